From an optimization exercise on the open Yosys and OpenROAD flow, aimed at small area; shortcuts taken in it are not production practice.
Where RTL was checked, it was by simulation tests only, not by an equivalence proof against the original.
Order is by start time. A run may have started before the one above it ended, and the first run may already hold edits.
Not every run is shown, and edits may drop behaviour that the tests do not exercise.
Function not checked in runs 1, 4 to 7, 16, 19 and 20: the RTL went through the layout flow alone.
No activity file was given, so power comes from the tool's default toggle rates.

<file path="design.v">
`default_nettype none
package rv_isa_pkg;
    typedef logic [4:0] reg_idx_t;
    localparam reg_idx_t ZERO_REG = 5'd0;
    localparam logic [6:0] OPC_I      = 7'b0010011;
    localparam logic [6:0] OPC_R      = 7'b0110011;  
    localparam logic [6:0] OPC_LUI    = 7'b0110111;
    localparam logic [6:0] OPC_AUIPC  = 7'b0010111;
    localparam logic [6:0] OPC_S      = 7'b0100011;
    localparam logic [6:0] OPC_L      = 7'b0000011;
    localparam logic [6:0] OPC_B      = 7'b1100011;
    localparam logic [6:0] OPC_JAL    = 7'b1101111;
    localparam logic [6:0] OPC_JALR   = 7'b1100111;
    localparam logic [6:0] OPC_SYSTEM = 7'b1110011;
    localparam logic [2:0] F3_ADD  = 3'b000;  
    localparam logic [2:0] F3_SLL  = 3'b001;
    localparam logic [2:0] F3_SLT  = 3'b010;
    localparam logic [2:0] F3_SLTU = 3'b011;
    localparam logic [2:0] F3_XOR  = 3'b100;
    localparam logic [2:0] F3_SR   = 3'b101;  
    localparam logic [2:0] F3_OR   = 3'b110;
    localparam logic [2:0] F3_AND  = 3'b111;
    localparam logic [2:0] F3_BEQ  = 3'b000;
    localparam logic [2:0] F3_BNE  = 3'b001;
    localparam logic [2:0] F3_BLT  = 3'b100;
    localparam logic [2:0] F3_BGE  = 3'b101;
    localparam logic [2:0] F3_BLTU = 3'b110;
    localparam logic [2:0] F3_BGEU = 3'b111;
    localparam logic [2:0] F3_LB  = 3'b000;
    localparam logic [2:0] F3_LH  = 3'b001;
    localparam logic [2:0] F3_LW  = 3'b010;
    localparam logic [2:0] F3_LBU = 3'b100;
    localparam logic [2:0] F3_LHU = 3'b101;
    localparam logic [2:0] F3_SB = 3'b000;
    localparam logic [2:0] F3_SH = 3'b001;
    localparam logic [2:0] F3_SW = 3'b010;
    localparam logic [6:0] F7_BASE = 7'b0000000;
    localparam logic [6:0] F7_ALT  = 7'b0100000;  
endpackage
`default_nettype wire
`default_nettype none
package exe_pkg;
    localparam int XLEN_DEF = 32;
    localparam logic [3:0] MEM_NOP = 4'd0;
    localparam logic [3:0] LB      = 4'd1;
    localparam logic [3:0] LH      = 4'd2;
    localparam logic [3:0] LW      = 4'd3;
    localparam logic [3:0] LBU     = 4'd4;
    localparam logic [3:0] LHU     = 4'd5;
    localparam logic [3:0] SB      = 4'd6;
    localparam logic [3:0] SH      = 4'd7;
    localparam logic [3:0] SW      = 4'd8;
endpackage
`default_nettype wire
`timescale 1ns/1ps
`default_nettype none
module exe_top #(
    parameter int XLEN = exe_pkg::XLEN_DEF
) (
    input  wire                  clk_i,
    input  wire                  rst_i,
    input  wire                  in_valid_i,
    output logic                 in_ready_o,
    input  wire [31:0]           inst_i,
    input  wire [XLEN-1:0]       inst_addr_i,
    input  wire [XLEN-1:0]       op1_i,
    input  wire [XLEN-1:0]       op2_i,
    input  wire [4:0]            reg_waddr_i,
    input  wire                  reg_we_i,
    output logic                 out_valid_o,
    input  wire                  out_ready_i,
    output logic                 reg_we_o,
    output logic [4:0]           reg_waddr_o,
    output logic [XLEN-1:0]      reg_wdata_o,
    output logic                 mem_we_o,
    output logic [XLEN-1:0]      mem_addr_o,
    output logic [XLEN-1:0]      mem_wdata_o,
    output logic [3:0]           mem_op_o,
    output logic                 jump_en_o,
    output logic [XLEN-1:0]      jump_addr_o
);
    function automatic logic [32:0] carries_bk(input logic [31:0] p_in, input logic [31:0] g_in, input logic cin);
        logic [31:0] p, g;
        logic [32:0] c;
        p = p_in;
        g = g_in;
        g[0] = g[0] | (p[0] & cin);
        for (int i = 1; i <= 5; i++) begin
            for (int j = 2**i - 1; j < 32; j = j + 2**i) begin
                g[j] = g[j] | (p[j] & g[j - 2**(i-1)]);
                p[j] = p[j] & p[j - 2**(i-1)];
            end
        end
        for (int i = 5; i > 0; i--) begin
            for (int j = 2**i + 2**(i-1) - 1; j < 32; j = j + 2**i) begin
                g[j] = g[j] | (p[j] & g[j - 2**(i-1)]);
                p[j] = p[j] & p[j - 2**(i-1)];
            end
        end
        c = {g, cin};
        carries_bk = c;
    endfunction
    logic [6:0] opc;
    logic [2:0] f3;
    logic       f7_zero, f7_alt;
    logic       is_opi, is_opr, is_lui, is_ld, is_st, is_br, is_jmp;
    logic       alu_ok;
    assign opc     = inst_i[6:0];
    assign f3      = inst_i[14:12];
    assign f7_zero = inst_i[31:25] == 7'b0000000;
    assign f7_alt  = inst_i[31:25] == 7'b0100000;
    assign is_opi  = opc == rv_isa_pkg::OPC_I;
    assign is_opr  = opc == rv_isa_pkg::OPC_R;
    assign is_lui  = opc == rv_isa_pkg::OPC_LUI || opc == rv_isa_pkg::OPC_AUIPC;
    assign is_ld   = opc == rv_isa_pkg::OPC_L;
    assign is_st   = opc == rv_isa_pkg::OPC_S;
    assign is_br   = opc == rv_isa_pkg::OPC_B;
    assign is_jmp  = opc == rv_isa_pkg::OPC_JAL || opc == rv_isa_pkg::OPC_JALR;
    assign alu_ok = (is_opr & (f7_zero | f7_alt)) |
                    (is_opi & ~(f3 == 3'b001 & ~f7_zero) & ~(f3 == 3'b101 & ~f7_zero & ~f7_alt));
    logic sub, use_imm, s_fmt, sel_alu, sel_pc4;
    assign sub     = ~opc[2] & (opc[6] | (opc[4] & ((f3[2:1] == 2'b01) | (f3 == 3'b000 & opc[5] & inst_i[30]))));
    assign use_imm = ~opc[4] & (~opc[6] | opc[2]);
    assign s_fmt   = opc[5] & ~opc[2];
    assign sel_alu = opc[4] & ~opc[2];
    assign sel_pc4 = opc[6];
    logic [31:0] imm_a, b_a, p_a, g_a, sum_a;
    logic [32:0] c_a;
    logic        lt_u, lt_s, eq;
    assign imm_a = {{20{inst_i[31]}}, inst_i[31:25], s_fmt ? inst_i[11:7] : inst_i[24:20]};
    logic e_imm, e_pos, e_neg;
    assign e_imm = use_imm;
    assign e_pos = ~use_imm & ~sub;
    assign e_neg = ~use_imm & sub;
    assign b_a   = (imm_a & {32{e_imm}}) | (op2_i & {32{e_pos}}) | (~op2_i & {32{e_neg}});
    assign p_a   = op1_i ^ b_a;
    assign g_a   = op1_i & b_a;
    assign c_a   = carries_bk(p_a, g_a, sub);
    assign sum_a = p_a ^ c_a[31:0];
    assign lt_u = ~c_a[32];
    assign lt_s = lt_u ^ op1_i[31] ^ op2_i[31];
    assign eq   = &p_a;  
    logic [31:0] imm_b, sum_b, pc4;
    logic [32:0] c_b;
    assign imm_b = opc[2] ? {{12{inst_i[31]}}, inst_i[19:12], inst_i[20], inst_i[30:21], 1'b0}
                          : {{20{inst_i[31]}}, inst_i[7], inst_i[30:25], inst_i[11:8], 1'b0};
    assign c_b   = carries_bk(inst_addr_i ^ imm_b, inst_addr_i & imm_b, 1'b0);
    assign sum_b = inst_addr_i ^ imm_b ^ c_b[31:0];
    assign pc4[1:0] = inst_addr_i[1:0];
    assign pc4[2]   = ~inst_addr_i[2];
    for (genvar i = 3; i < 32; i++) begin : g_pc4
        assign pc4[i] = inst_addr_i[i] ^ (&inst_addr_i[i-1:2]);
    end
    logic cond, taken;
    assign cond  = f3[2] ? (f3[1] ? lt_u : lt_s) : eq;
    assign taken = is_br & (f3[2] | ~f3[1]) & (cond ^ f3[0]);
    logic [31:0] sh_in, s0, s1, s2, s3, s4;
    logic        fill;
    logic [4:0]  shamt;
    assign shamt = op2_i[4:0];
    assign fill  = f3[2] & inst_i[30] & op1_i[31];
    always_comb begin
        for (int i = 0; i < 32; i++) sh_in[i] = (op1_i[i] & f3[2]) | (op1_i[31-i] & ~f3[2]);
    end
    assign s0 = shamt[0] ? {{1{fill}},  sh_in[31:1]}  : sh_in;
    assign s1 = shamt[1] ? {{2{fill}},  s0[31:2]}     : s0;
    assign s2 = shamt[2] ? {{4{fill}},  s1[31:4]}     : s1;
    assign s3 = shamt[3] ? {{8{fill}},  s2[31:8]}     : s2;
    assign s4 = shamt[4] ? {{16{fill}}, s3[31:16]}    : s3;
    logic [31:0] w1_d, w2_d;
    logic e_add, e_p, e_g, e_shr, e_shl, e_slt, e_sltu;
    assign e_add  = ~sel_pc4 & (~sel_alu | f3 == 3'b000);
    assign e_p    = ~sel_pc4 & sel_alu & f3[2] & ~f3[0];
    assign e_g    = ~sel_pc4 & sel_alu & f3[2] & f3[1];
    assign e_shr  = ~sel_pc4 & sel_alu & f3 == 3'b101;
    assign e_shl  = ~sel_pc4 & sel_alu & f3 == 3'b001;
    assign e_slt  = ~sel_pc4 & sel_alu & f3 == 3'b010;
    assign e_sltu = ~sel_pc4 & sel_alu & f3 == 3'b011;
    always_comb begin
        for (int i = 0; i < 32; i++)
            w1_d[i] = (sum_a[i] & e_add) | (p_a[i] & e_p) | (g_a[i] & e_g) |
                      (s4[i] & e_shr) | (s4[31-i] & e_shl) | (pc4[i] & sel_pc4);
        w1_d[0] = w1_d[0] | (lt_s & e_slt) | (lt_u & e_sltu);
    end
    logic e_op2, e_sb, e_sa;
    assign e_op2 = ~opc[6];
    assign e_sb  = opc[6] & (opc[3] | ~opc[2]);
    assign e_sa  = opc[6] & ~opc[3] & opc[2];
    assign w2_d  = (op2_i & {32{e_op2}}) | (sum_b & {32{e_sb}}) | ({sum_a[31:1], 1'b0} & {32{e_sa}});
    logic       reg_we_d, wb_d, jump_en_d;
    logic [4:0] waddr_d;
    logic [3:0] mem_op_d;
    assign reg_we_d  = alu_ok | is_ld | is_jmp | (is_lui & reg_we_i);
    assign wb_d      = alu_ok | is_lui | is_jmp;
    assign waddr_d   = (alu_ok | is_lui | is_ld | is_st | is_jmp) ? reg_waddr_i : 5'd0;
    assign jump_en_d = taken | is_jmp;
    always_comb begin
        mem_op_d = exe_pkg::MEM_NOP;
        if (is_ld) begin
            case (f3)
                3'b000:  mem_op_d = exe_pkg::LB;
                3'b001:  mem_op_d = exe_pkg::LH;
                3'b010:  mem_op_d = exe_pkg::LW;
                3'b100:  mem_op_d = exe_pkg::LBU;
                3'b101:  mem_op_d = exe_pkg::LHU;
                default: mem_op_d = exe_pkg::MEM_NOP;
            endcase
        end else if (is_st) begin
            case (f3)
                3'b000:  mem_op_d = exe_pkg::SB;
                3'b001:  mem_op_d = exe_pkg::SH;
                3'b010:  mem_op_d = exe_pkg::SW;
                default: mem_op_d = exe_pkg::MEM_NOP;
            endcase
        end
    end
    logic [31:0] w1_n, w2_n;
    logic        wb_n;
    assign in_ready_o = ~out_valid_o | out_ready_i;
    always_ff @(posedge clk_i) begin
        if (rst_i) begin
            out_valid_o <= 1'b0;
        end else if (in_ready_o) begin
            out_valid_o <= in_valid_i;
        end
    end
    always_ff @(posedge clk_i) begin
        if (in_ready_o) begin
            w1_n        <= ~w1_d;
            w2_n        <= ~w2_d;
            wb_n        <= ~wb_d;
            reg_we_o    <= reg_we_d;
            reg_waddr_o <= waddr_d;
            mem_we_o    <= is_st;
            mem_op_o    <= mem_op_d;
            jump_en_o   <= jump_en_d;
        end
    end
    logic mem_n, st_n;
    assign mem_n = ~|mem_op_o;
    assign st_n  = ~(mem_op_o[3] | (mem_op_o[2] & mem_op_o[1]));
    assign reg_wdata_o = ~(w1_n | {32{wb_n}});
    assign mem_addr_o  = ~(w1_n | {32{mem_n}});
    assign mem_wdata_o = ~(w2_n | {32{st_n}});
    assign jump_addr_o = ~(w2_n | {32{~jump_en_o}});
endmodule
`default_nettype wire
</file>
<file path="flow/run.sh">
#!/bin/bash
# Standard ORFS layout (standard.sh), except that the port buffers
# are made from the smallest buffer cell. Tool output goes to standard.log and
# to ORFS's own per-step logs under orfs/logs.
export BUFFER_PORTS_ARGS="-buffer_cell sky130_fd_sc_hd__buf_1"
bash standard.sh > standard.log 2>&1
</file>
<file path="standard.sh">
#!/bin/bash
# synth_recipe.tcl (not shown) runs the flow's synth.tcl, then flattens the netlist and writes it again
# the make line also repeats each setting of config.mk as NAME=value (left out here)
make -C /OpenROAD-flow-scripts/flow DESIGN_CONFIG=/design/flow/config.mk WORK_HOME=/design/flow/orfs CLKGATE_MAP_FILE= SYNTH_SCRIPT=/design/flow/synth_recipe.tcl "${@:-finish}"
</file>
<file path="config.mk">
export PLATFORM = sky130hd
export DESIGN_NAME = exe_top
export DESIGN_NICKNAME = exe_top
export VERILOG_FILES = /design/flow/design.v
export SDC_FILE = /design/flow/constraint.sdc
export NUM_CORES = 4
export LEC_CHECK = 0
export ABC_AREA = 1
export CAP_MARGIN = 20
export CORE_MARGIN = 2
export CORE_UTILIZATION = 60
export GPL_TIMING_DRIVEN = 0
export SLEW_MARGIN = 20
</file>
<file path="constraint.sdc">
create_clock -name core_clock -period 5.0 [get_ports {clk_i}]
set_input_delay 1.0000 -clock core_clock [delete_from_list [all_inputs] [get_ports {clk_i}]]
set_output_delay 1.0000 -clock core_clock [all_outputs]
set_load 0.01 [all_outputs]
</file>
==> results of run 1 <==
[sequential cells by signal, summed over array words and instances (netlist names)]
register / flops
wb_n: 1
reg_we_o: 1
mem_op_o: 4
mem_we_o: 1
w2_n: 32
w1_n: 32
jump_en_o: 1
out_valid_o: 1
reg_waddr_o: 5
[where the power goes]
| group | switching [W] | internal [W] |
|---|---|---|
| Combinational | 0.000988 | 0.000488 |
| Clock | 0.000298 | 0.000438 |
| Sequential | 0.0000563 | 0.000841 |
| Total | 0.00134 | 0.00177 |
[Yosys cell counts (all sizes together) (35+ instances only)]
cell type / number
a21oi: 82
clkbuf: 38
inv: 160
o22ai: 35
nor3: 36
o21ai: 80
ha: 66
nand2: 296
nor2: 258
nand3: 298
edfxtp: 77
buf: 49
[area by class of cell]
cell class	instances	area (um2)	area share [%]
clock buffers	10	229	1.79
inverters	161	622	4.86
plain buffers	87	395	3.09
repair buffers	292	1180	9.25
multi-input cells	1323	7660	59.9
clock inverters	6	87.6	0.684
flip-flops and latches	78	2330	18.2
well taps	229	287	2.24
[per-layer routing]
metal  part of all wire (%)  global-route usage [%]  vias up
li1                       -                       -     6241
met1                     34                    64.5     6402
met2                     41                    73.6     1440
met3                     16                    13.1      387
met4                    8.7                    32.0        2
met5                  0.020                       0        -
[worst max-delay path: stages]
cell and delay, ps:
buf_2 340, clkinvlp_4 310, nor2_1 370, clkbuf_4 320, a21oi_1 60, o21ai_0 160, ha_1 320, buf_4 150
a21oi_1 180, nand2_1 110, a21oi_1 230, nand2_4 120, inv_4 90, o21bai_4 90, a21oi_2 170, nor2_1 60
nor2_1 150, fa_2 480, nor2_2 130, a221oi_2 50, nand3_1 170, nor2_1 60
[placed cells by master, fill, tap and decap left out, drive strengths merged, types with 52 or more instances in the layout]
| cell type | netlist | layout |
|---|---|---|
| ha | 66 | 66 |
| inv | 160 | 158 |
| edfxtp | 77 | 77 |
| nand3 | 298 | 298 |
| a21oi | 82 | 82 |
| nand2 | 296 | 296 |
| o21ai | 80 | 80 |
| nor2 | 258 | 258 |
| clkbuf | 38 | 52 |
| buf | 49 | 337 |
[worst max path at each step]
stage | from | endpoint | slack [ps] | depth (start not counted)
3_3_place_gp | inst_i[14] | w2_n[31] | -1210 | 29
6_report | inst_i[31] | w1_n[30] | -30 | 22
5_1_grt | inst_i[31] | w1_n[30] | -50 | 22
2_1_floorplan | inst_i[2] | w1_n[31] | 120 | 29
4_1_cts | inst_i[14] | w2_n[30] | 20 | 29
3_5_place_dp | inst_i[14] | w2_n[31] | -1280 | 29
[timing repair]
action	4_1_cts	5_1_grt
setup buffers	5	7
pin swaps	11	13
gates resized for setup	23	46
setup endpoints to repair	39	33
[kinds of logic after synthesis]
family	after synthesis	share of synthesized area, %
DFF	78	21.6
buffers and inverters	248	9.08
AOI/OAI and AO/OA	267	15.0
xor gates and xnor gates	40	3.24
and+or+nand+nor	915	37.2
muxes	3	0.278
adders and majority gates	98	13.6
[metrics by stage]
stage / std cells / TNS, ps / total power, W / instance area, um2 / util, %
2_1_floorplan: 1649 / 0 / 0.00175 / 10800 / -
3_3_place_gp: 2156 / -28880 / 0.00218 / 12100 / 68.0
3_5_place_dp: 2158 / -31630 / 0.00223 / 12200 / 68.3
4_1_cts: 2179 / 0 / 0.00297 / 12600 / 70.7
5_1_grt: 2186 / -262 / 0.00322 / 12800 / 71.7
6_report: 2186 / -45.9 / 0.00311 / 12800 / 71.7
==> impl_metrics.toml, run 1 <==
[setup_path]
critPathLaunchType = "input port"
crit_type = "input port to flop"
crit_arrival_ps = 5130
path_max_fanout = 15
cp-end-kind = "flop"
r2r_cells = 2
reg2reg_to = "w2_n[6]"
reg2reg_setup_slack_ps = 3650
rr_startpoint = "out_valid_o"
cp.required_ps = 5100

[run_status]
status = "complete, but fails checks"
so.violations = "negative setup slack"

[synth]
synthFlopType = "edfxtp_1"
ys_async_sr_fraction_pct = 0
avgSynthCellArea_um2 = 6.55
ys_seq_area_share_pct = 21.6
yosysWarnings = 1
synth_top_cell_by_area = "edfxtp_1"
syn_area_um2 = 10800
synthCells = 1649
synth.top_cell.area_share_pct = 21.4
ys_ff_latch = 78
synth.top_cells.by_area = "edfxtp_1, nand3_1, nand2_1"
synth-edff-count = 77
synth.net_count = 1885
synth.distinct_cells = 48

[timing]
worst_slack_ps = -29.1
fmax_mhz = 199
skew_ps = 8.59
period_minus_slack_ps = 5030
relSlewSlack_pct = 28.8
final_hold_viol_count = 0
worst_slew_pin_slew_ps = 1060
setup_viol = 3
maxSlewViolCount = 0
holdWs_ps = 788
period_share_pct = 101

[place]
post-place-ws_ps = -1280
gp_congestion = 1.10
dpl.hpwl_mm = 39.3
io_buffers = 278

[drt]
drtPass1Iterations = 13
vias_per_cell = 6.62
drtAntennaViolNets = 0
drtIter0Drc = 2794
drc = 0
wl_per_cell_um = 22.8
wl_mm = 49.8
via_count = 14500

[layout]
syn_to_final_growth_pct = 18.5
finalNetCount = 2188
insertedDiodeCount = 0
n_fill_cell = 1474
drive_gt1_share_pct = 7.41

[global_route]
grt-ovfl-total = 0
antenna_found_initial = 1
grt_pass1_vias = 13200
grt_pass1_wl_mm = 73.5
grt_max_degree = 58
gr-usage-all-layers_pct = 49.6

[power_and_ir_drop]
power_density_nw_per_um2 = 243
vdd.ir_drop.worst_uv = 182
p_leak_nw = 5.71

[die]
fp.dieH_um = 138
die_w_um = 138
core-area_um2 = 17800
io_pins = 280
start_util_pct = 60.5
rows = 49
die-area_um2 = 19100

[clock_network]
cts-root-buf = "clkbuf_16"
clkTransAtPathRegs_ps = 60
clock_path_buffers = 2
clk_latency_ps = 360
clock-sinks = 78
hold_buffers = 0
h-tree-depth = 3
cts_buffers = 9
cts_tree = "built"

[job]
cap_violations = 0

[hold_path]
hold-path-cell-count = 2
hold_path_class = "input port to flop"
hold_start = "rst_i"
hold_end = "out_valid_o"
==> run 2: changes to the inputs <==
--- a/design.v
+++ b/design.v
@@ -102,2 +102,5 @@
     endfunction
+    logic ld, hd;
+    assign ld = ~out_valid_o | out_ready_i;
+    assign hd = ~ld;
     logic [6:0] opc;
@@ -185,6 +188,6 @@
     logic e_op2, e_sb, e_sa;
-    assign e_op2 = ~opc[6];
-    assign e_sb  = opc[6] & (opc[3] | ~opc[2]);
-    assign e_sa  = opc[6] & ~opc[3] & opc[2];
-    assign w2_d  = (op2_i & {32{e_op2}}) | (sum_b & {32{e_sb}}) | ({sum_a[31:1], 1'b0} & {32{e_sa}});
+    assign e_op2 = ~opc[6] & ld;
+    assign e_sb  = opc[6] & (opc[3] | ~opc[2]) & ld;
+    assign e_sa  = opc[6] & ~opc[3] & opc[2] & ld;
+    assign w2_d  = (op2_i & {32{e_op2}}) | (sum_b & {32{e_sb}}) | ({sum_a[31:1], 1'b0} & {32{e_sa}}) | (~w2_n & {32{hd}});
     logic       reg_we_d, wb_d, jump_en_d;
@@ -227,12 +230,10 @@
     always_ff @(posedge clk_i) begin
-        if (in_ready_o) begin
-            w1_n        <= ~w1_d;
-            w2_n        <= ~w2_d;
-            wb_n        <= ~wb_d;
-            reg_we_o    <= reg_we_d;
-            reg_waddr_o <= waddr_d;
-            mem_we_o    <= is_st;
-            mem_op_o    <= mem_op_d;
-            jump_en_o   <= jump_en_d;
-        end
+        w1_n        <= (~w1_d & {32{ld}}) | (w1_n & {32{hd}});
+        w2_n        <= ~w2_d;
+        wb_n        <= (~wb_d & ld) | (wb_n & hd);
+        reg_we_o    <= (reg_we_d & ld) | (reg_we_o & hd);
+        reg_waddr_o <= (waddr_d & {5{ld}}) | (reg_waddr_o & {5{hd}});
+        mem_we_o    <= (is_st & ld) | (mem_we_o & hd);
+        mem_op_o    <= (mem_op_d & {4{ld}}) | (mem_op_o & {4{hd}});
+        jump_en_o   <= (jump_en_d & ld) | (jump_en_o & hd);
     end
==> flow/run.sh (replaced) <==
#!/bin/bash
# Standard ORFS layout (standard.sh) with these changes:
#  - synthesis buffers are removed before global placement (as the
#    timing-driven mode does);
#  - the port buffers are made from the smallest buffer cell;
#  - clock tree synthesis uses small clock buffers and no dummy loads.
# Tool output goes to standard.log and ORFS's per-step logs under orfs/logs.
here=$(pwd)
export BUFFER_PORTS_ARGS="-buffer_cell sky130_fd_sc_hd__buf_1"
export PRE_GLOBAL_PLACE_TCL="$here/flow/pre_gpl.tcl"
export CTS_ARGS="-sink_clustering_enable -repair_clock_nets -dont_use_dummy_load -buf_list sky130_fd_sc_hd__clkbuf_8 -root_buf sky130_fd_sc_hd__clkbuf_8 -sink_clustering_size 10"
bash standard.sh > standard.log 2>&1
==> flow/pre_gpl.tcl (new file) <==
# drop synthesis buffers; repair_design re-buffers where slew or load needs it
if { !$::env(GPL_TIMING_DRIVEN) } {
  remove_buffers
}
--- a/config.mk
+++ b/config.mk
@@ -7,7 +7,8 @@
 export LEC_CHECK = 0
-export ABC_AREA = 1
+export ABC_AREA = 0
 export CAP_MARGIN = 20
 export CORE_MARGIN = 2
-export CORE_UTILIZATION = 60
+export CORE_UTILIZATION = 45
 export GPL_TIMING_DRIVEN = 0
+export SETUP_SLACK_MARGIN = 0.15
 export SLEW_MARGIN = 20
==> run 2 against run 1 <==
Effect of this change: the layout still fails its checks (negative setup slack); flip-flop and latch count unchanged; combinational power grew 9%; synthesized area is 2.5% lower; highest routed layer unchanged.
==> impl_metrics.toml, run 2 <==
[run_status]
status = "complete, but fails checks"
so.violations = "negative setup slack"

[die]
die_w_um = 157
io_pins = 280
start_util_pct = 46.2
die-area_um2 = 24600
fp.dieH_um = 157
rows = 55
core-area_um2 = 22800

[setup_path]
slowest_delay_ps = 690
crit_type = "input port to flop"
crit_path_top_delay_cell = "a221oi_1"
cp-end-kind = "flop"
cp.required_ps = 5230
path_buf_inv = 5
path_max_fanout = 4
critPathLaunchType = "input port"
critPathTopFamily = "compound AO/OA/AOI/OAI gates"
rr_startpoint = "out_valid_o"
reg2reg_setup_slack_ps = 2890
reg2reg_to = "w2_n[28]"
crit_arrival_ps = 5290
path_cells = "buf_12 -> clkinv_8 -> a31oi_4 -> nor3b_4 -> o21ai_4 -> and2_4 -> nor2_1 -> a21oi_1 -> or2_4 -> inv_2 -> fa_2 -> inv_2 -> fa_2 -> nand3_4 -> buf_4 -> nand2_1 -> a21o_1 -> a21o_1 -> fa_1 -> a21oi_1 -> a21oi_1 -> a221oi_1 -> o221a_1"
cpMostUsedCell = "a21oi_1"
r2r_cells = 4

[job]
cap_violations = 0

[timing]
rsz0062_at_grt = "yes"
period_minus_slack_ps = 5060
final_hold_viol_count = 0
setup_viol = 2
fin_setup_tns_ps = -62.9
fmax_mhz = 198
period_share_pct = 101
worst_slew_pin_slew_ps = 1130
maxSlewViolCount = 0
worst_slack_ps = -60.6
relSlewSlack_pct = 24.8
skew_ps = 26.3

[place]
gp_congestion = 0.985
dpl.hpwl_mm = 33.9
io_buffers = 279
place_area_um2 = 12000

[global_route]
grt_max_degree = 62
grt-ovfl-total = 0
antenna_found_initial = 2
gr-usage-all-layers_pct = 35.5
grt_pass1_wl_mm = 65.1
grt_pass1_vias = 10800

[layout]
drive_gt1_share_pct = 13.7
n_fill_cell = 2213
final_area_um2 = 13000
syn_to_final_growth_pct = 23.2
final_common_cell = "buf_1"
insertedDiodeCount = 0
finalNetCount = 1808
final_cell_mix = "buf_1, nor2_1, a21oi_1, nand2_1, ha_1"

[drt]
vias_per_cell = 6.20
wl_per_cell_um = 23.5
drtPass1Iterations = 8
drc = 0
drtAntennaViolNets = 0
wl_mm = 44.2
via_count = 11700
drtIter0Drc = 1148

[synth]
yosysMostFrequentCell = "nor2_1"
synth.top_cells.by_area = "edfxtp_1, nor2_1, ha_1"
avgSynthCellArea_um2 = 7.99
ys_ff_latch = 78
synthCells = 1318
synth-edff-count = 45
synth_top_cell_by_area = "edfxtp_1"
synthFlopType = "edfxtp_1"
yosysWarnings = 1
ys_seq_area_share_pct = 19.1
ys_async_sr_fraction_pct = 0
synth.top_cell.area_share_pct = 12.8
syn_area_um2 = 10500
synth_commonest_cells = "nor2_1, a21oi_1, clkbuf_1, nand2_1, ha_1"
synth.net_count = 1554
synth.distinct_cells = 67

[clock_network]
cts-root-buf = "clkbuf_8"
h-tree-depth = 3
cts_tree = "built"
hold_buffers = 0
clkTransAtPathRegs_ps = 70
clk_latency_ps = 400
cts_buffers = 9
clock_path_buffers = 2
clock-sinks = 78

[power_and_ir_drop]
p_leak_nw = 5.06
vdd.ir_drop.worst_uv = 123
power_density_nw_per_um2 = 223
report.power.total_w = 0.00290

[hold_path]
hold_path_class = "flop to flop"
hold_start = "w2_n[29]"
hold-path-cell-count = 2
hold_end = "w2_n[29]"
[run 2: worst max-delay path by stage]
stage | start | endpoint | cells past startpoint
2_1_floorplan | inst_i[12] | flop | 27
3_3_place_gp | inst_i[14] | flop | 24
3_5_place_dp | inst_i[2] | flop | 24
4_1_cts | inst_i[12] | flop | 26
5_1_grt | inst_i[12] | flop | 24
6_report | inst_i[12] | flop | 23
[run 2: per-layer routing]
metal / track usage, % / up-vias / share of wire [%]
met1: 47.6 / 5534 / 41
met3: 9.17 / 112 / 11
met4: 15.6 / 2 / 4.8
met2: 54.1 / 656 / 44
li1: - / 5378 / -
met5: 0 / - / 0.025
[run 2: worst register-to-register path, stage by stage (launching register included)]
cell and delay [ps]:
dfxtp_1 340, nand2b_4 530, nand3_1 680, o221ai_1 380, nor2_1 70
[run 2: metrics by stage]
stage | hold WS [ps] | util, % | setup slack [ps] | std cells
final | 575 | 56.9 | -60.6 | 1883
after floorplan | 526 | - | -25.8 | 1318
after global routing | 608 | 56.9 | -110 | 1883
after detailed placement | 557 | 52.5 | -2390 | 1829
after global placement | 553 | 51.2 | -4400 | 1816
after CTS | 574 | 54.9 | 151 | 1858
[run 2: logic make-up (layout without fill, tap and decap cells)]
group / count (synthesis) / count (layout) / synth area share [%]
flops: 78 / 78 / 19.1
xor+xnor: 61 / 61 / 5.07
buf+inv: 145 / 395 / 5.54
simple gates: 487 / 488 / 20.8
compound gates: 371 / 372 / 24.1
fa+ha+maj: 98 / 98 / 13.9
mux: 78 / 78 / 11.4
[run 2: timing repair]
action	4_1_cts	5_1_grt
setup endpoints to repair	63	25
gates resized for setup	60	50
setup buffers	18	25
pin swaps	26	45
gates cloned	2	0
[run 2: report_power, final]
group | internal (W) | switching, W | total, W | leakage [nW]
clock | 0.000162 | 0.000254 | 0.000416 | 0.0647
combinational | 0.000661 | 0.000952 | 0.00161 | 4.24
sequential | 0.000793 | 0.0000756 | 0.000869 | 0.748
[run 2: layout make-up]
cell class / count / area [um2] / share of cell area [%]
inverters: 51 / 208 / 1.60
multi-input cells: 1097 / 8500 / 65.5
repair buffers: 335 / 1730 / 13.4
clock buffers: 9 / 124 / 0.955
flip-flops and latches: 78 / 2010 / 15.5
well taps: 313 / 392 / 3.02
==> run 3: changes to the inputs <==
--- a/config.mk
+++ b/config.mk
@@ -7,3 +7,3 @@
 export LEC_CHECK = 0
-export ABC_AREA = 0
+export ABC_AREA = 1
 export CAP_MARGIN = 20
==> run 3 against run 2 <==
Effect of this change: worst hold slack worse by 8.4 ps; total power is 3.0% lower; the run now finishes clean; non-clock buffer count down 16; wire length up 8.0%; clock-buffer cell count unchanged; critical path depth stayed put; sequential power about the same; clock power rose by 2%; die area increased by 0.80%; largest cell class unchanged; synthesized area up 0.82%.
==> impl_metrics.toml, run 3 <==
[run_status]
status = "finished clean"

[setup_path]
crit_type = "input port to flop"
crit_start = "inst_i[13]"
slowest_delay_ps = 530
critPathTopFamily = "simple AND/OR/NAND/NOR gates"
r2r_cells = 6
path_buf_inv = 5
cp-end-kind = "flop"
rr_startpoint = "out_valid_o"
cp.required_ps = 5220
path_max_fanout = 16
crit_path_top_delay_cell = "a221oi_1"
path_depth = 23
critPathLaunchType = "input port"
reg2reg_to = "w2_n[25]"
crit_arrival_ps = 4890
path_cells = "buf_4 -> inv_6 -> nand2_1 -> nor3_2 -> o21ai_2 -> nand2_4 -> buf_12 -> inv_6 -> nor2_4 -> nor3_4 -> fa_2 -> inv_2 -> fa_2 -> nand3_2 -> nand2_2 -> nand2_2 -> a21oi_1 -> or2_2 -> fa_1 -> xor2_1 -> a221oi_1 -> nand2_1 -> nor2_1"
reg2reg_setup_slack_ps = 2590

[clock_network]
clock-sinks = 78
h-tree-depth = 3
clock_path_buffers = 2
cts-root-buf = "clkbuf_8"
cts_buffers = 9
clkTransAtPathRegs_ps = 90
clk_latency_ps = 380
cts_tree = "built"

[place]
gp_congestion = 1.01
dpl.hpwl_mm = 37.4
placed_cells = 2183
io_buffers = 279

[layout]
drive_gt1_share_pct = 9.70
finalNetCount = 2146
finalNonFillerCells = 2229
syn_to_final_growth_pct = 19.1
final_cell_mix = "nand2_1, nand3_1, buf_1, nor2_1, inv_1"
final_util_pct = 54.2
final_common_cell = "nand2_1"
n_fill_cell = 2458

[synth]
syn_area_um2 = 10600
yosys.area_share.simple_pct = 37.0
ys_seq_area_share_pct = 19.0
synth_comb_area_leader = "simple AND/OR/NAND/NOR gates"
synth-xor-area-share_pct = 3.14
ys_async_sr_fraction_pct = 0
synth.distinct_cells = 54
synth.top_cell.area_share_pct = 13.0
synth_compound_area_share_pct = 17.3
synth-edff-count = 45
synthCells = 1666
yosysWarnings = 1
synth.top_cells.by_area = "nand3_1, edfxtp_1, nand2_1"
avgSynthCellArea_um2 = 6.37
synthFlopType = "edfxtp_1"
synth.net_count = 1902
ys_ff_latch = 78
muxShareOfSynthArea_pct = 0.377
synth_top_cell_by_area = "nand3_1"
synth_adder_area_share_pct = 13.8
synth_commonest_cells = "nand2_1, nand3_1, nor2_1, inv_1, ha_1"
yosysMostFrequentCell = "nand2_1"

[drt]
vias_per_cell = 5.98
via_count = 13300
drtIter0Drc = 1570
wl_per_cell_um = 21.4
drtPass1Iterations = 6
drtAntennaViolNets = 0
drc = 0
wl_mm = 47.8

[die]
core-area_um2 = 23300
rows = 56
fp.dieH_um = 158
die_w_um = 158
start_util_pct = 45.5
io_pins = 280
die-area_um2 = 24800

[power_and_ir_drop]
report.power.total_w = 0.00281
p_clk_share_pct = 15.2
swShare_pct = 46.8
p_sw_w = 0.00132
power_density_nw_per_um2 = 223
vdd.ir_drop.worst_uv = 123
combPwrFrac_pct = 54.0
p_leak_nw = 5.53
p_int_w = 0.00150
seq_power_share_pct = 30.9

[timing]
holdWs_ps = 567
fin_setup_tns_ps = 0
skew_ps = 24.8
period_minus_slack_ps = 4680
worst_slew_pin_slew_ps = 1110
fmax_mhz = 214
maxSlewViolCount = 0
period_share_pct = 93.6
final_hold_viol_count = 0
rsz0062_at_grt = "no"
relSlewSlack_pct = 25.4
setup_viol = 0

[global_route]
antenna_found_initial = 2
grt_max_degree = 59
grt_pass1_vias = 11400
grt_pass1_wl_mm = 69.4
gr-usage-all-layers_pct = 37.6
grt-ovfl-total = 0

[hold_path]
hold_start = "w2_n[28]"
hold_end = "w2_n[28]"
hold-path-cell-count = 2
hold_path_class = "flop to flop"

[job]
cap_violations = 0
run 3: cells by family after synthesis:
family,Yosys count
and+or+nand+nor,897
AOI/OAI and AO/OA,294
buffers and inverters,257
adders and majority gates,98
DFF,78
xor gates and xnor gates,38
muxes,4
run 3: layout make-up:
| type | count | area [um2] | share of cell area (%) |
|---|---|---|---|
| repair buffers | 319 | 1490 | 11.8 |
| well taps | 319 | 399 | 3.16 |
| multi-input cells | 1332 | 7940 | 62.8 |
| diodes | 2 | 5.00 | 0.0396 |
| flip-flops and latches | 78 | 2010 | 15.9 |
| clock buffers | 9 | 124 | 0.980 |
| inverters | 170 | 666 | 5.27 |
run 3: worst max path at each step:
stage,end
after floorplan,flop
after global placement,flop
after detailed placement,flop
after CTS,flop
after global routing,flop
final,flop
run 3: metal layers:
metal | vias up | routed length [um] | part of all wire, % | GRT usage [%]
li1 | 6219 | - | - | -
met1 | 6218 | 20500 | 43 | 53.7
met3 | 90 | 4900 | 10 | 6.16
met4 | 0 | 1970 | 4.1 | 13.2
met5 | - | 0 | 0 | 0
met2 | 802 | 20400 | 43 | 57.4
run 3: power groups by stage:
stage                     Sequential (W)  Combinational [W]  Clock [W]
after floorplan                 0.000858           0.000873          0
after global placement          0.000879            0.00132          0
after detailed placement        0.000880            0.00133          0
after CTS                       0.000867            0.00142   0.000427
after global routing            0.000879            0.00164   0.000443
final                           0.000868            0.00152   0.000426
run 3: timing repair:
action / 4_1_cts / 5_1_grt
hold endpoints to repair: 0 / 0
gates cloned: 2 / 0
setup endpoints to repair: 62 / 31
gates resized for setup: 55 / 42
setup buffers: 20 / 11
hold buffers: 0 / 0
pin swaps: 12 / 22
run 3: worst register-to-register path, cell delays in order (launching register included):
cell and delay, ps:
dfxtp_1 340, inv_1 40, nor2_1 580, nor2_1 410, inv_2 560, o22ai_1 160
a221oi_1 260
run 3: stage by stage:
stage | worst slack (ps) | instance area, um2
6_report | 322 | 12600
5_1_grt | 124 | 12600
4_1_cts | 153 | 12400
3_5_place_dp | -2380 | 11800
3_3_place_gp | -2680 | 11700
2_1_floorplan | 193 | 10600
==> run 4: changes to the inputs <==
--- a/design.v
+++ b/design.v
@@ -156,5 +156,8 @@
     end
-    logic cond, taken;
-    assign cond  = f3[2] ? (f3[1] ? lt_u : lt_s) : eq;
-    assign taken = is_br & (f3[2] | ~f3[1]) & (cond ^ f3[0]);
+    logic taken;
+    logic br_k, taken_eq, taken_lt;
+    assign br_k     = f3[0] ^ (~f3[1] & (op1_i[31] ^ op2_i[31]));
+    assign taken_eq = is_br & ~f3[2] & ~f3[1] & (eq ^ f3[0]);
+    assign taken_lt = is_br & f3[2] & (lt_u ^ br_k);
+    assign taken    = taken_eq | taken_lt;
     logic [31:0] sh_in, s0, s1, s2, s3, s4;
@@ -181,8 +184,12 @@
     assign e_sltu = ~sel_pc4 & sel_alu & f3 == 3'b011;
+    logic [31:0] w1_rest;
+    logic        slt_k, e_lt;
     always_comb begin
         for (int i = 0; i < 32; i++)
-            w1_d[i] = (sum_a[i] & e_add) | (p_a[i] & e_p) | (g_a[i] & e_g) |
-                      (s4[i] & e_shr) | (s4[31-i] & e_shl) | (pc4[i] & sel_pc4);
-        w1_d[0] = w1_d[0] | (lt_s & e_slt) | (lt_u & e_sltu);
-    end
+            w1_rest[i] = (p_a[i] & e_p) | (g_a[i] & e_g) |
+                         (s4[i] & e_shr) | (s4[31-i] & e_shl) | (pc4[i] & sel_pc4);
+    end
+    assign e_lt  = e_slt | e_sltu;
+    assign slt_k = e_slt & (op1_i[31] ^ op2_i[31]);
+    assign w1_d  = w1_rest | (sum_a & {32{e_add}}) | {31'b0, e_lt & (lt_u ^ slt_k)};
     logic e_op2, e_sb, e_sa;
--- a/config.mk
+++ b/config.mk
@@ -12,3 +12,3 @@
 export GPL_TIMING_DRIVEN = 0
-export SETUP_SLACK_MARGIN = 0.15
+export SETUP_SLACK_MARGIN = 0.1
 export SLEW_MARGIN = 20
==> run 4 against run 3 <==
Effect of this change: clock skew is 8.3 ps higher; combinational power is 4% lower; utilization is 1.4 points lower; via count is 0.86% lower; total power is 2.1% lower; critical path depth is 1 lower; global-route usage is 0.34 points lower; register-to-register slack better by 70 ps; flip-flop and latch count stayed put; critical path type unchanged; largest power group unchanged.
==> impl_metrics.toml, run 4 <==
[timing]
fin_setup_tns_ps = 0
skew_ps = 33.0
fmax_mhz = 210
maxSlewViolCount = 0
final_hold_viol_count = 0
setup_viol = 0
holdWs_ps = 571
rsz0062_at_grt = "yes"
worst_slew_pin_slew_ps = 1090
period_minus_slack_ps = 4760
relSlewSlack_pct = 27.2
period_share_pct = 95.2

[layout]
drive_gt1_share_pct = 7.47
final_util_pct = 52.7
final_area_um2 = 12400
final_cell_mix = "nand3_1, nand2_1, buf_1, nor2_1, inv_1"
syn_to_final_growth_pct = 15.0
finalNetCount = 2113
insertedDiodeCount = 0
final_common_cell = "nand3_1"

[global_route]
grt-ovfl-total = 0
grt_max_degree = 64
gr-usage-all-layers_pct = 37.3
grt_pass1_vias = 11900
grt_pass1_wl_mm = 72.2
antenna_found_initial = 1

[die]
die_w_um = 159
fp.dieH_um = 159
core-area_um2 = 23500
die-area_um2 = 25200
start_util_pct = 45.9
rows = 56
io_pins = 280

[synth]
ys_async_sr_fraction_pct = 0
synth-xor-area-share_pct = 3.08
synth.top_cells.by_area = "nand3_1, edfxtp_1, nand2_1"
ys_seq_area_share_pct = 18.6
yosysWarnings = 1
muxShareOfSynthArea_pct = 0
synthFlopType = "edfxtp_1"
synth_compound_area_share_pct = 15.1
yosys.area_share.simple_pct = 40.7
synth_commonest_cells = "nand3_1, nand2_1, nor2_1, inv_1, ha_1"
yosysMostFrequentCell = "nand3_1"
ys_ff_latch = 78
syn_area_um2 = 10800
synth.net_count = 1894
synth.top_cell.area_share_pct = 16.6
synth_adder_area_share_pct = 13.6
synth.distinct_cells = 58
synth_top_cell_by_area = "nand3_1"
avgSynthCellArea_um2 = 6.51
synth_comb_area_leader = "simple AND/OR/NAND/NOR gates"
synth-edff-count = 45
synthCells = 1658

[setup_path]
reg2reg_to = "w2_n[3]"
crit_arrival_ps = 5000
path_max_fanout = 24
reg2reg_setup_slack_ps = 2660
cp.required_ps = 5240
cp-end-kind = "flop"
r2r_cells = 7
rr_startpoint = "out_valid_o"
crit_type = "input port to flop"
critPathLaunchType = "input port"

[drt]
via_count = 13200
drtIter0Drc = 1721
wl_per_cell_um = 22.0
wl_met2_mm = 20.8
wl_met3_mm = 5.09
vias_per_cell = 6.02
drtPass1Iterations = 8
drc = 0
top_layer = "met4"
wl_mm = 48.3
drtAntennaViolNets = 0
wl_met1_mm = 20.1

[clock_network]
clk_latency_ps = 390
clock-sinks = 78
clock_path_buffers = 2
cts-root-buf = "clkbuf_8"
cts_tree = "built"
clkTransAtPathRegs_ps = 100
h-tree-depth = 3
cts_buffers = 9

[power_and_ir_drop]
power_density_nw_per_um2 = 222
vdd.ir_drop.worst_uv = 126
report.power.total_w = 0.00275
p_leak_nw = 5.42

[hold_path]
hold-path-cell-count = 2
hold_end = "w2_n[12]"
hold_path_class = "flop to flop"
hold_start = "w2_n[12]"

[job]
cap_violations = 0

[place]
place_area_um2 = 12000
dpl.hpwl_mm = 37.7
io_buffers = 279
gp_congestion = 0.967

[run_status]
status = "finished clean"
==> run 4: worst max path at each step <==
stage / end / from / slack (ps)
2_1_floorplan: flop / inst_i[14] / 230
3_3_place_gp: flop / inst_i[14] / -3030
3_5_place_dp: flop / inst_i[2] / -1740
4_1_cts: flop / inst_i[14] / 100
5_1_grt: flop / inst_i[14] / 50
6_report: flop / inst_i[6] / 240
==> run 4: cells by family after synthesis <==
logic type	after synthesis
flops	78
xor+xnor	38
fa+ha+maj	98
compound gates	240
simple gates	984
buf+inv	220
==> run 4: worst max-delay path, stage by stage <==
cell	delay (ps)
buf_4	340
inv_6	180
o21ai_4	330
nor2_4	80
nand2_1	80
nand3_2	100
inv_1	100
fa_1	170
inv_1	60
fa_2	370
nand3_1	110
nand3_2	90
nand2_2	100
nand3_4	100
nand2_2	100
nand2_4	90
a31o_2	230
fa_1	400
xor2_1	230
a221oi_2	440
o21ai_0	150
nor2_1	140
==> run 4: final cells by class <==
class                      count  area (um2)
clock buffer                   9         124
fill                        2492       11100
inverter                     131         509
multi-input combinational   1361        8060
sequential                    78        2010
tap                          319         399
timing repair buffer         296        1310
==> run 4: layer usage <==
metal,vias up,track usage (%)
met5,-,0
met4,0,15.6
met3,130,7.13
met2,768,58.0
met1,6135,50.6
li1,6182,-
==> run 4: what timing repair did <==
action                     CTS  global route
hold buffers                 0             0
pin swaps                    5             5
setup buffers                6             1
gates resized for setup     25            31
setup endpoints to repair   52            25
cloned                       1             0
==> run 4: report_power, final <==
part	total (W)	internal [W]	switching (W)
logic	0.00146	0.000493	0.000963
clock network	0.000431	0.000162	0.000269
registers	0.000867	0.000794	0.0000735
total	0.00275	0.00145	0.00130
==> run 4: stage by stage <==
stage	setup WS, ps	std cells
finish	241	2194
global route	46.0	2194
CTS	101	2192
detailed placement	-1740	2176
global placement	-3030	2167
floorplan	233	1658
==> run 5: changes to the inputs <==
--- a/flow/run.sh
+++ b/flow/run.sh
@@ -5,3 +5,5 @@
 #  - the port buffers are made from the smallest buffer cell;
-#  - clock tree synthesis uses small clock buffers and no dummy loads.
+#  - clock tree synthesis uses small clock buffers and no dummy loads;
+#  - after global routing, gates on paths with spare slack are downsized
+#    (ORFS's power recovery step).
 # Tool output goes to standard.log and ORFS's per-step logs under orfs/logs.
@@ -11,2 +13,3 @@
 export CTS_ARGS="-sink_clustering_enable -repair_clock_nets -dont_use_dummy_load -buf_list sky130_fd_sc_hd__clkbuf_8 -root_buf sky130_fd_sc_hd__clkbuf_8 -sink_clustering_size 10"
+export RECOVER_POWER=100
 bash standard.sh > standard.log 2>&1
--- a/config.mk
+++ b/config.mk
@@ -8,3 +8,3 @@
 export ABC_AREA = 1
-export CAP_MARGIN = 20
+export CAP_MARGIN = 5
 export CORE_MARGIN = 2
@@ -13,2 +13,2 @@
 export SETUP_SLACK_MARGIN = 0.1
-export SLEW_MARGIN = 20
+export SLEW_MARGIN = 5
==> run 5 against run 4 <==
Effect of this change: setup slack got worse by 46 ps; flip-flop and latch count did not move; the layout now fails its checks (max-capacitance violations, max-slew violations); synthesized cell count did not move; register-to-register slack got worse by 1200 ps; worst hold slack improved by 1.9 ps; clock power barely moved; highest routed layer unchanged.
==> impl_metrics.toml, run 5 <==
[timing]
rsz0062_at_grt = "no"
skew_ps = 29.0
worst_slew_pin_slew_ps = 2620
final_hold_viol_count = 0
period_share_pct = 96.1
relSlewSlack_pct = -74.4
maxSlewViolCount = 97
fmax_mhz = 208
worst_slack_ps = 196
setup_viol = 0
period_minus_slack_ps = 4800

[synth]
muxShareOfSynthArea_pct = 0
synthFlopType = "edfxtp_1"
synth_top_cell_by_area = "nand3_1"
yosys.area_share.simple_pct = 40.7
synth_compound_area_share_pct = 15.1
synth.top_cells.by_area = "nand3_1, edfxtp_1, nand2_1"
ys_seq_area_share_pct = 18.6
synth_adder_area_share_pct = 13.6
syn_area_um2 = 10800
ys_async_sr_fraction_pct = 0
avgSynthCellArea_um2 = 6.51
synth.net_count = 1894
synth_comb_area_leader = "simple AND/OR/NAND/NOR gates"
ys_ff_latch = 78
synth-edff-count = 45
synth.top_cell.area_share_pct = 16.6
yosysMostFrequentCell = "nand3_1"
yosysWarnings = 1
synth-xor-area-share_pct = 3.08
synth.distinct_cells = 58
synthCells = 1658
synth_commonest_cells = "nand3_1, nand2_1, nor2_1, inv_1, ha_1"

[setup_path]
crit_path_top_delay_cell = "a221oi_2"
cp-end-kind = "flop"
r2r_cells = 5
reg2reg_setup_slack_ps = 1470
cpMostUsedCell = "nand2_1"
critPathTopFamily = "simple AND/OR/NAND/NOR gates"
path_buf_inv = 3
reg2reg_to = "w2_n[31]"
crit_type = "input port to flop"
crit_arrival_ps = 5040
slowest_delay_ps = 440
cp.required_ps = 5240
critPathLaunchType = "input port"
path_max_fanout = 6
rr_startpoint = "out_valid_o"

[power_and_ir_drop]
combPwrFrac_pct = 52.8
swShare_pct = 47.4
power_density_nw_per_um2 = 223
seq_power_share_pct = 31.6
p_sw_w = 0.00131
p_int_w = 0.00145
p_leak_nw = 5.39
p_clk_share_pct = 15.7
vdd.ir_drop.worst_uv = 103

[die]
start_util_pct = 45.9
io_pins = 280
rows = 56
fp.dieH_um = 159
die-area_um2 = 25200
core-area_um2 = 23500
die_w_um = 159

[clock_network]
clkTransAtPathRegs_ps = 100
h-tree-depth = 3
cts_buffers = 9
clock-sinks = 78
cts-root-buf = "clkbuf_8"
clk_latency_ps = 380
cts_tree = "built"
hold_buffers = 0
clock_path_buffers = 2

[drt]
vias_per_cell = 6.00
drtIter0Drc = 1489
drtAntennaViolNets = 0
wl_per_cell_um = 22.0
wl_mm = 48.3
drtPass1Iterations = 6
via_count = 13200
drc = 0

[layout]
final_cell_mix = "nand3_1, nand2_1, buf_1, nor2_1, inv_1"
final_common_cell = "nand3_1"
multi_input_area_um2 = 8010
register_area_um2 = 2010
final_area_um2 = 12300
syn_to_final_growth_pct = 14.2
final_util_pct = 52.4
drive_gt1_share_pct = 6.72
finalNetCount = 2114
n_fill_cell = 2531
insertedDiodeCount = 0

[global_route]
grt-ovfl-total = 0
grt_pass1_vias = 11900
gr-usage-all-layers_pct = 37.3
antenna_found_initial = 0
grt_max_degree = 64
grt_pass1_wl_mm = 72.3

[place]
place_area_um2 = 12000
dpl.hpwl_mm = 37.6
io_buffers = 279
post-place-ws_ps = -2350
gp_congestion = 0.967

[hold_path]
hold_start = "w2_n[23]"
hold_path_class = "flop to flop"
hold-path-cell-count = 2
hold_end = "w2_n[23]"

[job]
cap_violations = 2

[run_status]
status = "complete, but fails checks"
so.violations = "max-capacitance violations, max-slew violations"
## run 5: cell counts after synthesis
No cell type changed its count.
## run 5: layer usage
metal	global-route usage, %	vias to the layer above	share of wire, %
met1	51.1	6081	41
met2	58.2	794	43
met3	7.18	104	11
met4	13.9	0	4.3
li1	-	6184	-
met5	0	-	0
## run 5: logic make-up after synthesis
group                      count (synthesis)
and+or+nand+nor                          984
adders and majority gates                 98
AOI/OAI and AO/OA                        240
DFF                                       78
buffers and inverters                    220
xor gates and xnor gates                  38
## run 5: timing repair
action / in CTS / in global routing
setup endpoints to repair: 63 / 24
setup buffers: 6 / 4
cloned: 1 / 0
resized for setup: 28 / 32
pin swaps: 4 / 7
## run 5: worst max path at each step
| stage | start | end | cells after the start |
|---|---|---|---|
| 2_1_floorplan | inst_i[14] | flop | 29 |
| 3_3_place_gp | inst_i[14] | flop | 28 |
| 3_5_place_dp | inst_i[2] | flop | 22 |
| 4_1_cts | inst_i[14] | flop | 29 |
| 5_1_grt | inst_i[13] | flop | 29 |
| 6_report | inst_i[14] | flop | 25 |
## run 5: power by group through the flow
stage | Sequential (W) | Clock [W] | Combinational, W
floorplan | 0.000856 | 0 | 0.000875
detailed placement | 0.000881 | 0 | 0.00135
global route | 0.000881 | 0.000456 | 0.00157
finish | 0.000869 | 0.000432 | 0.00145
CTS | 0.000867 | 0.000438 | 0.00139
global placement | 0.000879 | 0 | 0.00134
## run 5: final cells by class
type                       instances  area share, %
tap                              319           3.24
clock buffer                       9           1.00
inverter                         131           4.18
timing repair buffer             297           10.2
multi-input combinational       1361           65.0
sequential                        78           16.3
## run 5: through the flow
step,std cells,hold slack (ps),TNS (ps),power (W)
after global routing,2195,600,0,0.00291
after floorplan,1658,505,0,0.00173
after global placement,2167,542,-155620,0.00222
final,2195,573,0,0.00275
after CTS,2191,572,0,0.00269
after detailed placement,2175,553,-97670,0.00224
## run 5: tightest hold or removal path: stages (launching register included)
cell and delay, ps:
dfxtp_1 330, o21ai_0 150, a221oi_1 50
==> run 6: changes to the inputs <==
--- a/config.mk
+++ b/config.mk
@@ -8,3 +8,3 @@
 export ABC_AREA = 1
-export CAP_MARGIN = 5
+export CAP_MARGIN = 20
 export CORE_MARGIN = 2
@@ -13,2 +13,2 @@
 export SETUP_SLACK_MARGIN = 0.1
-export SLEW_MARGIN = 5
+export SLEW_MARGIN = 20
==> run 6 against run 5 <==
Effect of this change: still fails the layout checks on max-capacitance violations, max-slew violations; register-to-register slack about the same; critical path type unchanged; total power down 0.24%; combinational power barely moved; synthesized area unchanged; utilization fell by 0.074 points; highest routed layer unchanged.
==> impl_metrics.toml, run 6 <==
[timing]
maxSlewViolCount = 64
worst_slew_pin_slew_ps = 1520
period_share_pct = 95.8
rsz0062_at_grt = "yes"
skew_ps = 30.1
period_minus_slack_ps = 4790
final_hold_viol_count = 0
setup_viol = 0
fmax_mhz = 209
relSlewSlack_pct = -1.65

[synth]
synthCells = 1658
avgSynthCellArea_um2 = 6.51
synth.top_cell.area_share_pct = 16.6
ys_async_sr_fraction_pct = 0
synth_commonest_cells = "nand3_1, nand2_1, nor2_1, inv_1, ha_1"
synth.net_count = 1894
synth.distinct_cells = 58
syn_area_um2 = 10800
yosysWarnings = 1
ys_ff_latch = 78
ys_seq_area_share_pct = 18.6
synth.top_cells.by_area = "nand3_1, edfxtp_1, nand2_1"
yosysMostFrequentCell = "nand3_1"
synth_top_cell_by_area = "nand3_1"
synthFlopType = "edfxtp_1"
synth-edff-count = 45

[clock_network]
h-tree-depth = 3
cts-root-buf = "clkbuf_8"
clock-sinks = 78
cts_tree = "built"
clk_latency_ps = 390
clkTransAtPathRegs_ps = 90
cts_buffers = 9
hold_buffers = 0
clock_path_buffers = 2

[die]
die-area_um2 = 25200
rows = 56
fp.dieH_um = 159
start_util_pct = 45.9
die_w_um = 159
io_pins = 280
core-area_um2 = 23500

[setup_path]
cp.required_ps = 5240
crit_arrival_ps = 5030
path_cells = "buf_4 -> inv_6 -> o21ai_4 -> nor2_4 -> nand2_1 -> nand3_2 -> inv_1 -> fa_1 -> inv_1 -> fa_2 -> nand3_1 -> nand3_2 -> nand2_2 -> nand3_4 -> nand2_2 -> nand2_4 -> fa_1 -> xnor2_1 -> nor2_1 -> a221oi_1 -> o21ai_0 -> nor2_1"
slowest_delay_ps = 490
crit_path_top_delay_cell = "a221oi_1"
path_buf_inv = 4
cp-end-kind = "flop"
rr_startpoint = "out_valid_o"
critPathLaunchType = "input port"
crit_start = "inst_i[6]"
r2r_cells = 6
crit_type = "input port to flop"
reg2reg_to = "w2_n[29]"
critPathTopFamily = "simple AND/OR/NAND/NOR gates"
path_max_fanout = 24
reg2reg_setup_slack_ps = 1480

[global_route]
gr-usage-all-layers_pct = 37.3
antenna_found_initial = 1
grt_max_degree = 64
grt_pass1_vias = 11900
grt_pass1_wl_mm = 72.2
grt-ovfl-total = 0

[place]
dpl.hpwl_mm = 37.7
io_buffers = 279
placed_cells = 2176
gp_congestion = 0.967
place_area_um2 = 12000

[layout]
final_util_pct = 52.3
finalNetCount = 2113
final_common_cell = "nand3_1"
final_cell_mix = "nand3_1, nand2_1, buf_1, nor2_1, inv_1"
syn_to_final_growth_pct = 14.0
drive_gt1_share_pct = 6.77
insertedDiodeCount = 0
finalNonFillerCells = 2194
final_area_um2 = 12300
n_fill_cell = 2505

[job]
cap_violations = 1

[hold_path]
hold_start = "w2_n[12]"
hold_end = "w2_n[12]"
hold_path_class = "flop to flop"
hold-path-cell-count = 2

[power_and_ir_drop]
p_int_w = 0.00144
seq_power_share_pct = 31.6
p_leak_nw = 5.37
p_clk_share_pct = 15.8
vdd.ir_drop.worst_uv = 126
power_density_nw_per_um2 = 223
swShare_pct = 47.5
p_sw_w = 0.00130
combPwrFrac_pct = 52.6

[drt]
drc = 0
drtIter0Drc = 1672
drtAntennaViolNets = 0
vias_per_cell = 6.04
drtPass1Iterations = 6
via_count = 13300
wl_mm = 48.4
wl_per_cell_um = 22.0

[run_status]
so.violations = "max-capacitance violations, max-slew violations"
status = "complete, but fails checks"
## run 6: cell count changes in the layout (fill, tap and decap cells not counted), sizes merged
cell	before	now
buf	288	287
## run 6: worst min-delay path, cell delays in order, from the launching register on
cell      delay, ps
dfxtp_1         330
o21ai_0         150
a221oi_1         50
## run 6: worst max-delay path by stage
stage	end	depth (start not counted)	slack [ps]
after floorplan	flop	29	230
after CTS	flop	26	100
after global placement	flop	28	-3030
after global routing	flop	28	40
final	flop	22	210
after detailed placement	flop	22	-1740
## run 6: area by class of cell
cell class                 instances  area, um2  area share [%]
timing repair buffer             296       1250            10.1
tap                              319        399            3.24
inverter                         131        508            4.13
multi-input combinational       1361       8020            65.1
sequential                        78       2010            16.3
clock buffer                       9        124            1.01
## run 6: cell families after synthesis
kind of cell	after synthesis	share of synthesized area [%]
buffers and inverters	220	8.89
AOI/OAI and AO/OA	240	15.1
DFF	78	18.6
adders and majority gates	98	13.6
and+or+nand+nor	984	40.7
xor gates and xnor gates	38	3.08
## run 6: power by group through the flow
stage	combinational [W]	sequential [W]	clock, W
after CTS	0.00139	0.000867	0.000434
after global placement	0.00134	0.000879	0
after global routing	0.00157	0.000881	0.000448
after floorplan	0.000875	0.000856	0
after detailed placement	0.00136	0.000880	0
final	0.00144	0.000867	0.000434
## run 6: metal layers
layer	track usage (%)	part of all wire, %	vias to the layer above
li1	-	-	6173
met1	50.6	41	6175
met2	58.0	43	790
met3	7.13	11	120
met4	15.6	4.6	0
met5	0	0	-
## run 6: metrics by stage
step                hold slack [ps]  TNS (ps)  worst slack [ps]  total power [W]
floorplan                       505         0               233          0.00173
global placement                542   -155620             -3030          0.00222
detailed placement              553    -59750             -1740          0.00224
CTS                             572         0               101          0.00269
global route                    602         0              42.2          0.00290
finish                          573         0               210          0.00275
## run 6: what timing repair did
action                                  4_1_cts  5_1_grt
endpoints found under the setup margin       52       25
gates resized for setup                      25       31
setup buffers                                 6        1
pin swaps                                     5        5
cloned                                        1        0
==> run 7: changes to the inputs <==
--- a/flow/run.sh
+++ b/flow/run.sh
@@ -5,5 +5,3 @@
 #  - the port buffers are made from the smallest buffer cell;
-#  - clock tree synthesis uses small clock buffers and no dummy loads;
-#  - after global routing, gates on paths with spare slack are downsized
-#    (ORFS's power recovery step).
+#  - clock tree synthesis uses small clock buffers and no dummy loads.
 # Tool output goes to standard.log and ORFS's per-step logs under orfs/logs.
@@ -13,3 +11,2 @@
 export CTS_ARGS="-sink_clustering_enable -repair_clock_nets -dont_use_dummy_load -buf_list sky130_fd_sc_hd__clkbuf_8 -root_buf sky130_fd_sc_hd__clkbuf_8 -sink_clustering_size 10"
-export RECOVER_POWER=100
 bash standard.sh > standard.log 2>&1
--- a/config.mk
+++ b/config.mk
@@ -10,3 +10,3 @@
 export CORE_MARGIN = 2
-export CORE_UTILIZATION = 45
+export CORE_UTILIZATION = 55
 export GPL_TIMING_DRIVEN = 0
==> run 7 against run 6 <==
Effect of this change: now clean on timing, DRC and antenna; clock skew is 12 ps lower; synthesized area stayed put; global-route usage grew 6.2 points; utilization grew 12 points; clock-buffer cell count unchanged; die area is 18% lower; register-to-register slack gained 1200 ps; design area is 0.70% higher; sequential power about the same; final cell count decreased by 2.1%; largest power group unchanged.
==> impl_metrics.toml, run 7 <==
[timing]
period_share_pct = 96.4
fmax_mhz = 208
fin_setup_tns_ps = 0
maxSlewViolCount = 0
worst_slew_pin_slew_ps = 1090
relSlewSlack_pct = 26.8
holdWs_ps = 574
rsz0062_at_grt = "yes"
skew_ps = 18.4
period_minus_slack_ps = 4820
final_hold_viol_count = 0
setup_viol = 0
worst_slack_ps = 182

[power_and_ir_drop]
vdd.ir_drop.worst_uv = 132
p_leak_nw = 5.42
power_density_nw_per_um2 = 222
combPwrFrac_pct = 53.6
p_clk_share_pct = 15.0
seq_power_share_pct = 31.5
p_int_w = 0.00146
p_sw_w = 0.00129
swShare_pct = 46.9

[setup_path]
critPathLaunchType = "input port"
path_depth = 21
critPathTopFamily = "compound AO/OA/AOI/OAI gates"
cp-end-kind = "flop"
rr_startpoint = "out_valid_o"
reg2reg_to = "w2_n[1]"
path_cells = "buf_6 -> buf_16 -> nor2_4 -> nand2_1 -> o32ai_2 -> nand2_1 -> o21ai_4 -> inv_4 -> o211ai_1 -> ha_1 -> a21oi_2 -> o21ai_1 -> a21oi_2 -> nand2_4 -> buf_4 -> fa_1 -> xnor2_2 -> nor2_1 -> a221oi_1 -> o21ai_1 -> nor2_1"
slowest_delay_ps = 430
crit_type = "input port to flop"
r2r_cells = 7
crit_path_top_delay_cell = "fa_1"
path_max_fanout = 28
path_buf_inv = 4
crit_arrival_ps = 5040
reg2reg_setup_slack_ps = 2640
cp.required_ps = 5230

[global_route]
grt_max_degree = 57
grt_pass1_vias = 11800
gr-usage-all-layers_pct = 43.5
grt_pass1_wl_mm = 67.9
grt-ovfl-total = 0
antenna_found_initial = 3

[place]
gp_congestion = 1.05
io_buffers = 279
dpl.hpwl_mm = 35.9
post-place-ws_ps = -1600
place_area_um2 = 11900

[synth]
yosysMostFrequentCell = "nand3_1"
synth.net_count = 1894
ys_async_sr_fraction_pct = 0
synth.top_cell.area_share_pct = 16.6
synthCells = 1658
ys_ff_latch = 78
synth.top_cells.by_area = "nand3_1, edfxtp_1, nand2_1"
synth.distinct_cells = 58
synth_top_cell_by_area = "nand3_1"
synthFlopType = "edfxtp_1"
ys_seq_area_share_pct = 18.6
syn_area_um2 = 10800
yosysWarnings = 1
avgSynthCellArea_um2 = 6.51
synth-edff-count = 45
synth_commonest_cells = "nand3_1, nand2_1, nor2_1, inv_1, ha_1"

[layout]
n_fill_cell = 1839
final_util_pct = 64.1
final_area_um2 = 12400
drive_gt1_share_pct = 8.03
final_cell_mix = "nand3_1, nand2_1, buf_1, nor2_1, inv_1"
register_area_um2 = 2010
finalNetCount = 2118
multi_input_area_um2 = 8080
final_common_cell = "nand3_1"
syn_to_final_growth_pct = 14.8

[drt]
wl_per_cell_um = 21.5
drtPass1Iterations = 18
via_count = 13600
drtAntennaViolNets = 0
wl_mm = 46.1
drc = 0
drtIter0Drc = 1865
vias_per_cell = 6.31

[clock_network]
clock-sinks = 78
h-tree-depth = 3
cts-root-buf = "clkbuf_8"
hold_buffers = 0
clk_latency_ps = 380
cts_tree = "built"
clock_path_buffers = 2
clkTransAtPathRegs_ps = 100
cts_buffers = 9

[hold_path]
hold_path_class = "flop to flop"
hold_start = "w2_n[9]"
hold-path-cell-count = 2
hold_end = "w2_n[9]"

[run_status]
status = "finished clean"

[die]
core-area_um2 = 19300
start_util_pct = 55.8
fp.dieH_um = 144
die_w_um = 144
rows = 51
io_pins = 280
die-area_um2 = 20800

[job]
cap_violations = 0
## run 7: tightest hold or removal path, delay by kind of cell, from the launching register on
family / cells / cell delay (ps)
flops: 1 / 330
compound gates: 2 / 200
## run 7: cell families after synthesis
logic type	count (synthesis)	synth area share, %
adder cells (fa/ha/maj)	98	13.6
AND/OR/NAND/NOR	984	40.7
XOR/XNOR	38	3.08
flip-flops	78	18.6
AO/OA/AOI/OAI	240	15.1
buffers and inverters	220	8.89
## run 7: power by group through the flow
stage | Sequential, W | Clock [W] | Combinational (W)
detailed placement | 0.000879 | 0 | 0.00134
finish | 0.000867 | 0.000413 | 0.00148
global route | 0.000878 | 0.000438 | 0.00159
floorplan | 0.000856 | 0 | 0.000875
CTS | 0.000865 | 0.000413 | 0.00138
global placement | 0.000876 | 0 | 0.00130
## run 7: layer usage
metal	vias up	GRT usage [%]	share of wire, %
li1	6181	-	-
met3	187	12.5	14
met4	2	22.5	6.0
met5	-	0	0.028
met2	1026	65.3	43
met1	6156	56.9	38
## run 7: area by class of cell
class / count / share of cell area, %
Multi-Input combinational cell: 1361 / 65.2
Inverter: 131 / 4.14
Tap cell: 265 / 2.67
Antenna cell: 2 / 0.0404
Sequential cell: 78 / 16.2
Timing Repair Buffer: 301 / 10.7
Clock buffer: 9 / 0.999
## run 7: how the worst max path moves through the flow
stage | from | to | slack [ps]
finish | inst_i[14] | flop | 180
global route | inst_i[14] | flop | 60
CTS | inst_i[14] | flop | 120
detailed placement | inst_i[2] | flop | -1600
global placement | inst_i[14] | flop | -2650
floorplan | inst_i[14] | flop | 230
## run 7: what timing repair did
action / 4_1_cts / 5_1_grt
pin swaps: 9 / 18
endpoints found under the setup margin: 49 / 24
gates cloned: 1 / 0
setup buffers: 6 / 5
gates resized for setup: 26 / 33
## run 7: through the flow
stage               total power (W)  cells
finish                      0.00276   2147
global placement            0.00218   2113
detailed placement          0.00222   2122
CTS                         0.00266   2138
global route                0.00291   2145
floorplan                   0.00173   1658
==> run 8: changes to the inputs <==
--- a/design.v
+++ b/design.v
@@ -177,9 +177,11 @@
     logic e_add, e_p, e_g, e_shr, e_shl, e_slt, e_sltu;
-    assign e_add  = ~sel_pc4 & (~sel_alu | f3 == 3'b000);
-    assign e_p    = ~sel_pc4 & sel_alu & f3[2] & ~f3[0];
-    assign e_g    = ~sel_pc4 & sel_alu & f3[2] & f3[1];
-    assign e_shr  = ~sel_pc4 & sel_alu & f3 == 3'b101;
-    assign e_shl  = ~sel_pc4 & sel_alu & f3 == 3'b001;
-    assign e_slt  = ~sel_pc4 & sel_alu & f3 == 3'b010;
-    assign e_sltu = ~sel_pc4 & sel_alu & f3 == 3'b011;
+    logic e_pc4;
+    assign e_pc4  = sel_pc4 & ld;
+    assign e_add  = ~sel_pc4 & (~sel_alu | f3 == 3'b000) & ld;
+    assign e_p    = ~sel_pc4 & sel_alu & f3[2] & ~f3[0] & ld;
+    assign e_g    = ~sel_pc4 & sel_alu & f3[2] & f3[1] & ld;
+    assign e_shr  = ~sel_pc4 & sel_alu & f3 == 3'b101 & ld;
+    assign e_shl  = ~sel_pc4 & sel_alu & f3 == 3'b001 & ld;
+    assign e_slt  = ~sel_pc4 & sel_alu & f3 == 3'b010 & ld;
+    assign e_sltu = ~sel_pc4 & sel_alu & f3 == 3'b011 & ld;
     logic [31:0] w1_rest;
@@ -189,3 +191,3 @@
             w1_rest[i] = (p_a[i] & e_p) | (g_a[i] & e_g) |
-                         (s4[i] & e_shr) | (s4[31-i] & e_shl) | (pc4[i] & sel_pc4);
+                         (s4[i] & e_shr) | (s4[31-i] & e_shl) | (pc4[i] & e_pc4);
     end
@@ -193,3 +195,3 @@
     assign slt_k = e_slt & (op1_i[31] ^ op2_i[31]);
-    assign w1_d  = w1_rest | (sum_a & {32{e_add}}) | {31'b0, e_lt & (lt_u ^ slt_k)};
+    assign w1_d  = w1_rest | (~w1_n & {32{hd}}) | (sum_a & {32{e_add}}) | {31'b0, e_lt & (lt_u ^ slt_k)};
     logic e_op2, e_sb, e_sa;
@@ -237,3 +239,3 @@
     always_ff @(posedge clk_i) begin
-        w1_n        <= (~w1_d & {32{ld}}) | (w1_n & {32{hd}});
+        w1_n        <= ~w1_d;
         w2_n        <= ~w2_d;
--- a/config.mk
+++ b/config.mk
@@ -10,3 +10,3 @@
 export CORE_MARGIN = 2
-export CORE_UTILIZATION = 55
+export CORE_UTILIZATION = 45
 export GPL_TIMING_DRIVEN = 0
==> run 8 against run 7 <==
Effect of this change: clock-buffer cell count unchanged; final cell count increased by 4.6%; combinational power hardly changed; non-clock buffer count rose by 7; synthesized cell count increased by 2.7%; flip-flop and latch count unchanged; die area increased by 21%; clock skew rose by 8.1 ps; first-iteration DRC count decreased by 6.9%; largest cell class unchanged; largest power group unchanged.
==> impl_metrics.toml, run 8 <==
[run_status]
status = "finished clean"

[synth]
syn_area_um2 = 10700
ys_async_sr_fraction_pct = 0
avgSynthCellArea_um2 = 6.31
synth_top_cell_by_area = "nand3_1"
yosysWarnings = 1
synth.distinct_cells = 55
synth.top_cells.by_area = "nand3_1, dfxtp_1, nand2_1"
ys_seq_area_share_pct = 15.7
yosysMostFrequentCell = "nand3_1"
synthCells = 1703
synth.net_count = 1939
synth_commonest_cells = "nand3_1, nand2_1, nor2_1, inv_1, ha_1"
synth.top_cell.area_share_pct = 16.7
synth-edff-count = 13
synthFlopType = "dfxtp_1"
ys_ff_latch = 78

[timing]
relSlewSlack_pct = 28.7
setup_viol = 0
worst_slew_pin_slew_ps = 1060
fmax_mhz = 207
rsz0062_at_grt = "yes"
final_hold_viol_count = 0
worst_slack_ps = 167
maxSlewViolCount = 0
holdWs_ps = 575
skew_ps = 26.5
period_share_pct = 96.7
period_minus_slack_ps = 4830

[drt]
drtIter0Drc = 1737
wl_mm = 50.3
drc = 0
via_count = 13600
drtPass1Iterations = 6
wl_per_cell_um = 22.4
vias_per_cell = 6.04
drtAntennaViolNets = 0

[hold_path]
hold-path-cell-count = 2
hold_end = "w2_n[18]"
hold_path_class = "flop to flop"
hold_start = "w2_n[18]"

[clock_network]
hold_buffers = 0
cts-root-buf = "clkbuf_8"
clock_path_buffers = 2
h-tree-depth = 3
clk_latency_ps = 370
cts_buffers = 9
clock-sinks = 78
cts_tree = "built"
clkTransAtPathRegs_ps = 90

[setup_path]
critPathLaunchType = "input port"
reg2reg_setup_slack_ps = 2020
path_cells = "buf_4 -> nor2_4 -> nand2_2 -> o32ai_1 -> nand2_1 -> o21ai_4 -> buf_4 -> buf_12 -> nor2_4 -> nand2_1 -> o211ai_1 -> ha_1 -> inv_1 -> nor3_1 -> nand2_1 -> nor3_1 -> nand2_1 -> nand2_1 -> nand2_1 -> nand3_1 -> nand3_1"
reg2reg_to = "w1_n[4]"
cp.required_ps = 5050
rr_startpoint = "out_valid_o"
slowest_delay_ps = 640
crit_path_top_delay_cell = "nor3_1"
crit_type = "input port to flop"
path_max_fanout = 16
crit_arrival_ps = 4890
critPathTopFamily = "simple AND/OR/NAND/NOR gates"
cpMostUsedCell = "nand2_1"
r2r_cells = 8
path_buf_inv = 4
cp-end-kind = "flop"

[die]
die_w_um = 159
die-area_um2 = 25100
rows = 56
fp.dieH_um = 159
start_util_pct = 45.8
core-area_um2 = 23500
io_pins = 280

[global_route]
gr-usage-all-layers_pct = 39.3
antenna_found_initial = 0
grt_pass1_wl_mm = 72.6
grt-ovfl-total = 0
grt_max_degree = 66
grt_pass1_vias = 11500

[layout]
drive_gt1_share_pct = 7.37
register_area_um2 = 1690
insertedDiodeCount = 0
final_common_cell = "nand3_1"
finalNonFillerCells = 2246
finalNetCount = 2165
n_fill_cell = 2492
syn_to_final_growth_pct = 15.4
multi_input_area_um2 = 8260
final_cell_mix = "nand3_1, nand2_1, buf_1, nor2_1, inv_1"

[place]
io_buffers = 279
gp_congestion = 0.993
dpl.hpwl_mm = 38.9
placed_cells = 2218
post-place-ws_ps = -1280

[job]
cap_violations = 0

[power_and_ir_drop]
p_leak_nw = 5.43
report.power.total_w = 0.00277
power_density_nw_per_um2 = 223
vdd.ir_drop.worst_uv = 122
[run 8: cell count changes in the layout (fill, tap and decap cells not counted), moves of 7 or more]
| cell | before | now |
|---|---|---|
| dfxtp_1 | 33 | 65 |
| edfxtp_1 | 45 | 13 |
| nand2_1 | 325 | 338 |
| a221oi_1 | 30 | 18 |
| o211ai_1 | 28 | 39 |
| a211oi_1 | 3 | 13 |
| a21oi_1 | 41 | 51 |
| o211ai_2 | 9 | 0 |
| xnor2_1 | 12 | 21 |
| o21ai_0 | 50 | 42 |
| a22o_1 | 7 | 0 |
| buf_4 | 12 | 19 |
[run 8: what timing repair did]
action / CTS / global route
gates resized for setup: 22 / 17
setup buffers: 5 / 12
pin swaps: 3 / 10
endpoints found under the setup margin: 52 / 19
gates cloned: 1 / 0
[run 8: layout make-up]
type	count	share of cell area, %
Multi-Input combinational cell	1405	66.6
Sequential cell	78	13.6
Timing Repair Buffer	308	11.5
Inverter	127	4.04
Tap cell	319	3.22
Clock buffer	9	0.999
[run 8: how the worst max path moves through the flow]
stage	startpoint	endpoint	slack, ps	depth (start not counted)
2_1_floorplan	inst_i[14]	w1_n[23]	490	25
3_3_place_gp	out_ready_i	w2_n[6]	-3300	8
3_5_place_dp	op2_i[4]	w1_n[30]	-1280	25
4_1_cts	inst_i[14]	w1_n[31]	110	29
5_1_grt	inst_i[14]	w1_n[30]	20	29
6_report	inst_i[14]	flop	170	21
[run 8: per-layer routing]
metal | part of all wire (%) | track usage [%] | wire [um] | vias to the layer above
li1 | - | - | - | 6338
met1 | 43 | 55.1 | 21500 | 6344
met3 | 10 | 7.16 | 5030 | 104
met5 | 0 | 0.828 | 0 | -
met2 | 43 | 60.1 | 21500 | 782
met4 | 4.5 | 14.4 | 2250 | 0
[run 8: power breakdown]
group	total [W]	internal (W)	switching, W
Sequential	0.000885	0.000747	0.000138
Combinational	0.00147	0.000518	0.000953
Clock	0.000413	0.000162	0.000251
[run 8: per-stage QoR]
stage / utilization, % / area [um2] / setup TNS, ps
after floorplan: - / 10700 / 0
after global placement: 49.9 / 11700 / -187910
after detailed placement: 50.9 / 11900 / -42440
after CTS: 52.0 / 12200 / 0
after global routing: 52.8 / 12400 / 0
final: 52.8 / 12400 / 0
[run 8: cells by family after synthesis]
| group | count (synthesis) | share of synthesized area [%] |
|---|---|---|
| flops | 78 | 15.7 |
| fa+ha+maj | 98 | 13.6 |
| compound gates | 266 | 16.8 |
| xor+xnor | 39 | 3.18 |
| buf+inv | 221 | 8.96 |
| simple gates | 1001 | 41.7 |
[run 8: worst min-delay path, stage by stage, from the launching register on]
cell and delay [ps]:
dfxtp_1 340, o21ai_0 150, a221oi_1 50
==> run 9: changes to the inputs <==
--- a/flow/run.sh
+++ b/flow/run.sh
@@ -1,3 +1,7 @@
 #!/bin/bash
-# Standard ORFS layout (standard.sh) with these changes:
+# ORFS layout built on standard.sh, with these changes:
+#  - synthesis is the standard flow's synthesis script unchanged except that ABC maps the
+#    logic with flow/abc_map.script (delay-targeted mapping with area
+#    recovery; {D} is ABC_CLOCK_PERIOD_IN_PS). Registers are mapped before
+#    ABC runs, so they are the standard synthesis's registers;
 #  - synthesis buffers are removed before global placement (as the
@@ -6,4 +10,10 @@
 #  - clock tree synthesis uses small clock buffers and no dummy loads.
-# Tool output goes to standard.log and ORFS's per-step logs under orfs/logs.
+# Tool output goes to synth.log, standard.log and ORFS's per-step logs.
+set -e
 here=$(pwd)
+{ head -n 1 synth_recipe.tcl
+  echo "proc abc {args} { set i [lsearch -exact \$args -script]; if {\$i >= 0} { lset args [expr {\$i+1}] $here/flow/abc_map.script }; yosys abc {*}\$args }"
+  tail -n +2 synth_recipe.tcl; } > flow_synth.tcl
+mk=$(grep '^make -C' standard.sh | sed "s|SYNTH_SCRIPT=[^ ]*|SYNTH_SCRIPT=$here/flow_synth.tcl|; s|\"\${@:-finish}\"|synth|")
+eval "$mk" > synth.log 2>&1
 export BUFFER_PORTS_ARGS="-buffer_cell sky130_fd_sc_hd__buf_1"
==> flow/abc_map.script (new file) <==
strash
dch
map -B 0.9 -D {D}
topo
stime -c
buffer -c
upsize -c -D {D}
dnsize -c -D {D}
--- a/config.mk
+++ b/config.mk
@@ -8,2 +8,3 @@
 export ABC_AREA = 1
+export ABC_CLOCK_PERIOD_IN_PS = 1500
 export CAP_MARGIN = 20
==> run 9 against run 8 <==
Effect of this change: the run now fails in synthesis (1_2_yosys).
==> impl_metrics.toml, run 9 <==
[run_status]
firstError = "ERROR: ABC script did not complete successfully"
stop_stage = "synthesis (1_2_yosys)"
status = "aborted with a tool error"

[synth]
yosysWarnings = 1
==> run 10: changes to the inputs <==
--- a/flow/run.sh
+++ b/flow/run.sh
@@ -4,3 +4,3 @@
 #    logic with flow/abc_map.script (delay-targeted mapping with area
-#    recovery; {D} is ABC_CLOCK_PERIOD_IN_PS). Registers are mapped before
+#    recovery, delay target in ps in the script). Registers are mapped before
 #    ABC runs, so they are the standard synthesis's registers;
==> flow/abc_map.script (replaced) <==
strash
dch
map -B 0.9 -D 1500
topo
stime -c
buffer -c
upsize -c -D 1500
dnsize -c -D 1500
--- a/config.mk
+++ b/config.mk
@@ -8,3 +8,2 @@
 export ABC_AREA = 1
-export ABC_CLOCK_PERIOD_IN_PS = 1500
 export CAP_MARGIN = 20
==> run 10 against run 9 <==
Effect of this change: now clean on timing, DRC and antenna.
==> impl_metrics.toml, run 10 <==
[synth]
avgSynthCellArea_um2 = 6.13
synth.top_cells.by_area = "nand3_1, nand2_1, dfxtp_1"
synthFlopType = "dfxtp_1"
yosysMostFrequentCell = "nand3_1"
synth.top_cell.area_share_pct = 17.4
ys_async_sr_fraction_pct = 0
ys_ff_latch = 78
syn_area_um2 = 10400
ys_seq_area_share_pct = 16.2
synthCells = 1703
yosysWarnings = 1
synth.distinct_cells = 43
synth_commonest_cells = "nand3_1, nand2_1, nor2_1, inv_1, ha_1"
synth-edff-count = 13
synth_top_cell_by_area = "nand3_1"
synth.net_count = 1939

[clock_network]
cts_buffers = 9
cts-root-buf = "clkbuf_8"
h-tree-depth = 3
hold_buffers = 0
cts_tree = "built"
clock-sinks = 78
clkTransAtPathRegs_ps = 90
clk_latency_ps = 390
clock_path_buffers = 2

[drt]
drtIter0Drc = 1771
wl_per_cell_um = 22.1
vias_per_cell = 6.10
drc = 0
via_count = 13600
drtAntennaViolNets = 0
drtPass1Iterations = 5
wl_mm = 49.3

[timing]
setup_viol = 0
period_minus_slack_ps = 4770
worst_slack_ps = 235
period_share_pct = 95.3
worst_slew_pin_slew_ps = 1150
fmax_mhz = 210
maxSlewViolCount = 0
relSlewSlack_pct = 23.4
skew_ps = 19.2
rsz0062_at_grt = "no"
final_hold_viol_count = 0

[job]
cap_violations = 0

[layout]
syn_to_final_growth_pct = 17.9
final_util_pct = 54.2
register_area_um2 = 1690
final_area_um2 = 12300
multi_input_area_um2 = 8090
n_fill_cell = 2360
drive_gt1_share_pct = 6.80
final_cell_mix = "nand3_1, nand2_1, buf_1, nor2_1, inv_1"
insertedDiodeCount = 0
final_common_cell = "nand3_1"
finalNetCount = 2180

[die]
die_w_um = 156
fp.dieH_um = 156
core-area_um2 = 22700
rows = 55
start_util_pct = 45.9
io_pins = 280
die-area_um2 = 24400

[power_and_ir_drop]
vdd.ir_drop.worst_uv = 130
power_density_nw_per_um2 = 226
p_leak_nw = 5.45

[global_route]
antenna_found_initial = 1
grt_pass1_wl_mm = 72.7
grt-ovfl-total = 0
grt_pass1_vias = 12000
gr-usage-all-layers_pct = 39.4
grt_max_degree = 65

[place]
gp_congestion = 0.991
io_buffers = 279
post-place-ws_ps = -1750
place_area_um2 = 11700
dpl.hpwl_mm = 38.1

[setup_path]
path_max_fanout = 9
crit_arrival_ps = 5100
cp-end-kind = "flop"
crit_type = "input port to flop"
critPathLaunchType = "input port"
cp.required_ps = 5330

[hold_path]
hold_path_class = "flop to flop"

[run_status]
status = "finished clean"
==> run 10: metal layers <==
metal,wire length [um],track usage [%],vias to the layer above
met3,5650,7.03,101
li1,-,-,6372
met4,1860,12.7,2
met1,20600,55.3,6234
met2,21100,61.3,873
met5,11,0,-
==> run 10: cells by family after synthesis <==
family,count (synthesis),synth area share [%]
xor+xnor,39,3.27
flops,78,16.2
fa+ha+maj,98,14.1
compound gates,266,16.7
simple gates,1001,41.5
buf+inv,221,8.19
==> run 10: cell type report <==
type | instances | share of cell area [%]
flip-flops and latches | 78 | 13.8
multi-input cells | 1404 | 65.8
inverters | 127 | 4.01
repair inverters | 2 | 0.102
repair buffers | 322 | 12.5
well taps | 285 | 2.90
clock buffers | 9 | 1.01
==> run 10: worst max-delay path, stage by stage <==
cell and delay [ps]:
buf_4 170, nor2_4 100, nand2_2 70, o32ai_2 200, nand2_1 120, o21ai_4 130, clkinvlp_4 140, buf_4 170
buf_12 130, o211ai_1 250, ha_1 320, inv_1 90, o21bai_1 80, nand2_1 100, a21oi_1 70, nor2_1 190
nand2_4 110, nand2_1 70, nand2_1 90, a31o_2 220, fa_1 430, xnor2_2 200, o22ai_1 120, a221oi_2 260
o21ai_0 130, nor2_1 100
==> run 10: timing repair <==
| action | 4_1_cts | 5_1_grt |
|---|---|---|
| setup buffers | 10 | 20 |
| gates resized for setup | 35 | 26 |
| cloned | 2 | 0 |
| pin swaps | 5 | 22 |
| setup endpoints to repair | 56 | 22 |
==> run 10: worst paths after layout <==
check	depth (start not counted)	slack (ps)	to	from
min	1	580	w2_n[11]	w2_n[11]
min reg2reg	1	580	w2_n[11]	w2_n[11]
max reg2reg	8	1650	w1_n[10]	out_valid_o
max	26	230	w1_n[23]	inst_i[14]
==> run 10: stage by stage <==
stage	hold WS [ps]	TNS [ps]	power, W	cells
final	580	0	0.00278	2227
after global routing	604	0	0.00294	2227
after CTS	574	0	0.00268	2205
after detailed placement	551	-62730	0.00223	2184
after global placement	551	-213230	0.00220	2173
after floorplan	506	0	0.00171	1703
==> run 10: where the power goes <==
part / internal (W) / switching [W] / total (W)
clock: 0.000162 / 0.000271 / 0.000433
sequential: 0.000747 / 0.000130 / 0.000877
combinational: 0.000531 / 0.000942 / 0.00147
total: 0.00144 / 0.00134 / 0.00278
==> run 11: changes to the inputs <==
--- a/flow/run.sh
+++ b/flow/run.sh
@@ -20,3 +20,3 @@
 export PRE_GLOBAL_PLACE_TCL="$here/flow/pre_gpl.tcl"
-export CTS_ARGS="-sink_clustering_enable -repair_clock_nets -dont_use_dummy_load -buf_list sky130_fd_sc_hd__clkbuf_8 -root_buf sky130_fd_sc_hd__clkbuf_8 -sink_clustering_size 10"
+export CTS_ARGS="-sink_clustering_enable -repair_clock_nets -dont_use_dummy_load -buf_list sky130_fd_sc_hd__clkbuf_4 -root_buf sky130_fd_sc_hd__clkbuf_8 -sink_clustering_size 8"
 bash standard.sh > standard.log 2>&1
--- a/config.mk
+++ b/config.mk
@@ -12,3 +12,3 @@
 export GPL_TIMING_DRIVEN = 0
-export SETUP_SLACK_MARGIN = 0.1
+export SETUP_SLACK_MARGIN = 0.05
 export SLEW_MARGIN = 20
==> run 11 against run 10 <==
Effect of this change: synthesized area did not move; setup slack worse by 48 ps; die area did not move; total power decreased by 0.57%; utilization is 0.30 points lower; worst hold slack lost 7.4 ps; synthesized cell count unchanged; first-iteration DRC count is 1.3% lower.
==> impl_metrics.toml, run 11 <==
[power_and_ir_drop]
p_clk_share_pct = 15.6
report.power.total_w = 0.00277
vdd.ir_drop.worst_uv = 126
p_int_w = 0.00143
p_leak_nw = 5.41
combPwrFrac_pct = 52.7
power_density_nw_per_um2 = 226
swShare_pct = 48.3
p_sw_w = 0.00134
seq_power_share_pct = 31.7

[synth]
synth_comb_area_leader = "simple AND/OR/NAND/NOR gates"
synth_adder_area_share_pct = 14.1
avgSynthCellArea_um2 = 6.13
synthFlopType = "dfxtp_1"
synth-xor-area-share_pct = 3.27
synth-edff-count = 13
syn_area_um2 = 10400
muxShareOfSynthArea_pct = 0
ys_ff_latch = 78
synth_compound_area_share_pct = 16.7
synth.top_cell.area_share_pct = 17.4
synthCells = 1703
synth.net_count = 1939
yosys.area_share.simple_pct = 41.5
synth_top_cell_by_area = "nand3_1"
synth_commonest_cells = "nand3_1, nand2_1, nor2_1, inv_1, ha_1"
yosysWarnings = 1
synth.top_cells.by_area = "nand3_1, nand2_1, dfxtp_1"
ys_seq_area_share_pct = 16.2
synth.distinct_cells = 43
ys_async_sr_fraction_pct = 0
yosysMostFrequentCell = "nand3_1"

[layout]
n_fill_cell = 2359
drive_gt1_share_pct = 6.20
final_cell_mix = "nand3_1, nand2_1, buf_1, nor2_1, inv_1"
final_common_cell = "nand3_1"
multi_input_area_um2 = 8070
final_area_um2 = 12200
register_area_um2 = 1690
finalNetCount = 2175
syn_to_final_growth_pct = 17.3
final_util_pct = 53.9
finalNonFillerCells = 2222
insertedDiodeCount = 0

[drt]
drtIter0Drc = 1748
wl_met2_mm = 21.2
wl_per_cell_um = 22.1
wl_met1_mm = 20.8
drtAntennaViolNets = 0
vias_per_cell = 6.11
top_layer = "met5"
via_count = 13600
wl_met3_mm = 5.33
drtPass1Iterations = 5
wl_mm = 49.1
drc = 0

[job]
cap_violations = 0

[clock_network]
cts_buffers = 9
clock-sinks = 78
cts_tree = "built"
clkTransAtPathRegs_ps = 100
cts-root-buf = "clkbuf_8"
clk_latency_ps = 390
h-tree-depth = 3
clock_path_buffers = 2

[run_status]
status = "finished clean"

[hold_path]
hold_path_class = "flop to flop"

[timing]
skew_ps = 15.8
final_hold_viol_count = 0
period_minus_slack_ps = 4810
fmax_mhz = 208
maxSlewViolCount = 0
setup_viol = 0
holdWs_ps = 573
rsz0062_at_grt = "yes"
period_share_pct = 96.3
worst_slew_pin_slew_ps = 1170
relSlewSlack_pct = 22.2

[place]
gp_congestion = 0.991
dpl.hpwl_mm = 38.1
io_buffers = 279
place_area_um2 = 11700
placed_cells = 2184

[setup_path]
crit_type = "input port to flop"
path_buf_inv = 6
cpMostUsedCell = "nand2_1"
crit_arrival_ps = 5140
cp-end-kind = "flop"
critPathLaunchType = "input port"
critPathTopFamily = "compound AO/OA/AOI/OAI gates"
path_max_fanout = 9
path_cells = "buf_1 -> inv_1 -> o21ai_4 -> clkinvlp_4 -> buf_4 -> buf_12 -> o211ai_1 -> ha_1 -> inv_1 -> o21bai_1 -> nand2_1 -> a21oi_1 -> nor2_1 -> nand2_4 -> nand2_1 -> nand2_1 -> a31o_2 -> fa_1 -> xnor2_2 -> o22ai_1 -> a221oi_2 -> o21ai_0 -> nor2_1"
cp.required_ps = 5330
slowest_delay_ps = 430
crit_path_top_delay_cell = "fa_1"

[die]
die-area_um2 = 24400
core-area_um2 = 22700
fp.dieH_um = 156
start_util_pct = 45.9
io_pins = 280
die_w_um = 156
rows = 55

[global_route]
grt_pass1_vias = 12000
grt_max_degree = 65
grt-ovfl-total = 0
antenna_found_initial = 1
gr-usage-all-layers_pct = 39.4
grt_pass1_wl_mm = 72.7
==> run 11: power groups by stage <==
stage | sequential (W) | clock (W) | combinational, W
floorplan | 0.000821 | 0 | 0.000885
global placement | 0.000880 | 0 | 0.00132
detailed placement | 0.000880 | 0 | 0.00135
CTS | 0.000867 | 0.000425 | 0.00138
global route | 0.000883 | 0.000444 | 0.00160
finish | 0.000877 | 0.000433 | 0.00146
==> run 11: what timing repair did <==
action                     in CTS  in global routing
setup buffers                   6                 20
pin swaps                       2                 20
setup endpoints to repair      55                 20
hold buffers                    0                  0
cloned                          2                  0
gates resized for setup        34                 19
==> run 11: cell type report <==
class / instances / area share (%)
clock buffer: 9 / 1.01
inverter: 127 / 4.03
multi-input combinational: 1404 / 66.0
sequential: 78 / 13.8
tap: 285 / 2.92
timing repair buffer: 317 / 12.1
timing repair inverter: 2 / 0.102
==> run 11: path summary, 6_finish.rpt <==
path / startpoint / to / slack [ps] / depth (start not counted)
hold reg to reg: w2_n[11] / w2_n[11] / 570 / 1
setup / recovery: inst_i[6] / w1_n[23] / 190 / 23
setup reg to reg: out_valid_o / w1_n[10] / 1650 / 8
hold / removal: w2_n[11] / w2_n[11] / 570 / 1
==> run 11: cells by family after synthesis <==
group,count (synthesis)
AND/OR/NAND/NOR,1001
AO/OA/AOI/OAI,266
buffers and inverters,221
adder cells (fa/ha/maj),98
flip-flops,78
XOR/XNOR,39
==> run 11: worst reg2reg max path: stages, from the launching register on <==
cell and delay, ps:
dfxtp_1 350, inv_1 60, nor2_1 60, nor2_4 600, nand2_1 210, nor2_2 870
inv_1 600, a21oi_1 400, nor2_1 90
==> run 11: per-layer routing <==
layer | GRT usage [%] | vias to the layer above
li1 | - | 6360
met1 | 55.1 | 6274
met2 | 61.2 | 839
met3 | 7.48 | 95
met4 | 12.5 | 2
met5 | 0 | -
==> run 11: through the flow <==
step / TNS (ps) / worst slack (ps)
floorplan: 0 / 312
global placement: -213230 / -3790
finish: 0 / 187
detailed placement: -62730 / -1750
CTS: 0 / 74.2
global route: -22.9 / -22.9
==> run 12: changes to the inputs <==
==> flow/abc_map.script (replaced) <==
strash
dch
map -B 0.9 -D 1800
topo
stime -c
buffer -c
upsize -c -D 1800
dnsize -c -D 1800
==> run 12 against run 11 <==
Effect of this change: still clean; sequential power about the same; wire length down 0.47%; final cell count decreased by 0.23%; largest cell class unchanged; die area decreased by 0.24%; critical path type unchanged; synthesized area down 0.25%.
==> impl_metrics.toml, run 12 <==
[run_status]
status = "finished clean"

[power_and_ir_drop]
vdd.ir_drop.worst_uv = 108
p_leak_nw = 5.38
power_density_nw_per_um2 = 226

[synth]
synth_top_cell_by_area = "nand3_1"
ys_ff_latch = 78
synth_commonest_cells = "nand3_1, nand2_1, nor2_1, inv_1, clkbuf_1"
synth.top_cell.area_share_pct = 17.5
muxShareOfSynthArea_pct = 0
synth-edff-count = 13
synth-xor-area-share_pct = 3.28
synth_comb_area_leader = "simple AND/OR/NAND/NOR gates"
synth.distinct_cells = 41
syn_area_um2 = 10400
synthCells = 1703
ys_async_sr_fraction_pct = 0
ys_seq_area_share_pct = 16.3
yosysWarnings = 1
synth_adder_area_share_pct = 14.1
yosysMostFrequentCell = "nand3_1"
yosys.area_share.simple_pct = 41.6
synth.top_cells.by_area = "nand3_1, nand2_1, dfxtp_1"
synthFlopType = "dfxtp_1"
synth_compound_area_share_pct = 16.8
avgSynthCellArea_um2 = 6.11
synth.net_count = 1939

[drt]
drtIter0Drc = 1592
drtAntennaViolNets = 0
vias_per_cell = 6.11
via_count = 13500
drtPass1Iterations = 8
wl_mm = 48.9
wl_per_cell_um = 22.1
drc = 0

[timing]
worst_slew_pin_slew_ps = 1150
skew_ps = 25.8
holdWs_ps = 572
maxSlewViolCount = 0
setup_viol = 0
period_minus_slack_ps = 4810
fmax_mhz = 208
rsz0062_at_grt = "yes"
final_hold_viol_count = 0
relSlewSlack_pct = 23.5
period_share_pct = 96.2
worst_slack_ps = 192

[layout]
final_util_pct = 53.9
final_cell_mix = "nand3_1, nand2_1, buf_1, nor2_1, inv_1"
syn_to_final_growth_pct = 17.3
finalNetCount = 2170
drive_gt1_share_pct = 5.85
insertedDiodeCount = 0
finalNonFillerCells = 2217
final_common_cell = "nand3_1"

[die]
io_pins = 280
fp.dieH_um = 156
die_w_um = 156
die-area_um2 = 24400
core-area_um2 = 22600
rows = 55
start_util_pct = 46.0

[setup_path]
critPathLaunchType = "input port"
reg2reg_to = "w1_n[8]"
cp-end-kind = "flop"
crit_type = "input port to flop"
path_max_fanout = 8
rr_startpoint = "out_valid_o"
reg2reg_setup_slack_ps = 1090
r2r_cells = 11
crit_arrival_ps = 5130
cp.required_ps = 5320

[hold_path]
hold_path_class = "flop to flop"
hold-path-cell-count = 1
hold_end = "w2_n[11]"
hold_start = "w2_n[11]"

[job]
cap_violations = 0

[clock_network]
clk_latency_ps = 380
hold_buffers = 0
cts_tree = "built"
clkTransAtPathRegs_ps = 90
cts_buffers = 9
h-tree-depth = 3
clock_path_buffers = 2
cts-root-buf = "clkbuf_8"
clock-sinks = 78

[global_route]
antenna_found_initial = 0
grt_max_degree = 48
gr-usage-all-layers_pct = 39.0
grt-ovfl-total = 0
grt_pass1_wl_mm = 71.6
grt_pass1_vias = 11800

[place]
dpl.hpwl_mm = 38.2
post-place-ws_ps = -1850
placed_cells = 2187
gp_congestion = 1.03
io_buffers = 279
## run 12: kinds of logic (layout without fill, tap and decap cells)
logic type,count (synthesis),count (layout)
and+or+nand+nor,1001,1001
AOI/OAI and AO/OA,266,266
adders and majority gates,98,98
buffers and inverters,221,450
xor gates and xnor gates,39,39
DFF,78,78
## run 12: per-layer routing
| layer | global-route usage (%) | part of all wire (%) | vias up |
|---|---|---|---|
| li1 | - | - | 6349 |
| met1 | 54.2 | 43 | 6280 |
| met2 | 60.2 | 43 | 819 |
| met3 | 7.17 | 11 | 95 |
| met4 | 14.4 | 4.1 | 0 |
| met5 | 0 | 0 | - |
## run 12: critical path: stages
cell,delay (ps)
clkbuf_4,200
nor2_4,130
nand2_2,90
o32ai_2,200
nand2_1,130
o21ai_4,120
nor2_4,110
a21oi_4,150
fa_1,190
inv_1,60
fa_1,440
nand3_1,100
nand3_1,120
nand2_2,120
nand3_4,100
a31o_2,230
fa_1,410
xnor2_1,390
o21ai_0,150
a221oi_1,480
nand2_1,110
nor2_1,100
## run 12: layout make-up
type / instances / area, um2
inverter: 127 / 493
timing repair inverter: 2 / 12.5
sequential: 78 / 1690
timing repair buffer: 312 / 1430
fill: 2419 / 10400
clock buffer: 9 / 124
tap: 285 / 357
multi-input combinational: 1404 / 8100
## run 12: per-stage QoR
step / power (W) / TNS (ps) / cell area (um2)
final: 0.00275 / 0 / 12200
after detailed placement: 0.00223 / -68400 / 11700
after global routing: 0.00291 / -5.46 / 12200
after CTS: 0.00267 / 0 / 12000
after global placement: 0.00220 / -221120 / 11500
after floorplan: 0.00170 / 0 / 10400
## run 12: how the worst max path moves through the flow
| stage | from | to | slack, ps |
|---|---|---|---|
| 4_1_cts | op2_i[0] | w1_n[30] | 70 |
| 6_report | inst_i[14] | w1_n[11] | 190 |
| 3_3_place_gp | inst_i[14] | w1_n[30] | -3840 |
| 5_1_grt | inst_i[14] | w1_n[30] | -5 |
| 3_5_place_dp | inst_i[2] | w1_n[29] | -1850 |
| 2_1_floorplan | inst_i[14] | w1_n[23] | 130 |
## run 12: power breakdown
part	internal (W)	switching (W)
combinational	0.000515	0.000934
sequential	0.000747	0.000134
clock	0.000162	0.000262
## run 12: timing repair
item / 4_1_cts / 5_1_grt
resized for setup: 33 / 22
pin swaps: 1 / 15
setup endpoints to repair: 56 / 22
cloned: 2 / 0
setup buffers: 6 / 13
==> run 13: changes to the inputs <==
==> flow/abc_map.script (replaced) <==
strash
&get -n
&st
&dch
&nf -R 1000
&put
strash
dch
map -B 0.9 -D 1500
topo
stime -c
buffer -c
upsize -c -D 1500
dnsize -c -D 1500
==> run 13 against run 12 <==
Effect of this change: highest routed layer unchanged; via count fell by 4.8%; wire length down 0.94%; clock power rose by 3%; critical path type unchanged.
==> impl_metrics.toml, run 13 <==
[run_status]
status = "finished clean"

[drt]
vias_per_cell = 6.10
drtIter0Drc = 1502
drc = 0
via_count = 12900
drtAntennaViolNets = 0
drtPass1Iterations = 6
wl_per_cell_um = 22.9
wl_mm = 48.4

[die]
fp.dieH_um = 154
rows = 54
start_util_pct = 46.2
die-area_um2 = 23800
core-area_um2 = 22000
die_w_um = 154
io_pins = 280

[layout]
drive_gt1_share_pct = 10.2
finalNetCount = 2071
n_fill_cell = 2244
final_cell_mix = "nand2_1, buf_1, nor2_1, o21ai_0, inv_1"
finalNonFillerCells = 2113
final_common_cell = "nand2_1"
final_util_pct = 55.5
insertedDiodeCount = 0
syn_to_final_growth_pct = 19.9

[synth]
synthCells = 1579
yosysWarnings = 1
ys_async_sr_fraction_pct = 0
synth-edff-count = 13
avgSynthCellArea_um2 = 6.43
ys_seq_area_share_pct = 16.7
synth_top_cell_by_area = "nand2_1"
synth.distinct_cells = 59
synth_commonest_cells = "nand2_1, nor2_1, o21ai_0, inv_1, ha_1"
syn_area_um2 = 10200
synth.net_count = 1815
synthFlopType = "dfxtp_1"
synth.top_cell.area_share_pct = 13.1
ys_ff_latch = 78
yosysMostFrequentCell = "nand2_1"
synth.top_cells.by_area = "nand2_1, dfxtp_1, ha_1"

[power_and_ir_drop]
power_density_nw_per_um2 = 229
p_leak_nw = 5.22
vdd.ir_drop.worst_uv = 129

[setup_path]
path_max_fanout = 8
reg2reg_setup_slack_ps = 1230
cpMostUsedCell = "nand2_1"
crit_path_top_delay_cell = "fa_1"
crit_arrival_ps = 5170
critPathLaunchType = "input port"
slowest_delay_ps = 440
cp.required_ps = 5320
cp-end-kind = "flop"
crit_type = "input port to flop"

[timing]
worst_slack_ps = 153
fmax_mhz = 206
maxSlewViolCount = 0
worst_slew_pin_slew_ps = 1120
final_hold_viol_count = 0
period_minus_slack_ps = 4850
rsz0062_at_grt = "yes"
relSlewSlack_pct = 25.1
skew_ps = 12.4
holdWs_ps = 572
setup_viol = 0
period_share_pct = 96.9

[clock_network]
cts_tree = "built"
cts-root-buf = "clkbuf_8"
h-tree-depth = 3
clkTransAtPathRegs_ps = 100
clock-sinks = 78
clock_path_buffers = 2
cts_buffers = 9
clk_latency_ps = 380

[place]
dpl.hpwl_mm = 37.6
post-place-ws_ps = -2250
placed_cells = 2063
io_buffers = 279
gp_congestion = 0.999

[global_route]
grt-ovfl-total = 0
grt_pass1_wl_mm = 71.0
grt_pass1_vias = 11600
gr-usage-all-layers_pct = 39.6
grt_max_degree = 47
antenna_found_initial = 0

[job]
cap_violations = 0

[hold_path]
hold_path_class = "flop to flop"
[run 13: metal layers]
metal  routed length [um]  share of wire (%)  vias up  track usage [%]
li1                     -                  -     5962                -
met1                20800                 43     6060             55.6
met2                20800                 43      769             60.9
met3                 4810                9.9      107             6.58
met4                 2020                4.2        0             15.0
met5                    0                  0        -                0
[run 13: kinds of logic after synthesis]
family          after synthesis  synth area share (%)
compound gates              420                  26.2
flops                        78                  16.7
buf+inv                     221                  8.97
xor+xnor                     37                  3.19
fa+ha+maj                    98                  14.4
simple gates                713                  29.3
mux                          12                  1.18
[run 13: worst max-delay path, delay by kind of cell]
| kind | cells | cell delay [ps] |
|---|---|---|
| compound gates | 8 | 1190 |
| xor+xnor | 1 | 190 |
| buf+inv | 4 | 330 |
| simple gates | 15 | 1460 |
| fa+ha+maj | 3 | 1000 |
[run 13: cell type report]
class	count	area (um2)	area share, %
multi-input combinational	1281	7870	64.6
clock buffer	9	124	1.02
timing repair buffer	330	1580	13.0
inverter	131	541	4.44
timing repair inverter	4	25.0	0.205
sequential	78	1690	13.9
tap	280	350	2.88
[run 13: worst paths after layout]
check	start	endpoint	cells past startpoint
worst max register to register	out_valid_o	w1_n[30]	9
worst max-delay path	inst_i[14]	w1_n[21]	31
worst min register to register	w2_n[4]	w2_n[4]	2
worst min-delay path	w2_n[4]	w2_n[4]	2
[run 13: per-stage QoR]
stage / cell area (um2) / power [W] / setup TNS (ps)
after floorplan: 10200 / 0.00169 / -435
after global placement: 11200 / 0.00218 / -238810
after detailed placement: 11400 / 0.00221 / -95070
after CTS: 11800 / 0.00267 / 0
after global routing: 12200 / 0.00294 / -1310
final: 12200 / 0.00279 / 0
[run 13: report_power, final]
part,switching (W),internal (W)
logic,0.000939,0.000539
registers,0.000136,0.000746
clock network,0.000273,0.000162
total,0.00135,0.00145
[run 13: what timing repair did]
action	CTS	global route
pin swaps	10	34
gates cloned	5	0
setup buffers	12	23
hold buffers	0	0
endpoints found under the setup margin	61	24
resized for setup	55	45
==> run 14: changes to the inputs <==
==> flow/abc_map.script (replaced) <==
strash
dch -x
map -B 0.9 -D 1500
topo
stime -c
buffer -c
upsize -c -D 1500
dnsize -c -D 1500
==> run 14 against run 13 <==
Effect of this change: design area down 0.27%; sequential share of layout area hardly changed; clock power decreased by 4%; critical path type unchanged.
==> impl_metrics.toml, run 14 <==
[clock_network]
cts-root-buf = "clkbuf_8"
cts_tree = "built"
cts_buffers = 9
clk_latency_ps = 380
clkTransAtPathRegs_ps = 100
h-tree-depth = 3
hold_buffers = 0
clock-sinks = 78
clock_path_buffers = 2

[layout]
finalNetCount = 2165
drive_gt1_share_pct = 6.38
n_fill_cell = 2389
finalNonFillerCells = 2213
final_area_um2 = 12100
register_area_um2 = 1690
final_cell_mix = "nand3_1, nand2_1, buf_1, nor2_1, inv_1"
final_common_cell = "nand3_1"
final_util_pct = 53.7
multi_input_area_um2 = 8050
syn_to_final_growth_pct = 17.0

[power_and_ir_drop]
swShare_pct = 48.6
p_clk_share_pct = 15.0
p_int_w = 0.00144
vdd.ir_drop.worst_uv = 99.9
power_density_nw_per_um2 = 230
p_leak_nw = 5.43
p_sw_w = 0.00136
seq_power_share_pct = 31.6
combPwrFrac_pct = 53.4

[drt]
via_count = 13400
drtIter0Drc = 1855
wl_mm = 50.2
wl_per_cell_um = 22.7
drtAntennaViolNets = 0
vias_per_cell = 6.06
drtPass1Iterations = 7
top_layer = "met4"
wl_met3_mm = 5.92
drc = 0
wl_met2_mm = 20.5
wl_met1_mm = 21.5

[synth]
yosys.area_share.simple_pct = 41.7
synth-edff-count = 13
synth-xor-area-share_pct = 2.95
synth_compound_area_share_pct = 16.4
yosysMostFrequentCell = "nand3_1"
synth_commonest_cells = "nand3_1, nand2_1, nor2_1, inv_1, ha_1"
avgSynthCellArea_um2 = 6.12
synth_top_cell_by_area = "nand3_1"
synth.top_cells.by_area = "nand3_1, nand2_1, dfxtp_1"
ys_ff_latch = 78
ys_async_sr_fraction_pct = 0
ys_seq_area_share_pct = 16.3
synth.net_count = 1933
yosysWarnings = 1
synth.top_cell.area_share_pct = 17.4
muxShareOfSynthArea_pct = 0
synth.distinct_cells = 46
synthFlopType = "dfxtp_1"
synthCells = 1697
synth_comb_area_leader = "simple AND/OR/NAND/NOR gates"
syn_area_um2 = 10400
synth_adder_area_share_pct = 14.1

[setup_path]
reg2reg_setup_slack_ps = 1310
critPathLaunchType = "input port"
path_max_fanout = 11
r2r_cells = 8
cp.required_ps = 5340
cp-end-kind = "flop"
reg2reg_to = "w2_n[31]"
crit_arrival_ps = 5180
rr_startpoint = "out_valid_o"
crit_type = "input port to flop"

[die]
rows = 55
start_util_pct = 45.8
io_pins = 280
die_w_um = 156
core-area_um2 = 22600
die-area_um2 = 24300
fp.dieH_um = 156

[timing]
skew_ps = 16.3
rsz0062_at_grt = "yes"
period_share_pct = 96.8
final_hold_viol_count = 0
maxSlewViolCount = 0
worst_slew_pin_slew_ps = 1160
relSlewSlack_pct = 22.6
fmax_mhz = 207
fin_setup_tns_ps = 0
period_minus_slack_ps = 4840
setup_viol = 0

[place]
placed_cells = 2174
place_area_um2 = 11600
io_buffers = 279
gp_congestion = 0.999
dpl.hpwl_mm = 39.0

[global_route]
antenna_found_initial = 0
gr-usage-all-layers_pct = 40.3
grt_pass1_vias = 11900
grt-ovfl-total = 0
grt_max_degree = 44
grt_pass1_wl_mm = 73.1

[run_status]
status = "finished clean"

[hold_path]
hold_end = "w2_n[11]"
hold_start = "w2_n[11]"
hold-path-cell-count = 1
hold_path_class = "flop to flop"

[job]
cap_violations = 0
==> run 14: cell families after synthesis <==
family / count (synthesis)
buf+inv: 227
flops: 78
fa+ha+maj: 98
xor+xnor: 35
simple gates: 1000
compound gates: 259
==> run 14: routing by layer <==
layer / vias up / global-route usage, %
met5: - / 0
met3: 116 / 8.97
met1: 6146 / 57.1
met2: 837 / 59.5
li1: 6318 / -
met4: 0 / 15.3
==> run 14: worst max-delay path by stage <==
stage	depth (start not counted)	start	slack [ps]	endpoint
after floorplan	25	inst_i[14]	320	w1_n[23]
after global placement	29	inst_i[14]	-3680	w1_n[30]
after detailed placement	19	inst_i[2]	-1990	w1_n[23]
after CTS	29	inst_i[14]	50	w1_n[30]
after global routing	29	inst_i[14]	10	w1_n[30]
final	23	inst_i[14]	160	w1_n[19]
==> run 14: worst max-delay path, stage by stage <==
cell,delay [ps]
clkbuf_4,190
nor2_4,150
nand2_1,100
o32ai_2,200
nand2_1,140
o21ai_4,130
clkinvlp_4,160
buf_4,200
o211ai_1,360
ha_1,320
nand2_1,90
inv_1,60
nand2_1,90
a21oi_1,60
nor2_1,180
nand2_4,130
a31o_2,240
fa_1,450
xnor2_2,300
o2111ai_2,270
nor2_1,150
o21ai_0,90
nor2_1,110
==> run 14: metrics by stage <==
stage | hold slack (ps) | setup WS [ps] | power [W]
detailed placement | 553 | -1990 | 0.00224
finish | 575 | 160 | 0.00279
floorplan | 506 | 316 | 0.00171
global placement | 550 | -3680 | 0.00222
global route | 592 | 13.9 | 0.00294
CTS | 569 | 51.1 | 0.00268
==> run 14: repair_timing <==
item                       4_1_cts  5_1_grt
gates cloned                     3        0
setup endpoints to repair       59       29
pin swaps                        2       19
setup buffers                    7       19
hold endpoints to repair         0        0
resized for setup               33       29
==> run 14: power groups by stage <==
stage	clock network (W)	logic, W	registers [W]
floorplan	0	0.000887	0.000821
global placement	0	0.00134	0.000885
detailed placement	0	0.00135	0.000886
CTS	0.000420	0.00139	0.000872
global route	0.000432	0.00162	0.000888
finish	0.000418	0.00149	0.000884
==> run 14: layout make-up <==
type                            instances  area share [%]
Antenna cell                            1          0.0206
Inverter                              132            4.21
Clock buffer                            9            1.02
Timing Repair Buffer                  313            11.5
Sequential cell                        78            13.9
Tap cell                              285            2.94
Multi-Input combinational cell       1393            66.3
Timing Repair inverter                  2           0.103
==> run 15: changes to the inputs <==
--- a/flow/run.sh
+++ b/flow/run.sh
@@ -9,3 +9,4 @@
 #  - the port buffers are made from the smallest buffer cell;
-#  - clock tree synthesis uses small clock buffers and no dummy loads.
+#  - clock tree synthesis uses small clock buffers and no dummy loads;
+#  - timing is repaired once, after global routing, not also after CTS.
 # Tool output goes to synth.log, standard.log and ORFS's per-step logs.
@@ -21,2 +22,3 @@
 export CTS_ARGS="-sink_clustering_enable -repair_clock_nets -dont_use_dummy_load -buf_list sky130_fd_sc_hd__clkbuf_4 -root_buf sky130_fd_sc_hd__clkbuf_8 -sink_clustering_size 8"
+export SKIP_CTS_REPAIR_TIMING=1
 bash standard.sh > standard.log 2>&1
==> run 15 against run 14 <==
Effect of this change: largest cell class unchanged; utilization rose by 0.55 points; critical path type unchanged; combinational power about the same; synthesized cell count unchanged.
==> impl_metrics.toml, run 15 <==
[run_status]
status = "finished clean"

[place]
placed_cells = 2174
io_buffers = 279
dpl.hpwl_mm = 39.0
gp_congestion = 0.999

[timing]
skew_ps = 18.4
maxSlewViolCount = 0
final_hold_viol_count = 0
period_minus_slack_ps = 4810
setup_viol = 0
worst_slew_pin_slew_ps = 1190
relSlewSlack_pct = 20.6
fmax_mhz = 208
period_share_pct = 96.3

[synth]
ys_seq_area_share_pct = 16.3
synthFlopType = "dfxtp_1"
synth_compound_area_share_pct = 16.4
synthCells = 1697
ys_ff_latch = 78
synth_adder_area_share_pct = 14.1
synth_commonest_cells = "nand3_1, nand2_1, nor2_1, inv_1, ha_1"
synth.top_cells.by_area = "nand3_1, nand2_1, dfxtp_1"
synth-xor-area-share_pct = 2.95
synth.top_cell.area_share_pct = 17.4
muxShareOfSynthArea_pct = 0
synth-edff-count = 13
yosys.area_share.simple_pct = 41.7
yosysWarnings = 1
syn_area_um2 = 10400
avgSynthCellArea_um2 = 6.12
synth.distinct_cells = 46
yosysMostFrequentCell = "nand3_1"
synth_top_cell_by_area = "nand3_1"
synth_comb_area_leader = "simple AND/OR/NAND/NOR gates"
ys_async_sr_fraction_pct = 0
synth.net_count = 1933

[layout]
insertedDiodeCount = 0
syn_to_final_growth_pct = 18.3
final_cell_mix = "nand3_1, nand2_1, buf_1, nor2_1, inv_1"
final_common_cell = "nand3_1"
drive_gt1_share_pct = 6.78
finalNetCount = 2171
finalNonFillerCells = 2218

[die]
fp.dieH_um = 156
core-area_um2 = 22600
start_util_pct = 45.8
io_pins = 280
die-area_um2 = 24300
die_w_um = 156
rows = 55

[global_route]
antenna_found_initial = 0
busiest_layer = "met2"
grt_pass1_wl_mm = 72.3
grt_max_degree = 44
grt_pass1_vias = 11800
use_met1_pct = 57.1
grt-ovfl-total = 0
gr-usage-all-layers_pct = 39.8
use_met2_pct = 59.1
gr-usage-met3_pct = 8.08

[drt]
wl_mm = 49.9
wl_per_cell_um = 22.5
drtIter0Drc = 1843
drtPass1Iterations = 6
drc = 0
drtAntennaViolNets = 0
via_count = 13500
vias_per_cell = 6.08

[power_and_ir_drop]
p_leak_nw = 5.50
report.power.total_w = 0.00282
vdd.ir_drop.worst_uv = 101
power_density_nw_per_um2 = 230

[clock_network]
cts_buffers = 9
clock_path_buffers = 2
cts_tree = "built"
clk_latency_ps = 390
clock-sinks = 78
cts-root-buf = "clkbuf_8"
clkTransAtPathRegs_ps = 100
h-tree-depth = 3

[job]
cap_violations = 0

[setup_path]
path_max_fanout = 24
crit_arrival_ps = 5150
cp.required_ps = 5340
cp-end-kind = "flop"
crit_type = "input port to flop"
critPathLaunchType = "input port"

[hold_path]
hold_path_class = "flop to flop"
## run 15: cell counts after synthesis
No cell type changed its count.
## run 15: kinds of logic (layout without fill, tap and decap cells)
logic type               Yosys count  after routing
buffers and inverters            227            462
AO/OA/AOI/OAI                    259            259
AND/OR/NAND/NOR                 1000           1001
adder cells (fa/ha/maj)           98             98
XOR/XNOR                          35             35
flip-flops                        78             78
## run 15: metal layers
| layer | vias to the layer above | share of wire, % |
|---|---|---|
| li1 | 6341 | - |
| met1 | 6186 | 43 |
| met2 | 869 | 42 |
| met3 | 91 | 12 |
| met4 | 0 | 3.7 |
| met5 | - | 0 |
## run 15: final timing paths
check	depth (start not counted)	from	slack, ps	to
worst max register to register	8	out_valid_o	1290	w2_n[31]
worst min register to register	1	w2_n[11]	570	w2_n[11]
worst min-delay path	1	w2_n[11]	570	w2_n[11]
worst max-delay path	24	inst_i[14]	190	w1_n[19]
## run 15: layout make-up
cell class                 count  area [um2]
clock buffer                   9         124
fill                        2379       10400
inverter                     132         507
multi-input combinational   1393        8060
sequential                    78        1690
tap                          285         357
timing repair buffer         321        1530
## run 15: through the flow
| step | setup slack [ps] | setup TNS [ps] | area [um2] | hold WS, ps | util [%] |
|---|---|---|---|---|---|
| floorplan | 316 | 0 | 10400 | 506 | - |
| global placement | -3680 | -205190 | 11400 | 550 | 50.3 |
| detailed placement | -1990 | -73960 | 11600 | 553 | 51.1 |
| CTS | -1590 | -49910 | 11700 | 569 | 51.6 |
| global route | -1.09 | -1.09 | 12300 | 592 | 54.2 |
| finish | 185 | 0 | 12300 | 570 | 54.2 |
## run 15: critical path: stages
cell,delay [ps]
buf_4,170
nor2_4,150
nand2_2,70
o32ai_2,200
nand2_1,140
o21ai_4,140
clkinvlp_4,130
buf_6,160
buf_16,170
o211ai_1,340
ha_1,320
nand2_1,90
inv_1,60
nand2_1,80
a21oi_1,60
nor2_1,180
nand2_4,100
a31o_2,230
fa_1,450
xnor2_2,290
o2111ai_2,270
nor2_1,140
o21ai_0,80
nor2_1,110
## run 15: where the power goes
part | total (W) | internal [W] | leakage [nW] | switching [W]
clock | 0.000421 | 0.000162 | 0.0647 | 0.000260
sequential | 0.000885 | 0.000747 | 0.695 | 0.000139
combinational | 0.00151 | 0.000544 | 4.74 | 0.000966
==> run 16: changes to the inputs <==
--- a/design.v
+++ b/design.v
@@ -123,30 +123,38 @@
                     (is_opi & ~(f3 == 3'b001 & ~f7_zero) & ~(f3 == 3'b101 & ~f7_zero & ~f7_alt));
-    logic sub, use_imm, s_fmt, sel_alu, sel_pc4;
-    assign sub     = ~opc[2] & (opc[6] | (opc[4] & ((f3[2:1] == 2'b01) | (f3 == 3'b000 & opc[5] & inst_i[30]))));
-    assign use_imm = ~opc[4] & (~opc[6] | opc[2]);
-    assign s_fmt   = opc[5] & ~opc[2];
+    logic sub, use_imm, sel_pc, sel_alu, sel_pc4;
+    logic fmt_s, fmt_b, fmt_j;
+    assign sub     = opc[5] & opc[4] & ~opc[2] & (f3 == 3'b000) & inst_i[30];  
+    assign use_imm = ~opc[4];
+    assign sel_pc  = opc[6] & (opc[3] | ~opc[2]);    
+    assign fmt_s   = ~opc[6] & opc[5];               
+    assign fmt_b   = opc[6] & ~opc[2];               
+    assign fmt_j   = opc[3];                         
     assign sel_alu = opc[4] & ~opc[2];
     assign sel_pc4 = opc[6];
-    logic [31:0] imm_a, b_a, p_a, g_a, sum_a;
+    logic [31:0] imm_a, a_a, b_a, p_a, g_a, sum_a;
     logic [32:0] c_a;
-    logic        lt_u, lt_s, eq;
-    assign imm_a = {{20{inst_i[31]}}, inst_i[31:25], s_fmt ? inst_i[11:7] : inst_i[24:20]};
-    logic e_imm, e_pos, e_neg;
-    assign e_imm = use_imm;
-    assign e_pos = ~use_imm & ~sub;
-    assign e_neg = ~use_imm & sub;
-    assign b_a   = (imm_a & {32{e_imm}}) | (op2_i & {32{e_pos}}) | (~op2_i & {32{e_neg}});
-    assign p_a   = op1_i ^ b_a;
-    assign g_a   = op1_i & b_a;
+    always_comb begin
+        imm_a[31:20] = {12{inst_i[31]}};
+        imm_a[19:12] = fmt_j ? inst_i[19:12] : {8{inst_i[31]}};
+        imm_a[11]    = fmt_j ? inst_i[20] : fmt_b ? inst_i[7] : inst_i[31];
+        imm_a[10:5]  = inst_i[30:25];
+        imm_a[4:1]   = (fmt_s | fmt_b) ? inst_i[11:8] : inst_i[24:21];
+        imm_a[0]     = (fmt_b | fmt_j) ? 1'b0 : fmt_s ? inst_i[7] : inst_i[20];
+    end
+    assign a_a   = (inst_addr_i & {32{sel_pc}}) | (op1_i & {32{~sel_pc}});
+    assign b_a   = (imm_a & {32{use_imm}}) | (op2_i & {32{~use_imm & ~sub}}) | (~op2_i & {32{sub}});
+    assign p_a   = a_a ^ b_a;
+    assign g_a   = a_a & b_a;
     assign c_a   = carries_bk(p_a, g_a, sub);
     assign sum_a = p_a ^ c_a[31:0];
-    assign lt_u = ~c_a[32];
+    logic [31:0] p_c, g_c;
+    logic [32:0] c_c;
+    logic        lt_u, lt_s, eq;
+    assign p_c  = ~(op1_i ^ op2_i);
+    assign g_c  = op1_i & ~op2_i;
+    assign c_c  = carries_bk(p_c, g_c, 1'b1);
+    assign lt_u = ~c_c[32];
     assign lt_s = lt_u ^ op1_i[31] ^ op2_i[31];
-    assign eq   = &p_a;  
-    logic [31:0] imm_b, sum_b, pc4;
-    logic [32:0] c_b;
-    assign imm_b = opc[2] ? {{12{inst_i[31]}}, inst_i[19:12], inst_i[20], inst_i[30:21], 1'b0}
-                          : {{20{inst_i[31]}}, inst_i[7], inst_i[30:25], inst_i[11:8], 1'b0};
-    assign c_b   = carries_bk(inst_addr_i ^ imm_b, inst_addr_i & imm_b, 1'b0);
-    assign sum_b = inst_addr_i ^ imm_b ^ c_b[31:0];
+    assign eq   = &p_c;
+    logic [31:0] pc4;
     assign pc4[1:0] = inst_addr_i[1:0];
@@ -196,7 +204,7 @@
     assign w1_d  = w1_rest | (~w1_n & {32{hd}}) | (sum_a & {32{e_add}}) | {31'b0, e_lt & (lt_u ^ slt_k)};
-    logic e_op2, e_sb, e_sa;
+    logic e_op2, e_sa, e_sa0;
     assign e_op2 = ~opc[6] & ld;
-    assign e_sb  = opc[6] & (opc[3] | ~opc[2]) & ld;
-    assign e_sa  = opc[6] & ~opc[3] & opc[2] & ld;
-    assign w2_d  = (op2_i & {32{e_op2}}) | (sum_b & {32{e_sb}}) | ({sum_a[31:1], 1'b0} & {32{e_sa}}) | (~w2_n & {32{hd}});
+    assign e_sa  = opc[6] & ld;
+    assign e_sa0 = opc[6] & (opc[3] | ~opc[2]) & ld;
+    assign w2_d  = (op2_i & {32{e_op2}}) | (~w2_n & {32{hd}}) | ({sum_a[31:1], 1'b0} & {32{e_sa}}) | {31'b0, sum_a[0] & e_sa0};
     logic       reg_we_d, wb_d, jump_en_d;
--- a/flow/run.sh
+++ b/flow/run.sh
@@ -9,4 +9,3 @@
 #  - the port buffers are made from the smallest buffer cell;
-#  - clock tree synthesis uses small clock buffers and no dummy loads;
-#  - timing is repaired once, after global routing, not also after CTS.
+#  - clock tree synthesis uses small clock buffers and no dummy loads.
 # Tool output goes to synth.log, standard.log and ORFS's per-step logs.
@@ -22,3 +21,2 @@
 export CTS_ARGS="-sink_clustering_enable -repair_clock_nets -dont_use_dummy_load -buf_list sky130_fd_sc_hd__clkbuf_4 -root_buf sky130_fd_sc_hd__clkbuf_8 -sink_clustering_size 8"
-export SKIP_CTS_REPAIR_TIMING=1
 bash standard.sh > standard.log 2>&1
==> flow/abc_map.script (replaced) <==
strash
dch -f
map -B 0.9 -D 1500
topo
stime -c
buffer -c
upsize -c -D 1500
dnsize -c -D 1500
==> run 16 against run 15 <==
Effect of this change: critical endpoint is now w1_n[28]; die area shrank 1.5%; combinational power shrank 7%; non-clock buffer count shrank 15; via count grew 2.0%; setup slack gained 67 ps.
==> impl_metrics.toml, run 16 <==
[timing]
period_share_pct = 95.0
relSlewSlack_pct = 21.2
setup_viol = 0
skew_ps = 20.9
holdWs_ps = 588
maxSlewViolCount = 0
final_hold_viol_count = 0
worst_slew_pin_slew_ps = 1180
rsz0062_at_grt = "no"
period_minus_slack_ps = 4750
fmax_mhz = 211

[clock_network]
clkTransAtPathRegs_ps = 90
cts_tree = "built"
cts_buffers = 9
clock_path_buffers = 2
clock-sinks = 78
clk_latency_ps = 390
cts-root-buf = "clkbuf_8"
h-tree-depth = 3
hold_buffers = 0

[setup_path]
slowest_delay_ps = 590
crit_type = "input port to flop"
reg2reg_setup_slack_ps = 1210
critPathLaunchType = "input port"
crit_path_top_delay_cell = "fa_1"
cp.required_ps = 5340
cp-end-kind = "flop"
cpMostUsedCell = "nand2_1"
crit_arrival_ps = 5090
path_max_fanout = 12

[drt]
wl_per_cell_um = 22.3
drtPass1Iterations = 6
drtAntennaViolNets = 0
drc = 0
via_count = 13800
vias_per_cell = 6.11
drtIter0Drc = 1751
wl_mm = 50.2

[place]
dpl.hpwl_mm = 39.2
gp_congestion = 1.00
placed_cells = 2224
io_buffers = 279

[power_and_ir_drop]
vdd.ir_drop.worst_uv = 114
p_leak_nw = 5.38
power_density_nw_per_um2 = 230

[die]
core-area_um2 = 22400
rows = 55
die-area_um2 = 23900
die_w_um = 155
fp.dieH_um = 155
io_pins = 280
start_util_pct = 45.5

[synth]
ys_seq_area_share_pct = 16.6
ys_ff_latch = 78
synth_commonest_cells = "nand3_1, nand2_1, nor2_1, inv_1, o21ai_0"
synth.distinct_cells = 36
syn_area_um2 = 10200
synth-edff-count = 13
yosysWarnings = 1
synth.top_cells.by_area = "nand3_1, dfxtp_1, nand2_1"
synth_top_cell_by_area = "nand3_1"
synthFlopType = "dfxtp_1"
ys_async_sr_fraction_pct = 0
synthCells = 1750
yosysMostFrequentCell = "nand3_1"
synth.top_cell.area_share_pct = 18.6
avgSynthCellArea_um2 = 5.84
synth.net_count = 1974

[global_route]
grt_pass1_vias = 12000
gr-usage-all-layers_pct = 40.9
antenna_found_initial = 0
grt_pass1_wl_mm = 73.7
grt_max_degree = 42
grt-ovfl-total = 0

[layout]
finalNonFillerCells = 2253
syn_to_final_growth_pct = 16.4
insertedDiodeCount = 0
final_cell_mix = "nand3_1, nand2_1, buf_1, nor2_1, inv_1"
drive_gt1_share_pct = 5.69
finalNetCount = 2194
final_common_cell = "nand3_1"
n_fill_cell = 2394

[job]
cap_violations = 0

[hold_path]
hold_path_class = "flop to flop"

[run_status]
status = "finished clean"
run 16: cell types whose count changed after synthesis, moves of 11 or more:
cell | previous run | this run
inv_1 | 129 | 173
o22ai_1 | 23 | 57
nand2_1 | 359 | 331
a221oi_1 | 29 | 8
nor2_1 | 229 | 249
nand3_1 | 361 | 380
xnor2_1 | 22 | 5
fa_1 | 32 | 17
o211ai_1 | 40 | 25
a21oi_1 | 56 | 70
o21ai_0 | 58 | 71
clkbuf_1 | 56 | 67
run 16: area by class of cell:
type                       instances  area (um2)  share of cell area, %
sequential                        78        1690                   14.2
tap                              285         357                   3.00
multi-input combinational       1397        7690                   64.7
timing repair buffer             306        1340                   11.2
inverter                         176         684                   5.75
timing repair inverter             2        11.3                 0.0946
clock buffer                       9         124                   1.04
run 16: per-stage QoR:
stage	utilization [%]	setup TNS (ps)	instance area (um2)	power, W	setup slack (ps)
after detailed placement	50.8	-72910	11400	0.00218	-2160
after global placement	50.0	-170770	11200	0.00217	-3300
final	53.0	0	11900	0.00273	252
after CTS	52.2	0	11700	0.00263	41.2
after floorplan	-	0	10200	0.00166	214
after global routing	53.0	0	11900	0.00287	47.0
run 16: worst max-delay path: cells and delay by family:
kind            cells  cell delay (ps)
buf+inv             6              880
simple gates       15             1350
compound gates      3              730
fa+ha+maj           3             1140
run 16: power breakdown:
group / switching, W / leakage [nW] / internal, W
logic: 0.000935 / 4.62 / 0.000479
registers: 0.000138 / 0.695 / 0.000755
clock network: 0.000265 / 0.0647 / 0.000162
run 16: kinds of logic after synthesis:
family / after synthesis / synth area share (%)
AO/OA/AOI/OAI: 265 / 15.5
XOR/XNOR: 20 / 1.71
adder cells (fa/ha/maj): 86 / 11.8
buffers and inverters: 276 / 10.3
flip-flops: 78 / 16.6
multiplexers: 8 / 0.882
AND/OR/NAND/NOR: 1017 / 43.2
run 16: routing by layer:
layer  GRT usage [%]  vias to the layer above  routed length [um]
li1                -                     6406                   -
met1            57.7                     6287               21200
met2            60.2                      924               20500
met3            7.48                      143                5960
met4            18.9                        0                2480
met5               0                        -                   0
run 16: repair_timing:
item                                    in CTS  in global routing
pin swaps                                    6                 13
setup buffers                                7                  8
gates cloned                                 3                  0
endpoints found under the setup margin      58                 32
gates resized for setup                     30                 25
run 16: path summary, 6_finish.rpt:
| check | from | to | cells after the start |
|---|---|---|---|
| hold / removal | w2_n[11] | w2_n[11] | 2 |
| setup / recovery | inst_i[4] | w1_n[28] | 27 |
| hold reg to reg | w2_n[11] | w2_n[11] | 2 |
| setup reg to reg | out_valid_o | w1_n[10] | 10 |
==> run 17: changes to the inputs <==
--- a/design.v
+++ b/design.v
@@ -103,4 +103,4 @@
     logic ld, hd;
-    assign ld = ~out_valid_o | out_ready_i;
-    assign hd = ~ld;
+    assign ld = ~out_valid_o | out_ready_i;    
+    assign hd = out_valid_o & ~out_ready_i;    
     logic [6:0] opc;
@@ -249,8 +249,19 @@
         w2_n        <= ~w2_d;
-        wb_n        <= (~wb_d & ld) | (wb_n & hd);
-        reg_we_o    <= (reg_we_d & ld) | (reg_we_o & hd);
-        reg_waddr_o <= (waddr_d & {5{ld}}) | (reg_waddr_o & {5{hd}});
-        mem_we_o    <= (is_st & ld) | (mem_we_o & hd);
-        mem_op_o    <= (mem_op_d & {4{ld}}) | (mem_op_o & {4{hd}});
-        jump_en_o   <= (jump_en_d & ld) | (jump_en_o & hd);
+    end
+    always_ff @(posedge clk_i) begin
+        if (rst_i) begin
+            wb_n        <= 1'b0;
+            reg_we_o    <= 1'b0;
+            reg_waddr_o <= 5'd0;
+            mem_we_o    <= 1'b0;
+            mem_op_o    <= exe_pkg::MEM_NOP;
+            jump_en_o   <= 1'b0;
+        end else if (ld) begin
+            wb_n        <= ~wb_d;
+            reg_we_o    <= reg_we_d;
+            reg_waddr_o <= waddr_d;
+            mem_we_o    <= is_st;
+            mem_op_o    <= mem_op_d;
+            jump_en_o   <= jump_en_d;
+        end
     end
==> flow/abc_map.script (replaced) <==
strash
dch
map -B 0.9 -D 1500
topo
stime -c
buffer -c
upsize -c -D 1500
dnsize -c -D 1500
==> run 17 against run 16 <==
Effect of this change: flip-flop and latch count unchanged; sequential power decreased by 2%; clock power fell by 3%; global-route usage increased by 0.19 points; register-to-register slack better by 170 ps; sequential share of layout area down 1.2 points; setup slack improved by 38 ps; synthesized area increased by 0.59%; via count is 2.0% higher; clock-buffer cell count stayed put.
==> impl_metrics.toml, run 17 <==
[hold_path]
hold_start = "reg_waddr_o[3]"
hold_path_class = "flop to flop"

[place]
io_buffers = 279
gp_congestion = 1.03
placed_cells = 2257
dpl.hpwl_mm = 39.4
post-place-ws_ps = -3020

[global_route]
grt_pass1_wl_mm = 74.0
grt-ovfl-total = 0
antenna_found_initial = 0
grt_max_degree = 51
grt_pass1_vias = 11900
gr-usage-all-layers_pct = 41.1

[setup_path]
reg2reg_setup_slack_ps = 1380
crit_end = "w1_n[19]"
cpMostUsedCell = "nand2_1"
cp-end-kind = "flop"
crit_path_top_delay_cell = "fa_1"
critPathLaunchType = "input port"
crit_arrival_ps = 5040
cp.required_ps = 5330
crit_start = "inst_i[12]"
crit_type = "input port to flop"
path_max_fanout = 6
r2r_cells = 8
slowest_delay_ps = 440
reg2reg_to = "w1_n[29]"
rr_startpoint = "out_valid_o"

[timing]
final_hold_viol_count = 0
fmax_mhz = 212
worst_slew_pin_slew_ps = 1140
maxSlewViolCount = 0
relSlewSlack_pct = 24.0
period_minus_slack_ps = 4710
setup_viol = 0
rsz0062_at_grt = "no"
worst_slack_ps = 290
skew_ps = 19.6
period_share_pct = 94.2

[synth]
synth.net_count = 2012
syn_area_um2 = 10300
synth_top_cell_by_area = "nand3_1"
ys_async_sr_fraction_pct = 0
synth.top_cell.area_share_pct = 17.9
synth.top_cells.by_area = "nand3_1, dfxtp_1, nand2_1"
avgSynthCellArea_um2 = 5.75
ys_ff_latch = 78
synth.distinct_cells = 43
synth-edff-count = 0
yosysWarnings = 1
yosysMostFrequentCell = "nand3_1"
synthFlopType = "dfxtp_1"
ys_seq_area_share_pct = 15.2
synthCells = 1788
synth_commonest_cells = "nand3_1, nand2_1, nor2_1, inv_1, o21ai_0"

[layout]
final_cell_mix = "nand3_1, nand2_1, buf_1, nor2_1, inv_1"
syn_to_final_growth_pct = 16.7
drive_gt1_share_pct = 6.03
final_common_cell = "nand3_1"
final_util_pct = 53.3
finalNonFillerCells = 2292
n_fill_cell = 2422
top_regs = "w1_n x32, w2_n x32, reg_waddr_o x5"
finalNetCount = 2231

[clock_network]
cts-root-buf = "clkbuf_8"
clk_latency_ps = 400
cts_tree = "built"
clock_path_buffers = 2
cts_buffers = 9
clkTransAtPathRegs_ps = 80
hold_buffers = 0
clock-sinks = 78
h-tree-depth = 3

[die]
start_util_pct = 45.7
rows = 55
fp.dieH_um = 155
core-area_um2 = 22500
io_pins = 280
die-area_um2 = 24100
die_w_um = 155

[power_and_ir_drop]
power_density_nw_per_um2 = 223
p_leak_nw = 5.48
vdd.ir_drop.worst_uv = 115
report.power.total_w = 0.00268

[drt]
via_count = 14000
drc = 0
drtAntennaViolNets = 0
wl_mm = 51.0
drtIter0Drc = 1889
drtPass1Iterations = 7
wl_per_cell_um = 22.3
vias_per_cell = 6.13

[job]
cap_violations = 0

[run_status]
status = "finished clean"
==> run 17: changes by cell type after synthesis, moves of 7 or more <==
cell	previous run	this run
buf_1	17	24
dfxtp_1	65	78
edfxtp_1	13	0
nand2_1	331	339
nand3_1	380	368
nor2_1	249	263
o21ai_0	71	84
==> run 17: cell families after synthesis <==
kind of cell	after synthesis	synth area share (%)
muxes	8	0.876
AOI/OAI and AO/OA	288	16.8
and+or+nand+nor	1026	43.1
buffers and inverters	281	10.5
xor gates and xnor gates	21	1.79
DFF	78	15.2
adders and majority gates	86	11.7
==> run 17: repair_timing <==
| item | CTS | global route |
|---|---|---|
| pin swaps | 8 | 6 |
| cloned | 3 | 2 |
| setup buffers | 8 | 9 |
| endpoints found under the setup margin | 64 | 29 |
| resized for setup | 33 | 28 |
==> run 17: final cells by class <==
| class | count | area, um2 | area share [%] |
|---|---|---|---|
| diodes | 2 | 5.00 | 0.0417 |
| repair buffers | 306 | 1390 | 11.6 |
| multi-input cells | 1431 | 7860 | 65.5 |
| flip-flops and latches | 78 | 1560 | 13.0 |
| well taps | 285 | 357 | 2.97 |
| repair inverters | 2 | 10.0 | 0.0834 |
| inverters | 179 | 693 | 5.78 |
| clock buffers | 9 | 124 | 1.03 |
==> run 17: power breakdown <==
group          switching, W  total [W]  internal [W]
registers          0.000139   0.000874      0.000735
logic              0.000919    0.00139      0.000471
clock network      0.000253   0.000415      0.000162
==> run 17: critical path, delay by kind of cell <==
kind	cells	cell delay [ps]
and+or+nand+nor	15	1600
adders and majority gates	3	1080
buffers and inverters	7	690
xor gates and xnor gates	1	410
AOI/OAI and AO/OA	2	240
==> run 17: worst min-delay path by stage <==
stage	slack [ps]	end	depth (start not counted)
2_1_floorplan	490	mem_we_o	2
3_3_place_gp	450	reg_waddr_o[4]	2
3_5_place_dp	460	reg_waddr_o[4]	2
4_1_cts	470	reg_waddr_o[4]	2
5_1_grt	500	reg_waddr_o[2]	2
6_report	470	reg_waddr_o[3]	2
==> run 17: layer usage <==
metal / global-route usage (%) / up-vias / share of wire (%)
met5: 0.828 / - / 0
met4: 19.1 / 0 / 5.1
met3: 6.96 / 127 / 13
met2: 58.6 / 1041 / 40
met1: 59.7 / 6351 / 43
li1: - / 6522 / -
==> run 17: stage by stage <==
step / hold slack (ps) / instance area [um2] / setup TNS [ps]
4_1_cts: 469 / 11800 / 0
3_5_place_dp: 456 / 11400 / -127900
6_report: 474 / 12000 / 0
2_1_floorplan: 490 / 10300 / 0
5_1_grt: 501 / 12000 / 0
3_3_place_gp: 453 / 11300 / -197010
==> run 18: changes to the inputs <==
==> flow/abc_map.script (replaced) <==
strash
dch -x
map -B 0.9 -D 1500
topo
stime -c
buffer -c
upsize -c -D 1500
dnsize -c -D 1500
==> run 18 against run 17 <==
Effect of this change: final cell count shrank 0.44%; largest power group unchanged; critical endpoint is now w1_n[17]; wire length shrank 2.5%; synthesized area shrank 0.90%; still clean on timing, DRC and antenna; critical path depth shrank 3; utilization shrank 0.39 points; via count shrank 3.5%; sequential share of layout area grew 0.14 points; combinational power is essentially flat; highest routed layer unchanged.
==> impl_metrics.toml, run 18 <==
[hold_path]
hold-path-cell-count = 2
hold_path_class = "flop to flop"
hold_end = "reg_waddr_o[3]"
hold_start = "reg_waddr_o[3]"

[place]
io_buffers = 279
gp_congestion = 1.01
dpl.hpwl_mm = 39.2

[drt]
drtAntennaViolNets = 0
drtPass1Iterations = 6
wl_met2_mm = 20.4
vias_per_cell = 5.94
wl_met3_mm = 5.99
wl_mm = 49.7
drc = 0
wl_met1_mm = 21.4
top_layer = "met4"
via_count = 13500
drtIter0Drc = 1805
wl_per_cell_um = 21.8

[synth]
yosysMostFrequentCell = "nand3_1"
synth-edff-count = 0
synth_top_cell_by_area = "nand3_1"
synth_commonest_cells = "nand3_1, nand2_1, nor2_1, inv_1, dfxtp_1"
syn_area_um2 = 10200
avgSynthCellArea_um2 = 5.72
synth.net_count = 2004
synth.distinct_cells = 42
ys_ff_latch = 78
synth.top_cell.area_share_pct = 17.6
yosysWarnings = 1
synthCells = 1780
ys_seq_area_share_pct = 15.3
ys_async_sr_fraction_pct = 0
synth.top_cells.by_area = "nand3_1, dfxtp_1, nand2_1"
synthFlopType = "dfxtp_1"

[layout]
top_regs = "w1_n x32, w2_n x32, reg_waddr_o x5"
drive_gt1_share_pct = 5.86
register_area_um2 = 1560
insertedDiodeCount = 0
finalNetCount = 2223
final_common_cell = "nand3_1"
final_util_pct = 52.9
final_cell_mix = "nand3_1, nand2_1, buf_1, nor2_1, inv_1"
syn_to_final_growth_pct = 16.6
multi_input_area_um2 = 7770
n_fill_cell = 2453

[die]
core-area_um2 = 22400
fp.dieH_um = 154
start_util_pct = 45.4
io_pins = 280
rows = 55
die_w_um = 154
die-area_um2 = 23900

[setup_path]
slowest_delay_ps = 460
cp.required_ps = 5330
rr_startpoint = "out_valid_o"
reg2reg_to = "w1_n[31]"
crit_arrival_ps = 5200
critPathLaunchType = "input port"
cp-end-kind = "flop"
crit_type = "input port to flop"
cpMostUsedCell = "nor2_4"
r2r_cells = 10
crit_path_top_delay_cell = "a211oi_1"
path_buf_inv = 8
path_max_fanout = 13
reg2reg_setup_slack_ps = 1230
critPathTopFamily = "compound AO/OA/AOI/OAI gates"

[timing]
maxSlewViolCount = 0
fmax_mhz = 205
rsz0062_at_grt = "yes"
setup_viol = 0
relSlewSlack_pct = 31.1
worst_slew_pin_slew_ps = 1030
final_hold_viol_count = 0
period_share_pct = 97.4
period_minus_slack_ps = 4870
skew_ps = 23.1
fin_setup_tns_ps = 0

[power_and_ir_drop]
vdd.ir_drop.worst_uv = 143
power_density_nw_per_um2 = 225
p_leak_nw = 5.48

[job]
cap_violations = 0

[clock_network]
cts_buffers = 9
clock-sinks = 78
cts-root-buf = "clkbuf_8"
h-tree-depth = 3
clkTransAtPathRegs_ps = 90
cts_tree = "built"
clock_path_buffers = 2
clk_latency_ps = 380

[global_route]
gr-usage-all-layers_pct = 40.3
grt_pass1_vias = 11800
grt_pass1_wl_mm = 72.5
grt_max_degree = 51
antenna_found_initial = 0
grt-ovfl-total = 0

[run_status]
status = "finished clean"
[run 18: per-stage QoR]
stage / hold slack [ps] / setup slack, ps / power, W / cell area (um2) / std cells
2_1_floorplan: 490 / 73.4 / 0.00163 / 10200 / 1780
3_3_place_gp: 453 / -3830 / 0.00212 / 11200 / 2243
3_5_place_dp: 457 / -3060 / 0.00214 / 11300 / 2251
4_1_cts: 468 / 90.7 / 0.00258 / 11700 / 2273
5_1_grt: 487 / -49.8 / 0.00281 / 11900 / 2282
6_report: 466 / 128 / 0.00267 / 11900 / 2282
[run 18: power by group]
group / total (W) / switching, W / internal [W]
combinational: 0.00137 / 0.000907 / 0.000466
sequential: 0.000881 / 0.000146 / 0.000735
clock: 0.000415 / 0.000253 / 0.000162
[run 18: how the worst max path moves through the flow]
stage                    end  slack, ps  cells past startpoint        from
detailed placement  w1_n[31]      -3060                     34   inst_i[4]
global route        w1_n[31]        -50                     30   inst_i[4]
global placement    w1_n[31]      -3830                     33  inst_i[14]
CTS                 w1_n[31]         90                     27    op2_i[0]
finish              w1_n[17]        130                     25   inst_i[4]
floorplan           w1_n[23]         70                     32   inst_i[4]
[run 18: repair_timing]
| item | in CTS | in global routing |
|---|---|---|
| hold buffers | 0 | 0 |
| gates cloned | 4 | 0 |
| resized for setup | 40 | 20 |
| setup endpoints to repair | 64 | 17 |
| setup buffers | 9 | 6 |
| pin swaps | 8 | 11 |
[run 18: cell families after synthesis]
| group | share of synthesized area (%) |
|---|---|
| fa+ha+maj | 11.8 |
| buf+inv | 10.6 |
| flops | 15.3 |
| mux | 0.774 |
| compound gates | 16.4 |
| simple gates | 43.3 |
| xor+xnor | 1.72 |
[run 18: layout make-up]
cell class	instances	share of cell area, %
sequential	78	13.2
timing repair inverter	2	0.0843
inverter	179	5.79
timing repair buffer	305	11.5
tap	285	3.00
multi-input combinational	1424	65.5
clock buffer	9	1.04
[run 18: worst register-to-register path, stage by stage (launching register included)]
cell and delay, ps:
dfxtp_1 370, nand2_4 380, nand2_1 620, nor2_2 360, nand2_1 420, inv_1 870, nand2_1 220, o2111ai_4 200
a21oi_2 70, nand2_2 130, nor2_1 50
[run 18: per-layer routing]
metal  vias up  track usage [%]
met2       834             59.6
met1      6166             57.1
met4         0             14.3
met5         -                0
li1       6453                -
met3        96             9.64
==> run 19: changes to the inputs <==
--- a/design.v
+++ b/design.v
@@ -159,6 +159,14 @@
     logic [31:0] pc4;
-    assign pc4[1:0] = inst_addr_i[1:0];
-    assign pc4[2]   = ~inst_addr_i[2];
-    for (genvar i = 3; i < 32; i++) begin : g_pc4
-        assign pc4[i] = inst_addr_i[i] ^ (&inst_addr_i[i-1:2]);
+    always_comb begin
+        logic [29:0] t;
+        t = inst_addr_i[31:2];
+        for (int i = 1; i <= 5; i++)
+            for (int j = 2**i - 1; j < 30; j = j + 2**i)
+                t[j] = t[j] & t[j - 2**(i-1)];
+        for (int i = 5; i > 0; i--)
+            for (int j = 2**i + 2**(i-1) - 1; j < 30; j = j + 2**i)
+                t[j] = t[j] & t[j - 2**(i-1)];
+        pc4[1:0] = inst_addr_i[1:0];
+        pc4[2]   = ~inst_addr_i[2];
+        for (int i = 3; i < 32; i++) pc4[i] = inst_addr_i[i] ^ t[i-3];
     end
==> flow/abc_map.script (replaced) <==
strash
dch -f
map -B 0.9 -D 1500
topo
stime -c
buffer -c
upsize -c -D 1500
dnsize -c -D 1500
==> run 19 against run 18 <==
Effect of this change: still clean; sequential share of layout area fell by 0.10 points; total power shrank 0.68%; flip-flop and latch count unchanged; setup slack improved by 95 ps; combinational power barely moved; critical path depth is 2 higher; die area decreased by 0.12%; worst hold slack better by 14 ps; critical path type unchanged; critical endpoint is now w1_n[21]; largest cell class unchanged.
==> impl_metrics.toml, run 19 <==
[die]
rows = 55
start_util_pct = 45.3
die-area_um2 = 23800
die_w_um = 154
core-area_um2 = 22400
fp.dieH_um = 154
io_pins = 280

[global_route]
antenna_found_initial = 1
grt_pass1_vias = 11700
grt_pass1_wl_mm = 69.7
grt-ovfl-total = 0
gr-usage-all-layers_pct = 38.6
grt_max_degree = 47

[drt]
via_count = 13400
vias_per_cell = 6.06
drtAntennaViolNets = 0
drtIter0Drc = 1529
wl_per_cell_um = 21.7
wl_mm = 48.0
drtPass1Iterations = 6
drc = 0

[timing]
fin_setup_tns_ps = 0
rsz0062_at_grt = "no"
maxSlewViolCount = 0
relSlewSlack_pct = 24.0
setup_viol = 0
final_hold_viol_count = 0
skew_ps = 21.9
period_share_pct = 95.5
period_minus_slack_ps = 4780
fmax_mhz = 209
worst_slew_pin_slew_ps = 1140

[layout]
syn_to_final_growth_pct = 17.6
n_fill_cell = 2412
finalNetCount = 2161
drive_gt1_share_pct = 6.96
multi_input_area_um2 = 7840
top_regs = "w1_n x32, w2_n x32, reg_waddr_o x5"
final_common_cell = "nand3_1"
register_area_um2 = 1560
final_cell_mix = "nand3_1, nand2_1, buf_1, nor2_1, inv_1"
final_area_um2 = 12000

[synth]
ys_ff_latch = 78
synth-edff-count = 0
avgSynthCellArea_um2 = 5.95
ys_async_sr_fraction_pct = 0
syn_area_um2 = 10200
synthCells = 1709
synth.top_cell.area_share_pct = 17.8
yosysWarnings = 1
synth.top_cells.by_area = "nand3_1, dfxtp_1, nand2_1"
synth_top_cell_by_area = "nand3_1"
synth.net_count = 1943
synthFlopType = "dfxtp_1"
synth_commonest_cells = "nand3_1, nand2_1, nor2_1, inv_1, ha_1"
synth.distinct_cells = 39
ys_seq_area_share_pct = 15.3
yosysMostFrequentCell = "nand3_1"

[setup_path]
cp.required_ps = 5310
path_max_fanout = 10
cpMostUsedCell = "nand2_1"
crit_path_top_delay_cell = "fa_1"
critPathTopFamily = "adder cells"
crit_type = "input port to flop"
cp-end-kind = "flop"
critPathLaunchType = "input port"
crit_arrival_ps = 5080
path_buf_inv = 7
slowest_delay_ps = 420

[clock_network]
clock-sinks = 78
cts_tree = "built"
cts-root-buf = "clkbuf_8"
clkTransAtPathRegs_ps = 100
clock_path_buffers = 2
h-tree-depth = 3
cts_buffers = 9
clk_latency_ps = 380

[place]
place_area_um2 = 11400
gp_congestion = 1.06
dpl.hpwl_mm = 37.8
io_buffers = 279

[job]
cap_violations = 0

[power_and_ir_drop]
vdd.ir_drop.worst_uv = 129
p_leak_nw = 5.44
power_density_nw_per_um2 = 222

[hold_path]
hold_path_class = "flop to flop"

[run_status]
status = "finished clean"
-- run 19: cell types whose count changed in the layout (fill, tap and decap cells not counted), moves of 10 or more --
cell     change
o21ai_0     -20
mux2_2      +13
nor2_1      -55
ha_1        +10
nand2_1     -46
and3_1      +22
-- run 19: stage by stage --
stage	utilization, %	hold WS (ps)	std cells	total power (W)	worst slack [ps]
floorplan	-	482	1709	0.00164	314
global placement	49.8	456	2172	0.00210	-3790
detailed placement	50.8	465	2182	0.00212	-2140
CTS	52.4	480	2202	0.00257	63.8
global route	53.3	517	2211	0.00281	42.5
finish	53.3	480	2211	0.00265	223
-- run 19: logic make-up (layout without fill, tap and decap cells) --
kind of cell | after synthesis | in the layout | share of synthesized area [%]
multiplexers | 20 | 20 | 2.21
AO/OA/AOI/OAI | 271 | 271 | 16.1
AND/OR/NAND/NOR | 942 | 943 | 40.6
buffers and inverters | 274 | 489 | 10.3
other | 0 | 1 | 0
flip-flops | 78 | 78 | 15.3
adder cells (fa/ha/maj) | 96 | 96 | 13.1
XOR/XNOR | 28 | 28 | 2.41
-- run 19: worst paths after layout --
check                           endpoint   startpoint  slack [ps]  cells after the start
worst max-delay path            w1_n[21]    inst_i[3]         220                     27
worst min-delay path            mem_we_o     mem_we_o         480                      2
worst max register to register  w1_n[11]  out_valid_o        1100                      9
worst min register to register  mem_we_o     mem_we_o         480                      2
-- run 19: cell type report --
type	instances	area share (%)
diodes	1	0.0209
clock buffers	9	1.04
well taps	285	2.98
flip-flops and latches	78	13.1
multi-input cells	1358	65.5
repair inverters	1	0.0418
inverters	173	5.53
repair buffers	306	11.9
-- run 19: worst reg2reg max path, stage by stage, from the launching register on --
cell	delay, ps
dfxtp_1	360
nand2_4	420
nand2_1	540
nor2_1	410
nand2_1	570
inv_1	880
nand2_1	100
o21ai_0	140
a211oi_2	110
and3_1	250
-- run 19: power by group --
part	switching, W	internal [W]
combinational	0.000872	0.000494
sequential	0.000137	0.000737
clock	0.000249	0.000162
total	0.00126	0.00139
-- run 19: what timing repair did --
item	4_1_cts	5_1_grt
setup endpoints to repair	56	22
cloned	1	2
pin swaps	9	12
setup buffers	10	4
gates resized for setup	40	33
hold buffers	0	0
-- run 19: routing by layer --
metal / part of all wire (%) / GRT usage (%) / up-vias
li1: - / - / 6279
met1: 43 / 53.3 / 6266
met2: 43 / 59.2 / 748
met3: 9.1 / 6.08 / 113
met4: 4.8 / 17.6 / 0
met5: 0 / 0 / -
==> run 20: changes to the inputs <==
==> flow/abc_map.script (replaced) <==
strash
dch -x
map -B 0.9 -D 1700
topo
stime -c
buffer -c
upsize -c -D 1700
dnsize -c -D 1700
==> run 20 against run 19 <==
Effect of this change: still clean; die area rose by 0.48%; utilization decreased by 0.080 points; flip-flop and latch count unchanged; wire length is 1.7% higher; register-to-register slack got worse by 150 ps; synthesized area increased by 0.49%; sequential power is 0.7% lower; maximum frequency grew 1.0%; total power grew 0.97%; critical path type unchanged.
==> impl_metrics.toml, run 20 <==
[layout]
final_util_pct = 53.3
finalNonFillerCells = 2276
drive_gt1_share_pct = 6.28
n_fill_cell = 2448
final_cell_mix = "nand3_1, nand2_1, buf_1, nor2_1, inv_1"
top_regs = "w1_n x32, w2_n x32, reg_waddr_o x5"
final_area_um2 = 12000
finalNetCount = 2227
insertedDiodeCount = 0
syn_to_final_growth_pct = 17.2
register_area_um2 = 1560
final_common_cell = "nand3_1"
multi_input_area_um2 = 7810

[synth]
yosysMostFrequentCell = "nand2_1"
synth_top_cell_by_area = "nand3_1"
synth-edff-count = 0
synth.net_count = 2006
synth.distinct_cells = 34
synthCells = 1772
ys_async_sr_fraction_pct = 0
synth.top_cells.by_area = "nand3_1, dfxtp_1, nand2_1"
synthFlopType = "dfxtp_1"
ys_seq_area_share_pct = 15.3
avgSynthCellArea_um2 = 5.77
yosysWarnings = 1
synth_commonest_cells = "nand2_1, nand3_1, nor2_1, inv_1, o21ai_0"
ys_ff_latch = 78
synth.top_cell.area_share_pct = 16.4
syn_area_um2 = 10200

[drt]
wl_per_cell_um = 21.4
drc = 0
drtAntennaViolNets = 0
wl_mm = 48.8
vias_per_cell = 5.91
drtPass1Iterations = 9
drtIter0Drc = 1606
via_count = 13500

[die]
die-area_um2 = 23900
core-area_um2 = 22500
die_w_um = 155
rows = 55
start_util_pct = 45.4
fp.dieH_um = 155
io_pins = 280

[place]
post-place-ws_ps = -2490
dpl.hpwl_mm = 38.4
placed_cells = 2248
place_area_um2 = 11400
gp_congestion = 0.982
io_buffers = 279

[setup_path]
crit_type = "input port to flop"
cp.required_ps = 5320
critPathLaunchType = "input port"
crit_arrival_ps = 5050
path_max_fanout = 7
cp-end-kind = "flop"
reg2reg_setup_slack_ps = 950

[timing]
final_hold_viol_count = 0
setup_viol = 0
fmax_mhz = 211
period_minus_slack_ps = 4730
maxSlewViolCount = 0
worst_slack_ps = 270
relSlewSlack_pct = 24.1
worst_slew_pin_slew_ps = 1140
skew_ps = 14.2
rsz0062_at_grt = "yes"
period_share_pct = 94.6

[run_status]
status = "finished clean"

[clock_network]
clkTransAtPathRegs_ps = 90
clock_path_buffers = 2
clk_latency_ps = 380
cts_tree = "built"
cts_buffers = 9
clock-sinks = 78
h-tree-depth = 3
cts-root-buf = "clkbuf_8"

[global_route]
antenna_found_initial = 0
grt-ovfl-total = 0
gr-usage-all-layers_pct = 39.5
grt_pass1_wl_mm = 71.3
grt_max_degree = 43
grt_pass1_vias = 11500

[hold_path]
hold_path_class = "flop to flop"

[job]
cap_violations = 0

[power_and_ir_drop]
p_leak_nw = 5.57
power_density_nw_per_um2 = 223
vdd.ir_drop.worst_uv = 137
==> run 20: cell count changes after synthesis, moves of 7 or more <==
cell,before,now
nor2_1,206,271
nand3_1,362,334
nand2_1,313,337
and3_1,25,2
o21ai_0,61,83
inv_1,168,186
clkbuf_1,66,82
buf_2,13,0
nor3_1,14,27
xnor2_1,19,8
mux2_2,20,12
or2_2,3,11
a21oi_1,77,70
==> run 20: what timing repair did <==
| action | in CTS | in global routing |
|---|---|---|
| resized for setup | 39 | 28 |
| endpoints found under the setup margin | 61 | 33 |
| pin swaps | 6 | 12 |
| setup buffers | 6 | 8 |
| hold buffers | 0 | 0 |
| cloned | 4 | 0 |
==> run 20: cells by family after synthesis <==
kind of cell / count (synthesis) / share of synthesized area, %
simple gates: 997 / 41.7
buf+inv: 290 / 10.6
compound gates: 277 / 16.2
fa+ha+maj: 96 / 13.0
flops: 78 / 15.3
xor+xnor: 22 / 1.88
mux: 12 / 1.32
==> run 20: final cells by class <==
type | instances | share of cell area (%)
clock buffer | 9 | 1.03
tap | 285 | 2.98
sequential | 78 | 13.0
inverter | 191 | 6.09
timing repair inverter | 2 | 0.0835
multi-input combinational | 1405 | 65.1
timing repair buffer | 306 | 11.6
==> run 20: through the flow <==
| step | total power (W) | hold WS [ps] | setup TNS [ps] |
|---|---|---|---|
| 2_1_floorplan | 0.00163 | 490 | 0 |
| 3_3_place_gp | 0.00212 | 454 | -239730 |
| 3_5_place_dp | 0.00214 | 456 | -104290 |
| 4_1_cts | 0.00258 | 470 | 0 |
| 5_1_grt | 0.00282 | 492 | 0 |
| 6_report | 0.00268 | 469 | 0 |
==> run 20: power by group <==
group	internal [W]	switching, W
combinational	0.000481	0.000917
clock	0.000162	0.000250
sequential	0.000735	0.000133
==> run 20: worst paths after layout <==
| path | to | from | cells after the start |
|---|---|---|---|
| setup / recovery | w1_n[27] | inst_i[2] | 28 |
| hold / removal | reg_waddr_o[3] | reg_waddr_o[3] | 2 |
| setup reg to reg | w1_n[1] | out_valid_o | 9 |
| hold reg to reg | reg_waddr_o[3] | reg_waddr_o[3] | 2 |
==> run 20: layer usage <==
metal | wire length (um) | global-route usage, %
met3 | 5730 | 8.15
met1 | 20700 | 56.0
met4 | 2160 | 15.7
met2 | 20300 | 58.6
met5 | 0 | 0
==> run 20: worst max-delay path, cell delays in order <==
cell and delay (ps):
buf_1 100, inv_2 100, nand2_2 110, nor3_4 230
nand2_4 90, inv_2 90, nor2_4 50, buf_8 120
clkinvlp_4 60, buf_4 150, o221ai_1 210, ha_1 430
inv_1 50, o21ai_0 230, nand2_1 80, nand2_1 110
a21oi_1 90, nand2_2 100, nand2_1 50, nand2_1 100
inv_1 90, o21a_1 190, fa_1 460, xor2_2 210
nor2_1 80, nor3_2 240, nand2_1 90, nor2_1 130
==> run 21: changes to the inputs <==
--- a/design.v
+++ b/design.v
@@ -159,14 +159,6 @@
     logic [31:0] pc4;
-    always_comb begin
-        logic [29:0] t;
-        t = inst_addr_i[31:2];
-        for (int i = 1; i <= 5; i++)
-            for (int j = 2**i - 1; j < 30; j = j + 2**i)
-                t[j] = t[j] & t[j - 2**(i-1)];
-        for (int i = 5; i > 0; i--)
-            for (int j = 2**i + 2**(i-1) - 1; j < 30; j = j + 2**i)
-                t[j] = t[j] & t[j - 2**(i-1)];
-        pc4[1:0] = inst_addr_i[1:0];
-        pc4[2]   = ~inst_addr_i[2];
-        for (int i = 3; i < 32; i++) pc4[i] = inst_addr_i[i] ^ t[i-3];
+    assign pc4[1:0] = inst_addr_i[1:0];
+    assign pc4[2]   = ~inst_addr_i[2];
+    for (genvar i = 3; i < 32; i++) begin : g_pc4
+        assign pc4[i] = inst_addr_i[i] ^ (&inst_addr_i[i-1:2]);
     end
==> run 21 against run 20 <==
Effect of this change: still clean; die area fell by 0.61%; total power fell by 1.2%; synthesized cell count rose by 0.45%; final cell count fell by 0.13%.
==> impl_metrics.toml, run 21 <==
[hold_path]
hold_end = "reg_waddr_o[2]"
hold_start = "reg_waddr_o[2]"
hold-path-cell-count = 2
hold_path_class = "flop to flop"

[power_and_ir_drop]
vdd.ir_drop.worst_uv = 122
power_density_nw_per_um2 = 224
p_leak_nw = 5.46

[synth]
synth_top_cell_by_area = "nand3_1"
avgSynthCellArea_um2 = 5.71
synthFlopType = "dfxtp_1"
synth_commonest_cells = "nand3_1, nand2_1, nor2_1, inv_1, dfxtp_1"
synth.distinct_cells = 39
ys_async_sr_fraction_pct = 0
synthCells = 1780
syn_area_um2 = 10200
synth-edff-count = 0
yosysMostFrequentCell = "nand3_1"
yosysWarnings = 1
ys_seq_area_share_pct = 15.4
synth.net_count = 2004
synth.top_cell.area_share_pct = 17.7
synth.top_cells.by_area = "nand3_1, dfxtp_1, nand2_1"
ys_ff_latch = 78

[layout]
final_common_cell = "nand3_1"
final_cell_mix = "nand3_1, nand2_1, buf_1, nor2_1, inv_1"
syn_to_final_growth_pct = 16.5
finalNetCount = 2218
drive_gt1_share_pct = 5.42
top_regs = "w1_n x32, w2_n x32, reg_waddr_o x5"
final_util_pct = 53.9

[setup_path]
slowest_delay_ps = 400
r2r_cells = 8
reg2reg_setup_slack_ps = 1780
critPathTopFamily = "simple AND/OR/NAND/NOR gates"
reg2reg_to = "w1_n[7]"
critPathLaunchType = "input port"
cpMostUsedCell = "nand2_1"
cp.required_ps = 5340
path_max_fanout = 9
crit_type = "input port to flop"
crit_arrival_ps = 5060
crit_path_top_delay_cell = "fa_2"
path_depth = 32
rr_startpoint = "out_valid_o"
cp-end-kind = "flop"
path_buf_inv = 8

[job]
cap_violations = 0

[timing]
final_hold_viol_count = 0
rsz0062_at_grt = "no"
worst_slew_pin_slew_ps = 1180
period_minus_slack_ps = 4720
fmax_mhz = 212
relSlewSlack_pct = 21.1
maxSlewViolCount = 0
skew_ps = 23.0
setup_viol = 0
worst_slack_ps = 279
period_share_pct = 94.4

[drt]
wl_per_cell_um = 21.6
drtAntennaViolNets = 0
drc = 0
drtPass1Iterations = 6
via_count = 13700
wl_mm = 49.1
drtIter0Drc = 1733
vias_per_cell = 6.02

[clock_network]
clk_latency_ps = 380
cts_tree = "built"
clock-sinks = 78
clkTransAtPathRegs_ps = 100
cts-root-buf = "clkbuf_8"
cts_buffers = 9
clock_path_buffers = 2
h-tree-depth = 3

[global_route]
grt-ovfl-total = 0
grt_pass1_vias = 11900
grt_max_degree = 64
gr-usage-all-layers_pct = 40.1
antenna_found_initial = 1
grt_pass1_wl_mm = 72.4

[place]
gp_congestion = 1.01
dpl.hpwl_mm = 38.1
io_buffers = 279
post-place-ws_ps = -3180

[die]
start_util_pct = 46.3
die-area_um2 = 23800
fp.dieH_um = 154
core-area_um2 = 22000
io_pins = 280
die_w_um = 154
rows = 54

[run_status]
status = "finished clean"
==> run 21: per-stage QoR <==
step                      hold WS (ps)  power [W]  setup TNS [ps]  instance area [um2]  instances
after CTS                          473    0.00256               0                11700       2265
after detailed placement           459    0.00213         -144020                11300       2244
final                              472    0.00265               0                11800       2273
after global placement             453    0.00211         -194420                11200       2238
after floorplan                    490    0.00163               0                10200       1780
after global routing               492    0.00280               0                11800       2273
==> run 21: worst max-delay path by stage <==
stage | slack, ps | start | end
after floorplan | 60 | inst_i[4] | w1_n[23]
after global routing | 20 | inst_i[4] | w1_n[23]
after global placement | -3800 | inst_i[14] | w1_n[31]
final | 280 | inst_i[4] | w1_n[23]
after detailed placement | -3180 | inst_i[4] | w1_n[31]
after CTS | 10 | inst_i[4] | w1_n[31]
==> run 21: kinds of logic after synthesis <==
kind of cell / Yosys count / share of synthesized area, %
compound gates: 279 / 16.5
xor+xnor: 20 / 1.72
buf+inv: 280 / 10.4
flops: 78 / 15.4
simple gates: 1030 / 43.4
mux: 7 / 0.776
fa+ha+maj: 86 / 11.8
==> run 21: routing by layer <==
metal  track usage (%)  share of wire [%]  vias up
met1              56.0                 42     6234
met5                 0                  0        -
met2              60.6                 41      883
li1                  -                  -     6461
met3              9.39                 13       96
met4              14.2                4.1        0
==> run 21: repair_timing <==
action	4_1_cts	5_1_grt
pin swaps	5	13
endpoints found under the setup margin	64	22
setup buffers	8	6
gates cloned	4	0
hold buffers	0	0
gates resized for setup	36	29
==> run 21: cell type report <==
class	instances	area, um2
fillers	2369	10100
multi-input cells	1424	7780
flip-flops and latches	78	1560
repair buffers	300	1310
inverters	179	689
well taps	280	350
clock buffers	9	124
repair inverters	2	10.0
diodes	1	2.50
==> run 21: worst min-delay path, cell delays in order, from the launching register on <==
cell and delay, ps:
dfxtp_1 320, nand2_1 60, a21oi_1 50
==> run 21: report_power, final <==
part / internal, W / leakage (nW) / switching (W) / total [W]
Sequential: 0.000735 / 0.654 / 0.000147 / 0.000883
Combinational: 0.000460 / 4.74 / 0.000896 / 0.00136
Clock: 0.000162 / 0.0647 / 0.000246 / 0.000407
==> run 22: changes to the inputs <==
--- a/config.mk
+++ b/config.mk
@@ -10,3 +10,3 @@
 export CORE_MARGIN = 2
-export CORE_UTILIZATION = 45
+export CORE_UTILIZATION = 55
 export GPL_TIMING_DRIVEN = 0
==> run 22 against run 21 <==
Effect of this change: clock-buffer cell count is the same; synthesized cell count is the same; synthesized area is the same; clock skew shrank 3.3 ps; total power grew 0.43%; largest cell class unchanged; largest power group unchanged.
==> impl_metrics.toml, run 22 <==
[synth]
synth_comb_area_leader = "simple AND/OR/NAND/NOR gates"
ys_ff_latch = 78
synth_compound_area_share_pct = 16.5
yosysMostFrequentCell = "nand3_1"
synth_top_cell_by_area = "nand3_1"
synth.top_cell.area_share_pct = 17.7
yosys.area_share.simple_pct = 43.4
syn_area_um2 = 10200
ys_async_sr_fraction_pct = 0
avgSynthCellArea_um2 = 5.71
synth.top_cells.by_area = "nand3_1, dfxtp_1, nand2_1"
synth.distinct_cells = 39
synth.net_count = 2004
muxShareOfSynthArea_pct = 0.776
synth-edff-count = 0
synth_adder_area_share_pct = 11.8
synth-xor-area-share_pct = 1.72
synth_commonest_cells = "nand3_1, nand2_1, nor2_1, inv_1, dfxtp_1"
synthFlopType = "dfxtp_1"
synthCells = 1780
yosysWarnings = 1
ys_seq_area_share_pct = 15.4

[global_route]
grt_max_degree = 67
grt_pass1_vias = 12200
antenna_found_initial = 0
grt_pass1_wl_mm = 69.6
gr-usage-all-layers_pct = 46.1
grt-ovfl-total = 0

[power_and_ir_drop]
vdd.ir_drop.worst_uv = 126
power_density_nw_per_um2 = 224
p_leak_nw = 5.53

[timing]
setup_viol = 0
period_share_pct = 93.9
relSlewSlack_pct = 20.2
worst_slew_pin_slew_ps = 1190
holdWs_ps = 471
maxSlewViolCount = 0
skew_ps = 19.7
final_hold_viol_count = 0
period_minus_slack_ps = 4690
fmax_mhz = 213

[setup_path]
slowest_delay_ps = 370
crit_path_top_delay_cell = "fa_2"
reg2reg_to = "w1_n[18]"
crit_start = "inst_i[14]"
crit_end = "w1_n[31]"
path_depth = 33
critPathTopFamily = "simple AND/OR/NAND/NOR gates"
rr_startpoint = "out_valid_o"
path_max_fanout = 39
crit_arrival_ps = 4990
cp.required_ps = 5290
reg2reg_setup_slack_ps = 1470
cpMostUsedCell = "nand2_1"
path_buf_inv = 6
crit_type = "input port to flop"
critPathLaunchType = "input port"
r2r_cells = 9
cp-end-kind = "flop"

[drt]
wl_per_cell_um = 20.9
wl_mm = 46.8
drc = 0
drtIter0Drc = 2004
drtPass1Iterations = 7
via_count = 14000
drtAntennaViolNets = 0
vias_per_cell = 6.24

[clock_network]
cts_tree = "built"
cts_buffers = 9
clk_latency_ps = 380
clock-sinks = 78
h-tree-depth = 3
clkTransAtPathRegs_ps = 100
cts-root-buf = "clkbuf_8"
clock_path_buffers = 2

[place]
io_buffers = 279
placed_cells = 2194
gp_congestion = 1.05
dpl.hpwl_mm = 35.4

[die]
die-area_um2 = 19600
rows = 49
core-area_um2 = 18000
fp.dieH_um = 140
io_pins = 280
die_w_um = 140
start_util_pct = 56.4

[layout]
drive_gt1_share_pct = 6.08
final_common_cell = "nand3_1"
finalNetCount = 2232
finalNonFillerCells = 2236
final_cell_mix = "nand3_1, nand2_1, buf_1, nor2_1, inv_1"
syn_to_final_growth_pct = 16.7
top_regs = "w1_n x32, w2_n x32, reg_waddr_o x5"

[job]
cap_violations = 0

[hold_path]
hold_path_class = "flop to flop"

[run_status]
status = "finished clean"
## run 22: layout make-up
| class | count | area (um2) |
|---|---|---|
| sequential | 78 | 1560 |
| antenna | 1 | 2.50 |
| clock buffer | 9 | 124 |
| timing repair inverter | 2 | 10.0 |
| multi-input combinational | 1424 | 7770 |
| timing repair buffer | 314 | 1410 |
| tap | 229 | 287 |
| fill | 1792 | 6170 |
| inverter | 179 | 688 |
## run 22: through the flow
stage / setup TNS [ps] / power [W] / util [%] / instance area, um2 / setup WS (ps)
finish: 0 / 0.00266 / 65.8 / 11900 / 307
CTS: 0 / 0.00254 / 64.8 / 11700 / 61.2
floorplan: 0 / 0.00163 / - / 10200 / 63.2
global route: -24.3 / 0.00279 / 65.8 / 11900 / -24.3
detailed placement: -140850 / 0.00210 / 62.5 / 11300 / -3120
global placement: -187390 / 0.00207 / 61.7 / 11100 / -3690
## run 22: power breakdown
part           switching, W  internal, W
Sequential         0.000144     0.000735
Clock              0.000242     0.000161
Combinational      0.000892     0.000482
Total               0.00128      0.00138
## run 22: worst min path at each step
stage | from | to | cells after the start
2_1_floorplan | mem_we_o | mem_we_o | 2
3_3_place_gp | reg_waddr_o[1] | reg_waddr_o[1] | 2
3_5_place_dp | reg_waddr_o[0] | reg_waddr_o[0] | 2
4_1_cts | reg_waddr_o[0] | reg_waddr_o[0] | 2
5_1_grt | reg_waddr_o[1] | reg_waddr_o[1] | 2
6_report | reg_waddr_o[1] | reg_waddr_o[1] | 2
## run 22: worst register-to-register path, cell delays in order (launching register included)
cell	delay [ps]
dfxtp_1	360
nand2_4	180
buf_16	300
nand2_2	360
a21oi_2	750
inv_1	660
o21ai_0	530
a211oi_1	150
o21ai_0	110
nor2_1	60
## run 22: cells by family after synthesis
group | Yosys count
mux | 7
compound gates | 279
fa+ha+maj | 86
xor+xnor | 20
flops | 78
buf+inv | 280
simple gates | 1030
## run 22: per-layer routing
| layer | vias to the layer above | global-route usage (%) | part of all wire (%) |
|---|---|---|---|
| met5 | - | 0 | 0 |
| met4 | 0 | 25.9 | 6.7 |
| met3 | 174 | 15.3 | 16 |
| met2 | 1096 | 66.5 | 40 |
| met1 | 6199 | 60.5 | 38 |
| li1 | 6481 | - | - |
## run 22: timing repair
action,CTS,global route
pin swaps,7,13
setup endpoints to repair,64,27
hold buffers,0,0
gates cloned,4,0
gates resized for setup,34,27
setup buffers,19,8
==> run 23: changes to the inputs <==
==> flow/abc_map.script (replaced) <==
strash
dch -x -f
map -B 0.9 -D 1700
topo
stime -c
buffer -c
upsize -c -D 1700
dnsize -c -D 1700
--- a/config.mk
+++ b/config.mk
@@ -10,3 +10,3 @@
 export CORE_MARGIN = 2
-export CORE_UTILIZATION = 55
+export CORE_UTILIZATION = 45
 export GPL_TIMING_DRIVEN = 0
==> run 23 against run 22 <==
Effect of this change: die area grew 21%; synthesized area decreased by 0.23%; setup slack better by 11 ps; clock power barely moved; critical path depth fell by 7; via count down 3.4%; flip-flop and latch count stayed put; combinational power about the same; global-route usage fell by 6.4 points; design area up 0.16%; maximum frequency grew 0.23%.
==> impl_metrics.toml, run 23 <==
[power_and_ir_drop]
combPwrFrac_pct = 51.9
seq_power_share_pct = 32.9
report.power.total_w = 0.00266
p_sw_w = 0.00129
p_leak_nw = 5.54
vdd.ir_drop.worst_uv = 125
power_density_nw_per_um2 = 224
p_clk_share_pct = 15.1
p_int_w = 0.00137
swShare_pct = 48.6

[hold_path]
hold_start = "mem_we_o"
hold_end = "mem_we_o"
hold_path_class = "flop to flop"
hold-path-cell-count = 2

[run_status]
status = "finished clean"

[synth]
synth.net_count = 2001
synth_compound_area_share_pct = 16.8
syn_area_um2 = 10100
synth_commonest_cells = "nand2_1, nand3_1, nor2_1, inv_1, a21oi_1"
synth_top_cell_by_area = "nand3_1"
synth-xor-area-share_pct = 1.81
synth.top_cell.area_share_pct = 17.4
avgSynthCellArea_um2 = 5.70
yosysWarnings = 1
synth_adder_area_share_pct = 11.9
synth.top_cells.by_area = "nand3_1, dfxtp_1, nand2_1"
yosys.area_share.simple_pct = 42.8
yosysMostFrequentCell = "nand2_1"
ys_async_sr_fraction_pct = 0
ys_seq_area_share_pct = 15.4
synthCells = 1777
synth-edff-count = 0
synthFlopType = "dfxtp_1"
synth_comb_area_leader = "simple AND/OR/NAND/NOR gates"
muxShareOfSynthArea_pct = 1.00
ys_ff_latch = 78
synth.distinct_cells = 36

[timing]
final_hold_viol_count = 0
holdWs_ps = 480
skew_ps = 35.9
period_minus_slack_ps = 4680
setup_viol = 0
fmax_mhz = 214
worst_slew_pin_slew_ps = 1180
fin_setup_tns_ps = 0
period_share_pct = 93.6
maxSlewViolCount = 0
relSlewSlack_pct = 21.2
rsz0062_at_grt = "no"

[die]
core-area_um2 = 22000
io_pins = 280
die-area_um2 = 23700
rows = 54
fp.dieH_um = 154
start_util_pct = 46.2
die_w_um = 154

[clock_network]
cts_buffers = 9
clk_latency_ps = 400
h-tree-depth = 3
clkTransAtPathRegs_ps = 110
clock_path_buffers = 2
hold_buffers = 0
cts_tree = "built"
clock-sinks = 78
cts-root-buf = "clkbuf_8"

[setup_path]
cp-end-kind = "flop"
critPathLaunchType = "input port"
reg2reg_to = "w1_n[6]"
path_max_fanout = 5
reg2reg_setup_slack_ps = 1330
rr_startpoint = "out_valid_o"
r2r_cells = 9
slowest_delay_ps = 560
crit_arrival_ps = 5030
crit_type = "input port to flop"
crit_path_top_delay_cell = "fa_1"
cp.required_ps = 5350
cpMostUsedCell = "nand2_1"

[global_route]
grt_pass1_wl_mm = 71.3
antenna_found_initial = 0
grt_pass1_vias = 11800
grt_max_degree = 66
gr-usage-all-layers_pct = 39.8
grt-ovfl-total = 0

[layout]
n_fill_cell = 2419
final_cell_mix = "nand2_1, nand3_1, buf_1, nor2_1, inv_1"
drive_gt1_share_pct = 5.22
final_common_cell = "nand2_1"
finalNetCount = 2218
syn_to_final_growth_pct = 17.2
final_util_pct = 54.1
top_regs = "w1_n x32, w2_n x32, reg_waddr_o x5"
insertedDiodeCount = 0

[drt]
drtPass1Iterations = 6
wl_mm = 48.5
wl_per_cell_um = 21.4
via_count = 13500
drtIter0Drc = 1665
drtAntennaViolNets = 0
vias_per_cell = 5.93
drc = 0

[job]
cap_violations = 0

[place]
io_buffers = 279
dpl.hpwl_mm = 38.0
gp_congestion = 0.984
-- run 23: cell types whose count changed in the layout (fill, tap and decap cells not counted), moves of 5 or more --
cell,change
nand3_1,-7
nand2_1,+9
buf_4,-12
a21oi_1,+8
nor2_2,-5
nor2_1,-8
inv_1,-5
-- run 23: kinds of logic (layout without fill, tap and decap cells) --
group | count (synthesis) | in the layout
adders and majority gates | 86 | 86
AOI/OAI and AO/OA | 290 | 290
muxes | 9 | 9
buffers and inverters | 275 | 489
DFF | 78 | 78
and+or+nand+nor | 1018 | 1019
xor gates and xnor gates | 21 | 21
-- run 23: worst max path at each step --
stage | startpoint | to | slack [ps] | cells after the start
after floorplan | inst_i[4] | w1_n[31] | 130 | 33
after global placement | inst_i[14] | w1_n[31] | -4080 | 33
after detailed placement | inst_i[14] | w1_n[31] | -2170 | 33
after CTS | inst_i[14] | w1_n[31] | 80 | 33
after global routing | inst_i[3] | w1_n[31] | 70 | 30
final | inst_i[6] | w1_n[22] | 320 | 26
-- run 23: per-stage QoR --
step,setup WS (ps),instance area (um2),std cells
finish,318,11900,2272
global route,72.2,11900,2272
CTS,76.4,11600,2260
detailed placement,-2170,11400,2244
global placement,-4080,11100,2234
floorplan,132,10100,1777
-- run 23: layout make-up --
class	instances	area [um2]	share of cell area (%)
Clock buffer	9	124	1.04
Sequential cell	78	1560	13.2
Timing Repair Buffer	306	1420	11.9
Timing Repair inverter	1	5.00	0.0421
Inverter	173	661	5.56
Multi-Input combinational cell	1425	7760	65.3
Tap cell	280	350	2.95
-- run 23: repair_timing --
| action | in CTS | in global routing |
|---|---|---|
| gates cloned | 2 | 1 |
| pin swaps | 5 | 4 |
| setup endpoints to repair | 60 | 18 |
| setup buffers | 5 | 8 |
| resized for setup | 31 | 27 |
-- run 23: critical path: cells and delay by family --
kind / cells / cell delay [ps]
fa+ha+maj: 3 / 1120
buf+inv: 5 / 710
simple gates: 13 / 1230
compound gates: 5 / 950
-- run 23: power groups by stage --
stage	registers [W]	logic (W)	clock network [W]
after floorplan	0.000815	0.000827	0
after global placement	0.000879	0.00125	0
after detailed placement	0.000882	0.00127	0
after CTS	0.000869	0.00130	0.000404
after global routing	0.000890	0.00151	0.000423
final	0.000877	0.00138	0.000403
-- run 23: layer usage --
metal | share of wire [%] | global-route usage [%] | up-vias
li1 | - | - | 6448
met1 | 43 | 56.6 | 6133
met2 | 40 | 57.6 | 802
met3 | 12 | 9.13 | 93
met4 | 4.5 | 16.0 | 0
met5 | 0 | 0 | -
==> run 24: changes to the inputs <==
==> flow/abc_map.script (replaced) <==
strash
dch -x
map -B 0.9 -D 1700
topo
stime -c
buffer -c
upsize -c -D 1700
dnsize -c -D 1700
--- a/config.mk
+++ b/config.mk
@@ -12,3 +12,3 @@
 export GPL_TIMING_DRIVEN = 0
-export SETUP_SLACK_MARGIN = 0.05
+export SETUP_SLACK_MARGIN = 0
 export SLEW_MARGIN = 20
==> run 24 against run 23 <==
Effect of this change: still clean on timing, DRC and antenna; final cell count grew 0.22%; sequential share of layout area about the same; utilization down 0.057 points; clock-buffer cell count did not move.
==> impl_metrics.toml, run 24 <==
[synth]
synthCells = 1780
synth.top_cell.area_share_pct = 17.7
yosysMostFrequentCell = "nand3_1"
synthFlopType = "dfxtp_1"
avgSynthCellArea_um2 = 5.71
yosysWarnings = 1
synth-edff-count = 0
synth.distinct_cells = 39
synth.top_cells.by_area = "nand3_1, dfxtp_1, nand2_1"
ys_ff_latch = 78
synth_commonest_cells = "nand3_1, nand2_1, nor2_1, inv_1, dfxtp_1"
synth_top_cell_by_area = "nand3_1"
ys_seq_area_share_pct = 15.4
ys_async_sr_fraction_pct = 0
synth.net_count = 2004
syn_area_um2 = 10200

[layout]
drive_gt1_share_pct = 5.76
syn_to_final_growth_pct = 16.8
final_util_pct = 54.0
final_cell_mix = "nand3_1, nand2_1, buf_1, nor2_1, inv_1"
top_regs = "w1_n x32, w2_n x32, reg_waddr_o x5"
final_common_cell = "nand3_1"
finalNetCount = 2222
register_area_um2 = 1560
finalNonFillerCells = 2277
n_fill_cell = 2388
multi_input_area_um2 = 7780

[drt]
drtIter0Drc = 1741
vias_per_cell = 5.97
via_count = 13600
wl_per_cell_um = 21.6
drc = 0
drtPass1Iterations = 6
drtAntennaViolNets = 0
wl_mm = 49.3

[timing]
skew_ps = 19.3
setup_viol = 0
period_minus_slack_ps = 4800
maxSlewViolCount = 0
period_share_pct = 96.0
final_hold_viol_count = 0
worst_slack_ps = 202
worst_slew_pin_slew_ps = 1120
fmax_mhz = 208
fin_setup_tns_ps = 0
relSlewSlack_pct = 24.8

[setup_path]
crit_type = "input port to flop"
critPathLaunchType = "input port"
crit_path_top_delay_cell = "fa_2"
cp-end-kind = "flop"
crit_arrival_ps = 5040
cp.required_ps = 5240
r2r_cells = 9
path_max_fanout = 17
slowest_delay_ps = 450
cpMostUsedCell = "nand2_1"

[clock_network]
clkTransAtPathRegs_ps = 90
cts_tree = "built"
clock-sinks = 78
h-tree-depth = 3
clock_path_buffers = 2
cts_buffers = 9
cts-root-buf = "clkbuf_8"
clk_latency_ps = 380

[job]
cap_violations = 0

[die]
core-area_um2 = 22000
fp.dieH_um = 154
die-area_um2 = 23800
io_pins = 280
die_w_um = 154
rows = 54
start_util_pct = 46.3

[global_route]
grt_max_degree = 49
grt_pass1_vias = 11800
gr-usage-all-layers_pct = 40.0
grt_pass1_wl_mm = 71.6
antenna_found_initial = 1
grt-ovfl-total = 0

[power_and_ir_drop]
report.power.total_w = 0.00267
power_density_nw_per_um2 = 225
vdd.ir_drop.worst_uv = 112
p_leak_nw = 5.50

[place]
post-place-ws_ps = -2600
placed_cells = 2245
gp_congestion = 1.00
dpl.hpwl_mm = 38.4
io_buffers = 279

[hold_path]
hold-path-cell-count = 2
hold_path_class = "flop to flop"

[run_status]
status = "finished clean"
-- run 24: through the flow --
stage / area [um2] / hold WS [ps]
floorplan: 10200 / 490
global placement: 11200 / 454
detailed placement: 11300 / 456
CTS: 11700 / 470
global route: 11900 / 488
finish: 11900 / 468
-- run 24: where the power goes --
| group | internal [W] | switching, W |
|---|---|---|
| clock | 0.000162 | 0.000253 |
| sequential | 0.000735 | 0.000148 |
| combinational | 0.000476 | 0.000899 |
-- run 24: critical path: cells and delay by family --
kind / cells / cell delay [ps]
and+or+nand+nor: 19 / 2020
adders and majority gates: 3 / 1060
buffers and inverters: 8 / 790
AOI/OAI and AO/OA: 1 / 160
-- run 24: routing by layer --
layer | vias up | track usage, % | share of wire, %
met5 | - | 0 | 0
met4 | 0 | 15.2 | 3.8
met3 | 94 | 9.50 | 13
met2 | 808 | 59.4 | 41
met1 | 6216 | 56.0 | 42
li1 | 6466 | - | -
-- run 24: layout make-up --
cell class | count | share of cell area (%)
Multi-Input combinational cell | 1423 | 65.5
Sequential cell | 78 | 13.2
Timing Repair Buffer | 305 | 11.4
Clock buffer | 9 | 1.04
Antenna cell | 1 | 0.0211
Tap cell | 280 | 2.95
Inverter | 179 | 5.81
Timing Repair inverter | 2 | 0.0844
-- run 24: cells by family after synthesis --
kind of cell             count (synthesis)  synth area share, %
XOR/XNOR                                20                 1.72
adder cells (fa/ha/maj)                 86                 11.8
flip-flops                              78                 15.4
AO/OA/AOI/OAI                          279                 16.5
multiplexers                             7                0.776
AND/OR/NAND/NOR                       1030                 43.4
buffers and inverters                  280                 10.4
-- run 24: final timing paths --
| path | from | end | slack (ps) |
|---|---|---|---|
| worst max register to register | out_valid_o | w1_n[14] | 1550 |
| worst min-delay path | mem_we_o | mem_we_o | 470 |
| worst min register to register | mem_we_o | mem_we_o | 470 |
| worst max-delay path | inst_i[4] | w2_n[30] | 200 |
-- run 24: repair_timing --
action	in CTS	in global routing
hold buffers	0	0
cloned	3	1
gates resized for setup	34	29
setup endpoints to repair	61	33
pin swaps	6	17
setup buffers	8	9
==> run 25: changes to the inputs <==
--- a/config.mk
+++ b/config.mk
@@ -8,3 +8,3 @@
 export ABC_AREA = 1
-export CAP_MARGIN = 20
+export CAP_MARGIN = 10
 export CORE_MARGIN = 2
@@ -12,3 +12,3 @@
 export GPL_TIMING_DRIVEN = 0
-export SETUP_SLACK_MARGIN = 0
-export SLEW_MARGIN = 20
+export SETUP_SLACK_MARGIN = 0.05
+export SLEW_MARGIN = 10
==> run 25 against run 24 <==
Effect of this change: global-route usage rose by 0.17 points; setup slack improved by 9.3 ps; total power fell by 0.86%; largest cell class unchanged; still clean on timing, DRC and antenna; final cell count barely moved; non-clock buffer count fell by 1; critical path depth rose by 1; utilization fell by 0.21 points; worst hold slack improved by 2.2 ps; sequential power barely moved; wire length fell by 0.42%; combinational power barely moved; register-to-register slack improved by 250 ps.
==> impl_metrics.toml, run 25 <==
[global_route]
antenna_found_initial = 0
grt_pass1_wl_mm = 72.3
grt_max_degree = 64
grt-ovfl-total = 0
grt_pass1_vias = 12000
gr-usage-all-layers_pct = 40.1

[synth]
synthCells = 1780
synth.net_count = 2004
yosysMostFrequentCell = "nand3_1"
synth_top_cell_by_area = "nand3_1"
synth_commonest_cells = "nand3_1, nand2_1, nor2_1, inv_1, dfxtp_1"
yosysWarnings = 1
ys_seq_area_share_pct = 15.4
ys_async_sr_fraction_pct = 0
synth.top_cell.area_share_pct = 17.7
avgSynthCellArea_um2 = 5.71
syn_area_um2 = 10200
synthFlopType = "dfxtp_1"
ys_ff_latch = 78
synth-edff-count = 0
synth.top_cells.by_area = "nand3_1, dfxtp_1, nand2_1"
synth.distinct_cells = 39

[clock_network]
cts_tree = "built"
cts-root-buf = "clkbuf_8"
clock_path_buffers = 2
cts_buffers = 9
h-tree-depth = 3
clk_latency_ps = 380
clock-sinks = 78
clkTransAtPathRegs_ps = 90

[timing]
worst_slack_ps = 211
setup_viol = 0
fmax_mhz = 209
relSlewSlack_pct = 17.9
skew_ps = 24.9
worst_slew_pin_slew_ps = 1220
period_share_pct = 95.8
final_hold_viol_count = 0
rsz0062_at_grt = "yes"
maxSlewViolCount = 0
period_minus_slack_ps = 4790

[die]
rows = 54
die-area_um2 = 23800
die_w_um = 154
fp.dieH_um = 154
start_util_pct = 46.3
io_pins = 280
core-area_um2 = 22000

[setup_path]
cpMostUsedCell = "nand2_1"
r2r_cells = 8
reg2reg_to = "w1_n[7]"
rr_startpoint = "out_valid_o"
cp.required_ps = 5320
crit_type = "input port to flop"
crit_start = "inst_i[4]"
cp-end-kind = "flop"
slowest_delay_ps = 400
path_max_fanout = 9
crit_end = "w1_n[23]"
crit_path_top_delay_cell = "fa_2"
critPathLaunchType = "input port"
crit_arrival_ps = 5110
reg2reg_setup_slack_ps = 1800

[layout]
final_area_um2 = 11800
multi_input_area_um2 = 7750
syn_to_final_growth_pct = 16.3
n_fill_cell = 2420
final_util_pct = 53.8
final_cell_mix = "nand3_1, nand2_1, buf_1, nor2_1, inv_1"
register_area_um2 = 1560
drive_gt1_share_pct = 5.41
top_regs = "w1_n x32, w2_n x32, reg_waddr_o x5"
finalNonFillerCells = 2276
final_common_cell = "nand3_1"
insertedDiodeCount = 0
finalNetCount = 2222

[place]
io_buffers = 279
gp_congestion = 1.01
dpl.hpwl_mm = 38.2
placed_cells = 2246
post-place-ws_ps = -3160
place_area_um2 = 11300

[drt]
via_count = 13600
drtIter0Drc = 1773
drc = 0
drtPass1Iterations = 9
vias_per_cell = 5.98
drtAntennaViolNets = 0
wl_per_cell_um = 21.5
wl_mm = 49.0

[power_and_ir_drop]
power_density_nw_per_um2 = 224
vdd.ir_drop.worst_uv = 121
p_leak_nw = 5.47

[run_status]
status = "finished clean"

[hold_path]
hold_path_class = "flop to flop"

[job]
cap_violations = 0
==> run 25: logic make-up (layout without fill, tap and decap cells) <==
family	Yosys count	after routing	synth area share, %
AND/OR/NAND/NOR	1030	1032	43.4
buffers and inverters	280	494	10.4
AO/OA/AOI/OAI	279	279	16.5
adder cells (fa/ha/maj)	86	86	11.8
flip-flops	78	78	15.4
XOR/XNOR	20	20	1.72
multiplexers	7	7	0.776
==> run 25: worst max-delay path, delay by kind of cell <==
family                     cells  cell delay [ps]
and+or+nand+nor               17             1630
buffers and inverters          8              710
adders and majority gates      3             1040
AOI/OAI and AO/OA              3              520
xor gates and xnor gates       1              200
==> run 25: layer usage <==
layer	wire (um)	global-route usage (%)	up-vias
met2	19700	59.4	870
met5	0	0	-
li1	-	-	6464
met1	20600	56.2	6163
met3	6340	8.91	117
met4	2400	17.0	0
==> run 25: cell type report <==
| class | count | area share, % |
|---|---|---|
| clock buffers | 9 | 1.05 |
| repair buffers | 304 | 11.3 |
| multi-input cells | 1424 | 65.6 |
| flip-flops and latches | 78 | 13.2 |
| well taps | 280 | 2.96 |
| repair inverters | 2 | 0.0847 |
| inverters | 179 | 5.83 |
==> run 25: timing repair <==
item	CTS	global route
hold buffers	0	0
cloned	4	0
resized for setup	36	22
setup endpoints to repair	64	22
pin swaps	5	13
setup buffers	8	9
==> run 25: worst min path at each step <==
| stage | endpoint | depth (start not counted) | start |
|---|---|---|---|
| after floorplan | mem_we_o | 2 | mem_we_o |
| after global placement | reg_waddr_o[2] | 2 | reg_waddr_o[2] |
| after detailed placement | reg_waddr_o[2] | 2 | reg_waddr_o[2] |
| after CTS | reg_waddr_o[2] | 2 | reg_waddr_o[2] |
| after global routing | mem_we_o | 2 | mem_we_o |
| final | reg_waddr_o[3] | 2 | reg_waddr_o[3] |
==> run 25: where the power goes <==
group / switching (W) / total, W / internal [W]
clock: 0.000244 / 0.000406 / 0.000162
sequential: 0.000146 / 0.000882 / 0.000735
combinational: 0.000896 / 0.00136 / 0.000467
==> run 25: metrics by stage <==
stage               hold slack [ps]  power [W]  TNS, ps
CTS                             472    0.00256        0
finish                          470    0.00265        0
global route                    498    0.00281     -155
global placement                453    0.00211  -194420
detailed placement              458    0.00213  -143390
floorplan                       490    0.00163        0

-- what the ideal ports hide --
The flow's constraints put no driver on any port. The routed layouts listed below were extracted and timed again, unchanged, in two steps. Step 1 sets driving cells, clkbuf_16 on the clock port and buf_2 on the other inputs (assumed; they add their load-dependent delay and slew). Step 2, shift: input delay + t, output delay - t, t = (earliest + latest rising clock arrival at the registers) / 2. This alone moves slack from input paths to output paths. Slacks: ideal ports / drivers / drivers and shift; pairs: ideal ports / drivers.
run	shift t [ns]	slack for setup (ns)	worst data-port slew with drivers (ns)
run 1	0.404	-0.029 / -0.003 / -0.407	0.04
run 2	0.422	-0.061 / -0.067 / -0.490	0.08
run 3	0.421	0.322 / 0.256 / -0.165	0.12
run 4	0.415	0.241 / 0.261 / -0.154	0.06
run 5	0.406	0.196 / 0.215 / -0.191	0.06
run 6	0.418	0.210 / 0.230 / -0.188	0.06
run 7	0.416	0.182 / 0.194 / -0.223	0.07
run 8	0.402	0.167 / 0.187 / -0.216	0.08
run 10	0.433	0.235 / 0.261 / -0.172	0.09
run 11	0.439	0.187 / 0.210 / -0.228	0.09
run 12	0.423	0.192 / 0.219 / -0.204	0.09
run 13	0.429	0.153 / 0.139 / -0.290	0.09
run 14	0.423	0.160 / 0.178 / -0.245	0.09
run 15	0.428	0.185 / 0.206 / -0.222	0.09
run 16	0.434	0.252 / 0.261 / -0.173	0.07
run 17	0.431	0.290 / 0.221 / -0.210	0.16
run 18	0.421	0.128 / 0.127 / -0.294	0.09
run 19	0.414	0.223 / 0.155 / -0.259	0.17
run 20	0.419	0.270 / 0.283 / -0.136	0.12
run 21	0.418	0.279 / 0.266 / -0.152	0.08
run 22	0.424	0.307 / 0.293 / -0.131	0.07
run 23	0.428	0.318 / 0.297 / -0.131	0.15
run 24	0.420	0.202 / 0.140 / -0.280	0.17
run 25	0.416	0.211 / 0.217 / -0.199	0.07
For run 17, which loses most, drivers alone change the setup slack by -0.069 ns; drivers and shift together by -0.500 ns.
